Source: an optimization exercise on an open RTL-to-GDS flow (aim: small area, a short achievable clock period and few clock cycles per item). Production flows keep margins and buffers that such runs may drop. In this exercise RTL edits were held to simulation tests only and were not proved equivalent to the original. Order is by start time. A run may have started before the one above it ended, and the first run may already hold edits. The series may have gaps, and a smaller design here may also do less where the tests do not look.

**flow/config.mk**
```make
export PLATFORM = sky130hd
export DESIGN_NAME = mul_div_unit
export DESIGN_NICKNAME = mul_div_unit
export VERILOG_FILES = /design/flow/design.v
export SDC_FILE = /design/flow/constraint.sdc
export NUM_CORES = 4
export LEC_CHECK = 0
export CAP_MARGIN = 20
export CORE_MARGIN = 2
export CORE_UTILIZATION = 40
export SLEW_MARGIN = 20
```
**flow/constraint.sdc**
```tcl
create_clock -name core_clock -period 11.0 [get_ports {CLK}]
set_input_delay 2.2000 -clock core_clock [delete_from_list [all_inputs] [get_ports {CLK}]]
set_output_delay 2.2000 -clock core_clock [all_outputs]
set_load 0.01 [all_outputs]
```
**flow/design.v**
```verilog
module mul_div_unit #(
  parameter int XLEN       = 32,
  parameter int DIV_CYCLES = 32
) (
  input  logic            CLK,
  input  logic            RESET_N,
  input  logic            start,
  input  logic            flush,
  input  logic [4:0]      ALU_sel,
  input  logic [XLEN-1:0] operand1,
  input  logic [XLEN-1:0] operand2,
  output logic            is_md,
  output logic            busy,
  output logic            done,
  output logic [XLEN-1:0] result
);
  localparam int CW = $clog2(DIV_CYCLES);
  typedef enum logic [1:0] {S_IDLE, S_MUL, S_DIV, S_DONE} state_t;
  state_t          r_state;
  state_t          w_next;
  logic [2:0]      r_op;
  logic [XLEN-1:0] r_a;
  logic [XLEN-1:0] r_b;
  logic [XLEN-1:0] r_rem;
  logic [XLEN-1:0] r_quo;
  logic [XLEN-1:0] r_dvs;
  logic [CW-1:0]   r_cnt;
  logic [XLEN-1:0] r_result;
  logic            w_accept;
  logic            w_signed_div;
  logic            w_special;
  logic [XLEN-1:0] w_abs1;
  logic [XLEN-1:0] w_abs2;
  assign is_md        = (ALU_sel[4:3] == 2'b01);
  assign w_accept     = (r_state == S_IDLE) && start && is_md && !flush;
  assign w_signed_div = is_md && ALU_sel[2] && !ALU_sel[0];
  assign w_special    = ALU_sel[2] &&
                        ((operand2 == '0) ||
                         (w_signed_div && (operand1 == {1'b1, {(XLEN-1){1'b0}}}) &&
                          (operand2 == '1)));
  assign w_abs1       = (w_signed_div && operand1[XLEN-1]) ? (~operand1 + 1'b1) : operand1;
  assign w_abs2       = (w_signed_div && operand2[XLEN-1]) ? (~operand2 + 1'b1) : operand2;
  logic [XLEN:0]   w_shift;
  logic            w_ge;
  logic [XLEN-1:0] w_sub;
  logic [XLEN-1:0] w_rem_nx;
  logic [XLEN-1:0] w_quo_nx;
  logic            w_neg_q;
  logic            w_neg_r;
  logic [XLEN-1:0] w_div_res;
  assign w_shift   = {r_rem, r_quo[XLEN-1]};
  assign w_ge      = (w_shift >= {1'b0, r_dvs});
  assign w_sub     = w_shift[XLEN-1:0] - r_dvs;
  assign w_rem_nx  = w_ge ? w_sub : w_shift[XLEN-1:0];
  assign w_quo_nx  = {r_quo[XLEN-2:0], w_ge};
  assign w_neg_q   = !r_op[0] && (r_a[XLEN-1] ^ r_b[XLEN-1]);
  assign w_neg_r   = !r_op[0] && r_a[XLEN-1];
  assign w_div_res = r_op[1] ? (w_neg_r ? (~w_rem_nx + 1'b1) : w_rem_nx)
                             : (w_neg_q ? (~w_quo_nx + 1'b1) : w_quo_nx);
  logic [XLEN:0]     w_a_ext;
  logic [XLEN:0]     w_b_ext;
  logic [2*XLEN-1:0] w_a_wide;
  logic [2*XLEN-1:0] w_b_wide;
  logic [2*XLEN-1:0] w_prod;
  logic [XLEN-1:0]   w_mul_res;
  logic [XLEN-1:0]   w_spc_res;
  logic [XLEN-1:0]   w_short_res;
  assign w_a_ext     = {((r_op == 3'b001) || (r_op == 3'b010)) && r_a[XLEN-1], r_a};
  assign w_b_ext     = {(r_op == 3'b001) && r_b[XLEN-1], r_b};
  assign w_a_wide    = {{(XLEN-1){w_a_ext[XLEN]}}, w_a_ext};
  assign w_b_wide    = {{(XLEN-1){w_b_ext[XLEN]}}, w_b_ext};
  assign w_prod      = w_a_wide * w_b_wide;
  assign w_mul_res   = (r_op[1:0] == 2'b00) ? w_prod[XLEN-1:0] : w_prod[2*XLEN-1:XLEN];
  assign w_spc_res   = (r_b == '0) ? (r_op[1] ? r_a : '1) : (r_op[1] ? '0 : r_a);
  assign w_short_res = r_op[2] ? w_spc_res : w_mul_res;
  always_ff @(posedge CLK or negedge RESET_N) begin
    if (!RESET_N) r_state <= S_IDLE;
    else          r_state <= w_next;
  end
  always_comb begin
    w_next = r_state;
    case (r_state)
      S_IDLE: if (w_accept) w_next = (!ALU_sel[2] || w_special) ? S_MUL : S_DIV;
      S_MUL:  w_next = flush ? S_IDLE : S_DONE;
      S_DIV:  if (flush) w_next = S_IDLE;
              else if (r_cnt == CW'(DIV_CYCLES-1)) w_next = S_DONE;
      S_DONE: w_next = S_IDLE;
      default: w_next = S_IDLE;
    endcase
  end
  always_ff @(posedge CLK or negedge RESET_N) begin
    if (!RESET_N) begin
      r_op     <= '0;
      r_a      <= '0;
      r_b      <= '0;
      r_rem    <= '0;
      r_quo    <= '0;
      r_dvs    <= '0;
      r_cnt    <= '0;
      r_result <= '0;
    end else begin
      case (r_state)
        S_IDLE: if (w_accept) begin
          r_op  <= ALU_sel[2:0];
          r_a   <= operand1;
          r_b   <= operand2;
          r_rem <= '0;
          r_quo <= w_abs1;
          r_dvs <= w_abs2;
          r_cnt <= '0;
        end
        S_MUL: if (!flush) r_result <= w_short_res;
        S_DIV: if (!flush) begin
          r_rem <= w_rem_nx;
          r_quo <= w_quo_nx;
          r_cnt <= r_cnt + 1'b1;
          if (r_cnt == CW'(DIV_CYCLES-1)) r_result <= w_div_res;
        end
        default: ;
      endcase
    end
  end
  assign busy      = (r_state != S_IDLE);
  assign done      = (r_state == S_DONE);
  assign result    = r_result;
endmodule
```
**flow/run.sh**
```bash
#!/bin/bash
# synth_recipe.tcl (not shown) runs the flow's synth.tcl, then flattens the netlist and writes it again
# the make line also repeats each setting of config.mk as NAME=value (left out here)
make -C /OpenROAD-flow-scripts/flow DESIGN_CONFIG=/design/flow/config.mk WORK_HOME=/design/flow/orfs CLKGATE_MAP_FILE= SYNTH_SCRIPT=/design/flow/synth_recipe.tcl finish
```
==> results of run 1 <==
-- layout make-up --
type	count	area [um2]
diodes	4	10.0
clock buffers	34	731
clock inverters	12	225
fillers	12924	73600
repair buffers	223	1960
inverters	1225	4600
multi-input cells	4310	41300
flip-flops and latches	201	5030
well taps	1742	2180
-- cell families after synthesis --
| kind of cell | count (synthesis) | synth area share [%] |
|---|---|---|
| AND/OR/NAND/NOR | 1966 | 17.0 |
| buffers and inverters | 1610 | 11.6 |
| adder cells (fa/ha/maj) | 1383 | 49.2 |
| AO/OA/AOI/OAI | 730 | 8.73 |
| XOR/XNOR | 203 | 3.39 |
| flip-flops | 201 | 9.60 |
| multiplexers | 28 | 0.535 |
-- layer usage --
| layer | track usage, % | up-vias | routed length [um] |
|---|---|---|---|
| met4 | 8.30 | 4 | 6670 |
| met5 | 0 | - | 23 |
| met2 | 41.1 | 1637 | 76900 |
| met3 | 3.23 | 276 | 12600 |
| met1 | 35.7 | 21812 | 71800 |
| li1 | - | 18237 | - |
-- worst register-to-register path: stages (launching register included) --
cell	delay, ns
dfrtp_1	0.51
xnor2_1	0.24
nor3b_2	0.07
buf_4	0.27
nand2_1	0.18
inv_1	0.10
fa_1	0.54
inv_1	0.13
fa_1	0.56
inv_1	0.07
fa_2	0.72
inv_1	0.27
fa_1	0.66
inv_1	0.50
fa_1	0.56
fa_1	0.54
inv_1	0.05
fa_1	0.41
fa_1	0.42
inv_1	0.07
ha_1	0.34
a21oi_1	0.48
nor4_1	0.12
a2111oi_1	0.88
nand4_1	0.36
a211oi_1	0.45
nor3_2	0.08
-- per-stage QoR --
step | setup slack (ns) | instance area (um2) | util, % | hold WS [ns] | std cells
CTS | 1.36 | 56000 | 43.2 | 0.480 | 7747
global route | 1.01 | 56000 | 43.2 | 0.498 | 7750
floorplan | 2.62 | 52400 | - | 0.450 | 6121
finish | 1.29 | 56000 | 43.2 | 0.479 | 7751
detailed placement | 1.37 | 55100 | 42.5 | 0.466 | 7701
global placement | 1.19 | 55100 | 42.5 | 0.462 | 7701
-- how the worst max path moves through the flow --
| stage | start | end |
|---|---|---|
| final | r_op[0] | r_result[30] |
| after global routing | r_op[0] | r_result[30] |
| after CTS | r_op[0] | r_result[30] |
| after detailed placement | r_op[0] | r_result[30] |
| after global placement | r_op[0] | r_result[30] |
| after floorplan | r_op[1] | r_result[28] |
-- placed cells by master, fill, tap and decap left out, types with 9 or more instances in the layout --
master           instances
inv_1                 1225
nand2_1               1125
fa_1                  1125
and2_1                 318
ha_1                   256
o21ai_0                215
nor2_1                 208
a21oi_1                202
dfrtp_1                201
xnor2_1                116
buf_4                  115
clkdlybuf4s50_1        106
xor2_1                  87
nand3_1                 74
a21o_1                  55
nor3_1                  46
nor4_1                  35
a31oi_1                 28
mux2i_1                 28
o31ai_1                 26
clkbuf_16               26
nand4_1                 25
or3_1                   24
a211oi_1                22
o211ai_1                22
nand2b_1                19
o22ai_1                 17
and3_1                  16
o21bai_1                15
or2_2                   14
o21ai_1                 13
o21a_1                  13
or4_1                   12
nor2b_1                 11
o41ai_1                  9
-- flip-flops by register name, indices dropped and copies added, names as in the netlist --
register and flops:
r_state 2, r_b 32, r_a 32, r_dvs 31, r_op 3, r_result 32
r_rem 32, r_cnt 5, r_quo 32
==> metrics.md, run 1 <==
| Metric | Value |
|---|---|
| Status | complete, no violations |
| Commonest cells in the netlist | 1225 x inv_1, 1126 x fa_1, 1126 x nand2_1 |
| Max Cap Viol | 0 |
| Crit share post-route | approximately 88% |
| Share of post-route cells with drive strength above 1 | about 3.6% |
| Clk buf depth | 3 |
| Sinks on Clock Net | 201 |
| Total setup buffers inserted after CTS | 0 |
| Clock Skew | 0.0165 ns |
| Hold Crit Depth | 2 |
| # DRC | 0 |
| Endpoint, Worst Hold | r_a[2] |
| Cells after Synth | 6121 |
| Slowest stage cell, crit path | a2111oi_1 |
| Most numerous cell in the Yosys netlist | inv_1 |
| Synth async-reset ratio | 100% |
| Die X | 366 um |
| Critical path class | reg -> reg |
| DRT Pass-1 Iters | 6 |
| Tot GR Track Use | 25.5% |
| Drt total wl | around 170 mm |
| Row cnt | 132 |
| Via density | 5.41 |
| Mapped cell area | 52400 um2 |
| Syn Area/Cell | 8.56 um2 |
| R2R Path Start | r_op[0] |
| Final setup viols | 0 |
| Ports | 108 |
| Area of the core | 130000 um2 |
| Initial antenna violation count | 6 |
| Sum of buffers and inverters on the critical path | 8 |
| Final min period | 9.71 ns |
| Worst reg2reg setup slack | roughly 1.3 ns |
| Worst-path clk slew | 0.06 ns |
| Cts repair resizes | 0 |
| Synth top area cells | fa_1 43%, dfrtp_1 9.6%, inv_1 8.8%, nand2_1 8.1%, ha_1 6.1% |
| I/O Buffers | 107 |
| Achievable frequency | ~0.10 GHz |
| Vias in the first global route | 44383 |
| Syn-to-layout area delta | 7.02% |
| Ys Warns | 1 |
| Final Max Slew Viols | 0 |
| ANT nets after route | 0 |
| Hold wc startpoint | r_a[2] |
| Synth unique cells | 86 |
| Die area | 134000 um2 |
| Worst Reg-to-Reg Cells | 26 |
| Synth top area share | 43.0% |
| HPWL after DPL | 135 mm |
| Worst path required time | around 11 ns |
| Hold/Removal Path Class | reg -> reg |
| Area leader, netlist | fa_1 |
| 1st-iter DRT viols | 3526 |
| Final Net Count | 7443 |
| Routability cong. | 0.960 |
| Largest net degree at the start of global routing | around 80 |
| Initial Util | roughly two fifths |
| CP top delay family | adder cells |
| Total CTS buffers | 26 |
| EDFF count, synth | 0 |
| Post-CTS Hold Fix Bufs | 0 |
| Setup TNS Final | 0 ns |
| Clock Tree Root | clkbuf_16 |
| CTS tree | built |
| Worst-skew pair later-pin latency | 0.57 ns |
| Max incr delay on CP | about 0.9 ns |
| Syn nets | 7577 |
| Final Hold Viols | 0 |
| Overflow after GRT | 0 |
| Seq/Total Area, Yosys | under 10% |
| RSZ-0062 raised after global routing | false |
| Critical path depth in cells | 26 |
| Slew @ Worst Pin | between 1 and 1.5 ns |
| Global-route wire length before repair | ~270 mm |
| Routed length per placed instance | 21.7 um |
| Die H | 366 um |
| Vias post-DR | 41966 |
| Slew headroom | 23.6% |
| Worst path arrival time | 10.14 ns |
| CP endpoint kind | register |
| H-Tree Depth | 1 |
| Startpoint Class | register |
| R2r endpoint | r_result[30] |
| CP max FO | 31 |
| Seq cells post-synth | 201 |
| Top FF cell, synth | dfrtp_1 |
Testbench counts, summed over its fixed seeds: cycles 24,684, ops 2,400.
Power of run 1 is not shown: default switching activity piles up to over one toggle a cycle in this logic, so the estimate is an artifact.
==> inputs of run 2 (changes only) <==
==> flow/design.v (replaced) <==
module mul_div_unit #(
  parameter int XLEN = 32
) (
  input  logic            CLK,
  input  logic            RESET_N,
  input  logic            start,
  input  logic            flush,
  input  logic [4:0]      ALU_sel,
  input  logic [XLEN-1:0] operand1,
  input  logic [XLEN-1:0] operand2,
  output logic            is_md,
  output logic            busy,
  output logic            done,
  output logic [XLEN-1:0] result
);
  typedef enum logic [2:0] {S_IDLE, S_MUL, S_DPREP, S_DIV, S_FIX, S_DONE} state_t;
  state_t       r_state;
  logic [2:0]   r_op;
  logic         r_neg_q;      
  logic         r_neg_r;      
  logic [32:0]  r_x;          
  logic [32:0]  r_y;          
  logic [63:0]  r_acc;        
  logic [4:0]   r_cnt;        
  logic [31:0]  r_result;
  assign is_md = (ALU_sel[4:3] == 2'b01);
  wire w_accept = (r_state == S_IDLE) && start && is_md && !flush;
  wire w_sa = !(ALU_sel[1] & ALU_sel[0]);
  wire w_sb = !ALU_sel[1];
  wire [32:0] w_a_ext = {w_sa & operand1[31], operand1};
  wire [32:0] w_b_ext = {w_sb & operand2[31], operand2};
  function automatic logic [3:0] chunks(input logic [32:0] v);
    chunks[0] = !((&v[32:7])  | ~(|v[32:7]));
    chunks[1] = !((&v[32:15]) | ~(|v[32:15]));
    chunks[2] = !((&v[32:23]) | ~(|v[32:23]));
    chunks[3] = !((&v[32:31]) | ~(|v[32:31]));
  endfunction
  wire [3:0] w_ta = chunks(w_a_ext);
  wire [3:0] w_tb = chunks(w_b_ext);
  wire       w_swap = |(w_tb & ~w_ta);           
  wire [3:0] w_tm = w_swap ? w_ta : w_tb;
  wire [2:0] w_top = {2'b00, w_tm[0]} + {2'b00, w_tm[1]} + {2'b00, w_tm[2]} + {2'b00, w_tm[3]};
  wire        w_dsgn  = !ALU_sel[0];
  wire        w_neg_a = w_dsgn & operand1[31];
  wire        w_neg_b = w_dsgn & operand2[31];
  wire [31:0] w_abs_a = w_neg_a ? (~operand1 + 32'd1) : operand1;
  wire [31:0] w_abs_b = w_neg_b ? (~operand2 + 32'd1) : operand2;
  logic [8:0] w_win;         
  wire  [40:0] w_yx = {{7{r_y[32]}}, r_y, 1'b0};
  always_comb begin
    case (r_cnt[2:0])
      3'd0:    w_win = w_yx[8:0];
      3'd1:    w_win = w_yx[16:8];
      3'd2:    w_win = w_yx[24:16];
      3'd3:    w_win = w_yx[32:24];
      default: w_win = w_yx[40:32];
    endcase
  end
  logic [63:0] w_pp [4];
  logic [3:0]  w_neg;
  always_comb begin
    for (int i = 0; i < 4; i++) begin
      logic b2, b1, b0, one, two;
      logic [33:0] mag, p;
      b0 = w_win[2*i];
      b1 = w_win[2*i+1];
      b2 = w_win[2*i+2];
      one = b1 ^ b0;
      two = (b2 & ~b1 & ~b0) | (~b2 & b1 & b0);
      mag = one ? {r_x[32], r_x} : (two ? {r_x, 1'b0} : 34'd0);
      p   = b2 ? ~mag : mag;
      w_neg[i] = b2;
      w_pp[i]  = {{30{p[33]}}, p} << (2*i);
    end
  end
  wire [63:0] w_acc_nx = {r_acc[55:0], 8'd0} + w_pp[0] + w_pp[1] + w_pp[2] + w_pp[3]
                       + {57'd0, w_neg[3], 1'b0, w_neg[2], 1'b0, w_neg[1], 1'b0, w_neg[0]};
  wire [31:0] w_mul_res = (r_op[1:0] == 2'b00) ? w_acc_nx[31:0] : w_acc_nx[63:32];
  function automatic logic [5:0] lzc(input logic [31:0] v);
    lzc = 6'd32;
    for (int i = 0; i < 32; i++) if (v[i]) lzc = 6'(31 - i);
  endfunction
  wire [31:0] w_ra   = r_acc[31:0];
  wire [5:0]  w_la   = lzc(w_ra);
  wire [5:0]  w_lb   = lzc(r_x[31:0]);
  wire        w_bz   = (r_x[31:0] == 32'd0);
  wire        w_qz   = (w_la > w_lb);                   
  wire [4:0]  w_sh   = 5'(w_lb - w_la);
  wire [31:0] w_dal  = r_x[31:0] << w_sh;
  wire [31:0] w_spc  = r_op[1] ? r_y[31:0] : (w_bz ? 32'hFFFFFFFF : 32'd0);
  wire [31:0] w_d0  = r_x[31:0];
  wire [31:0] w_d1  = {1'b0, r_x[31:1]};
  wire [32:0] w_s0  = {1'b0, w_ra} - {1'b0, w_d0};
  wire        w_q0  = !w_s0[32];
  wire [31:0] w_r0  = w_q0 ? w_s0[31:0] : w_ra;
  wire [32:0] w_s1  = {1'b0, w_r0} - {1'b0, w_d1};
  wire        w_q1  = !w_s1[32];
  wire [31:0] w_r1  = w_q1 ? w_s1[31:0] : w_r0;
  wire        w_one = (r_cnt == 5'd0);                  
  wire        w_last = (r_cnt[4:1] == 4'd0);
  wire [31:0] w_rem_nx = w_one ? w_r0 : w_r1;
  wire [31:0] w_quo_nx = w_one ? {r_acc[62:32], w_q0} : {r_acc[61:32], w_q0, w_q1};
  wire [31:0] w_div_res = r_op[1] ? w_rem_nx : w_quo_nx;
  wire        w_div_neg = r_op[1] ? r_neg_r : r_neg_q;
  wire [31:0] w_fix_in  = r_op[1] ? r_acc[31:0] : r_acc[63:32];
  wire [31:0] w_fix_res = ~w_fix_in + 32'd1;
  always_ff @(posedge CLK or negedge RESET_N) begin
    if (!RESET_N) begin
      r_state  <= S_IDLE;
      r_result <= '0;
    end else begin
      case (r_state)
        S_IDLE:  if (w_accept) r_state <= ALU_sel[2] ? S_DPREP : S_MUL;
        S_MUL:   if (flush) r_state <= S_IDLE;
                 else if (r_cnt[2:0] == 3'd0) begin
                   r_state  <= S_DONE;
                   r_result <= w_mul_res;
                 end
        S_DPREP: if (flush) r_state <= S_IDLE;
                 else if (w_bz || w_qz) begin
                   r_state  <= S_DONE;
                   r_result <= w_spc;
                 end else r_state <= S_DIV;
        S_DIV:   if (flush) r_state <= S_IDLE;
                 else if (w_last) begin
                   if (w_div_neg) r_state <= S_FIX;
                   else begin
                     r_state  <= S_DONE;
                     r_result <= w_div_res;
                   end
                 end
        S_FIX:   if (flush) r_state <= S_IDLE;
                 else begin
                   r_state  <= S_DONE;
                   r_result <= w_fix_res;
                 end
        default: r_state <= S_IDLE;
      endcase
    end
  end
  always_ff @(posedge CLK) begin
    case (r_state)
      S_IDLE: if (w_accept) begin
        r_op    <= ALU_sel[2:0];
        r_neg_q <= w_neg_a ^ w_neg_b;
        r_neg_r <= w_neg_a;
        if (ALU_sel[2]) begin
          r_x   <= {1'b0, w_abs_b};
          r_y   <= {1'b0, operand1};
          r_acc <= {32'd0, w_abs_a};
        end else begin
          r_x   <= w_swap ? w_b_ext : w_a_ext;
          r_y   <= w_swap ? w_a_ext : w_b_ext;
          r_acc <= '0;
          r_cnt <= {2'b00, w_top};
        end
      end
      S_MUL: begin
        r_acc <= w_acc_nx;
        r_cnt <= r_cnt - 5'd1;
      end
      S_DPREP: begin
        r_x   <= {1'b0, w_dal};
        r_cnt <= w_sh;
      end
      S_DIV: begin
        r_acc <= {w_quo_nx, w_rem_nx};
        r_x   <= {2'b00, r_x[32:2]};
        r_cnt <= r_cnt - 5'd2;
      end
      default: ;
    endcase
  end
  assign busy   = (r_state != S_IDLE);
  assign done   = (r_state == S_DONE);
  assign result = r_result;
endmodule
==> run 2 against run 1 <==
  * Clock skew rose by 0.0036 ns
  * Fmax rose by 3.3%
  * Cell area fell by 40%
  * Critical path depth fell by 2
  * Flip-flop and latch count fell by 27
  * Register-to-register slack improved by 0.31 ns
  * Cell count fell by 37%
  * Global-route usage rose by 10 points
  * Sequential share of layout area rose by 6.1 points
  * First-iteration DRC count rose by 43%
  * Die area fell by 41%
  * Non-clock buffer count fell by 24
==> metrics.md, run 2 <==
| Metric | Value |
|---|---|
| Status | complete, no violations |
| Largest net degree at the start of global routing | 76 (-2.6%) |
| Die area | 79100 um2 (-41%) |
| Worst-skew pair later-pin latency | 0.51 ns (-0.06 ns) |
| Worst path arrival time | 9.79 ns (-0.35 ns) |
| Die X | 281 um (-23%) |
| R2r endpoint | r_result[20] |
| Routed length per placed instance | 29.1 um (+34%) |
| CP endpoint kind | register |
| Final Net Count | 4274 (-43%) |
| Worst reg2reg setup slack | 1.60 ns (+0.31 ns) |
| Final Max Slew Viols | 0 (unchanged) |
| Most flop-heavy register | r_acc |
| Clock Skew | 0.0201 ns (+0.00362 ns) |
| Slew headroom | 19.9% (-3.7 points) |
| Final Instance Area | 33400 um2 (-40%) |
| Top FF cell, synth | edfxtp_1 |
| Achievable frequency | 0.106 GHz (+3.3%) |
| Initial antenna violation count | 3 (-3) |
| Total setup buffers inserted after CTS | 0 (unchanged) |
| Seq/Total Area, Yosys | 16.4% (+6.8 points) |
| Synth async-reset ratio | 20.1% (-80 points) |
| Hold/Removal Path Class | reg -> reg |
| Die H | 281 um (-23%) |
| Post-CTS Hold Fix Bufs | 0 (unchanged) |
| Synth top area cells | edfxtp_1 14%, fa_1 12%, xnor2_1 6.4%, ha_1 6.3%, a21oi_1 5.9% |
| Seq cells post-synth | 174 (-13%) |
| Syn-to-layout area delta | 8.76% |
| Vias post-DR | 31855 (-24%) |
| Drt total wl | 143 mm (-15%) |
| RSZ-0062 raised after global routing | false |
| Cells after Synth | 3922 (-36%) |
| ANT nets after route | 0 (unchanged) |
| I/O Buffers | 107 (unchanged) |
| Number of flip-flops under the largest register name | 64 |
| 1st-iter DRT viols | 5040 (+43%) |
| Area leader, netlist | edfxtp_1 |
| Hold Crit Depth | 1 (-1) |
| Final Hold Viols | 0 (unchanged) |
| DRT Pass-1 Iters | 6 (unchanged) |
| Syn Area/Cell | 7.84 um2 (-8.4%) |
| Synth top area share | 13.6% (-29 points) |
| R2R Path Start | r_cnt[1] |
| Commonest cells after routing, fill and taps aside | 363 x a21oi_1, 350 x nor2_1, 347 x nand2_1 |
| Endpoint, Worst Hold | r_result[19] |
| Startpoint Class | register |
| Syn nets | 4326 (-43%) |
| Synth unique cells | 94 (+9.3%) |
| EDFF count, synth | 139 (+139) |
| Critical path class | reg -> reg |
| Commonest cells in the netlist | 363 x a21oi_1, 357 x nor2_1, 350 x nand2_1 |
| Setup TNS Final | 0 ns (unchanged) |
| Overflow after GRT | 0 (unchanged) |
| Cts repair resizes | 0 (unchanged) |
| Hold Slack | 0.566 ns (+0.0878 ns) |
| Max Cap Viol | 0 (unchanged) |
| Total CTS buffers | 17 (-35%) |
| Regs by FF count | r_acc x64, r_x x33, r_y x33 |
| Sinks on Clock Net | 174 (-13%) |
| CP max FO | 43 (+39%) |
| Slew @ Worst Pin | 1.20 ns (+0.0512 ns) |
| Hold wc startpoint | r_result[19] |
| Final setup viols | 0 (unchanged) |
| CTS tree | built |
| Worst Reg-to-Reg Cells | 24 (-7.7%) |
| Share of post-route cells with drive strength above 1 | 6.82% (+3.3 points) |
| Row cnt | 101 (-23%) |
| Antenna Cells | 0 (-4) |
| Clock Tree Root | clkbuf_16 |
| Worst path required time | 11.40 ns (-0.03 ns) |
| H-Tree Depth | 4 (+3) |
| Global-route wire length before repair | 208 mm (-22%) |
| # DRC | 0 (unchanged) |
| Area of the core | 75900 um2 (-41%) |
| Worst-path clk slew | 0.08 ns (+0.02 ns) |
| Initial Util | 40.5% (+0.073 points) |
| Crit share post-route | 85.4% (-2.8 points) |
| Tot GR Track Use | 35.8% (+10 points) |
| Most numerous cell in the Yosys netlist | a21oi_1 |
| Placed Area | 32800 um2 (-40%) |
| Ports | 108 (unchanged) |
| Routability cong. | 1.05 (+9.7%) |
| HPWL after DPL | 111 mm (-18%) |
| Via density | 6.48 (+20%) |
| Clk buf depth | 2 (-1) |
| Ys Warns | 2 (+1) |
| Finished Core Util | 44.0% (+0.78 points) |
| Leading cell type in the layout, fill and taps excluded | a21oi_1 |
| Final min period | 9.40 ns (-0.310 ns) |
| Vias in the first global route | 29354 (-34%) |
| Mapped cell area | 30700 um2 (-41%) |
## run 2: changes by cell type in the layout (fill, tap and decap cells not counted), sizes merged, moves of 104 or more
cell    before  now
nand2     1126  350
and2       322   32
xnor2      116  223
dfrtp      201   35
edfxtp       0  139
a22oi        3  107
inv       1225  331
fa        1126  177
nor2       213  357
a21oi      204  365
## run 2: cell type report
cell class              instances  area, um2
flip-flops and latches        174       5050
fillers                      7708      42500
inverters                     327       1230
multi-input cells            3151      23500
repair buffers                199       1780
clock buffers                  18        429
clock inverters                14        150
well taps                    1030       1290
## run 2: kinds of logic after synthesis
| family | Yosys count | share of synthesized area (%) |
|---|---|---|
| buffers and inverters | 597 | 7.62 |
| flip-flops | 174 | 16.4 |
| multiplexers | 199 | 7.58 |
| adder cells (fa/ha/maj) | 332 | 17.8 |
| XOR/XNOR | 309 | 8.81 |
| AND/OR/NAND/NOR | 1076 | 15.9 |
| AO/OA/AOI/OAI | 1235 | 25.8 |
## run 2: per-layer routing
| layer | vias to the layer above | wire length [um] | global-route usage [%] |
|---|---|---|---|
| met5 | - | 46 | 0 |
| met4 | 6 | 10100 | 21.0 |
| met3 | 457 | 16800 | 8.93 |
| met2 | 2236 | 60000 | 52.8 |
| met1 | 15248 | 56200 | 47.4 |
| li1 | 13908 | - | - |
## run 2: how the worst max path moves through the flow
stage | startpoint | to | slack [ns] | depth (start not counted)
after floorplan | ALU_sel[3] | r_acc[0] | 3.27 | 3
after global placement | r_cnt[1] | r_acc[62] | 1.92 | 23
after detailed placement | r_cnt[1] | r_acc[62] | 1.84 | 23
after CTS | r_cnt[1] | r_acc[62] | 1.84 | 23
after global routing | r_cnt[1] | r_acc[60] | 1.32 | 25
final | r_cnt[1] | r_result[20] | 1.60 | 24
## run 2: worst max-delay path: stages, from the launching register on
cell and delay [ns]:
edfxtp_1 0.47, inv_1 0.18, ha_1 0.38, a222oi_1 0.17
o31ai_1 0.96, nand2b_2 0.73, a211oi_1 0.42, nor2_1 0.07
a221oi_1 0.50, fa_1 0.30, inv_1 0.06, fa_1 0.43
fa_1 0.52, inv_1 0.04, ha_1 0.39, a211oi_1 0.27
nor2_1 0.09, o41ai_1 0.47, a21oi_1 0.16, a211o_1 0.41
o31ai_1 0.87, o21ai_1 0.50, xor2_1 0.28, a221o_1 0.35
mux2_2 0.26
## run 2: metrics by stage
stage / instances / setup slack [ns]
2_1_floorplan: 3922 / 3.27
3_3_place_gp: 4880 / 1.92
3_5_place_dp: 4880 / 1.84
4_1_cts: 4912 / 1.84
5_1_grt: 4913 / 1.32
6_report: 4913 / 1.60
Testbench counts for the RTL of run 2, summed over its fixed seeds: cycles 10,330, ops 2,400.
Power of run 2 is left out for the same reason.
==> inputs of run 3 (changes only) <==
--- a/flow/config.mk
+++ b/flow/config.mk
@@ -7,2 +7,3 @@
 export LEC_CHECK = 0
+export ABC_CLOCK_PERIOD_IN_PS = 5000
 export CAP_MARGIN = 20
@@ -10,2 +11,3 @@
 export CORE_UTILIZATION = 40
+export SETUP_SLACK_MARGIN = 5
 export SLEW_MARGIN = 20
==> run 3 against run 2 <==
  * Synthesized cell count did not move
  * Setup slack improved by 2.3 ns
  * Synthesized area did not move
  * Critical path depth rose by 7
  * Highest routed layer unchanged
==> metrics.md, run 3 <==
| Metric | Value |
|---|---|
| Status | complete, no violations |
| Row cnt | 101 (unchanged) |
| Synth unique cells | 94 (unchanged) |
| CTS tree | built |
| Worst path required time | 11.36 ns (-0.04 ns) |
| Commonest cells after routing, fill and taps aside | 330 x nand2_1, 320 x nor2_1, 304 x a21oi_1 |
| Ports | 108 (unchanged) |
| H-Tree Depth | 4 (unchanged) |
| Overflow after GRT | 0 (unchanged) |
| Routed length per placed instance | 29.9 um (+2.5%) |
| Finished Core Util | 53.8% (+9.8 points) |
| Max Cap Viol | 0 (unchanged) |
| Die H | 281 um (unchanged) |
| Worst path arrival time | 7.49 ns (-2.30 ns) |
| Share of post-route cells with drive strength above 1 | 26.1% (+19 points) |
| Slew headroom | 26.4% (+6.5 points) |
| Synth top area cells | edfxtp_1 14%, fa_1 12%, xnor2_1 6.4%, ha_1 6.3%, a21oi_1 5.9% |
| Slew @ Worst Pin | 1.10 ns (-0.0932 ns) |
| Initial antenna violation count | 9 (+6) |
| EDFF count, synth | 139 (unchanged) |
| Final Hold Viols | 0 (unchanged) |
| Routability cong. | 1.05 (about the same) |
| CP max FO | 7 (-84%) |
| Startpoint Class | register |
| Area leader, netlist | edfxtp_1 |
| RSZ-0062 raised after global routing | true |
| Most flop-heavy register | r_acc |
| Sinks on Clock Net | 174 (unchanged) |
| Synth async-reset ratio | 20.1% (unchanged) |
| Global-route wire length before repair | 222 mm (+6.9%) |
| Syn nets | 4326 (unchanged) |
| Ys Warns | 2 (unchanged) |
| Seq/Total Area, Yosys | 16.4% (unchanged) |
| Via density | 6.59 (+1.6%) |
| Crit share post-route | 64.8% (-21 points) |
| HPWL after DPL | 108 mm (-2.5%) |
| Largest net degree at the start of global routing | 76 (unchanged) |
| CP endpoint kind | register |
| Final Max Slew Viols | 0 (unchanged) |
| Commonest cells in the netlist | 363 x a21oi_1, 357 x nor2_1, 350 x nand2_1 |
| I/O Buffers | 107 (unchanged) |
| Syn-to-layout area delta | 33.0% |
| Crit-path most repeated cell | buf_6 |
| Worst-path clk slew | 0.08 ns (about the same) |
| Critical path class | reg -> reg |
| Vias in the first global route | 31616 (+7.7%) |
| Cells after Synth | 3922 (unchanged) |
| Setup TNS Final | 0 ns (unchanged) |
| Clock Skew | 0.0184 ns (-0.00166 ns) |
| Die X | 281 um (unchanged) |
| Clk buf depth | 2 (unchanged) |
| Max incr delay on CP | 0.59 ns (-0.37 ns) |
| Regs by FF count | r_acc x64, r_x x33, r_y x33 |
| Initial Util | 40.5% (unchanged) |
| 1st-iter DRT viols | 5682 (+13%) |
| Die area | 79100 um2 (unchanged) |
| Number of flip-flops under the largest register name | 64 (unchanged) |
| Final Net Count | 4587 (+7.3%) |
| Seq cells post-synth | 174 (unchanged) |
| Achievable frequency | 0.140 GHz (+32%) |
| Placed Area | 33100 um2 (+0.97%) |
| # DRC | 0 (unchanged) |
| Final setup viols | 0 (unchanged) |
| Clock Tree Root | clkbuf_16 |
| Slowest stage cell, crit path | a221oi_1 |
| Leading cell type in the layout, fill and taps excluded | nand2_1 |
| Worst-skew pair later-pin latency | 0.51 ns (about the same) |
| Vias post-DR | 34463 (+8.2%) |
| Area of the core | 75900 um2 (unchanged) |
| Synth top area share | 13.6% (unchanged) |
| DRT Pass-1 Iters | 8 (+2) |
| ANT nets after route | 0 (unchanged) |
| Mapped cell area | 30700 um2 (unchanged) |
| Total CTS buffers | 17 (unchanged) |
| Hold/Removal Path Class | reg -> reg |
| Top FF cell, synth | edfxtp_1 |
| Final min period | 7.12 ns (-2.27 ns) |
| Final Instance Area | 40900 um2 (+22%) |
| Most numerous cell in the Yosys netlist | a21oi_1 |
| Drt total wl | 156 mm (+9.1%) |
| Tot GR Track Use | 38.5% (+2.6 points) |
| Syn Area/Cell | 7.84 um2 (unchanged) |
run 3: cell counts after synthesis:
Identical to the previous run, type by type.
run 3: area by class of cell:
type / instances / area, um2
Fill cell: 6896 / 35100
Multi-Input combinational cell: 3156 / 27500
Timing Repair Buffer: 506 / 5150
Sequential cell: 174 / 5050
Inverter: 327 / 1310
Tap cell: 1030 / 1290
Clock buffer: 17 / 425
Clock inverter: 15 / 173
Timing Repair inverter: 1 / 8.76
Antenna cell: 3 / 7.51
run 3: through the flow:
step | instances | hold slack, ns | setup slack, ns
after floorplan | 3922 | 0.540 | 4.49
after global placement | 4878 | 0.495 | 2.25
after detailed placement | 4878 | 0.503 | 2.14
after CTS | 5145 | 0.520 | 4.17
after global routing | 5228 | 0.535 | 3.67
final | 5229 | 0.516 | 3.88
run 3: metal layers:
| metal | global-route usage, % | vias to the layer above | wire (um) |
|---|---|---|---|
| li1 | - | 14554 | - |
| met1 | 49.2 | 16558 | 57500 |
| met2 | 55.3 | 2691 | 64300 |
| met3 | 11.4 | 644 | 20100 |
| met4 | 26.7 | 16 | 14000 |
| met5 | 0.938 | - | 279 |
run 3: cells by family after synthesis:
kind of cell	count (synthesis)	share of synthesized area (%)
adder cells (fa/ha/maj)	332	17.8
multiplexers	199	7.58
buffers and inverters	597	7.62
AO/OA/AOI/OAI	1235	25.8
flip-flops	174	16.4
XOR/XNOR	309	8.81
AND/OR/NAND/NOR	1076	15.9
run 3: worst paths after layout:
kind	end	cells past startpoint	slack, ns	from
setup / recovery	r_result[30]	31	3.88	r_cnt[0]
hold / removal	r_result[23]	1	0.52	r_result[23]
setup reg to reg	r_result[30]	31	3.88	r_cnt[0]
hold reg to reg	r_result[23]	1	0.52	r_result[23]
max in group asynchronous	r_state[1]	1	8.35	RESET_N
min in group asynchronous	r_result[14]	1	1.90	RESET_N
run 3: critical path: cells and delay by family, from the launching register on:
family	cells	cell delay [ns]
buf+inv	9	1.02
flops	1	0.51
compound gates	9	2.48
simple gates	7	0.86
xor+xnor	1	0.14
fa+ha+maj	5	1.99
run 3: timing repair:
action | 4_1_cts | 5_1_grt
setup buffers | 214 | 80
setup endpoints to repair | 154 | 114
gates resized for setup | 616 | 264
hold endpoints to repair | 0 | 0
hold buffers | 0 | 0
gates cloned | 21 | 0
pin swaps | 175 | 159
Power of run 3 is left out for the same reason.
==> inputs of run 4 (changes only) <==
--- a/flow/design.v
+++ b/flow/design.v
@@ -24,2 +24,3 @@
   logic [4:0]   r_cnt;        
+  logic [8:0]   r_win;        
   logic [31:0]  r_result;
@@ -40,4 +41,2 @@
   wire       w_swap = |(w_tb & ~w_ta);           
-  wire [3:0] w_tm = w_swap ? w_ta : w_tb;
-  wire [2:0] w_top = {2'b00, w_tm[0]} + {2'b00, w_tm[1]} + {2'b00, w_tm[2]} + {2'b00, w_tm[3]};
   wire        w_dsgn  = !ALU_sel[0];
@@ -47,13 +46,21 @@
   wire [31:0] w_abs_b = w_neg_b ? (~operand2 + 32'd1) : operand2;
-  logic [8:0] w_win;         
-  wire  [40:0] w_yx = {{7{r_y[32]}}, r_y, 1'b0};
-  always_comb begin
-    case (r_cnt[2:0])
-      3'd0:    w_win = w_yx[8:0];
-      3'd1:    w_win = w_yx[16:8];
-      3'd2:    w_win = w_yx[24:16];
-      3'd3:    w_win = w_yx[32:24];
-      default: w_win = w_yx[40:32];
+  function automatic logic [8:0] window(input logic [32:0] v, input logic [2:0] j);
+    logic [40:0] vx;
+    vx = {{7{v[32]}}, v, 1'b0};
+    case (j)
+      3'd0:    window = vx[8:0];
+      3'd1:    window = vx[16:8];
+      3'd2:    window = vx[24:16];
+      3'd3:    window = vx[32:24];
+      default: window = vx[40:32];
     endcase
-  end
+  endfunction
+  function automatic logic [2:0] count4(input logic [3:0] t);
+    count4 = {2'b00, t[0]} + {2'b00, t[1]} + {2'b00, t[2]} + {2'b00, t[3]};
+  endfunction
+  wire [2:0] w_topa = count4(w_ta);
+  wire [2:0] w_topb = count4(w_tb);
+  wire [8:0] w_wina = window(w_a_ext, w_topa);
+  wire [8:0] w_winb = window(w_b_ext, w_topb);
+  wire [8:0] w_win  = r_win;
   logic [63:0] w_pp [4];
@@ -154,3 +161,4 @@
           r_acc <= '0;
-          r_cnt <= {2'b00, w_top};
+          r_cnt <= {2'b00, w_swap ? w_topa : w_topb};
+          r_win <= w_swap ? w_wina : w_winb;
         end
@@ -160,2 +168,3 @@
         r_cnt <= r_cnt - 5'd1;
+        r_win <= window(r_y, r_cnt[2:0] - 3'd1);
       end
--- a/flow/config.mk
+++ b/flow/config.mk
@@ -7,3 +7,3 @@
 export LEC_CHECK = 0
-export ABC_CLOCK_PERIOD_IN_PS = 5000
+export ABC_AREA = 1
 export CAP_MARGIN = 20
==> run 4 against run 3 <==
  * Setup slack gained 0.91 ns
  * Cell area shrank 6.8%
  * Register-to-register slack gained 0.91 ns
  * Die area grew 3.4%
  * Non-clock buffer count shrank 190
  * Sequential share of layout area grew 1.6 points
  * First-iteration DRC count shrank 10%
  * Cell count grew 15%
  * Clock skew is essentially flat
  * Critical path depth shrank 2
  * Wire length grew 8.5%
  * Global-route usage grew 1.9 points
==> metrics.md, run 4 <==
| Metric | Value |
|---|---|
| Commonest cells after routing, fill and taps aside | 989 x nand2_1, 733 x inv_1, 507 x o21ai_0 |
| Routed length per placed instance | 28.1 um (-5.8%) |
| CP max FO | 20 (+13) |
| Critical path class | reg -> reg |
| Clock Tree Root | clkbuf_16 |
| Final Hold Viols | 0 (unchanged) |
| Initial Util | 40.3% (-0.15 points) |
| Startpoint Class | register |
| R2r endpoint | r_result[28] |
| Synth async-reset ratio | 19.1% (-0.99 points) |
| Regs by FF count | r_acc x64, r_x x33, r_y x33 |
| Clock Skew | 0.0189 ns (+0.000420 ns) |
| Vias post-DR | 36689 (+6.5%) |
| Max incr delay on CP | 0.58 ns (about the same) |
| Synth top area cells | edfxtp_1 14%, nand2_1 12%, fa_1 11%, inv_1 8.9%, o21ai_0 8.8% |
| Worst path required time | 11.38 ns (+0.02 ns) |
| Slowest stage cell, crit path | edfxtp_1 |
| EDFF count, synth | 148 (+6.5%) |
| 1st-iter DRT viols | 5108 (-10%) |
| Cells after Synth | 4818 (+23%) |
| Seq/Total Area, Yosys | 16.7% (+0.30 points) |
| Worst-skew pair later-pin latency | 0.48 ns (-0.03 ns) |
| Largest net degree at the start of global routing | 82 (+7.9%) |
| Multi-input gate area in the final layout | 24800 um2 (-9.7%) |
| HPWL after DPL | 131 mm (+21%) |
| Worst Reg-to-Reg Cells | 29 (-6.5%) |
| Die X | 286 um (+1.7%) |
| Worst reg2reg setup slack | 4.79 ns (+0.91 ns) |
| FF+latch area | 5320 um2 (+5.3%) |
| Worst path arrival time | 6.59 ns (-0.90 ns) |
| Leading cell type in the layout, fill and taps excluded | nand2_1 |
| Via density | 6.09 (-7.6%) |
| Synth unique cells | 66 (-30%) |
| DRT Pass-1 Iters | 7 (-1) |
| Sinks on Clock Net | 183 (+5.2%) |
| Syn-to-layout area delta | 19.8% |
| Die H | 286 um (+1.7%) |
| Routability cong. | 1.07 (+1.3%) |
| Synth top area share | 14.0% (+0.40 points) |
| Share of post-route cells with drive strength above 1 | 13.5% (-13 points) |
| Overflow after GRT | 0 (unchanged) |
| Commonest cells in the netlist | 1025 x nand2_1, 756 x inv_1, 559 x o21ai_0 |
| Area of the core | 78900 um2 (+3.8%) |
| H-Tree Depth | 4 (unchanged) |
| Number of flip-flops under the largest register name | 64 (unchanged) |
| Most numerous cell in the Yosys netlist | nand2_1 |
| Worst-path clk slew | 0.08 ns (about the same) |
| Most flop-heavy register | r_acc |
| RSZ-0062 raised after global routing | true |
| Final Max Slew Viols | 0 (unchanged) |
| Ports | 108 (unchanged) |
| Vias in the first global route | 34750 (+9.9%) |
| Final min period | 6.21 ns (-0.914 ns) |
| R2R Path Start | r_win[2] |
| # DRC | 0 (unchanged) |
| Achievable frequency | 0.161 GHz (+15%) |
| Ys Warns | 2 (unchanged) |
| CTS tree | built |
| Slew headroom | 28.7% (+2.3 points) |
| Critical path destination | r_result[28] |
| Clk buf depth | 2 (unchanged) |
| Area leader, netlist | edfxtp_1 |
| Slew @ Worst Pin | 1.07 ns (-0.0344 ns) |
| Total CTS buffers | 17 (unchanged) |
| Crit path from | r_win[2] |
| ANT nets after route | 0 (unchanged) |
| Final setup viols | 0 (unchanged) |
| Crit-path most repeated cell | inv_1 |
| I/O Buffers | 107 (unchanged) |
| Fillers | 8275 (+20%) |
| Global-route wire length before repair | 240 mm (+8.2%) |
| Row cnt | 103 (+2.0%) |
| Mapped cell area | 31800 um2 (+3.5%) |
| CP endpoint kind | register |
| Crit share post-route | 56.5% (-8.3 points) |
| Tot GR Track Use | 40.3% (+1.9 points) |
| Top FF cell, synth | edfxtp_1 |
| Seq cells post-synth | 183 (+5.2%) |
| Syn nets | 5225 (+21%) |
| Setup TNS Final | 0 ns (unchanged) |
| Max Cap Viol | 0 (unchanged) |
| Status | complete, no violations |
| Final Net Count | 5363 (+17%) |
| Hold/Removal Path Class | reg -> reg |
| Drt total wl | 169 mm (+8.5%) |
| Syn Area/Cell | 6.60 um2 (-16%) |
| Initial antenna violation count | 7 (-2) |
| Die area | 81800 um2 (+3.4%) |
## run 4: worst min-delay path by stage
| stage | startpoint | to | slack [ns] | depth (start not counted) |
|---|---|---|---|---|
| 5_1_grt | r_result[22] | r_result[22] | 0.52 | 2 |
| 4_1_cts | r_result[22] | r_result[22] | 0.50 | 2 |
| 3_3_place_gp | r_result[22] | r_result[22] | 0.47 | 2 |
| 3_5_place_dp | r_result[22] | r_result[22] | 0.47 | 2 |
| 6_report | r_result[22] | r_result[22] | 0.49 | 2 |
| 2_1_floorplan | r_result[22] | r_result[22] | 0.52 | 2 |
## run 4: cell type report
class / instances / area share [%]
Sequential cell: 183 / 14.0
Timing Repair Buffer: 316 / 7.86
Inverter: 793 / 8.09
Multi-Input combinational cell: 3642 / 65.1
Clock inverter: 13 / 0.355
Antenna cell: 3 / 0.0197
Timing Repair inverter: 3 / 0.0624
Clock buffer: 19 / 1.14
Tap cell: 1050 / 3.45
## run 4: worst max-delay path: cells and delay by family, from the launching register on
family | cells | cell delay (ns)
AO/OA/AOI/OAI | 7 | 1.12
AND/OR/NAND/NOR | 8 | 1.40
XOR/XNOR | 2 | 0.51
adder cells (fa/ha/maj) | 4 | 1.76
buffers and inverters | 8 | 0.72
flip-flops | 1 | 0.58
## run 4: layer usage
layer  share of wire, %  routed length [um]  GRT usage, %  vias to the layer above
met3                 11               19000          8.67                      605
met4                8.5               14400          28.2                        8
met1                 39               65400          51.8                    17397
li1                   -                   -             -                    16212
met5              0.025                  43             0                        -
met2                 42               70700          60.3                     2467
## run 4: repair_timing
| action | 4_1_cts | 5_1_grt |
|---|---|---|
| setup buffers | 68 | 65 |
| endpoints found under the setup margin | 168 | 157 |
| cloned | 12 | 2 |
| pin swaps | 43 | 37 |
| hold buffers | 0 | 0 |
| resized for setup | 296 | 255 |
## run 4: per-stage QoR
step                cell area, um2  cells  hold WS, ns  util, %  setup slack, ns
floorplan                    31800   4818        0.515        -             5.05
global placement             34000   5840        0.469     43.1             2.69
detailed placement           34000   5840        0.474     43.1             2.67
CTS                          36500   5952        0.495     46.3             4.94
global route                 38100   6019        0.522     48.3             4.61
finish                       38100   6022        0.489     48.3             4.79
## run 4: cell families (layout without fill, tap and decap cells)
kind of cell | count (synthesis) | count (layout) | share of synthesized area, %
and+or+nand+nor | 1686 | 1690 | 22.3
buffers and inverters | 997 | 1144 | 11.9
xor gates and xnor gates | 264 | 264 | 7.27
adders and majority gates | 334 | 334 | 17.3
AOI/OAI and AO/OA | 1315 | 1315 | 23.2
DFF | 183 | 183 | 16.7
muxes | 39 | 39 | 1.23
other | 0 | 3 | 0
Testbench counts for the RTL of run 4, summed over its fixed seeds: cycles 10,330, ops 2,400.
Power of run 4 is left out for the same reason.
==> inputs of run 5 (changes only) <==
--- a/flow/design.v
+++ b/flow/design.v
@@ -65,3 +65,3 @@
   wire [8:0] w_win  = r_win;
-  logic [63:0] w_pp [4];
+  logic [41:0] w_pp [4];
   logic [3:0]  w_neg;
@@ -79,7 +79,10 @@
       w_neg[i] = b2;
-      w_pp[i]  = {{30{p[33]}}, p} << (2*i);
+      w_pp[i]  = {{8{p[33]}}, p} << (2*i);
     end
   end
-  wire [63:0] w_acc_nx = {r_acc[55:0], 8'd0} + w_pp[0] + w_pp[1] + w_pp[2] + w_pp[3]
-                       + {57'd0, w_neg[3], 1'b0, w_neg[2], 1'b0, w_neg[1], 1'b0, w_neg[0]};
+  wire [41:0] w_low = {2'b01, r_acc[31:0], 8'd0} + w_pp[0] + w_pp[1] + w_pp[2] + w_pp[3]
+                    + {35'd0, w_neg[3], 1'b0, w_neg[2], 1'b0, w_neg[1], 1'b0, w_neg[0]};
+  wire [23:0] w_up    = r_acc[55:32];
+  wire [23:0] w_up_nx = w_low[41] ? (w_up + 24'd1) : (w_low[40] ? w_up : (w_up - 24'd1));
+  wire [63:0] w_acc_nx = {w_up_nx, w_low[39:0]};
   wire [31:0] w_mul_res = (r_op[1:0] == 2'b00) ? w_acc_nx[31:0] : w_acc_nx[63:32];
@@ -153,13 +156,7 @@
         r_neg_r <= w_neg_a;
-        if (ALU_sel[2]) begin
-          r_x   <= {1'b0, w_abs_b};
-          r_y   <= {1'b0, operand1};
-          r_acc <= {32'd0, w_abs_a};
-        end else begin
-          r_x   <= w_swap ? w_b_ext : w_a_ext;
-          r_y   <= w_swap ? w_a_ext : w_b_ext;
-          r_acc <= '0;
-          r_cnt <= {2'b00, w_swap ? w_topa : w_topb};
-          r_win <= w_swap ? w_wina : w_winb;
-        end
+        r_x     <= ALU_sel[2] ? {1'b0, w_abs_b} : (w_swap ? w_b_ext : w_a_ext);
+        r_y     <= (w_swap || ALU_sel[2]) ? w_a_ext : w_b_ext;
+        r_acc   <= {32'd0, ALU_sel[2] ? w_abs_a : 32'd0};
+        r_cnt   <= {2'b00, w_swap ? w_topa : w_topb};
+        r_win   <= w_swap ? w_wina : w_winb;
       end
==> run 5 against run 4 <==
  * Flip-flop and latch count did not move
  * Cell area fell by 4.7%
  * Synthesized area down 6.9%
  * Via count is 5.2% lower
  * Worst hold slack improved by 0.013 ns
  * Global-route usage is 2.2 points lower
  * Sequential share of layout area increased by 0.69 points
  * Setup slack gained 0.033 ns
  * Critical endpoint is now r_result[31]
  * Highest routed layer unchanged
==> metrics.md, run 5 <==
| Metric | Value |
|---|---|
| Synthesized-area fraction occupied by adder cells | 13.3% (-4.0 points) |
| XOR/XNOR Fraction of Synth Area | 7.90% (+0.63 points) |
| Achievable frequency | 0.162 GHz (+0.54%) |
| Multiplexer share of the synthesized area | 0.951% (-0.28 points) |
| CP max FO | 9 (-55%) |
| Compound-Gate Fraction of Synth Area | 23.6% (+0.36 points) |
| Worst path required time | 11.39 ns (about the same) |
| Most numerous cell in the Yosys netlist | nand2_1 |
| Synth top area share | 15.0% (+1.0 points) |
| HPWL after DPL | 114 mm (-13%) |
| Crit share post-route | 56.2% (-0.30 points) |
| Vias in the first global route | 31762 (-8.6%) |
| Routed length per placed instance | 26.8 um (-4.6%) |
| Largest net degree at the start of global routing | 69 (-16%) |
| Tot GR Track Use | 38.1% (-2.2 points) |
| Initial Util | 40.5% (+0.19 points) |
| Number of flip-flops under the largest register name | 64 (unchanged) |
| 1st-iter DRT viols | 4899 (-4.1%) |
| EDFF count, synth | 148 (unchanged) |
| Ports | 108 (unchanged) |
| Syn Area/Cell | 6.46 um2 (-2.1%) |
| Area leader, netlist | edfxtp_1 |
| Slew headroom | 23.1% (-5.6 points) |
| ANT nets after route | 0 (unchanged) |
| Total CTS buffers | 17 (unchanged) |
| Vias post-DR | 34763 (-5.2%) |
| Final Max Slew Viols | 0 (unchanged) |
| Final min period | 6.18 ns (-0.0331 ns) |
| Final setup viols | 0 (unchanged) |
| Slowest stage cell, crit path | edfxtp_1 |
| CP endpoint kind | register |
| Worst path arrival time | 6.57 ns (-0.02 ns) |
| Setup TNS Final | 0 ns (unchanged) |
| Seq cells post-synth | 183 (unchanged) |
| Worst-skew pair later-pin latency | 0.50 ns (+0.02 ns) |
| Drt total wl | 153 mm (-9.9%) |
| Cells after Synth | 4582 (-4.9%) |
| Share of post-route cells with drive strength above 1 | 15.3% (+1.8 points) |
| Hold/Removal Path Class | reg -> reg |
| Final Hold Viols | 0 (unchanged) |
| Post-Place Setup Slack | 2.91 ns (+0.242 ns) |
| Ys Warns | 2 (unchanged) |
| Synth top area cells | edfxtp_1 15%, nand2_1 13%, o21ai_0 9.1%, inv_1 8.5%, fa_1 7.5% |
| Simple-gate share of the synthesized area | 24.2% (+2.0 points) |
| Area of the core | 73100 um2 (-7.3%) |
| Mapped cell area | 29600 um2 (-6.9%) |
| Leading cell type in the layout, fill and taps excluded | nand2_1 |
| RSZ-0062 raised after global routing | true |
| Synth unique cells | 65 (-1.5%) |
| Slew @ Worst Pin | 1.15 ns (+0.0836 ns) |
| Initial antenna violation count | 5 (-2) |
| Top FF cell, synth | edfxtp_1 |
| Commonest cells in the netlist | 1023 x nand2_1, 670 x inv_1, 540 x o21ai_0 |
| H-Tree Depth | 4 (unchanged) |
| Worst-path clk slew | 0.08 ns (about the same) |
| Synth async-reset ratio | 19.1% (unchanged) |
| Max Cap Viol | 0 (unchanged) |
| Startpoint Class | register |
| Die area | 76200 um2 (-6.8%) |
| Setup WS post-layout | 4.82 ns (+0.0331 ns) |
| Die H | 276 um (-3.5%) |
| Via density | 6.11 (+0.37%) |
| Overflow after GRT | 0 (unchanged) |
| Multi-input gate area in the final layout | 23000 um2 (-7.1%) |
| Clk buf depth | 2 (unchanged) |
| Commonest cells after routing, fill and taps aside | 942 x nand2_1, 640 x inv_1, 454 x o21ai_0 |
| Seq/Total Area, Yosys | 18.0% (+1.2 points) |
| Regs by FF count | r_acc x64, r_x x33, r_y x33 |
| # DRC | 0 (unchanged) |
| Row cnt | 99 (-3.9%) |
| Largest family of logic cells by synthesized area | simple AND/OR/NAND/NOR gates |
| Most flop-heavy register | r_acc |
| Hold Slack | 0.502 ns (+0.0127 ns) |
| Sinks on Clock Net | 183 (unchanged) |
| Clock Tree Root | clkbuf_16 |
| Clock Skew | 0.0183 ns (-0.000578 ns) |
| Syn-to-layout area delta | 22.6% |
| Die X | 276 um (-3.5%) |
| Syn nets | 4903 (-6.2%) |
| DRT Pass-1 Iters | 7 (unchanged) |
| Final Net Count | 5031 (-6.2%) |
| Routability cong. | 1.05 (-1.9%) |
| Max incr delay on CP | 0.60 ns (+0.02 ns) |
| CTS tree | built |
| Global-route wire length before repair | 216 mm (-10%) |
| Fillers | 7494 (-9.4%) |
| Status | complete, no violations |
| I/O Buffers | 107 (unchanged) |
| Critical path class | reg -> reg |
| FF+latch area | 5320 um2 (unchanged) |
-- run 5: changes by cell type in the layout (fill, tap and decap cells not counted), moves of 29 or more --
cell / previous run / this run
o21ai_0: 507 / 454
fa_1: 171 / 107
nand2_1: 989 / 942
nand2_2: 34 / 63
o22ai_1: 30 / 98
inv_1: 733 / 640
a21oi_1: 355 / 255
-- run 5: through the flow --
stage	cells	instance area [um2]	util (%)
4_1_cts	5595	34100	46.6
6_report	5685	36300	49.7
3_5_place_dp	5491	31600	43.2
2_1_floorplan	4582	29600	-
5_1_grt	5682	36300	49.6
3_3_place_gp	5491	31600	43.2
-- run 5: cell type report --
class / count / area share [%]
antenna: 3 / 0.0207
clock buffer: 18 / 1.18
clock inverter: 14 / 0.476
inverter: 698 / 7.45
multi-input combinational: 3473 / 63.4
sequential: 183 / 14.7
tap: 959 / 3.31
timing repair buffer: 330 / 9.31
timing repair inverter: 7 / 0.145
-- run 5: per-layer routing --
metal,GRT usage [%],wire length [um]
met1,50.6,60000
met2,57.3,64600
met3,9.32,18800
met4,19.5,9100
met5,0,179
-- run 5: timing repair --
item / CTS / global route
pin swaps: 64 / 180
setup endpoints to repair: 138 / 129
hold buffers: 0 / 0
resized for setup: 284 / 398
setup buffers: 58 / 78
cloned: 14 / 9
-- run 5: worst paths after layout --
| kind | slack [ns] | startpoint | endpoint | cells after the start |
|---|---|---|---|---|
| min reg2reg | 0.50 | r_result[17] | r_result[17] | 2 |
| max reg2reg | 4.82 | r_x[16] | r_result[31] | 30 |
| min in group asynchronous | 1.72 | RESET_N | r_result[28] | 1 |
| max in group asynchronous | 8.84 | RESET_N | r_state[1] | 1 |
| min | 0.50 | r_result[17] | r_result[17] | 2 |
| max | 4.82 | r_x[16] | r_result[31] | 30 |
-- run 5: logic make-up (layout without fill, tap and decap cells) --
group,Yosys count,after routing
multiplexers,28,28
other,0,3
XOR/XNOR,267,267
flip-flops,183,183
AND/OR/NAND/NOR,1702,1707
adder cells (fa/ha/maj),248,248
AO/OA/AOI/OAI,1223,1223
buffers and inverters,931,1067
-- run 5: critical path, delay by kind of cell (launching register included) --
kind,cells,cell delay (ns)
flops,1,0.60
fa+ha+maj,4,1.74
compound gates,8,1.02
buf+inv,9,1.28
simple gates,8,1.07
xor+xnor,1,0.36
Testbench counts for the RTL of run 5, summed over its fixed seeds: cycles 10,330, ops 2,400.
Power of run 5 is left out for the same reason.
==> inputs of run 6 (changes only) <==
--- a/flow/design.v
+++ b/flow/design.v
@@ -87,3 +87,2 @@
   wire [63:0] w_acc_nx = {w_up_nx, w_low[39:0]};
-  wire [31:0] w_mul_res = (r_op[1:0] == 2'b00) ? w_acc_nx[31:0] : w_acc_nx[63:32];
   function automatic logic [5:0] lzc(input logic [31:0] v);
@@ -112,6 +111,6 @@
   wire [31:0] w_quo_nx = w_one ? {r_acc[62:32], w_q0} : {r_acc[61:32], w_q0, w_q1};
-  wire [31:0] w_div_res = r_op[1] ? w_rem_nx : w_quo_nx;
   wire        w_div_neg = r_op[1] ? r_neg_r : r_neg_q;
-  wire [31:0] w_fix_in  = r_op[1] ? r_acc[31:0] : r_acc[63:32];
-  wire [31:0] w_fix_res = ~w_fix_in + 32'd1;
+  wire        w_lo      = r_op[2] ? r_op[1] : (r_op[1:0] == 2'b00);
+  wire [31:0] w_sel     = w_lo ? r_acc[31:0] : r_acc[63:32];
+  wire [31:0] w_fix_res = ~w_sel + 32'd1;
   always_ff @(posedge CLK or negedge RESET_N) begin
@@ -124,24 +123,13 @@
         S_MUL:   if (flush) r_state <= S_IDLE;
-                 else if (r_cnt[2:0] == 3'd0) begin
-                   r_state  <= S_DONE;
-                   r_result <= w_mul_res;
-                 end
+                 else if (r_cnt[2:0] == 3'd0) r_state <= S_DONE;
         S_DPREP: if (flush) r_state <= S_IDLE;
-                 else if (w_bz || w_qz) begin
-                   r_state  <= S_DONE;
-                   r_result <= w_spc;
-                 end else r_state <= S_DIV;
+                 else r_state <= (w_bz || w_qz) ? S_DONE : S_DIV;
         S_DIV:   if (flush) r_state <= S_IDLE;
-                 else if (w_last) begin
-                   if (w_div_neg) r_state <= S_FIX;
-                   else begin
-                     r_state  <= S_DONE;
-                     r_result <= w_div_res;
-                   end
-                 end
+                 else if (w_last) r_state <= w_div_neg ? S_FIX : S_DONE;
         S_FIX:   if (flush) r_state <= S_IDLE;
-                 else begin
-                   r_state  <= S_DONE;
-                   r_result <= w_fix_res;
-                 end
+                 else r_state <= S_DONE;
+        S_DONE: begin
+          r_state  <= S_IDLE;
+          r_result <= w_sel;
+        end
         default: r_state <= S_IDLE;
@@ -170,2 +158,3 @@
         r_cnt <= w_sh;
+        if (w_bz || w_qz) r_acc <= {w_spc, w_spc};
       end
@@ -176,2 +165,3 @@
       end
+      S_FIX: r_acc <= {w_fix_res, w_fix_res};
       default: ;
@@ -181,3 +171,3 @@
   assign done   = (r_state == S_DONE);
-  assign result = r_result;
+  assign result = (r_state == S_DONE) ? w_sel : r_result;
 endmodule
==> run 6 against run 5 <==
  * Die area decreased by 4.1%
  * Critical path depth decreased by 2
  * Highest routed layer unchanged
  * Critical path type unchanged
  * Critical endpoint is now r_acc[52]
  * Still clean on timing, DRC and antenna
  * Clock-buffer cell count increased by 2
==> metrics.md, run 6 <==
| Metric | Value |
|---|---|
| Clock Skew | 0.0169 ns (-0.00143 ns) |
| CTS tree | built |
| CP endpoint kind | register |
| Commonest cells in the netlist | 820 x nand2_1, 578 x inv_1, 518 x o21ai_0 |
| Area leader, netlist | edfxtp_1 |
| Vias in the first global route | 29300 (-7.8%) |
| Routability cong. | 1.05 (+0.25%) |
| Crit-path most repeated cell | buf_12 |
| Most numerous cell in the Yosys netlist | nand2_1 |
| Top FF cell, synth | edfxtp_1 |
| Commonest cells after routing, fill and taps aside | 792 x nand2_1, 564 x inv_1, 492 x o21ai_0 |
| Final Hold Viols | 0 (unchanged) |
| Vias post-DR | 31725 (-8.7%) |
| Overflow after GRT | 0 (unchanged) |
| HPWL after DPL | 103 mm (-9.5%) |
| Syn Area/Cell | 6.60 um2 (+2.2%) |
| I/O Buffers | 107 (unchanged) |
| Area of the core | 70100 um2 (-4.0%) |
| Status | complete, no violations |
| Critical path depth in cells | 28 (-6.7%) |
| Largest net degree at the start of global routing | 67 (-2.9%) |
| Seq/Total Area, Yosys | 18.9% (+0.89 points) |
| CP top delay family | adder cells |
| Hold/Removal Path Class | reg -> reg |
| # DRC | 0 (unchanged) |
| Clock Tree Root | clkbuf_16 |
| Share of post-route cells with drive strength above 1 | 10.8% (-4.5 points) |
| Sinks on Clock Net | 184 (+0.55%) |
| Ys Warns | 2 (unchanged) |
| Slew headroom | 28.9% (+5.8 points) |
| Hold Crit Depth | 2 (unchanged) |
| Die H | 270 um (-2.1%) |
| Achievable frequency | 0.167 GHz (+3.1%) |
| Row cnt | 97 (-2.0%) |
| Worst-skew pair later-pin latency | 0.50 ns (about the same) |
| Slowest stage cell, crit path | fa_1 |
| Max Cap Viol | 0 (unchanged) |
| Worst path required time | 11.23 ns (-0.16 ns) |
| Sum of buffers and inverters on the critical path | 8 (-1) |
| ANT nets after route | 0 (unchanged) |
| Initial Util | 40.4% (-0.074 points) |
| Syn nets | 4618 (-5.8%) |
| Number of flip-flops under the largest register name | 64 (unchanged) |
| Final Net Count | 4702 (-6.5%) |
| Die area | 73100 um2 (-4.1%) |
| Mapped cell area | 28400 um2 (-4.2%) |
| Routed length per placed instance | 25.3 um (-5.7%) |
| Die X | 270 um (-2.1%) |
| Drt total wl | 135 mm (-12%) |
| RSZ-0062 raised after global routing | true |
| Cells after Synth | 4296 (-6.2%) |
| Clk buf depth | 2 (unchanged) |
| Global-route wire length before repair | 194 mm (-10%) |
| Fillers | 7346 (-2.0%) |
| Worst-path clk slew | 0.08 ns (about the same) |
| Crit share post-route | 54.5% (-1.7 points) |
| 1st-iter DRT viols | 4325 (-12%) |
| Worst Reg-to-Reg Cells | 28 (-6.7%) |
| Seq cells post-synth | 184 (+0.55%) |
| H-Tree Depth | 4 (unchanged) |
| Synth top area cells | edfxtp_1 16%, nand2_1 11%, o21ai_0 9.1%, fa_1 7.9%, inv_1 7.6% |
| DRT Pass-1 Iters | 9 (+2) |
| Synth top area share | 15.8% (+0.76 points) |
| EDFF count, synth | 149 (+0.68%) |
| Synth async-reset ratio | 19.0% (-0.10 points) |
| Synth unique cells | 68 (+4.6%) |
| Initial antenna violation count | 3 (-2) |
| Ports | 108 (unchanged) |
| Tot GR Track Use | 35.7% (-2.4 points) |
| Slew @ Worst Pin | 1.06 ns (-0.0976 ns) |
| Regs by FF count | r_acc x64, r_x x33, r_y x33 |
| Total CTS buffers | 17 (unchanged) |
| Via density | 5.95 (-2.7%) |
| Startpoint Class | register |
| Worst path arrival time | 6.23 ns (-0.34 ns) |
| Max incr delay on CP | 0.47 ns (-0.13 ns) |
| Setup TNS Final | 0 ns (unchanged) |
| Final Max Slew Viols | 0 (unchanged) |
| Final min period | 5.99 ns (-0.184 ns) |
| Final setup viols | 0 (unchanged) |
| Leading cell type in the layout, fill and taps excluded | nand2_1 |
| Syn-to-layout area delta | 16.7% |
| Critical path class | reg -> reg |
| CP max FO | 8 (-1) |
| Most flop-heavy register | r_acc |
[run 6: changes by cell type after synthesis, moves of 11 or more]
cell      previous run  this run
o22ai_1            110        94
inv_2                6        24
o21ai_0            540       518
o21ai_1             22        47
buf_4               12         0
nor2_1             278       326
a21oi_1            303       348
nand2_1           1023       820
xnor2_1             36        24
clkbuf_1           182       165
nor3_1              76        61
o21bai_1            21        10
inv_1              670       578
o221ai_1            34        22
[run 6: timing repair]
action                     in CTS  in global routing
setup buffers                  23                 43
gates cloned                   10                  8
hold buffers                    0                  0
gates resized for setup       109                185
setup endpoints to repair      87                103
pin swaps                      13                 71
[run 6: final timing paths]
| check | startpoint | end | slack [ns] |
|---|---|---|---|
| setup reg to reg | r_win[2] | r_acc[52] | 5.01 |
| hold / removal | r_result[19] | r_result[19] | 0.50 |
| min in group asynchronous | RESET_N | r_result[26] | 2.10 |
| max in group asynchronous | RESET_N | r_state[2] | 8.55 |
| hold reg to reg | r_result[19] | r_result[19] | 0.50 |
| setup / recovery | r_win[2] | r_acc[52] | 5.01 |
[run 6: cell families (layout without fill, tap and decap cells)]
logic type,Yosys count,after routing,share of synthesized area [%]
AND/OR/NAND/NOR,1523,1528,22.9
AO/OA/AOI/OAI,1222,1222,24.2
buffers and inverters,836,928,11.3
XOR/XNOR,263,263,8.12
adder cells (fa/ha/maj),249,249,13.9
flip-flops,184,184,18.9
multiplexers,19,19,0.671
other,0,1,0
[run 6: metrics by stage]
stage	instances	setup WS [ns]	hold slack (ns)	instance area, um2	util, %
2_1_floorplan	4296	5.11	0.560	28400	-
3_3_place_gp	5217	3.41	0.480	30400	43.4
3_5_place_dp	5217	3.57	0.490	30400	43.4
4_1_cts	5282	5.00	0.510	31900	45.4
5_1_grt	5333	4.80	0.532	33100	47.2
6_report	5334	5.01	0.502	33100	47.2
[run 6: final cells by class]
cell class                      count  area (um2)  share of cell area [%]
Sequential cell                   184        5350                    16.2
Timing Repair inverter              2        17.5                  0.0529
Antenna cell                        1        2.50                 0.00756
Clock buffer                       20         500                    1.51
Timing Repair Buffer              261        2690                    8.11
Clock inverter                     12         111                   0.337
Inverter                          633        2440                    7.38
Tap cell                          940        1180                    3.55
Multi-Input combinational cell   3281       20800                    62.9
[run 6: worst reg2reg max path, delay by kind of cell (launching register included)]
kind | cells | cell delay [ns]
buffers and inverters | 8 | 1.14
xor gates and xnor gates | 1 | 0.22
and+or+nand+nor | 8 | 0.78
adders and majority gates | 4 | 1.82
AOI/OAI and AO/OA | 7 | 1.36
DFF | 1 | 0.40
[run 6: layer usage]
metal / global-route usage [%] / vias to the layer above / share of wire, %
met1: 47.5 / 14811 / 40
met3: 7.99 / 400 / 11
met5: 0 / - / 0.014
li1: - / 14589 / -
met4: 22.1 / 4 / 7.5
met2: 52.5 / 1921 / 41
Testbench counts for the RTL of run 6, summed over its fixed seeds: cycles 10,330, ops 2,400.
Power of run 6 is left out for the same reason.
==> inputs of run 7 (changes only) <==
--- a/flow/config.mk
+++ b/flow/config.mk
@@ -10,4 +10,5 @@
 export CORE_MARGIN = 2
-export CORE_UTILIZATION = 40
+export CORE_UTILIZATION = 55
 export SETUP_SLACK_MARGIN = 5
 export SLEW_MARGIN = 20
+export TNS_END_PERCENT = 10
==> run 7 against run 6 <==
  * Worst hold slack lost 0.0018 ns
  * Cell count shrank 4.9%
  * Core utilization grew 16 points
  * Cell area shrank 2.2%
  * Sequential share of layout area grew 0.37 points
  * Highest routed layer unchanged
  * Synthesized area is the same
  * Clock skew shrank 0.0014 ns
  * Global-route usage grew 12 points
==> metrics.md, run 7 <==
| Metric | Value |
|---|---|
| Status | complete, no violations |
| DRT Pass-1 Iters | 8 (-1) |
| Area of the core | 51200 um2 (-27%) |
| FF+latch area | 5350 um2 (unchanged) |
| Slew @ Worst Pin | 1.15 ns (+0.0966 ns) |
| Share of post-route cells with drive strength above 1 | 9.23% (-1.6 points) |
| # DRC | 0 (unchanged) |
| Hold wc startpoint | r_result[26] |
| 1st-iter DRT viols | 5127 (+19%) |
| CP top delay family | adder cells |
| Die area | 53400 um2 (-27%) |
| Die X | 231 um (-15%) |
| Multi-input gate area in the final layout | 20500 um2 (-1.4%) |
| R2r endpoint | r_acc[35] |
| Drt total wl | 132 mm (-2.5%) |
| Via density | 6.43 (+8.0%) |
| Area leader, netlist | edfxtp_1 |
| Crit path from | r_win[5] |
| Commonest cells after routing, fill and taps aside | 814 x nand2_1, 565 x inv_1, 500 x o21ai_0 |
| Final Hold Viols | 0 (unchanged) |
| R2R Path Start | r_win[5] |
| Startpoint Class | register |
| Commonest cells in the netlist | 820 x nand2_1, 578 x inv_1, 518 x o21ai_0 |
| Final Max Slew Viols | 0 (unchanged) |
| Worst path required time | 11.22 ns (about the same) |
| Max incr delay on CP | 0.54 ns (+0.07 ns) |
| Top FF cell, synth | edfxtp_1 |
| I/O Buffers | 107 (unchanged) |
| Synth async-reset ratio | 19.0% (unchanged) |
| Synth top area share | 15.8% (unchanged) |
| Worst reg2reg setup slack | 4.87 ns (-0.14 ns) |
| Crit share post-route | 55.7% (+1.3 points) |
| Critical path class | reg -> reg |
| Largest net degree at the start of global routing | 67 (unchanged) |
| Seq/Total Area, Yosys | 18.9% (unchanged) |
| Mapped cell area | 28400 um2 (unchanged) |
| Seq cells post-synth | 184 (unchanged) |
| Row cnt | 83 (-14%) |
| Slew headroom | 22.4% (-6.5 points) |
| Slowest stage cell, crit path | fa_1 |
| Global-route wire length before repair | 188 mm (-3.3%) |
| Worst Reg-to-Reg Cells | 32 (+14%) |
| Clock Tree Root | clkbuf_16 |
| Vias post-DR | 32579 (+2.7%) |
| ANT nets after route | 0 (unchanged) |
| CTS tree | built |
| Crit-path most repeated cell | nand2_1 |
| HPWL after DPL | 100 mm (-2.8%) |
| Fillers | 4932 (-33%) |
| Routability cong. | 1.09 (+3.3%) |
| Leading cell type in the layout, fill and taps excluded | nand2_1 |
| Initial antenna violation count | 4 (+1) |
| Ports | 108 (unchanged) |
| Tot GR Track Use | 47.7% (+12 points) |
| Worst path arrival time | 6.35 ns (+0.12 ns) |
| Die H | 231 um (-15%) |
| Sum of buffers and inverters on the critical path | 6 (-2) |
| Post-Place Setup Slack | 3.20 ns (-0.377 ns) |
| Most numerous cell in the Yosys netlist | nand2_1 |
| Syn nets | 4618 (unchanged) |
| Endpoint, Worst Hold | r_result[26] |
| EDFF count, synth | 149 (unchanged) |
| Initial Util | 55.4% (+15 points) |
| Syn-to-layout area delta | 14.0% |
| H-Tree Depth | 4 (unchanged) |
| Synth unique cells | 68 (unchanged) |
| Hold/Removal Path Class | reg -> reg |
| Worst-path clk slew | 0.08 ns (about the same) |
| Routed length per placed instance | 26.0 um (+2.6%) |
| Setup WS post-layout | 4.87 ns (-0.138 ns) |
| Clock Skew | 0.0154 ns (-0.00144 ns) |
| RSZ-0062 raised after global routing | true |
| Cells after Synth | 4296 (unchanged) |
| Synth top area cells | edfxtp_1 16%, nand2_1 11%, o21ai_0 9.1%, fa_1 7.9%, inv_1 7.6% |
| Vias in the first global route | 29380 (+0.27%) |
| Regs by FF count | r_acc x64, r_x x33, r_y x33 |
| Syn Area/Cell | 6.60 um2 (unchanged) |
| Clk buf depth | 2 (unchanged) |
| Final Net Count | 4697 (-0.11%) |
| Hold Crit Depth | 2 (unchanged) |
| CP endpoint kind | register |
| Total CTS buffers | 17 (unchanged) |
| Ys Warns | 2 (unchanged) |
| Number of flip-flops under the largest register name | 64 (unchanged) |
| Final setup viols | 0 (unchanged) |
| CP max FO | 5 (-3) |
| Most flop-heavy register | r_acc |
| Setup TNS Final | 0 ns (unchanged) |
| Sinks on Clock Net | 184 (unchanged) |
| Final min period | 6.13 ns (+0.138 ns) |
| Overflow after GRT | 0 (unchanged) |
| Max Cap Viol | 0 (unchanged) |
| Worst-skew pair later-pin latency | 0.50 ns (about the same) |
| Achievable frequency | 0.163 GHz (-2.2%) |
| Post-CTS Hold Fix Bufs | 0 (unchanged) |
-- run 7: layout make-up --
cell class	count	share of cell area [%]
Multi-Input combinational cell	3284	63.4
Sequential cell	184	16.5
Timing Repair Buffer	252	7.91
Inverter	633	7.57
Tap cell	680	2.63
Clock buffer	17	1.32
Clock inverter	15	0.495
Timing Repair inverter	3	0.0774
Antenna cell	2	0.0155
-- run 7: metrics by stage --
stage	instance area (um2)	hold WS, ns	cells	util, %
after global placement	30000	0.478	4939	58.5
after global routing	32300	0.524	5068	63.2
after floorplan	28400	0.560	4296	-
after CTS	31300	0.504	5003	61.1
final	32300	0.500	5070	63.2
after detailed placement	30000	0.484	4939	58.5
-- run 7: logic make-up after synthesis --
| kind of cell | count (synthesis) | synth area share, % |
|---|---|---|
| adder cells (fa/ha/maj) | 249 | 13.9 |
| AO/OA/AOI/OAI | 1222 | 24.2 |
| flip-flops | 184 | 18.9 |
| multiplexers | 19 | 0.671 |
| XOR/XNOR | 263 | 8.12 |
| buffers and inverters | 836 | 11.3 |
| AND/OR/NAND/NOR | 1523 | 22.9 |
-- run 7: repair_timing --
| item | 4_1_cts | 5_1_grt |
|---|---|---|
| setup buffers | 22 | 55 |
| cloned | 10 | 9 |
| setup endpoints to repair | 169 | 176 |
| resized for setup | 93 | 108 |
| pin swaps | 8 | 37 |
-- run 7: worst max-delay path by stage --
| stage | end | slack (ns) | cells after the start |
|---|---|---|---|
| global route | r_acc[35] | 4.71 | 30 |
| CTS | r_x[31] | 4.88 | 16 |
| detailed placement | r_acc[58] | 3.20 | 32 |
| floorplan | r_acc[62] | 4.92 | 36 |
| finish | r_acc[35] | 4.87 | 32 |
| global placement | r_acc[63] | 3.23 | 32 |
-- run 7: per-layer routing --
layer  track usage [%]  vias to the layer above  wire [um]
li1                  -                    14600          -
met1              62.1                    14957      48500
met2              67.7                     2505      53400
met3              13.1                      513      18200
met4              34.6                        4      11500
met5                 0                        -        153
-- run 7: worst reg2reg max path: cells and delay by family (launching register included) --
kind | cells | cell delay (ns)
compound gates | 7 | 1.05
xor+xnor | 2 | 0.58
fa+ha+maj | 4 | 1.67
buf+inv | 6 | 0.46
flops | 1 | 0.50
simple gates | 13 | 1.59
Power of run 7 is left out for the same reason.
==> inputs of run 8 (changes only) <==
--- a/flow/design.v
+++ b/flow/design.v
@@ -24,3 +24,3 @@
   logic [4:0]   r_cnt;        
-  logic [8:0]   r_win;        
+  logic [11:0]  r_bs;         
   logic [31:0]  r_result;
@@ -64,3 +64,13 @@
   wire [8:0] w_winb = window(w_b_ext, w_topb);
-  wire [8:0] w_win  = r_win;
+  function automatic logic [11:0] bsel(input logic [8:0] w);
+    for (int i = 0; i < 4; i++) begin
+      logic b2, b1, b0;
+      b0 = w[2*i];
+      b1 = w[2*i+1];
+      b2 = w[2*i+2];
+      bsel[3*i]   = b1 ^ b0;
+      bsel[3*i+1] = (b2 & ~b1 & ~b0) | (~b2 & b1 & b0);
+      bsel[3*i+2] = b2;
+    end
+  endfunction
   logic [41:0] w_pp [4];
@@ -69,9 +79,7 @@
     for (int i = 0; i < 4; i++) begin
-      logic b2, b1, b0, one, two;
+      logic b2, one, two;
       logic [33:0] mag, p;
-      b0 = w_win[2*i];
-      b1 = w_win[2*i+1];
-      b2 = w_win[2*i+2];
-      one = b1 ^ b0;
-      two = (b2 & ~b1 & ~b0) | (~b2 & b1 & b0);
+      one = r_bs[3*i];
+      two = r_bs[3*i+1];
+      b2  = r_bs[3*i+2];
       mag = one ? {r_x[32], r_x} : (two ? {r_x, 1'b0} : 34'd0);
@@ -148,3 +156,3 @@
         r_cnt   <= {2'b00, w_swap ? w_topa : w_topb};
-        r_win   <= w_swap ? w_wina : w_winb;
+        r_bs    <= bsel(w_swap ? w_wina : w_winb);
       end
@@ -153,3 +161,3 @@
         r_cnt <= r_cnt - 5'd1;
-        r_win <= window(r_y, r_cnt[2:0] - 3'd1);
+        r_bs  <= bsel(window(r_y, r_cnt[2:0] - 3'd1));
       end
--- a/flow/config.mk
+++ b/flow/config.mk
@@ -10,5 +10,4 @@
 export CORE_MARGIN = 2
-export CORE_UTILIZATION = 55
+export CORE_UTILIZATION = 40
 export SETUP_SLACK_MARGIN = 5
 export SLEW_MARGIN = 20
-export TNS_END_PERCENT = 10
==> run 8 against run 7 <==
  * Still clean on timing, DRC and antenna
  * Die area is 37% higher
  * Setup slack better by 0.21 ns
  * Flip-flop and latch count is 3 higher
  * Synthesized cell count is 0.42% higher
  * Critical path depth is 12 lower
  * Global-route usage is 9.5 points lower
  * Via count is 0.11% higher
  * First-iteration DRC count is 13% lower
  * Highest routed layer unchanged
==> metrics.md, run 8 <==
| Metric | Value |
|---|---|
| Status | complete, no violations |
| Seq cells post-synth | 187 (+1.6%) |
| Worst-path clk slew | 0.09 ns (about the same) |
| Most numerous cell in the Yosys netlist | nand2_1 |
| Inst Count DP | 5224 (+5.8%) |
| Final cell count without fillers | 5421 (+6.9%) |
| HPWL after DPL | 110 mm (+10%) |
| I/O Buffers | 107 (unchanged) |
| Most flop-heavy register | r_acc |
| Routability cong. | 1.07 (-1.3%) |
| Worst path arrival time | 6.17 ns (-0.18 ns) |
| Final Net Count | 4790 (+2.0%) |
| Hold/Removal Path Class | reg -> reg |
| Synth async-reset ratio | 18.7% (-0.31 points) |
| Die area | 73400 um2 (+37%) |
| Final Instance Area | 33600 um2 (+4.0%) |
| Crit share post-route | 53.8% (-1.9 points) |
| CP max FO | 7 (+2) |
| Worst-skew pair later-pin latency | 0.51 ns (about the same) |
| Commonest cells after routing, fill and taps aside | 741 x nand2_1, 660 x o21ai_0, 581 x inv_1 |
| XOR/XNOR Fraction of Synth Area | 6.67% (-1.5 points) |
| Max Cap Viol | 0 (unchanged) |
| Ys Warns | 2 (unchanged) |
| Tot GR Track Use | 38.2% (-9.5 points) |
| Routed length per placed instance | 26.8 um (+3.3%) |
| Critical path class | in -> reg |
| Area leader, netlist | edfxtp_1 |
| Mapped cell area | 28500 um2 (+0.47%) |
| Share of post-route cells with drive strength above 1 | 12.7% (+3.4 points) |
| Syn nets | 4636 (+0.39%) |
| Leading cell type in the layout, fill and taps excluded | nand2_1 |
| Global-route wire length before repair | 206 mm (+9.6%) |
| Initial antenna violation count | 5 (+1) |
| Startpoint Class | input port |
| Synth unique cells | 67 (-1.5%) |
| CTS tree | built |
| Final Hold Viols | 0 (unchanged) |
| Syn Area/Cell | 6.61 um2 (about the same) |
| Slew headroom | 21.6% (-0.79 points) |
| RSZ-0062 raised after global routing | true |
| Final setup viols | 0 (unchanged) |
| Initial Util | 40.5% (-15 points) |
| Synth top area share | 16.0% (+0.24 points) |
| Slew @ Worst Pin | 1.16 ns (+0.0117 ns) |
| Synthesized-area fraction occupied by adder cells | 13.9% (-0.065 points) |
| Largest family of logic cells by synthesized area | compound AO/OA/AOI/OAI gates |
| Die H | 271 um (+17%) |
| Row cnt | 97 (+17%) |
| Clock Skew | 0.0176 ns (+0.00218 ns) |
| Fillers | 7289 (+48%) |
| Clk buf depth | 2 (unchanged) |
| Setup TNS Final | 0 ns (unchanged) |
| Compound-Gate Fraction of Synth Area | 26.6% (+2.4 points) |
| Post-CTS Hold Fix Bufs | 0 (unchanged) |
| Cells after Synth | 4314 (+0.42%) |
| Number of flip-flops under the largest register name | 64 (unchanged) |
| Total CTS buffers | 17 (unchanged) |
| CP endpoint kind | register |
| Largest net degree at the start of global routing | 75 (+12%) |
| EDFF count, synth | 152 (+2.0%) |
| Vias post-DR | 32614 (+0.11%) |
| Final min period | 5.92 ns (-0.214 ns) |
| Commonest cells in the netlist | 758 x nand2_1, 707 x o21ai_0, 627 x inv_1 |
| Achievable frequency | 0.169 GHz (+3.6%) |
| Via density | 6.02 (-6.4%) |
| Sinks on Clock Net | 187 (+1.6%) |
| Ports | 108 (unchanged) |
| Antenna Cells | 0 (-2) |
| Top FF cell, synth | edfxtp_1 |
| 1st-iter DRT viols | 4473 (-13%) |
| DRT Pass-1 Iters | 8 (unchanged) |
| Drt total wl | 145 mm (+10%) |
| Area of the core | 70300 um2 (+37%) |
| Syn-to-layout area delta | 18.0% |
| Final Max Slew Viols | 0 (unchanged) |
| # DRC | 0 (unchanged) |
| Placed Area | 30400 um2 (+1.5%) |
| Worst path required time | 11.26 ns (+0.04 ns) |
| Simple-gate share of the synthesized area | 21.6% (-1.3 points) |
| Multiplexer share of the synthesized area | 0.632% (-0.038 points) |
| Regs by FF count | r_acc x64, r_x x33, r_y x33 |
| ANT nets after route | 0 (unchanged) |
| H-Tree Depth | 4 (unchanged) |
| Vias in the first global route | 30137 (+2.6%) |
| Synth top area cells | edfxtp_1 16%, o21ai_0 12%, nand2_1 10%, inv_1 8.3%, fa_1 7.9% |
| Clock Tree Root | clkbuf_16 |
| Seq/Total Area, Yosys | 19.1% (+0.23 points) |
| Die X | 271 um (+17%) |
| Overflow after GRT | 0 (unchanged) |
[run 8: cell count changes in the layout (fill, tap and decap cells not counted), sizes merged, moves of 19 or more]
cell,before,now
o22ai,94,32
buf,138,209
nand2,843,769
a21oi,349,323
a31oi,25,44
inv,608,636
nor2,338,272
xor2,239,200
o21ai,579,782
[run 8: per-stage QoR]
stage / hold slack (ns) / setup WS (ns) / util (%)
final: 0.484 / 5.08 / 47.9
after global routing: 0.520 / 4.88 / 47.9
after CTS: 0.489 / 5.00 / 45.5
after detailed placement: 0.467 / 3.40 / 43.3
after global placement: 0.460 / 3.52 / 43.3
after floorplan: 0.506 / 5.18 / -
[run 8: kinds of logic after synthesis]
kind of cell,Yosys count
mux,18
simple gates,1422
fa+ha+maj,249
compound gates,1362
xor+xnor,217
buf+inv,859
flops,187
[run 8: cell type report]
| class | count | area [um2] | share of cell area [%] |
|---|---|---|---|
| tap | 940 | 1180 | 3.50 |
| sequential | 187 | 5440 | 16.2 |
| multi-input combinational | 3272 | 20800 | 62.0 |
| inverter | 667 | 2660 | 7.92 |
| clock buffer | 17 | 425 | 1.27 |
| timing repair buffer | 315 | 2800 | 8.34 |
| timing repair inverter | 8 | 77.6 | 0.231 |
| clock inverter | 15 | 209 | 0.621 |
[run 8: metal layers]
metal / wire (um) / GRT usage, % / vias to the layer above
li1: - / - / 14915
met1: 55700 / 49.5 / 15162
met2: 60400 / 56.8 / 2094
met3: 17600 / 8.78 / 439
met4: 11600 / 24.5 / 4
met5: 29 / 0 / -
[run 8: worst max-delay path, stage by stage]
cell             delay, ns
clkdlybuf4s50_1       0.65
inv_2                 0.32
nand4_1               0.17
nor2_2                0.23
nand2_1               0.10
o31ai_2               0.08
inv_1                 0.10
fa_1                  0.44
ha_1                  0.23
ha_4                  0.30
nor2_2                0.05
nand2_2               0.15
inv_1                 0.11
a221oi_2              0.29
o21ai_0               0.14
nand2_2               0.15
inv_1                 0.08
a21oi_2               0.15
o21ai_0               0.10
o21a_1                0.12
[run 8: what timing repair did]
action,in CTS,in global routing
resized for setup,143,245
hold endpoints to repair,0,0
setup buffers,59,92
pin swaps,9,51
endpoints found under the setup margin,98,100
cloned,6,7
[run 8: worst paths after layout]
kind                                end  depth (start not counted)  slack, ns         start
max in group asynchronous  r_result[25]                          1       8.72       RESET_N
min reg2reg                 r_result[3]                          2       0.48   r_result[3]
min in group asynchronous   r_result[1]                          1       1.77       RESET_N
max                             r_bs[3]                         20       5.08  operand2[11]
max reg2reg                   r_acc[52]                         26       5.13       r_x[18]
min                         r_result[3]                          2       0.48   r_result[3]
Testbench counts for the RTL of run 8, summed over its fixed seeds: cycles 10,330, ops 2,400.
Power of run 8 is left out for the same reason.
==> inputs of run 9 (changes only) <==
--- a/flow/design.v
+++ b/flow/design.v
@@ -46,2 +46,15 @@
   wire [31:0] w_abs_b = w_neg_b ? (~operand2 + 32'd1) : operand2;
+  function automatic logic [5:0] lzc(input logic [31:0] v);
+    lzc = 6'd32;
+    for (int i = 0; i < 32; i++) if (v[i]) lzc = 6'(31 - i);
+  endfunction
+  wire [5:0]  w_la   = lzc(w_abs_a);
+  wire [5:0]  w_lb   = lzc(w_abs_b);
+  wire        w_bz   = (operand2 == 32'd0);
+  wire        w_qz   = (w_la > w_lb);
+  wire [4:0]  w_sh   = 5'(w_lb - w_la);
+  wire [5:0]  w_lsa  = lzc(w_a_ext[31:0] ^ {32{w_a_ext[32]}});
+  wire [5:0]  w_lsb  = lzc(w_b_ext[31:0] ^ {32{w_b_ext[32]}});
+  wire        w_hshort = (ALU_sel[1:0] != 2'b00) && ({1'b0, w_lsa} + {1'b0, w_lsb} >= 7'd33);
+  wire        w_hneg = (w_a_ext[32] ^ w_b_ext[32]) && (operand1 != 32'd0) && (operand2 != 32'd0);
   function automatic logic [8:0] window(input logic [32:0] v, input logic [2:0] j);
@@ -95,14 +108,3 @@
   wire [63:0] w_acc_nx = {w_up_nx, w_low[39:0]};
-  function automatic logic [5:0] lzc(input logic [31:0] v);
-    lzc = 6'd32;
-    for (int i = 0; i < 32; i++) if (v[i]) lzc = 6'(31 - i);
-  endfunction
   wire [31:0] w_ra   = r_acc[31:0];
-  wire [5:0]  w_la   = lzc(w_ra);
-  wire [5:0]  w_lb   = lzc(r_x[31:0]);
-  wire        w_bz   = (r_x[31:0] == 32'd0);
-  wire        w_qz   = (w_la > w_lb);                   
-  wire [4:0]  w_sh   = 5'(w_lb - w_la);
-  wire [31:0] w_dal  = r_x[31:0] << w_sh;
-  wire [31:0] w_spc  = r_op[1] ? r_y[31:0] : (w_bz ? 32'hFFFFFFFF : 32'd0);
   wire [31:0] w_d0  = r_x[31:0];
@@ -129,3 +131,7 @@
       case (r_state)
-        S_IDLE:  if (w_accept) r_state <= ALU_sel[2] ? S_DPREP : S_MUL;
+        S_IDLE:  if (w_accept) begin
+                   if (!ALU_sel[2])        r_state <= w_hshort ? S_DONE : S_MUL;
+                   else if (w_bz || w_qz)  r_state <= (ALU_sel[1] && w_neg_a) ? S_FIX : S_DONE;
+                   else                    r_state <= S_DPREP;
+                 end
         S_MUL:   if (flush) r_state <= S_IDLE;
@@ -133,3 +139,3 @@
         S_DPREP: if (flush) r_state <= S_IDLE;
-                 else r_state <= (w_bz || w_qz) ? S_DONE : S_DIV;
+                 else r_state <= S_DIV;
         S_DIV:   if (flush) r_state <= S_IDLE;
@@ -150,8 +156,8 @@
         r_op    <= ALU_sel[2:0];
-        r_neg_q <= w_neg_a ^ w_neg_b;
+        r_neg_q <= (w_neg_a ^ w_neg_b) && !w_bz;
         r_neg_r <= w_neg_a;
         r_x     <= ALU_sel[2] ? {1'b0, w_abs_b} : (w_swap ? w_b_ext : w_a_ext);
-        r_y     <= (w_swap || ALU_sel[2]) ? w_a_ext : w_b_ext;
-        r_acc   <= {32'd0, ALU_sel[2] ? w_abs_a : 32'd0};
-        r_cnt   <= {2'b00, w_swap ? w_topa : w_topb};
+        r_y     <= w_swap ? w_a_ext : w_b_ext;
+        r_acc   <= ALU_sel[2] ? {{32{w_bz}}, w_abs_a} : {{32{w_hshort && w_hneg}}, 32'd0};
+        r_cnt   <= ALU_sel[2] ? w_sh : {2'b00, w_swap ? w_topa : w_topb};
         r_bs    <= bsel(w_swap ? w_wina : w_winb);
@@ -163,7 +169,3 @@
       end
-      S_DPREP: begin
-        r_x   <= {1'b0, w_dal};
-        r_cnt <= w_sh;
-        if (w_bz || w_qz) r_acc <= {w_spc, w_spc};
-      end
+      S_DPREP: r_x <= {1'b0, r_x[31:0] << r_cnt};
       S_DIV: begin
==> run 9 against run 8 <==
  * Setup slack got worse by 0.35 ns
  * First-iteration DRC count shrank 13%
  * Clock skew fell by 0.00090 ns
  * Critical path type is now reg -> reg
  * Critical endpoint is now r_acc[35]
==> metrics.md, run 9 <==
| Metric | Value |
|---|---|
| Status | complete, no violations |
| Worst path required time | 11.22 ns (-0.04 ns) |
| Placed Area | 31600 um2 (+3.9%) |
| Top FF cell, synth | edfxtp_1 |
| Synth top area share | 15.4% (-0.66 points) |
| 1st-iter DRT viols | 3902 (-13%) |
| Die area | 76500 um2 (+4.2%) |
| Largest net degree at the start of global routing | 85 (+13%) |
| Slew headroom | 30.7% (+9.1 points) |
| DRT Pass-1 Iters | 9 (+1) |
| Leading cell type in the layout, fill and taps excluded | nand2_1 |
| Die X | 277 um (+2.1%) |
| Worst Reg-to-Reg Cells | 23 (-12%) |
| Number of flip-flops under the largest register name | 64 (unchanged) |
| Setup TNS Final | 0 ns (unchanged) |
| Post-CTS Hold Fix Bufs | 0 (unchanged) |
| Synth unique cells | 68 (+1.5%) |
| # DRC | 0 (unchanged) |
| Hold wc startpoint | r_result[21] |
| Fillers | 7574 (+3.9%) |
| Seq/Total Area, Yosys | 18.3% (-0.78 points) |
| Seq cells post-synth | 187 (unchanged) |
| Sinks on Clock Net | 187 (unchanged) |
| Via density | 5.95 (-1.1%) |
| Syn Area/Cell | 6.64 um2 (+0.56%) |
| Most flop-heavy register | r_acc |
| Hold/Removal Path Class | reg -> reg |
| Achievable frequency | 0.160 GHz (-5.5%) |
| I/O Buffers | 107 (unchanged) |
| Synth async-reset ratio | 18.7% (unchanged) |
| Syn nets | 4805 (+3.6%) |
| Max Cap Viol | 0 (unchanged) |
| CP endpoint kind | register |
| RSZ-0062 raised after global routing | true |
| Global-route wire length before repair | 204 mm (-0.97%) |
| Final cell count without fillers | 5578 (+2.9%) |
| Tot GR Track Use | 35.6% (-2.6 points) |
| Final Instance Area | 35200 um2 (+4.6%) |
| Final setup viols | 0 (unchanged) |
| Endpoint, Worst Hold | r_result[21] |
| Ys Warns | 2 (unchanged) |
| Cell Chain, Critical Path | clkinvlp_4, buf_12, clkbuf_16, o21ai_0, xor2_1, fa_1, inv_1, fa_1, fa_1, inv_1, ha_1, a21oi_1, inv_1, a221oi_1, o21ai_1, a21oi_1, o21ai_0, nand4_1, o211ai_1, nand2_1, o211ai_1, o21ai_0, nand4_1 |
| Slew @ Worst Pin | 1.04 ns (-0.125 ns) |
| Drt total wl | 142 mm (-2.6%) |
| Crit share post-route | 56.9% (+3.2 points) |
| Row cnt | 99 (+2.1%) |
| Final Hold Viols | 0 (unchanged) |
| Area of the core | 73200 um2 (+4.2%) |
| Overflow after GRT | 0 (unchanged) |
| R2r endpoint | r_acc[35] |
| Total CTS buffers | 17 (unchanged) |
| Startpoint Class | register |
| EDFF count, synth | 152 (unchanged) |
| Ports | 108 (unchanged) |
| Worst reg2reg setup slack | 4.74 ns (-0.39 ns) |
| Most numerous cell in the Yosys netlist | nand2_1 |
| CP max FO | 32 (+25) |
| Synth top area cells | edfxtp_1 15%, o21ai_0 12%, nand2_1 10%, xor2_1 8.8%, inv_1 8.7% |
| Finished Core Util | 48.1% (+0.21 points) |
| ANT nets after route | 0 (unchanged) |
| Final Net Count | 4935 (+3.0%) |
| Inst Count DP | 5380 (+3.0%) |
| Hold Crit Depth | 2 (unchanged) |
| Initial antenna violation count | 7 (+2) |
| Final Max Slew Viols | 0 (unchanged) |
| Commonest cells after routing, fill and taps aside | 799 x nand2_1, 640 x o21ai_0, 639 x inv_1 |
| Vias post-DR | 33173 (+1.7%) |
| Routability cong. | 1.06 (-1.1%) |
| Share of post-route cells with drive strength above 1 | 13.5% (+0.84 points) |
| Worst-skew pair later-pin latency | 0.52 ns (about the same) |
| Regs by FF count | r_acc x64, r_x x33, r_y x33 |
| H-Tree Depth | 4 (unchanged) |
| Area leader, netlist | edfxtp_1 |
| Clk buf depth | 2 (unchanged) |
| Max incr delay on CP | 0.81 ns (+0.16 ns) |
| Cells after Synth | 4474 (+3.7%) |
| Clock Tree Root | clkbuf_16 |
| Slowest stage cell, crit path | o21ai_0 |
| Clock Skew | 0.0167 ns (-0.000903 ns) |
| Final min period | 6.26 ns (+0.347 ns) |
| Vias in the first global route | 31747 (+5.3%) |
| R2R Path Start | r_bs[3] |
| Commonest cells in the netlist | 825 x nand2_1, 700 x o21ai_0, 692 x inv_1 |
| Worst-path clk slew | 0.08 ns (about the same) |
| Syn-to-layout area delta | 18.4% |
| Initial Util | 40.6% (+0.042 points) |
| Mapped cell area | 29700 um2 (+4.3%) |
| Critical path class | reg -> reg |
| HPWL after DPL | 107 mm (-3.2%) |
| Routed length per placed instance | 25.4 um (-5.3%) |
| CTS tree | built |
| Die H | 277 um (+2.1%) |
| Worst path arrival time | 6.49 ns (+0.32 ns) |
==> run 9: changes by cell type after synthesis, sizes merged, moves of 18 or more <==
cell / previous run / this run
clkbuf: 144 / 162
o2111ai: 11 / 55
o21ai: 782 / 722
nor2: 272 / 324
nand2: 765 / 836
inv: 650 / 699
xor2: 200 / 300
a21oi: 323 / 277
nand3: 188 / 115
==> run 9: through the flow <==
step | hold slack [ns] | setup WS, ns
after floorplan | 0.560 | 5.00
after global placement | 0.480 | 2.72
after detailed placement | 0.486 | 2.64
after CTS | 0.505 | 4.83
after global routing | 0.535 | 4.38
final | 0.501 | 4.74
==> run 9: kinds of logic after synthesis <==
kind of cell	Yosys count	synth area share [%]
mux	19	0.644
flops	187	18.3
fa+ha+maj	258	13.7
compound gates	1309	25.1
simple gates	1456	20.8
xor+xnor	326	9.61
buf+inv	919	11.7
==> run 9: worst max path at each step <==
stage | startpoint | end | slack, ns
4_1_cts | ALU_sel[1] | r_acc[59] | 4.83
3_3_place_gp | operand1[0] | r_state[0] | 2.72
2_1_floorplan | ALU_sel[1] | r_acc[56] | 5.00
3_5_place_dp | operand1[0] | r_state[0] | 2.64
5_1_grt | operand1[0] | r_acc[37] | 4.38
6_report | r_bs[3] | r_acc[35] | 4.74
==> run 9: metal layers <==
layer,vias to the layer above,global-route usage [%],routed length [um]
met3,542,6.45,11700
met2,1770,58.5,64300
met1,15570,42.1,53600
met5,-,0,26
li1,15287,-,-
met4,4,24.9,12000
==> run 9: final cells by class <==
class	count	area, um2	area share, %
antenna	2	5.00	0.0142
clock buffer	17	425	1.21
clock inverter	15	139	0.395
inverter	718	2810	8.00
multi-input combinational	3371	22200	63.2
sequential	187	5440	15.5
tap	959	1200	3.41
timing repair buffer	307	2920	8.29
timing repair inverter	2	15.0	0.0427
==> run 9: worst max-delay path: cells and delay by family, from the launching register on <==
family,cells,cell delay (ns)
AO/OA/AOI/OAI,9,2.31
XOR/XNOR,1,0.22
adder cells (fa/ha/maj),4,1.82
buffers and inverters,6,0.80
flip-flops,1,0.44
AND/OR/NAND/NOR,3,0.37
==> run 9: repair_timing <==
item	in CTS	in global routing
setup buffers	88	60
setup endpoints to repair	138	93
gates resized for setup	351	236
pin swaps	31	51
gates cloned	9	7
Testbench counts for the RTL of run 9, summed over its fixed seeds: cycles 9,142, ops 2,400.
Power of run 9 is left out for the same reason.
==> inputs of run 10 (changes only) <==
--- a/flow/config.mk
+++ b/flow/config.mk
@@ -11,2 +11,3 @@
 export CORE_UTILIZATION = 40
+export CTS_BUF_LIST = sky130_fd_sc_hd__clkbuf_4 sky130_fd_sc_hd__clkbuf_8
 export SETUP_SLACK_MARGIN = 5
==> run 10 against run 9 <==
  * Highest routed layer unchanged
  * Global-route usage increased by 0.069 points
  * Setup slack improved by 0.0054 ns
  * Worst hold slack improved by 0.0078 ns
  * Core utilization decreased by 0.21 points
  * Die area unchanged
==> metrics.md, run 10 <==
| Metric | Value |
|---|---|
| Worst-skew pair later-pin latency | 0.60 ns (+0.08 ns) |
| Startpoint Class | register |
| Leading cell type in the layout, fill and taps excluded | nand2_1 |
| Max Cap Viol | 0 (unchanged) |
| Mapped cell area | 29700 um2 (unchanged) |
| Hold wc startpoint | r_result[28] |
| Achievable frequency | 0.160 GHz (about the same) |
| Ports | 108 (unchanged) |
| Overflow after GRT | 0 (unchanged) |
| Hold/Removal Path Class | reg -> reg |
| Syn-to-layout area delta | 17.9% |
| Ys Warns | 2 (unchanged) |
| Commonest cells after routing, fill and taps aside | 800 x nand2_1, 646 x o21ai_0, 635 x inv_1 |
| Area of the core | 73200 um2 (unchanged) |
| Final Hold Viols | 0 (unchanged) |
| Top FF cell, synth | edfxtp_1 |
| CP endpoint kind | register |
| Area leader, netlist | edfxtp_1 |
| Status | complete, no violations |
| Most flop-heavy register | r_acc |
| CP max FO | 26 (-19%) |
| Synth top area share | 15.4% (unchanged) |
| Clk buf depth | 2 (unchanged) |
| Number of flip-flops under the largest register name | 64 (unchanged) |
| Worst Reg-to-Reg Cells | 25 (+8.7%) |
| Worst reg2reg setup slack | 4.74 ns (about the same) |
| Syn nets | 4805 (unchanged) |
| ANT nets after route | 0 (unchanged) |
| Initial Util | 40.6% (unchanged) |
| CTS tree | built |
| DRT Pass-1 Iters | 6 (-3) |
| R2R Path Start | r_bs[0] |
| Syn Area/Cell | 6.64 um2 (unchanged) |
| GRT met1 Usage | 42.3% (+0.26 points) |
| Tot GR Track Use | 35.7% (+0.069 points) |
| Synth unique cells | 68 (unchanged) |
| Worst path arrival time | 6.61 ns (+0.12 ns) |
| Clock Tree Root | clkbuf_8 |
| Global-route wire length before repair | 204 mm (about the same) |
| Initial antenna violation count | 8 (+1) |
| Via density | 5.97 (+0.36%) |
| Vias in the first global route | 31527 (-0.69%) |
| Final setup viols | 0 (unchanged) |
| Critical path class | reg -> reg |
| Clock Skew | 0.0253 ns (+0.00865 ns) |
| Hold Crit Depth | 2 (unchanged) |
| RSZ-0062 raised after global routing | true |
| Most numerous cell in the Yosys netlist | nand2_1 |
| Seq/Total Area, Yosys | 18.3% (unchanged) |
| R2r endpoint | r_acc[61] |
| Worst-path clk slew | 0.11 ns (+0.03 ns) |
| Slew headroom | 31.0% (+0.34 points) |
| Vias post-DR | 33323 (+0.45%) |
| Sinks on Clock Net | 187 (unchanged) |
| Commonest cells in the netlist | 825 x nand2_1, 700 x o21ai_0, 692 x inv_1 |
| Worst path required time | 11.35 ns (+0.13 ns) |
| # DRC | 0 (unchanged) |
| Routability cong. | 1.06 (unchanged) |
| Share of post-route cells with drive strength above 1 | 13.7% (+0.23 points) |
| Final Max Slew Viols | 0 (unchanged) |
| Final min period | 6.26 ns (-0.00537 ns) |
| Met3 usage | 6.21% (-0.24 points) |
| Largest net degree at the start of global routing | 85 (unchanged) |
| Routed length per placed instance | 25.4 um (about the same) |
| 1st-iter DRT viols | 3692 (-5.4%) |
| Slew @ Worst Pin | 1.03 ns (-0.00508 ns) |
| Seq cells post-synth | 187 (unchanged) |
| Setup TNS Final | 0 ns (unchanged) |
| Endpoint, Worst Hold | r_result[28] |
| Cells after Synth | 4474 (unchanged) |
| Row cnt | 99 (unchanged) |
| Drt total wl | 142 mm (about the same) |
| Crit share post-route | 56.9% (about the same) |
| Synth async-reset ratio | 18.7% (unchanged) |
| Die X | 277 um (unchanged) |
| Die H | 277 um (unchanged) |
| Total CTS buffers | 17 (unchanged) |
| Regs by FF count | r_acc x64, r_x x33, r_y x33 |
| Met2 usage | 58.7% (+0.14 points) |
| H-Tree Depth | 4 (unchanged) |
| HPWL after DPL | 107 mm (unchanged) |
| Die area | 76500 um2 (unchanged) |
| Synth top area cells | edfxtp_1 15%, o21ai_0 12%, nand2_1 10%, xor2_1 8.8%, inv_1 8.7% |
| Final Net Count | 4938 (+0.061%) |
| GR peak layer | met2 |
| I/O Buffers | 107 (unchanged) |
| EDFF count, synth | 152 (unchanged) |
-- run 10: metrics by stage --
step	cells	hold slack [ns]	util (%)	setup slack (ns)	area, um2
2_1_floorplan	4474	0.560	-	5.00	29800
3_3_place_gp	5380	0.480	43.2	2.72	31600
3_5_place_dp	5380	0.486	43.2	2.64	31600
4_1_cts	5502	0.514	46.0	4.91	33700
5_1_grt	5581	0.543	47.8	4.49	35000
6_report	5583	0.509	47.8	4.74	35000
-- run 10: kinds of logic after synthesis --
group           share of synthesized area (%)
simple gates                             20.8
compound gates                           25.1
buf+inv                                  11.7
xor+xnor                                 9.61
fa+ha+maj                                13.7
flops                                    18.3
mux                                     0.644
-- run 10: layout make-up --
cell class                      instances  area (um2)
Tap cell                              959        1200
Timing Repair inverter                  1        7.51
Multi-Input combinational cell       3371       22200
Clock buffer                           17         234
Sequential cell                       187        5440
Fill cell                            7637       38200
Inverter                              718        2820
Timing Repair Buffer                  311        2960
Clock inverter                         15         139
Antenna cell                            4        10.0
-- run 10: critical path: stages (launching register included) --
cell and delay, ns:
edfxtp_1 0.47, buf_4 0.17, o21ai_2 0.26, xor2_2 0.34, inv_1 0.27, fa_1 0.55, inv_1 0.06, fa_1 0.48
fa_1 0.50, inv_1 0.05, ha_1 0.33, a21oi_1 0.25, o21ai_0 0.17, a221oi_1 0.31, nand4_1 0.15, or2_2 0.29
nand2_1 0.10, buf_8 0.19, clkinv_8 0.15, nor2_1 0.15, nand3_1 0.11, nand2_1 0.13, o21ai_0 0.13, o21ai_0 0.16
a21oi_1 0.06, nand3b_1 0.15
-- run 10: how the worst max path moves through the flow --
stage           startpoint          to  depth (start not counted)
6_report           r_bs[0]   r_acc[61]                         25
4_1_cts         ALU_sel[1]   r_acc[49]                         40
3_5_place_dp   operand1[0]  r_state[0]                         33
2_1_floorplan   ALU_sel[1]   r_acc[56]                         38
5_1_grt         ALU_sel[0]   r_acc[63]                         46
3_3_place_gp   operand1[0]  r_state[0]                         29
-- run 10: repair_timing --
item                       4_1_cts  5_1_grt
pin swaps                       28       53
setup endpoints to repair      138       90
gates cloned                    11        5
hold buffers                     0        0
gates resized for setup        345      222
setup buffers                   79       72
-- run 10: metal layers --
metal	wire [um]	part of all wire, %	vias to the layer above
met5	27	0.019	-
met4	11900	8.4	4
met1	53600	38	15688
li1	-	-	15272
met2	64200	45	1833
met3	11900	8.4	526
Power of run 10 is left out for the same reason.
==> inputs of run 11 (changes only) <==
--- a/flow/design.v
+++ b/flow/design.v
@@ -25,2 +25,3 @@
   logic [11:0]  r_bs;         
+  logic [1:0]   r_dlt;        
   logic [31:0]  r_result;
@@ -47,4 +48,17 @@
   function automatic logic [5:0] lzc(input logic [31:0] v);
-    lzc = 6'd32;
-    for (int i = 0; i < 32; i++) if (v[i]) lzc = 6'(31 - i);
+    logic [7:0] nz;
+    logic [1:0] pos [8];
+    logic [3:0] h4;
+    logic [1:0] h2;
+    logic [2:0] ln;
+    for (int j = 0; j < 8; j++) begin
+      nz[j]  = |v[4*j +: 4];
+      pos[j] = v[4*j+3] ? 2'd0 : (v[4*j+2] ? 2'd1 : (v[4*j+1] ? 2'd2 : 2'd3));
+    end
+    ln[2] = ~|nz[7:4];
+    h4    = ln[2] ? nz[3:0] : nz[7:4];
+    ln[1] = ~|h4[3:2];
+    h2    = ln[1] ? h4[1:0] : h4[3:2];
+    ln[0] = ~h2[1];
+    lzc   = (nz == 8'd0) ? 6'd32 : {1'b0, ln, pos[3'd7 - ln]};
   endfunction
@@ -105,5 +119,9 @@
                     + {35'd0, w_neg[3], 1'b0, w_neg[2], 1'b0, w_neg[1], 1'b0, w_neg[0]};
-  wire [23:0] w_up    = r_acc[55:32];
-  wire [23:0] w_up_nx = w_low[41] ? (w_up + 24'd1) : (w_low[40] ? w_up : (w_up - 24'd1));
-  wire [63:0] w_acc_nx = {w_up_nx, w_low[39:0]};
+  function automatic logic [23:0] adj24(input logic [23:0] v, input logic [1:0] d);
+    adj24 = d[1] ? (v + 24'd1) : (d[0] ? (v - 24'd1) : v);
+  endfunction
+  wire [15:0] w_up16   = r_dlt[1] ? (r_acc[55:40] + 16'd1) : (r_dlt[0] ? (r_acc[55:40] - 16'd1) : r_acc[55:40]);
+  wire [63:0] w_acc_nx = {w_up16, r_acc[39:32], w_low[39:0]};
+  wire [1:0]  w_dlt_nx = {w_low[41], !w_low[41] && !w_low[40]};
+  wire [31:0] w_hi     = {adj24(r_acc[63:40], r_dlt), r_acc[39:32]};
   wire [31:0] w_ra   = r_acc[31:0];
@@ -123,3 +141,3 @@
   wire        w_lo      = r_op[2] ? r_op[1] : (r_op[1:0] == 2'b00);
-  wire [31:0] w_sel     = w_lo ? r_acc[31:0] : r_acc[63:32];
+  wire [31:0] w_sel     = w_lo ? r_acc[31:0] : w_hi;
   wire [31:0] w_fix_res = ~w_sel + 32'd1;
@@ -163,2 +181,3 @@
         r_bs    <= bsel(w_swap ? w_wina : w_winb);
+        r_dlt   <= 2'b00;
       end
@@ -166,2 +185,3 @@
         r_acc <= w_acc_nx;
+        r_dlt <= w_dlt_nx;
         r_cnt <= r_cnt - 5'd1;
--- a/flow/config.mk
+++ b/flow/config.mk
@@ -11,3 +11,2 @@
 export CORE_UTILIZATION = 40
-export CTS_BUF_LIST = sky130_fd_sc_hd__clkbuf_4 sky130_fd_sc_hd__clkbuf_8
 export SETUP_SLACK_MARGIN = 5
==> run 11 against run 10 <==
  * Clock skew shrank 0.0034 ns
  * Cell count grew 10%
  * Die area increased by 6.8%
  * Global-route usage grew 1.0 points
  * Critical path depth grew 4
  * Core utilization is 1.5 points lower
  * First-iteration DRC count grew 11%
  * Setup slack improved by 0.12 ns
  * Still clean on timing, DRC and antenna
  * Via count increased by 8.8%
==> metrics.md, run 11 <==
| Metric | Value |
|---|---|
| Status | complete, no violations |
| Max Cap Viol | 0 (unchanged) |
| Worst path arrival time | 6.49 ns (-0.12 ns) |
| # DRC | 0 (unchanged) |
| Achievable frequency | 0.163 GHz (+2.0%) |
| Clock Skew | 0.0220 ns (-0.00335 ns) |
| Slew @ Worst Pin | 1.07 ns (+0.0360 ns) |
| 1st-iter DRT viols | 4112 (+11%) |
| Synth top area cells | edfxtp_1 15%, nand2_1 13%, o21ai_0 10%, inv_1 7.7%, fa_1 7.1% |
| Overflow after GRT | 0 (unchanged) |
| Tot GR Track Use | 36.7% (+1.0 points) |
| Synth async-reset ratio | 18.5% (-0.20 points) |
| ANT nets after route | 0 (unchanged) |
| Cells after Synth | 4974 (+11%) |
| R2R Path Start | r_x[20] |
| Commonest cells after routing, fill and taps aside | 1059 x nand2_1, 647 x o21ai_0, 617 x inv_1 |
| Number of flip-flops under the largest register name | 64 (unchanged) |
| Total CTS buffers | 17 (unchanged) |
| Mapped cell area | 31800 um2 (+6.9%) |
| Synth unique cells | 69 (+1.5%) |
| Initial antenna violation count | 5 (-3) |
| Final cell count without fillers | 6163 (+10%) |
| Global-route wire length before repair | 222 mm (+8.8%) |
| Top FF cell, synth | edfxtp_1 |
| Most numerous cell in the Yosys netlist | nand2_1 |
| DRT Pass-1 Iters | 6 (unchanged) |
| Hold/Removal Path Class | reg -> reg |
| Max incr delay on CP | 0.40 ns (-0.15 ns) |
| EDFF count, synth | 154 (+1.3%) |
| Area leader, netlist | edfxtp_1 |
| Ports | 108 (unchanged) |
| HPWL after DPL | 122 mm (+14%) |
| Hold wc startpoint | r_result[15] |
| Initial Util | 40.3% (-0.26 points) |
| CP max FO | 8 (-69%) |
| CP top delay family | simple AND/OR/NAND/NOR gates |
| Final min period | 6.14 ns (-0.122 ns) |
| Syn Area/Cell | 6.38 um2 (-3.9%) |
| Via density | 5.88 (-1.4%) |
| Crit share post-route | 55.8% (-1.1 points) |
| Largest net degree at the start of global routing | 68 (-20%) |
| Worst-skew pair later-pin latency | 0.51 ns (-0.09 ns) |
| Worst path required time | 11.35 ns (about the same) |
| Critical path class | in -> reg |
| Slowest stage cell, crit path | dlygate4sd2_1 |
| Die area | 81700 um2 (+6.8%) |
| Seq cells post-synth | 189 (+1.1%) |
| Sum of buffers and inverters on the critical path | 6 (unchanged) |
| CP endpoint kind | register |
| Setup TNS Final | 0 ns (unchanged) |
| I/O Buffers | 107 (unchanged) |
| Regs by FF count | r_acc x64, r_x x33, r_y x33 |
| Seq/Total Area, Yosys | 17.3% (-0.99 points) |
| Area of the core | 78700 um2 (+7.6%) |
| H-Tree Depth | 4 (unchanged) |
| Final setup viols | 0 (unchanged) |
| Ys Warns | 6 (+4) |
| Syn-to-layout area delta | 14.9% |
| Drt total wl | 153 mm (+8.3%) |
| Leading cell type in the layout, fill and taps excluded | nand2_1 |
| RSZ-0062 raised after global routing | true |
| Commonest cells in the netlist | 1081 x nand2_1, 666 x o21ai_0, 651 x inv_1 |
| Syn nets | 5303 (+10%) |
| Row cnt | 103 (+4.0%) |
| Sinks on Clock Net | 189 (+1.1%) |
| Routed length per placed instance | 24.9 um (-1.8%) |
| Startpoint Class | input port |
| Vias in the first global route | 33773 (+7.1%) |
| Final Hold Viols | 0 (unchanged) |
| Worst reg2reg setup slack | 5.06 ns (+0.32 ns) |
| Crit path from | operand2[30] |
| Clock Tree Root | clkbuf_16 |
| Clk buf depth | 2 (unchanged) |
| Routability cong. | 1.06 (-0.30%) |
| Finished Core Util | 46.3% (-1.5 points) |
| Vias post-DR | 36262 (+8.8%) |
| Most flop-heavy register | r_acc |
| Hold Slack | 0.485 ns (-0.0244 ns) |
| Slew headroom | 27.9% (-3.1 points) |
| Die X | 286 um (+3.3%) |
| Antenna Cells | 0 (-4) |
| CTS tree | built |
| Inst Count DP | 5991 (+11%) |
| Worst-path clk slew | 0.08 ns (-0.03 ns) |
| Synth top area share | 14.6% (-0.80 points) |
| Final Max Slew Viols | 0 (unchanged) |
| Die H | 286 um (+3.3%) |
| Share of post-route cells with drive strength above 1 | 13.0% (-0.76 points) |
| Final Net Count | 5429 (+9.9%) |
-- run 11: final cells by class --
cell class	instances	area (um2)
well taps	1050	1310
repair buffers	302	2690
inverters	714	2780
multi-input cells	3876	23600
flip-flops and latches	189	5500
clock buffers	20	468
clock inverters	12	139
fillers	8382	42300
-- run 11: stage by stage --
stage	cell area, um2	setup slack [ns]
6_report	36500	4.86
5_1_grt	36500	4.69
4_1_cts	35400	4.91
3_5_place_dp	33700	2.54
3_3_place_gp	33700	2.48
2_1_floorplan	31800	5.02
-- run 11: final timing paths --
check,cells after the start,endpoint
min in group asynchronous,1,r_result[13]
setup reg to reg,23,r_acc[37]
setup / recovery,29,r_acc[33]
hold / removal,2,r_result[15]
hold reg to reg,2,r_result[15]
max in group asynchronous,1,r_state[1]
-- run 11: kinds of logic after synthesis --
logic type,after synthesis,share of synthesized area (%)
and+or+nand+nor,2071,28.5
xor gates and xnor gates,237,6.54
AOI/OAI and AO/OA,1287,22.9
muxes,23,0.725
adders and majority gates,256,12.7
DFF,189,17.3
buffers and inverters,911,11.3
-- run 11: metal layers --
| metal | GRT usage, % | up-vias | part of all wire [%] |
|---|---|---|---|
| li1 | - | 16903 | - |
| met1 | 43.7 | 16947 | 38 |
| met2 | 59.6 | 1880 | 45 |
| met3 | 5.35 | 526 | 7.3 |
| met4 | 28.3 | 6 | 9.2 |
| met5 | 0 | - | 0.026 |
-- run 11: worst min-delay path, cell delays in order (launching register included) --
cell     delay [ns]
dfrtp_1        0.32
nand2_1        0.05
nand2_1        0.08
-- run 11: timing repair --
action / in CTS / in global routing
hold buffers: 0 / 0
pin swaps: 40 / 54
gates cloned: 5 / 0
endpoints found under the setup margin: 102 / 93
gates resized for setup: 299 / 187
setup buffers: 53 / 81
Testbench counts for the RTL of run 11, summed over its fixed seeds: cycles 9,142, ops 2,400.
Power of run 11 is left out for the same reason.
==> inputs of run 12 (changes only) <==
--- a/flow/design.v
+++ b/flow/design.v
@@ -48,26 +48,25 @@
   function automatic logic [5:0] lzc(input logic [31:0] v);
-    logic [7:0] nz;
-    logic [1:0] pos [8];
-    logic [3:0] h4;
-    logic [1:0] h2;
-    logic [2:0] ln;
-    for (int j = 0; j < 8; j++) begin
-      nz[j]  = |v[4*j +: 4];
-      pos[j] = v[4*j+3] ? 2'd0 : (v[4*j+2] ? 2'd1 : (v[4*j+1] ? 2'd2 : 2'd3));
-    end
-    ln[2] = ~|nz[7:4];
-    h4    = ln[2] ? nz[3:0] : nz[7:4];
-    ln[1] = ~|h4[3:2];
-    h2    = ln[1] ? h4[1:0] : h4[3:2];
-    ln[0] = ~h2[1];
-    lzc   = (nz == 8'd0) ? 6'd32 : {1'b0, ln, pos[3'd7 - ln]};
-  endfunction
-  wire [5:0]  w_la   = lzc(w_abs_a);
-  wire [5:0]  w_lb   = lzc(w_abs_b);
+    lzc = 6'd32;
+    for (int i = 0; i < 32; i++) if (v[i]) lzc = 6'(31 - i);
+  endfunction
+  function automatic logic [31:0] smear(input logic [31:0] v);    
+    smear = v | (v >> 1);
+    smear = smear | (smear >> 2);
+    smear = smear | (smear >> 4);
+    smear = smear | (smear >> 8);
+    smear = smear | (smear >> 16);
+  endfunction
   wire        w_bz   = (operand2 == 32'd0);
-  wire        w_qz   = (w_la > w_lb);
+  wire        w_qz   = ((w_abs_a & ~(smear(w_abs_b) >> 1)) == 32'd0);
+  wire [5:0]  w_la   = lzc(r_acc[31:0]);
+  wire [5:0]  w_lb   = lzc(r_x[31:0]);
   wire [4:0]  w_sh   = 5'(w_lb - w_la);
-  wire [5:0]  w_lsa  = lzc(w_a_ext[31:0] ^ {32{w_a_ext[32]}});
-  wire [5:0]  w_lsb  = lzc(w_b_ext[31:0] ^ {32{w_b_ext[32]}});
-  wire        w_hshort = (ALU_sel[1:0] != 2'b00) && ({1'b0, w_lsa} + {1'b0, w_lsb} >= 7'd33);
+  function automatic logic [3:0] sgroups(input logic [32:0] v);
+    logic [31:0] u;
+    u = v[31:0] ^ {32{v[32]}};      
+    sgroups = {3'd0, |u[31:3]}  + {3'd0, |u[31:7]}  + {3'd0, |u[31:11]} + {3'd0, |u[31:15]}
+            + {3'd0, |u[31:19]} + {3'd0, |u[31:23]} + {3'd0, |u[31:27]} + {3'd0, u[31]};
+  endfunction
+  wire [4:0]  w_gsum   = {1'b0, sgroups(w_a_ext)} + {1'b0, sgroups(w_b_ext)};
+  wire        w_hshort = (ALU_sel[1:0] != 2'b00) && (w_gsum <= 5'd6);
   wire        w_hneg = (w_a_ext[32] ^ w_b_ext[32]) && (operand1 != 32'd0) && (operand2 != 32'd0);
@@ -179,3 +178,3 @@
         r_acc   <= ALU_sel[2] ? {{32{w_bz}}, w_abs_a} : {{32{w_hshort && w_hneg}}, 32'd0};
-        r_cnt   <= ALU_sel[2] ? w_sh : {2'b00, w_swap ? w_topa : w_topb};
+        r_cnt   <= {2'b00, w_swap ? w_topa : w_topb};
         r_bs    <= bsel(w_swap ? w_wina : w_winb);
@@ -189,3 +188,6 @@
       end
-      S_DPREP: r_x <= {1'b0, r_x[31:0] << r_cnt};
+      S_DPREP: begin
+        r_x   <= {1'b0, r_x[31:0] << w_sh};
+        r_cnt <= w_sh;
+      end
       S_DIV: begin
==> run 12 against run 11 <==
  * Wire length fell by 4.0%
  * Synthesized area fell by 8.3%
  * Worst hold slack improved by 0.0018 ns
  * Sequential share of layout area rose by 0.70 points
  * Fmax fell by 12%
  * Die area fell by 8.2%
  * Cell area fell by 4.5%
  * Cell count fell by 10%
  * Setup slack got worse by 0.85 ns
  * First-iteration DRC count fell by 2.8%
  * Register-to-register slack got worse by 0.22 ns
==> metrics.md, run 12 <==
| Metric | Value |
|---|---|
| Status | complete, no violations |
| Worst-skew pair later-pin latency | 0.51 ns (about the same) |
| Synth top area cells | edfxtp_1 16%, o21ai_0 11%, nand2_1 11%, fa_1 8.2%, inv_1 7.6% |
| EDFF count, synth | 154 (unchanged) |
| Commonest cells in the netlist | 826 x nand2_1, 660 x o21ai_0, 592 x inv_1 |
| Multiplexer share of the synthesized area | 0.757% (+0.032 points) |
| Routed length per placed instance | 26.7 um (+7.2%) |
| Vias post-DR | 33267 (-8.3%) |
| ANT nets after route | 0 (unchanged) |
| Simple-gate share of the synthesized area | 23.7% (-4.8 points) |
| Die area | 74900 um2 (-8.2%) |
| HPWL after DPL | 115 mm (-5.6%) |
| Critical path class | in -> reg |
| Sum of buffers and inverters on the critical path | 7 (+1) |
| Clock Tree Root | clkbuf_16 |
| R2r endpoint | r_acc[32] |
| Die H | 274 um (-4.2%) |
| Final Net Count | 4888 (-10%) |
| Number of flip-flops under the largest register name | 64 (unchanged) |
| Sinks on Clock Net | 189 (unchanged) |
| Regs by FF count | r_acc x64, r_x x33, r_y x33 |
| Slowest stage cell, crit path | fa_1 |
| Final Max Slew Viols | 0 (unchanged) |
| I/O Buffers | 107 (unchanged) |
| Crit path from | operand2[25] |
| Area leader, netlist | edfxtp_1 |
| Slew @ Worst Pin | 1.06 ns (-0.0146 ns) |
| Synth top area share | 15.9% (+1.3 points) |
| Worst path arrival time | 7.17 ns (+0.68 ns) |
| Total CTS buffers | 17 (unchanged) |
| Final min period | 6.98 ns (+0.847 ns) |
| Via density | 6.02 (+2.4%) |
| Slew headroom | 29.4% (+1.5 points) |
| Seq/Total Area, Yosys | 18.9% (+1.6 points) |
| 1st-iter DRT viols | 3995 (-2.8%) |
| Critical path destination | r_acc[55] |
| Hold Slack | 0.486 ns (+0.00183 ns) |
| Ys Warns | 2 (-4) |
| Routability cong. | 1.04 (-1.7%) |
| Syn nets | 4684 (-12%) |
| Startpoint Class | input port |
| XOR/XNOR Fraction of Synth Area | 8.00% (+1.5 points) |
| Worst reg2reg setup slack | 4.84 ns (-0.22 ns) |
| Hold/Removal Path Class | reg -> reg |
| Overflow after GRT | 0 (unchanged) |
| Area of the core | 71700 um2 (-8.9%) |
| CP endpoint kind | register |
| Synthesized-area fraction occupied by adder cells | 14.1% (+1.4 points) |
| # DRC | 0 (unchanged) |
| Share of post-route cells with drive strength above 1 | 15.8% (+2.8 points) |
| Final Hold Viols | 0 (unchanged) |
| Crit-path most repeated cell | fa_1 |
| Setup TNS Final | 0 ns (unchanged) |
| Clk buf depth | 2 (unchanged) |
| Crit share post-route | 63.5% (+7.7 points) |
| Die X | 274 um (-4.2%) |
| Syn-to-layout area delta | 19.7% |
| Row cnt | 98 (-4.9%) |
| Most numerous cell in the Yosys netlist | nand2_1 |
| Finished Core Util | 48.6% (+2.3 points) |
| Post-Place Setup Slack | 2.45 ns (-0.0969 ns) |
| Cells after Synth | 4354 (-12%) |
| CTS tree | built |
| Hold wc startpoint | r_result[21] |
| Most flop-heavy register | r_acc |
| H-Tree Depth | 4 (unchanged) |
| Leading cell type in the layout, fill and taps excluded | nand2_1 |
| Drt total wl | 147 mm (-4.0%) |
| Achievable frequency | 0.143 GHz (-12%) |
| Critical path depth in cells | 26 (-10%) |
| DRT Pass-1 Iters | 7 (+1) |
| Seq cells post-synth | 189 (unchanged) |
| Mapped cell area | 29100 um2 (-8.3%) |
| Global-route wire length before repair | 209 mm (-5.8%) |
| Largest family of logic cells by synthesized area | compound AO/OA/AOI/OAI gates |
| Syn Area/Cell | 6.69 um2 (+4.7%) |
| CP max FO | 8 (unchanged) |
| Synth async-reset ratio | 18.5% (unchanged) |
| Worst-path clk slew | 0.08 ns (about the same) |
| Synth unique cells | 73 (+5.8%) |
| Vias in the first global route | 31275 (-7.4%) |
| Top FF cell, synth | edfxtp_1 |
| CP top delay family | adder cells |
| Post-CTS Hold Fix Bufs | 0 (unchanged) |
| R2R Path Start | r_x[8] |
| Worst Reg-to-Reg Cells | 24 (+4.3%) |
| Compound-Gate Fraction of Synth Area | 23.8% (+0.93 points) |
| Final setup viols | 0 (unchanged) |
| Initial antenna violation count | 6 (+1) |
| Largest net degree at the start of global routing | 76 (+12%) |
| Ports | 108 (unchanged) |
| Max incr delay on CP | 0.58 ns (+0.18 ns) |
| Setup WS post-layout | 4.02 ns (-0.847 ns) |
| Initial Util | 40.6% (+0.25 points) |
| Worst path required time | 11.19 ns (-0.16 ns) |
| RSZ-0062 raised after global routing | true |
| Commonest cells after routing, fill and taps aside | 807 x nand2_1, 612 x o21ai_0, 527 x inv_1 |
| Max Cap Viol | 0 (unchanged) |
| Clock Skew | 0.0259 ns (+0.00392 ns) |
| Tot GR Track Use | 38.2% (+1.6 points) |
-- run 12: kinds of logic after synthesis --
logic type,after synthesis
flip-flops,189
adder cells (fa/ha/maj),257
XOR/XNOR,266
AO/OA/AOI/OAI,1221
AND/OR/NAND/NOR,1591
multiplexers,22
buffers and inverters,808
-- run 12: how the worst min path moves through the flow --
stage | to | depth (start not counted) | slack [ns]
final | r_result[21] | 2 | 0.49
after global routing | r_result[21] | 2 | 0.52
after CTS | r_result[21] | 2 | 0.49
after detailed placement | r_result[21] | 2 | 0.47
after global placement | r_result[21] | 2 | 0.46
after floorplan | r_result[21] | 2 | 0.51
-- run 12: final cells by class --
type | count | area, um2
antenna | 1 | 2.50
clock buffer | 17 | 425
clock inverter | 15 | 166
fill | 7450 | 36900
inverter | 629 | 2490
multi-input combinational | 3360 | 21900
sequential | 189 | 5500
tap | 950 | 1190
timing repair buffer | 357 | 3130
timing repair inverter | 4 | 30.0
-- run 12: worst min-delay path, delay by kind of cell (launching register included) --
kind | cells | cell delay (ns)
simple gates | 2 | 0.12
flops | 1 | 0.33
-- run 12: what timing repair did --
| action | CTS | global route |
|---|---|---|
| endpoints found under the setup margin | 120 | 121 |
| gates cloned | 6 | 7 |
| gates resized for setup | 442 | 215 |
| setup buffers | 109 | 72 |
| pin swaps | 51 | 60 |
-- run 12: metal layers --
metal / up-vias / GRT usage [%] / part of all wire, %
li1: 15117 / - / -
met1: 15627 / 45.8 / 37
met2: 1975 / 59.7 / 43
met3: 538 / 8.40 / 9.9
met4: 10 / 29.3 / 9.4
met5: - / 0 / 0.047
-- run 12: per-stage QoR --
step           instance area, um2  std cells
4_1_cts                     33400       5442
2_1_floorplan               29200       4354
6_report                    34900       5522
5_1_grt                     34900       5521
3_3_place_gp                31200       5295
3_5_place_dp                31200       5295
Testbench counts for the RTL of run 12, summed over its fixed seeds: cycles 9,321, ops 2,400.
Power of run 12 is left out for the same reason.
==> inputs of run 13 (changes only) <==
--- a/flow/config.mk
+++ b/flow/config.mk
@@ -7,3 +7,2 @@
 export LEC_CHECK = 0
-export ABC_AREA = 1
 export CAP_MARGIN = 20
==> run 13 against run 12 <==
  * Sequential share of layout area is 0.75 points higher
  * Clock-buffer cell count up 1
  * Global-route usage down 4.2 points
  * Still clean
  * Register-to-register slack improved by 0.05 ns
  * Synthesized cell count shrank 15%
  * Cell area decreased by 4.5%
  * Die area grew 0.62%
  * Fmax down 3.2%
==> metrics.md, run 13 <==
| Metric | Value |
|---|---|
| Cell Chain, Critical Path | dlygate4sd2_1, nand4_1, o21ai_0, nand2_2, ha_1, or3_4, ha_1, inv_1, fa_1, fa_1, inv_1, ha_1, a21o_1, a21oi_1, a31oi_1, a311oi_2, o311a_1, nand4_1, buf_6, o21ai_4, a311oi_1, o211ai_1 |
| Routability cong. | 1.03 (-0.86%) |
| Mapped cell area | 29300 um2 (+0.63%) |
| Worst path required time | 11.35 ns (+0.16 ns) |
| Sum of buffers and inverters on the critical path | 4 (-3) |
| Status | complete, no violations |
| H-Tree Depth | 4 (unchanged) |
| Slew @ Worst Pin | 1.10 ns (+0.0498 ns) |
| Slowest stage cell, crit path | dlygate4sd2_1 |
| # DRC | 0 (unchanged) |
| Max Cap Viol | 0 (unchanged) |
| Initial Util | 40.3% (-0.29 points) |
| Synth async-reset ratio | 18.5% (unchanged) |
| Overflow after GRT | 0 (unchanged) |
| Finished Core Util | 45.8% (-2.8 points) |
| Worst Reg-to-Reg Cells | 21 (-13%) |
| Final min period | 7.22 ns (+0.234 ns) |
| Final setup viols | 0 (unchanged) |
| Number of flip-flops under the largest register name | 64 (unchanged) |
| Synth top area share | 15.8% (-0.10 points) |
| Clock Skew | 0.0183 ns (-0.00759 ns) |
| Area leader, netlist | edfxtp_1 |
| Die X | 275 um (+0.31%) |
| Worst-skew pair later-pin latency | 0.51 ns (about the same) |
| Clock Tree Root | clkbuf_16 |
| CTS tree | built |
| Max incr delay on CP | 0.60 ns (+0.02 ns) |
| Share of post-route cells with drive strength above 1 | 13.8% (-2.0 points) |
| Routed length per placed instance | 28.0 um (+4.9%) |
| CP top delay family | compound AO/OA/AOI/OAI gates |
| Global-route wire length before repair | 190 mm (-8.9%) |
| Achievable frequency | 0.139 GHz (-3.2%) |
| Tot GR Track Use | 34.0% (-4.2 points) |
| Final Hold Viols | 0 (unchanged) |
| Leading cell type in the layout, fill and taps excluded | nand2_1 |
| Die area | 75400 um2 (+0.62%) |
| Syn-to-layout area delta | 13.6% |
| CP max FO | 14 (+6) |
| Most numerous cell in the Yosys netlist | nand2_1 |
| EDFF count, synth | 154 (unchanged) |
| Largest net degree at the start of global routing | 65 (-14%) |
| Drt total wl | 131 mm (-11%) |
| DRT Pass-1 Iters | 7 (unchanged) |
| Final Max Slew Viols | 0 (unchanged) |
| I/O Buffers | 107 (unchanged) |
| Regs by FF count | r_acc x64, r_x x33, r_y x33 |
| Total CTS buffers | 17 (unchanged) |
| HPWL after DPL | 99.3 mm (-14%) |
| Worst-path clk slew | 0.08 ns (about the same) |
| Sinks on Clock Net | 189 (unchanged) |
| Slew headroom | 26.1% (-3.4 points) |
| RSZ-0062 raised after global routing | true |
| Commonest cells in the netlist | 378 x nand2_1, 291 x nor2_1, 283 x a21oi_1 |
| Critical path class | in -> reg |
| Via density | 6.48 (+7.6%) |
| Vias post-DR | 30359 (-8.7%) |
| Synth unique cells | 94 (+29%) |
| Ys Warns | 2 (unchanged) |
| Crit share post-route | 65.6% (+2.1 points) |
| Syn Area/Cell | 7.93 um2 (+19%) |
| Crit-path most repeated cell | ha_1 |
| Final Instance Area | 33300 um2 (-4.5%) |
| 1st-iter DRT viols | 3520 (-12%) |
| Row cnt | 99 (+1.0%) |
| Clk buf depth | 2 (unchanged) |
| Critical path depth in cells | 22 (-15%) |
| Worst path arrival time | 7.56 ns (+0.39 ns) |
| CP endpoint kind | register |
| Hold Crit Depth | 2 (unchanged) |
| Hold/Removal Path Class | reg -> reg |
| Syn nets | 4023 (-14%) |
| Area of the core | 72700 um2 (+1.4%) |
| Die H | 275 um (+0.31%) |
| Synth top area cells | edfxtp_1 16%, fa_1 8.1%, xnor2_1 6.2%, ha_1 5.9%, nand2_1 4.8% |
| Vias in the first global route | 28536 (-8.8%) |
| Setup TNS Final | 0 ns (unchanged) |
| Final Net Count | 4039 (-17%) |
| Startpoint Class | input port |
| Top FF cell, synth | edfxtp_1 |
| Initial antenna violation count | 5 (-1) |
| Commonest cells after routing, fill and taps aside | 369 x nand2_1, 281 x a21oi_1, 280 x nor2_1 |
| Ports | 108 (unchanged) |
| ANT nets after route | 0 (unchanged) |
| Placed Area | 31200 um2 (about the same) |
| Seq cells post-synth | 189 (unchanged) |
| Most flop-heavy register | r_acc |
| Cells after Synth | 3693 (-15%) |
| Seq/Total Area, Yosys | 18.8% (-0.12 points) |
run 13: changes by cell type in the layout (fill, tap and decap cells not counted), moves of 44 or more:
cell	previous run	this run
nand2_1	807	369
o21ai_0	612	225
mux2i_1	22	91
inv_1	527	207
buf_4	239	157
inv_2	52	4
xor2_1	227	121
nand3_1	162	58
a21oi_1	234	281
xnor2_1	28	203
o21ai_1	53	7
a22oi_1	3	129
a21o_1	3	52
mux2_2	0	44
run 13: worst paths after layout:
path / slack [ns] / start / to
setup / recovery: 3.78 / operand2[5] / r_acc[38]
max in group asynchronous: 8.57 / RESET_N / r_state[0]
setup reg to reg: 4.89 / r_bs[0] / r_acc[32]
min in group asynchronous: 1.82 / RESET_N / r_result[16]
hold / removal: 0.49 / r_result[0] / r_result[0]
hold reg to reg: 0.49 / r_result[0] / r_result[0]
run 13: cells by family (layout without fill, tap and decap cells):
kind of cell / after synthesis / after routing / share of synthesized area (%)
AO/OA/AOI/OAI: 1112 / 1115 / 24.8
XOR/XNOR: 333 / 333 / 10.0
adder cells (fa/ha/maj): 257 / 257 / 14.0
flip-flops: 189 / 189 / 18.8
buffers and inverters: 502 / 525 / 6.52
multiplexers: 171 / 171 / 7.53
other: 0 / 2 / 0
AND/OR/NAND/NOR: 1129 / 1132 / 18.4
run 13: per-stage QoR:
stage / hold WS, ns / cells / setup WS [ns]
floorplan: 0.513 / 3693 / 3.72
global placement: 0.472 / 4540 / 2.03
detailed placement: 0.480 / 4540 / 2.03
CTS: 0.496 / 4629 / 3.82
global route: 0.519 / 4681 / 3.68
finish: 0.490 / 4683 / 3.78
run 13: final cells by class:
| cell class | instances | area, um2 |
|---|---|---|
| flip-flops and latches | 189 | 5500 |
| clock inverters | 14 | 126 |
| multi-input cells | 3008 | 22800 |
| inverters | 212 | 800 |
| well taps | 959 | 1200 |
| diodes | 2 | 5.00 |
| repair buffers | 281 | 2380 |
| clock buffers | 18 | 429 |
| fillers | 7296 | 39400 |
run 13: timing repair:
action / 4_1_cts / 5_1_grt
pin swaps: 26 / 48
hold buffers: 0 / 0
gates resized for setup: 235 / 129
cloned: 3 / 4
setup endpoints to repair: 146 / 108
setup buffers: 54 / 48
endpoints found under the hold margin: 0 / 0
run 13: tightest hold or removal path: cells and delay by family (launching register included):
family           cells  cell delay [ns]
AND/OR/NAND/NOR      1             0.04
flip-flops           1             0.32
AO/OA/AOI/OAI        1             0.08
run 13: layer usage:
layer | track usage, % | up-vias | wire length [um]
met3 | 6.01 | 379 | 12300
met1 | 43.8 | 14634 | 51400
li1 | - | 13531 | -
met2 | 53.6 | 1813 | 58500
met4 | 20.1 | 2 | 8830
met5 | 0 | - | 17
Power of run 13 is left out for the same reason.
==> inputs of run 14 (changes only) <==
--- a/flow/design.v
+++ b/flow/design.v
@@ -51,22 +51,10 @@
   endfunction
-  function automatic logic [31:0] smear(input logic [31:0] v);    
-    smear = v | (v >> 1);
-    smear = smear | (smear >> 2);
-    smear = smear | (smear >> 4);
-    smear = smear | (smear >> 8);
-    smear = smear | (smear >> 16);
-  endfunction
+  wire [5:0]  w_la   = lzc(w_abs_a);
+  wire [5:0]  w_lb   = lzc(w_abs_b);
   wire        w_bz   = (operand2 == 32'd0);
-  wire        w_qz   = ((w_abs_a & ~(smear(w_abs_b) >> 1)) == 32'd0);
-  wire [5:0]  w_la   = lzc(r_acc[31:0]);
-  wire [5:0]  w_lb   = lzc(r_x[31:0]);
+  wire        w_qz   = (w_la > w_lb);
   wire [4:0]  w_sh   = 5'(w_lb - w_la);
-  function automatic logic [3:0] sgroups(input logic [32:0] v);
-    logic [31:0] u;
-    u = v[31:0] ^ {32{v[32]}};      
-    sgroups = {3'd0, |u[31:3]}  + {3'd0, |u[31:7]}  + {3'd0, |u[31:11]} + {3'd0, |u[31:15]}
-            + {3'd0, |u[31:19]} + {3'd0, |u[31:23]} + {3'd0, |u[31:27]} + {3'd0, u[31]};
-  endfunction
-  wire [4:0]  w_gsum   = {1'b0, sgroups(w_a_ext)} + {1'b0, sgroups(w_b_ext)};
-  wire        w_hshort = (ALU_sel[1:0] != 2'b00) && (w_gsum <= 5'd6);
+  wire [5:0]  w_lsa  = lzc(w_a_ext[31:0] ^ {32{w_a_ext[32]}});
+  wire [5:0]  w_lsb  = lzc(w_b_ext[31:0] ^ {32{w_b_ext[32]}});
+  wire        w_hshort = (ALU_sel[1:0] != 2'b00) && ({1'b0, w_lsa} + {1'b0, w_lsb} >= 7'd33);
   wire        w_hneg = (w_a_ext[32] ^ w_b_ext[32]) && (operand1 != 32'd0) && (operand2 != 32'd0);
@@ -178,3 +166,3 @@
         r_acc   <= ALU_sel[2] ? {{32{w_bz}}, w_abs_a} : {{32{w_hshort && w_hneg}}, 32'd0};
-        r_cnt   <= {2'b00, w_swap ? w_topa : w_topb};
+        r_cnt   <= ALU_sel[2] ? w_sh : {2'b00, w_swap ? w_topa : w_topb};
         r_bs    <= bsel(w_swap ? w_wina : w_winb);
@@ -188,6 +176,3 @@
       end
-      S_DPREP: begin
-        r_x   <= {1'b0, r_x[31:0] << w_sh};
-        r_cnt <= w_sh;
-      end
+      S_DPREP: r_x <= {1'b0, r_x[31:0] << r_cnt};
       S_DIV: begin
==> run 14 against run 13 <==
  * Still clean
  * Synthesized cell count up 4.0%
  * Global-route usage down 1.5 points
  * Synthesized area up 0.86%
  * Core utilization up 2.4 points
  * Register-to-register slack worse by 0.08 ns
  * Critical path depth up 1
  * Cell area up 5.7%
  * Cell count up 4.2%
  * Clock skew about the same
  * Via count up 3.2%
  * Fmax up 12%
  * Flip-flop and latch count unchanged
  * Highest routed layer is now met4
==> metrics.md, run 14 <==
| Metric | Value |
|---|---|
| Status | complete, no violations |
| Initial antenna violation count | 0 (-5) |
| Multiplexer share of the synthesized area | 5.98% (-1.5 points) |
| Hold/Removal Path Class | reg -> reg |
| Final Hold Viols | 0 (unchanged) |
| Final Net Count | 4236 (+4.9%) |
| Post-Place Setup Slack | 2.11 ns (+0.0799 ns) |
| XOR/XNOR Fraction of Synth Area | 10.7% (+0.70 points) |
| Max Cap Viol | 0 (unchanged) |
| H-Tree Depth | 4 (unchanged) |
| CP max FO | 11 (-3) |
| Overflow after GRT | 0 (unchanged) |
| ANT nets after route | 0 (unchanged) |
| Worst reg2reg setup slack | 4.81 ns (-0.08 ns) |
| Clock Tree Root | clkbuf_16 |
| Area of the core | 73100 um2 (+0.51%) |
| Syn-to-layout area delta | 19.1% |
| Via density | 6.42 (-1.0%) |
| Crit share post-route | 58.8% (-6.8 points) |
| Routability cong. | 1.00 (-2.7%) |
| HPWL after DPL | 91.2 mm (-8.2%) |
| Vias post-DR | 31317 (+3.2%) |
| Worst-skew pair later-pin latency | 0.53 ns (+0.02 ns) |
| Top FF cell, synth | edfxtp_1 |
| Syn nets | 4169 (+3.6%) |
| Ports | 108 (unchanged) |
| Total CTS buffers | 17 (unchanged) |
| Synthesized-area fraction occupied by adder cells | 13.7% (-0.30 points) |
| Simple-gate share of the synthesized area | 18.8% (+0.42 points) |
| Sinks on Clock Net | 189 (unchanged) |
| Final min period | 6.47 ns (-0.749 ns) |
| 1st-iter DRT viols | 4379 (+24%) |
| Final setup viols | 0 (unchanged) |
| Area leader, netlist | edfxtp_1 |
| Share of post-route cells with drive strength above 1 | 18.0% (+4.2 points) |
| Compound-Gate Fraction of Synth Area | 25.1% (+0.31 points) |
| Worst path arrival time | 6.74 ns (-0.82 ns) |
| Tot GR Track Use | 32.6% (-1.5 points) |
| Die X | 276 um (+0.42%) |
| Global-route wire length before repair | 186 mm (-2.4%) |
| Clock Skew | 0.0179 ns (-0.000426 ns) |
| Fillers | 7199 (-1.3%) |
| Initial Util | 40.4% (+0.14 points) |
| Commonest cells after routing, fill and taps aside | 413 x nand2_1, 265 x a21oi_1, 250 x nor2_1 |
| Startpoint Class | input port |
| R2R Path Start | r_x[5] |
| Clk buf depth | 2 (unchanged) |
| Row cnt | 99 (unchanged) |
| EDFF count, synth | 154 (unchanged) |
| Worst-path clk slew | 0.08 ns (about the same) |
| RSZ-0062 raised after global routing | true |
| Die H | 276 um (+0.42%) |
| Setup WS post-layout | 4.53 ns (+0.749 ns) |
| Largest family of logic cells by synthesized area | compound AO/OA/AOI/OAI gates |
| Synth top area cells | edfxtp_1 16%, fa_1 7.6%, xnor2_1 6.4%, ha_1 6.1%, nand2_1 5.5% |
| Slew headroom | 25.0% (-1.1 points) |
| CTS tree | built |
| Synth unique cells | 90 (-4.3%) |
| Worst path required time | 11.28 ns (-0.07 ns) |
| I/O Buffers | 107 (unchanged) |
| Leading cell type in the layout, fill and taps excluded | nand2_1 |
| Largest net degree at the start of global routing | 65 (unchanged) |
| Setup TNS Final | 0 ns (unchanged) |
| DRT Pass-1 Iters | 27 (+20) |
| Regs by FF count | r_acc x64, r_x x33, r_y x33 |
| Seq cells post-synth | 189 (unchanged) |
| Achievable frequency | 0.155 GHz (+12%) |
| Most flop-heavy register | r_acc |
| # DRC | 0 (unchanged) |
| Critical path class | in -> reg |
| Post-CTS Hold Fix Bufs | 0 (unchanged) |
| Most numerous cell in the Yosys netlist | nand2_1 |
| CP endpoint kind | register |
| Mapped cell area | 29500 um2 (+0.86%) |
| Slew @ Worst Pin | 1.12 ns (+0.0175 ns) |
| Number of flip-flops under the largest register name | 64 (unchanged) |
| Crit path from | operand1[13] |
| Die area | 76100 um2 (+0.85%) |
| Cells after Synth | 3839 (+4.0%) |
| Final Max Slew Viols | 0 (unchanged) |
| Syn Area/Cell | 7.70 um2 (-3.0%) |
| Drt total wl | 129 mm (-1.6%) |
| Ys Warns | 2 (unchanged) |
| Seq/Total Area, Yosys | 18.6% (-0.16 points) |
| Hold wc startpoint | r_result[5] |
| Commonest cells in the netlist | 432 x nand2_1, 289 x a21oi_1, 278 x clkbuf_1 |
| Synth async-reset ratio | 18.5% (unchanged) |
| Routed length per placed instance | 26.4 um (-5.5%) |
| Vias in the first global route | 28893 (+1.3%) |
| Synth top area share | 15.7% (-0.13 points) |
-- run 14: changes by cell type after synthesis, sizes merged, moves of 23 or more --
cell | before | now
o21ai | 236 | 282
nand3 | 71 | 100
mux2i | 91 | 63
xor2 | 123 | 146
nor4 | 53 | 15
nor2 | 291 | 266
a21o | 52 | 78
clkbuf | 252 | 278
nand2 | 378 | 432
-- run 14: layer usage --
metal  up-vias  track usage (%)  part of all wire, %
met1     15106             42.2                   38
met4         0             18.4                  7.1
li1      13919                -                    -
met3       398             5.17                  9.6
met5         -                0                    0
met2      1894             51.7                   45
-- run 14: worst paths after layout --
check / endpoint / cells past startpoint
worst max-delay path: r_acc[56] / 23
worst min-delay path: r_result[5] / 2
worst max register to register: r_acc[5] / 29
worst min register to register: r_result[5] / 2
max in group asynchronous: r_state[2] / 1
min in group asynchronous: r_result[25] / 1
-- run 14: what timing repair did --
item | 4_1_cts | 5_1_grt
hold endpoints to repair | 0 | 0
setup endpoints to repair | 161 | 99
pin swaps | 103 | 73
setup buffers | 97 | 68
resized for setup | 414 | 167
cloned | 13 | 6
-- run 14: per-stage QoR --
step	cells	cell area, um2	hold WS [ns]	utilization (%)
6_report	4880	35200	0.495	48.1
5_1_grt	4878	35200	0.526	48.1
4_1_cts	4804	34000	0.503	46.6
3_5_place_dp	4662	31400	0.485	43.0
3_3_place_gp	4662	31400	0.458	43.0
2_1_floorplan	3839	29800	0.502	-
-- run 14: area by class of cell --
class	instances	area, um2	share of cell area [%]
flip-flops and latches	189	5500	15.6
clock inverters	14	135	0.384
clock buffers	18	429	1.22
well taps	959	1200	3.41
multi-input cells	3102	23600	67.1
inverters	235	900	2.56
diodes	2	5.00	0.0142
repair buffers	361	3410	9.69
-- run 14: cell families (layout without fill, tap and decap cells) --
kind of cell / Yosys count / after routing
AND/OR/NAND/NOR: 1182 / 1184
AO/OA/AOI/OAI: 1156 / 1160
buffers and inverters: 554 / 628
XOR/XNOR: 361 / 361
adder cells (fa/ha/maj): 257 / 257
flip-flops: 189 / 189
multiplexers: 140 / 140
other: 0 / 2
-- run 14: critical path, cell delays in order --
cell and delay, ns:
clkdlybuf4s50_1 0.72, and3_1 0.33, o22ai_1 0.12, a22oi_1 0.10
a21oi_1 0.13, a21oi_1 0.06, o22ai_1 0.17, o21a_1 0.18
nor3_2 0.04, o21ai_1 0.15, o311a_1 0.33, ha_1 0.28
a21o_1 0.17, a21oi_2 0.17, o21bai_1 0.09, a21oi_1 0.17
xor2_1 0.16, a21oi_1 0.07, o32ai_2 0.20, buf_4 0.19
o21ai_4 0.10, nand3_4 0.20, or3b_1 0.38
Testbench counts for the RTL of run 14, summed over its fixed seeds: cycles 9,142, ops 2,400.
Power of run 14 is left out for the same reason.
==> inputs of run 15 (changes only) <==
--- a/flow/design.v
+++ b/flow/design.v
@@ -45,4 +45,8 @@
   wire        w_neg_b = w_dsgn & operand2[31];
-  wire [31:0] w_abs_a = w_neg_a ? (~operand1 + 32'd1) : operand1;
-  wire [31:0] w_abs_b = w_neg_b ? (~operand2 + 32'd1) : operand2;
+  function automatic logic [31:0] below(input logic [31:0] v);    
+    below = {v[30:0], 1'b0};
+    for (int l = 0; l < 5; l++) below = below | (below << (1 << l));
+  endfunction
+  wire [31:0] w_abs_a = operand1 ^ ({32{w_neg_a}} & below(operand1));
+  wire [31:0] w_abs_b = operand2 ^ ({32{w_neg_b}} & below(operand2));
   function automatic logic [5:0] lzc(input logic [31:0] v);
@@ -51,10 +55,25 @@
   endfunction
-  wire [5:0]  w_la   = lzc(w_abs_a);
-  wire [5:0]  w_lb   = lzc(w_abs_b);
+  function automatic logic [31:0] smear(input logic [31:0] v);    
+    smear = v | (v >> 1);
+    smear = smear | (smear >> 2);
+    smear = smear | (smear >> 4);
+    smear = smear | (smear >> 8);
+    smear = smear | (smear >> 16);
+  endfunction
   wire        w_bz   = (operand2 == 32'd0);
-  wire        w_qz   = (w_la > w_lb);
+  wire        w_qz   = ((w_abs_a & ~(smear(w_abs_b) >> 1)) == 32'd0);
+  wire [5:0]  w_la   = lzc(r_acc[31:0]);
+  wire [5:0]  w_lb   = lzc(r_x[31:0]);
   wire [4:0]  w_sh   = 5'(w_lb - w_la);
-  wire [5:0]  w_lsa  = lzc(w_a_ext[31:0] ^ {32{w_a_ext[32]}});
-  wire [5:0]  w_lsb  = lzc(w_b_ext[31:0] ^ {32{w_b_ext[32]}});
-  wire        w_hshort = (ALU_sel[1:0] != 2'b00) && ({1'b0, w_lsa} + {1'b0, w_lsb} >= 7'd33);
+  function automatic logic [7:0] sgroups(input logic [32:0] v);
+    logic [31:0] u;
+    u = v[31:0] ^ {32{v[32]}};      
+    for (int k = 0; k < 8; k++) sgroups[k] = |(u >> (4*k+3));
+  endfunction
+  wire [7:0]  w_ga = sgroups(w_a_ext);
+  wire [7:0]  w_gb = sgroups(w_b_ext);
+  wire        w_gbig = w_ga[6] | w_gb[6] | (w_ga[0] & w_gb[5]) | (w_ga[1] & w_gb[4])
+                     | (w_ga[2] & w_gb[3]) | (w_ga[3] & w_gb[2]) | (w_ga[4] & w_gb[1])
+                     | (w_ga[5] & w_gb[0]);
+  wire        w_hshort = (ALU_sel[1:0] != 2'b00) && !w_gbig;
   wire        w_hneg = (w_a_ext[32] ^ w_b_ext[32]) && (operand1 != 32'd0) && (operand2 != 32'd0);
@@ -104,6 +123,53 @@
   end
-  wire [41:0] w_low = {2'b01, r_acc[31:0], 8'd0} + w_pp[0] + w_pp[1] + w_pp[2] + w_pp[3]
-                    + {35'd0, w_neg[3], 1'b0, w_neg[2], 1'b0, w_neg[1], 1'b0, w_neg[0]};
+  function automatic logic [83:0] csa(input logic [41:0] a, input logic [41:0] b,
+                                      input logic [41:0] c);
+    logic [41:0] sm, cy;
+    sm = a ^ b ^ c;
+    cy = (a & b) | (a & c) | (b & c);
+    csa = {cy[40:0], 1'b0, sm};
+  endfunction
+  function automatic logic [41:0] add42(input logic [41:0] a, input logic [41:0] b);
+    logic [41:0] g, p, gg, pp;
+    g = a & b;
+    p = a ^ b;
+    gg = g;
+    pp = p;
+    for (int l = 0; l < 6; l++) begin
+      logic [41:0] gn, pn;
+      gn = gg;
+      pn = pp;
+      for (int i = 0; i < 42; i++) begin
+        if ((i >> l) & 1) begin
+          int j;
+          j = ((i >> l) << l) - 1;            
+          gn[i] = gg[i] | (pp[i] & gg[j]);
+          pn[i] = pp[i] & pp[j];
+        end
+      end
+      gg = gn;
+      pp = pn;
+    end
+    add42 = p ^ {gg[40:0], 1'b0};
+  endfunction
+  wire [41:0] w_a8  = {2'b01, r_acc[31:0], 8'd0};
+  wire [41:0] w_nv  = {35'd0, w_neg[3], 1'b0, w_neg[2], 1'b0, w_neg[1], 1'b0, w_neg[0]};
+  wire [83:0] w_l1a = csa(w_pp[0], w_pp[1], w_pp[2]);
+  wire [83:0] w_l1b = csa(w_pp[3], w_a8, w_nv);
+  wire [83:0] w_l2  = csa(w_l1a[41:0], w_l1a[83:42], w_l1b[41:0]);
+  wire [83:0] w_l3  = csa(w_l2[41:0], w_l2[83:42], w_l1b[83:42]);
+  wire [41:0] w_low = add42(w_l3[41:0], w_l3[83:42]);
   function automatic logic [23:0] adj24(input logic [23:0] v, input logic [1:0] d);
-    adj24 = d[1] ? (v + 24'd1) : (d[0] ? (v - 24'd1) : v);
+    logic [23:0] a1, a0;                  
+    a1 = {v[22:0], 1'b1};
+    a0 = {~v[22:0], 1'b1};
+    for (int l = 0; l < 5; l++) begin
+      logic [23:0] n1, n0;
+      for (int i = 0; i < 24; i++) begin
+        n1[i] = (i >= (1 << l)) ? (a1[i] & a1[i - (1 << l)]) : a1[i];
+        n0[i] = (i >= (1 << l)) ? (a0[i] & a0[i - (1 << l)]) : a0[i];
+      end
+      a1 = n1;
+      a0 = n0;
+    end
+    adj24 = v ^ (({24{d[1]}} & a1) | ({24{d[0]}} & a0));
   endfunction
@@ -129,3 +195,3 @@
   wire [31:0] w_sel     = w_lo ? r_acc[31:0] : w_hi;
-  wire [31:0] w_fix_res = ~w_sel + 32'd1;
+  wire [31:0] w_fix_res = ~(w_lo ? r_acc[31:0] : r_acc[63:32]) + 32'd1;
   always_ff @(posedge CLK or negedge RESET_N) begin
@@ -166,3 +232,3 @@
         r_acc   <= ALU_sel[2] ? {{32{w_bz}}, w_abs_a} : {{32{w_hshort && w_hneg}}, 32'd0};
-        r_cnt   <= ALU_sel[2] ? w_sh : {2'b00, w_swap ? w_topa : w_topb};
+        r_cnt   <= {2'b00, w_swap ? w_topa : w_topb};
         r_bs    <= bsel(w_swap ? w_wina : w_winb);
@@ -176,3 +242,6 @@
       end
-      S_DPREP: r_x <= {1'b0, r_x[31:0] << r_cnt};
+      S_DPREP: begin
+        r_x   <= {1'b0, r_x[31:0] << w_sh};
+        r_cnt <= w_sh;
+      end
       S_DIV: begin
--- a/flow/config.mk
+++ b/flow/config.mk
@@ -7,2 +7,3 @@
 export LEC_CHECK = 0
+export ABC_AREA = 1
 export CAP_MARGIN = 20
==> run 15 against run 14 <==
  * Fmax rose by 9.5%
  * Wire length rose by 11%
  * Global-route usage rose by 3.7 points
  * Critical path type unchanged
  * Clock skew rose by 0.014 ns
  * Still clean
==> metrics.md, run 15 <==
| Metric | Value |
|---|---|
| Die H | 275 um (-0.12%) |
| Status | complete, no violations |
| Final Net Count | 4917 (+16%) |
| H-Tree Depth | 4 (unchanged) |
| Leading cell type in the layout, fill and taps excluded | nand2_1 |
| Clk buf depth | 2 (unchanged) |
| Commonest cells after routing, fill and taps aside | 847 x nand2_1, 633 x o21ai_0, 534 x inv_1 |
| FF+latch area | 5500 um2 (unchanged) |
| Final min period | 5.91 ns (-0.560 ns) |
| Mapped cell area | 29500 um2 (-0.24%) |
| Syn nets | 4797 (+15%) |
| Vias post-DR | 33308 (+6.4%) |
| Initial antenna violation count | 3 (+3) |
| Achievable frequency | 0.169 GHz (+9.5%) |
| HPWL after DPL | 110 mm (+20%) |
| Final Max Slew Viols | 0 (unchanged) |
| Clock Skew | 0.0322 ns (+0.0143 ns) |
| CP max FO | 6 (-5) |
| Startpoint Class | input port |
| Seq/Total Area, Yosys | 18.7% (+0.045 points) |
| Area leader, netlist | edfxtp_1 |
| Synth unique cells | 75 (-17%) |
| CTS tree | built |
| Tot GR Track Use | 36.3% (+3.7 points) |
| Hold Crit Depth | 2 (unchanged) |
| Slew headroom | 21.9% (-3.1 points) |
| Slew @ Worst Pin | 1.17 ns (+0.0448 ns) |
| Crit share post-route | 53.7% (-5.1 points) |
| Max Cap Viol | 0 (unchanged) |
| Die X | 275 um (-0.12%) |
| Clock Tree Root | clkbuf_16 |
| Crit path from | operand1[21] |
| Synth top area cells | edfxtp_1 16%, o21ai_0 11%, nand2_1 11%, fa_1 7.7%, inv_1 7.1% |
| Commonest cells in the netlist | 863 x nand2_1, 657 x o21ai_0, 556 x inv_1 |
| Syn-to-layout area delta | 15.4% |
| Slowest stage cell, crit path | fa_1 |
| Final Hold Viols | 0 (unchanged) |
| Drt total wl | 143 mm (+11%) |
| Share of post-route cells with drive strength above 1 | 11.1% (-6.9 points) |
| Worst path required time | 11.25 ns (-0.03 ns) |
| Setup TNS Final | 0 ns (unchanged) |
| R2r endpoint | r_acc[21] |
| # DRC | 0 (unchanged) |
| CP endpoint kind | register |
| Max incr delay on CP | 0.44 ns (-0.28 ns) |
| Ys Warns | 2 (unchanged) |
| Largest net degree at the start of global routing | 69 (+6.2%) |
| EDFF count, synth | 154 (unchanged) |
| Total CTS buffers | 17 (unchanged) |
| Top FF cell, synth | edfxtp_1 |
| Worst path arrival time | 6.15 ns (-0.59 ns) |
| Routed length per placed instance | 25.8 um (-2.5%) |
| Vias in the first global route | 30719 (+6.3%) |
| ANT nets after route | 0 (unchanged) |
| Seq cells post-synth | 189 (unchanged) |
| Hold/Removal Path Class | reg -> reg |
| Overflow after GRT | 0 (unchanged) |
| Ports | 108 (unchanged) |
| Initial Util | 40.4% (about the same) |
| Final setup viols | 0 (unchanged) |
| Number of flip-flops under the largest register name | 64 (unchanged) |
| 1st-iter DRT viols | 3890 (-11%) |
| Fillers | 7634 (+6.0%) |
| Hold wc startpoint | r_result[16] |
| Most numerous cell in the Yosys netlist | nand2_1 |
| Routability cong. | 1.07 (+6.9%) |
| Worst Reg-to-Reg Cells | 34 (+17%) |
| Post-CTS Hold Fix Bufs | 0 (unchanged) |
| Worst-path clk slew | 0.09 ns (about the same) |
| Most flop-heavy register | r_acc |
| Crit-path most repeated cell | inv_1 |
| Global-route wire length before repair | 202 mm (+8.9%) |
| Cells after Synth | 4445 (+16%) |
| Multi-input gate area in the final layout | 21700 um2 (-8.0%) |
| Die area | 75900 um2 (-0.24%) |
| I/O Buffers | 107 (unchanged) |
| Critical path class | in -> reg |
| Worst reg2reg setup slack | 5.17 ns (+0.36 ns) |
| Row cnt | 99 (unchanged) |
| Area of the core | 73000 um2 (-0.17%) |
| Sinks on Clock Net | 189 (unchanged) |
| Endpoint, Worst Hold | r_result[16] |
| Via density | 6.01 (-6.3%) |
| RSZ-0062 raised after global routing | true |
| DRT Pass-1 Iters | 6 (-78%) |
| R2R Path Start | r_x[0] |
| Synth async-reset ratio | 18.5% (unchanged) |
| Syn Area/Cell | 6.63 um2 (-14%) |
| Worst-skew pair later-pin latency | 0.50 ns (-0.03 ns) |
| Synth top area share | 15.7% (+0.038 points) |
| Regs by FF count | r_acc x64, r_x x33, r_y x33 |
[run 15: cell count changes after synthesis, sizes merged, moves of 118 or more]
| cell | change |
|---|---|
| clkbuf | -138 |
| nand2 | +443 |
| xnor2 | -191 |
| o21ai | +421 |
| nor2 | +119 |
| inv | +345 |
| nand3 | +118 |
[run 15: metrics by stage]
step	util (%)	hold WS [ns]	cells	worst slack, ns	instance area, um2
final	46.6	0.484	5538	5.09	34000
after global routing	46.6	0.521	5537	4.93	34000
after CTS	44.7	0.486	5449	5.00	32600
after detailed placement	43.2	0.462	5388	3.10	31500
after global placement	43.2	0.462	5388	3.07	31500
after floorplan	-	0.496	4445	5.22	29500
[run 15: worst max path at each step]
stage               cells after the start  slack (ns)         to
floorplan                              23        5.22    r_bs[4]
global placement                       22        3.07    r_bs[9]
detailed placement                     23        3.10   r_bs[10]
CTS                                    25        5.00  r_acc[33]
global route                           33        4.93  r_acc[25]
finish                                 25        5.09    r_bs[4]
[run 15: repair_timing]
item	in CTS	in global routing
gates cloned	3	7
setup buffers	26	81
pin swaps	9	30
resized for setup	129	229
endpoints found under the setup margin	136	112
[run 15: area by class of cell]
type                    count  share of cell area (%)
repair buffers            291                    7.89
inverters                 601                    6.85
well taps                 959                    3.53
multi-input cells        3464                    63.8
clock buffers              18                    1.26
diodes                      1                 0.00736
clock inverters            14                   0.438
flip-flops and latches    189                    16.2
repair inverters            1                  0.0147
[run 15: worst max-delay path: cells and delay by family]
family	cells	cell delay, ns
fa+ha+maj	3	0.88
compound gates	3	0.67
simple gates	11	1.43
buf+inv	8	0.95
[run 15: routing by layer]
| metal | vias to the layer above | GRT usage (%) | share of wire (%) |
|---|---|---|---|
| met5 | - | 0 | 0.0049 |
| met4 | 2 | 22.8 | 7.6 |
| met3 | 502 | 6.81 | 9.0 |
| met2 | 1953 | 58.8 | 45 |
| met1 | 15554 | 44.5 | 38 |
| li1 | 15297 | - | - |
[run 15: cell families (layout without fill, tap and decap cells)]
group,Yosys count,in the layout,share of synthesized area [%]
buffers and inverters,794,925,10.4
AO/OA/AOI/OAI,1197,1198,22.9
adder cells (fa/ha/maj),279,279,14.7
multiplexers,23,23,0.781
flip-flops,189,189,18.7
other,0,1,0
AND/OR/NAND/NOR,1715,1716,25.2
XOR/XNOR,248,248,7.37
Testbench counts for the RTL of run 15, summed over its fixed seeds: cycles 9,321, ops 2,400.
Power of run 15 is left out for the same reason.
==> inputs of run 16 (changes only) <==
--- a/flow/config.mk
+++ b/flow/config.mk
@@ -7,3 +7,2 @@
 export LEC_CHECK = 0
-export ABC_AREA = 1
 export CAP_MARGIN = 20
==> run 16 against run 15 <==
  * Non-clock buffer count fell by 9
  * Largest cell class unchanged
  * Critical path type is now reg -> reg
  * Cell count fell by 20%
  * Fmax fell by 1.5%
  * Wire length fell by 16%
  * Critical path depth fell by 4
==> metrics.md, run 16 <==
| Metric | Value |
|---|---|
| Crit share post-route | 54.5% (+0.82 points) |
| Die X | 271 um (-1.5%) |
| Area leader, netlist | edfxtp_1 |
| CP endpoint kind | register |
| Slew headroom | 21.3% (-0.63 points) |
| Die area | 73700 um2 (-2.9%) |
| CP top delay family | adder cells |
| Leading cell type in the layout, fill and taps excluded | nand2_1 |
| RSZ-0062 raised after global routing | true |
| ANT nets after route | 0 (unchanged) |
| Largest net degree at the start of global routing | 65 (-5.8%) |
| Commonest cells after routing, fill and taps aside | 316 x nand2_1, 280 x nor2_1, 243 x xnor2_1 |
| Synth top area cells | edfxtp_1 16%, fa_1 7.9%, xnor2_1 7.5%, ha_1 7.3%, nand2_1 4.2% |
| Worst-skew pair later-pin latency | 0.51 ns (about the same) |
| CTS tree | built |
| Met3 usage | 5.71% (-1.1 points) |
| Initial Util | 40.2% (-0.18 points) |
| 1st-iter DRT viols | 3417 (-12%) |
| Post-Place Setup Slack | 3.39 ns (+0.294 ns) |
| Total CTS buffers | 17 (unchanged) |
| Slew @ Worst Pin | 1.18 ns (+0.00940 ns) |
| Ports | 108 (unchanged) |
| Seq/Total Area, Yosys | 19.2% (+0.57 points) |
| GRT met1 Usage | 40.0% (-4.5 points) |
| Syn Area/Cell | 8.25 um2 (+24%) |
| Routability cong. | 1.01 (-5.9%) |
| Drt total wl | 120 mm (-16%) |
| Seq cells post-synth | 189 (unchanged) |
| Final Hold Viols | 0 (unchanged) |
| Most flop-heavy register | r_acc |
| HPWL after DPL | 87.4 mm (-20%) |
| EDFF count, synth | 154 (unchanged) |
| Critical path class | reg -> reg |
| Syn-to-layout area delta | 14.7% |
| Clock Skew | 0.0196 ns (-0.0126 ns) |
| Die H | 271 um (-1.5%) |
| Row cnt | 98 (-1.0%) |
| Vias in the first global route | 26830 (-13%) |
| Syn nets | 3818 (-20%) |
| Synth async-reset ratio | 18.5% (unchanged) |
| Sinks on Clock Net | 189 (unchanged) |
| Setup TNS Final | 0 ns (unchanged) |
| Hold/Removal Path Class | reg -> reg |
| Overflow after GRT | 0 (unchanged) |
| Synth top area share | 16.2% (+0.48 points) |
| Worst path arrival time | 6.33 ns (+0.18 ns) |
| Regs by FF count | r_acc x64, r_x x33, r_y x33 |
| H-Tree Depth | 4 (unchanged) |
| Final setup viols | 0 (unchanged) |
| Status | complete, no violations |
| Clock Tree Root | clkbuf_16 |
| Tot GR Track Use | 31.0% (-5.3 points) |
| I/O Buffers | 107 (unchanged) |
| Synth unique cells | 105 (+40%) |
| Commonest cells in the netlist | 322 x nand2_1, 288 x nor2_1, 246 x xnor2_1 |
| Cell Chain, Critical Path | buf_12, nor2b_4, buf_4, buf_12, buf_12, a22oi_1, xnor2_1, fa_1, fa_1, fa_1, ha_1, and4_1, a221o_1, a21o_1, a221oi_4, o211ai_1, nand4_1, a21oi_2, or3_4, or3_1, a21oi_2 |
| Number of flip-flops under the largest register name | 64 (unchanged) |
| Final min period | 6.00 ns (+0.0897 ns) |
| Via density | 6.44 (+7.1%) |
| Achievable frequency | 0.167 GHz (-1.5%) |
| CP max FO | 11 (+5) |
| Worst-path clk slew | 0.09 ns (about the same) |
| Max Cap Viol | 0 (unchanged) |
| # DRC | 0 (unchanged) |
| Startpoint Class | register |
| Slowest stage cell, crit path | fa_1 |
| Global-route wire length before repair | 173 mm (-15%) |
| Top FF cell, synth | edfxtp_1 |
| GR peak layer | met2 |
| Cells after Synth | 3466 (-22%) |
| Share of post-route cells with drive strength above 1 | 14.4% (+3.3 points) |
| Ys Warns | 2 (unchanged) |
| Clk buf depth | 2 (unchanged) |
| Routed length per placed instance | 27.0 um (+4.7%) |
| Final Max Slew Viols | 0 (unchanged) |
| Initial antenna violation count | 1 (-2) |
| Sum of buffers and inverters on the critical path | 4 (-4) |
| Vias post-DR | 28640 (-14%) |
| Antenna Cells | 0 (-1) |
| Area of the core | 71100 um2 (-2.5%) |
| Most numerous cell in the Yosys netlist | nand2_1 |
| Max incr delay on CP | 0.53 ns (+0.09 ns) |
| Worst path required time | 11.33 ns (+0.08 ns) |
| Mapped cell area | 28600 um2 (-3.0%) |
| DRT Pass-1 Iters | 6 (unchanged) |
| Final Net Count | 3837 (-22%) |
| Met2 usage | 48.6% (-10 points) |
| Setup WS post-layout | 5.00 ns (-0.0897 ns) |
-- run 16: changes by cell type in the layout (fill, tap and decap cells not counted), moves of 128 or more --
cell	delta
nand2_1	-531
inv_1	-431
o21ai_0	-427
xnor2_1	+220
nand3_1	-130
xor2_1	-129
a22oi_1	+128
-- run 16: cells by family (layout without fill, tap and decap cells) --
kind of cell | count (synthesis) | after routing | share of synthesized area (%)
DFF | 189 | 189 | 19.2
AOI/OAI and AO/OA | 1026 | 1026 | 24.1
and+or+nand+nor | 1027 | 1028 | 16.9
muxes | 203 | 203 | 8.53
buffers and inverters | 398 | 429 | 5.48
adders and majority gates | 280 | 280 | 15.2
xor gates and xnor gates | 343 | 343 | 10.5
-- run 16: timing repair --
item | 4_1_cts | 5_1_grt
cloned | 2 | 7
pin swaps | 14 | 58
resized for setup | 140 | 150
endpoints found under the setup margin | 101 | 95
setup buffers | 59 | 55
hold buffers | 0 | 0
-- run 16: area by class of cell --
type | instances | area, um2
fillers | 7016 | 38300
multi-input cells | 2880 | 22400
flip-flops and latches | 189 | 5500
repair buffers | 282 | 2690
well taps | 950 | 1190
inverters | 115 | 437
clock buffers | 17 | 425
clock inverters | 15 | 146
-- run 16: layer usage --
layer,vias up,share of wire [%]
met1,13698,39
li1,12812,-
met2,1762,44
met4,2,7.3
met5,-,0.0092
met3,366,9.8
-- run 16: worst paths after layout --
check	endpoint	from	depth (start not counted)	slack, ns
max in group asynchronous	r_result[7]	RESET_N	1	8.56
min in group asynchronous	r_result[26]	RESET_N	1	1.83
hold / removal	r_result[8]	r_result[8]	1	0.49
hold reg to reg	r_result[8]	r_result[8]	1	0.49
setup / recovery	r_dlt[0]	r_bs[3]	21	5.00
setup reg to reg	r_dlt[0]	r_bs[3]	21	5.00
-- run 16: stage by stage --
| stage | area, um2 | hold slack, ns | instances | util (%) |
|---|---|---|---|---|
| after global routing | 32800 | 0.527 | 4448 | 46.1 |
| after global placement | 30200 | 0.461 | 4293 | 42.5 |
| final | 32800 | 0.489 | 4448 | 46.1 |
| after CTS | 31700 | 0.497 | 4386 | 44.6 |
| after floorplan | 28600 | 0.505 | 3466 | - |
| after detailed placement | 30200 | 0.475 | 4293 | 42.5 |
Power of run 16 is not shown: the default activity estimate is doubtful for this run.
==> inputs of run 17 (changes only) <==
==> flow/flow/run.sh (new file) <==
#!/bin/bash
set -euo pipefail
export BUFFER_PORTS_ARGS="-buffer_cell sky130_fd_sc_hd__buf_2"
bash standard.sh > standard.log 2>&1
==> flow/standard.sh (new file) <==
#!/bin/bash
# synth_recipe.tcl (not shown) runs the flow's synth.tcl, then flattens the netlist and writes it again
# the make line also repeats each setting of config.mk as NAME=value (left out here)
make -C /OpenROAD-flow-scripts/flow DESIGN_CONFIG=/design/flow/config.mk WORK_HOME=/design/flow/orfs CLKGATE_MAP_FILE= SYNTH_SCRIPT=/design/flow/synth_recipe.tcl "${@:-finish}"
removed: flow/run.sh
==> run 17 against run 16 <==
  * Setup slack better by 0.093 ns
  * Via count shrank 0.44%
  * Synthesized area unchanged
  * Global-route usage hardly changed
  * Cell count is essentially flat
  * Sequential share of layout area is 0.42 points higher
  * Critical path depth down 1
  * Die area unchanged
  * Cell area decreased by 2.5%
  * First-iteration DRC count rose by 5.1%
  * Wire length is 1.2% lower
  * Critical endpoint is now r_acc[32]
==> metrics.md, run 17 <==
| Metric | Value |
|---|---|
| Status | complete, no violations |
| Global-route wire length before repair | 173 mm (-0.12%) |
| Sinks on Clock Net | 189 (unchanged) |
| Syn nets | 3818 (unchanged) |
| Commonest cells after routing, fill and taps aside | 316 x nand2_1, 282 x nor2_1, 243 x xnor2_1 |
| Cells after Synth | 3466 (unchanged) |
| Area leader, netlist | edfxtp_1 |
| I/O Buffers | 107 (unchanged) |
| Total CTS buffers | 17 (unchanged) |
| Hold/Removal Path Class | reg -> reg |
| Seq cells post-synth | 189 (unchanged) |
| Area of the core | 71100 um2 (unchanged) |
| CTS tree | built |
| CP max FO | 15 (+4) |
| Crit share post-route | 53.7% (-0.84 points) |
| Slowest stage cell, crit path | edfxtp_1 |
| Hold Slack | 0.486 ns (-0.00372 ns) |
| Max Cap Viol | 0 (unchanged) |
| Die H | 271 um (unchanged) |
| Largest net degree at the start of global routing | 68 (+4.6%) |
| Die X | 271 um (unchanged) |
| Clock Skew | 0.0193 ns (-0.000323 ns) |
| 1st-iter DRT viols | 3591 (+5.1%) |
| Row cnt | 98 (unchanged) |
| CP endpoint kind | register |
| Worst-skew pair later-pin latency | 0.51 ns (about the same) |
| Post-Place Setup Slack | 3.46 ns (+0.0717 ns) |
| Syn Area/Cell | 8.25 um2 (unchanged) |
| Post-CTS Hold Fix Bufs | 0 (unchanged) |
| DRT Pass-1 Iters | 10 (+4) |
| Top FF cell, synth | edfxtp_1 |
| Finished Core Util | 45.0% (-1.1 points) |
| Worst-path clk slew | 0.08 ns (about the same) |
| Die area | 73700 um2 (unchanged) |
| Worst path arrival time | 6.14 ns (-0.19 ns) |
| Vias post-DR | 28513 (-0.44%) |
| Final setup viols | 0 (unchanged) |
| H-Tree Depth | 4 (unchanged) |
| Share of post-route cells with drive strength above 1 | 16.3% (+1.9 points) |
| Seq/Total Area, Yosys | 19.2% (unchanged) |
| Most numerous cell in the Yosys netlist | nand2_1 |
| Ys Warns | 2 (unchanged) |
| Number of flip-flops under the largest register name | 64 (unchanged) |
| HPWL after DPL | 88.6 mm (+1.3%) |
| Slew @ Worst Pin | 1.09 ns (-0.0864 ns) |
| Critical path class | reg -> reg |
| CP top delay family | compound AO/OA/AOI/OAI gates |
| Regs by FF count | r_acc x64, r_x x33, r_y x33 |
| ANT nets after route | 0 (unchanged) |
| Initial antenna violation count | 3 (+2) |
| Achievable frequency | 0.169 GHz (+1.6%) |
| Clock Tree Root | clkbuf_16 |
| Setup WS post-layout | 5.09 ns (+0.0925 ns) |
| Via density | 6.41 (-0.38%) |
| Routed length per placed instance | 26.7 um (-1.1%) |
| Final Max Slew Viols | 0 (unchanged) |
| Synth unique cells | 105 (unchanged) |
| Worst path required time | 11.23 ns (-0.10 ns) |
| RSZ-0062 raised after global routing | false |
| Initial Util | 40.2% (unchanged) |
| Final min period | 5.91 ns (-0.0925 ns) |
| Vias in the first global route | 26489 (-1.3%) |
| Startpoint Class | register |
| Cell Chain, Critical Path | inv_1, ha_1, a221o_1, o21a_1, o211ai_1, buf_4, nand3_4, mux2_4, ha_2, or4_1, o22a_2, a31o_2, a311o_1, a21oi_2, o31ai_4, o21ba_4, buf_12, buf_4, a21oi_1, o211ai_2 |
| # DRC | 0 (unchanged) |
| Routability cong. | 1.00 (-0.39%) |
| Max incr delay on CP | 0.73 ns (+0.20 ns) |
| Tot GR Track Use | 31.0% (about the same) |
| Ports | 108 (unchanged) |
| Synth top area cells | edfxtp_1 16%, fa_1 7.9%, xnor2_1 7.5%, ha_1 7.3%, nand2_1 4.2% |
| EDFF count, synth | 154 (unchanged) |
| Sum of buffers and inverters on the critical path | 4 (unchanged) |
| Final Net Count | 3833 (-0.10%) |
| Mapped cell area | 28600 um2 (unchanged) |
| Drt total wl | 119 mm (-1.2%) |
| Leading cell type in the layout, fill and taps excluded | nand2_1 |
| Clk buf depth | 2 (unchanged) |
| Overflow after GRT | 0 (unchanged) |
| Slew headroom | 27.3% (+6.1 points) |
| Syn-to-layout area delta | 11.9% |
| Crit-path most repeated cell | buf_4 |
| Final Hold Viols | 0 (unchanged) |
| Setup TNS Final | 0 ns (unchanged) |
| Commonest cells in the netlist | 322 x nand2_1, 288 x nor2_1, 246 x xnor2_1 |
| Synth async-reset ratio | 18.5% (unchanged) |
| Synth top area share | 16.2% (unchanged) |
| Most flop-heavy register | r_acc |
run 17: cell counts after synthesis:
Identical to the previous run, type by type.
run 17: metrics by stage:
| step | cell area (um2) | instances |
|---|---|---|
| floorplan | 28600 | 3466 |
| global placement | 29700 | 4290 |
| detailed placement | 29700 | 4290 |
| CTS | 31000 | 4376 |
| global route | 32000 | 4445 |
| finish | 32000 | 4445 |
run 17: area by class of cell:
type,instances,area [um2]
Antenna cell,1,2.50
Fill cell,7084,39100
Tap cell,950,1190
Clock inverter,14,149
Clock buffer,18,429
Sequential cell,189,5500
Multi-Input combinational cell,2882,22300
Timing Repair Buffer,276,2000
Inverter,115,435
run 17: cell families after synthesis:
kind of cell               Yosys count  synth area share (%)
and+or+nand+nor                   1027                  16.9
AOI/OAI and AO/OA                 1026                  24.1
buffers and inverters              398                  5.48
xor gates and xnor gates           343                  10.5
adders and majority gates          280                  15.2
muxes                              203                  8.53
DFF                                189                  19.2
run 17: repair_timing:
action | 4_1_cts | 5_1_grt
setup buffers | 53 | 63
endpoints found under the setup margin | 60 | 63
pin swaps | 10 | 27
gates cloned | 1 | 5
gates resized for setup | 57 | 94
run 17: metal layers:
metal  track usage (%)  vias to the layer above  part of all wire (%)
met5                 0                        -                 0.011
met4              15.8                        2                   5.8
met3              6.25                      276                   9.8
met2              49.1                     1636                    45
met1              40.1                    13782                    39
li1                  -                    12817                     -
run 17: path summary, 6_finish.rpt:
| kind | start | end | slack [ns] | cells after the start |
|---|---|---|---|---|
| max | r_x[15] | r_acc[32] | 5.09 | 20 |
| min | r_result[8] | r_result[8] | 0.49 | 1 |
| max reg2reg | r_x[15] | r_acc[32] | 5.09 | 20 |
| min reg2reg | r_result[8] | r_result[8] | 0.49 | 1 |
| max in group asynchronous | RESET_N | r_result[4] | 8.57 | 1 |
| min in group asynchronous | RESET_N | r_result[25] | 1.84 | 1 |
Power of run 17 is not shown: the default activity estimate is doubtful for this run.
==> inputs of run 18 (changes only) <==
==> flow/run.sh (new file) <==
#!/bin/bash
# synth_recipe.tcl (not shown) runs the flow's synth.tcl, then flattens the netlist and writes it again
# the make line also repeats each setting of config.mk as NAME=value (left out here)
make -C /OpenROAD-flow-scripts/flow DESIGN_CONFIG=/design/flow/config.mk WORK_HOME=/design/flow/orfs CLKGATE_MAP_FILE= SYNTH_SCRIPT=/design/flow/synth_recipe.tcl finish
--- a/flow/config.mk
+++ b/flow/config.mk
@@ -12 +12,2 @@
 export SLEW_MARGIN = 20
+export TNS_END_PERCENT = 20
removed: flow/flow/run.sh
removed: flow/standard.sh
==> run 18 against run 17 <==
  * Still clean
  * Fmax shrank 5.1%
  * Synthesized area unchanged
  * Global-route usage is 0.24 points lower
  * Cell area up 2.6%
  * Non-clock buffer count rose by 14
  * First-iteration DRC count decreased by 3.6%
  * Highest routed layer unchanged
==> metrics.md, run 18 <==
| Metric | Value |
|---|---|
| Initial Util | 40.2% (unchanged) |
| Status | complete, no violations |
| Final setup viols | 0 (unchanged) |
| 1st-iter DRT viols | 3461 (-3.6%) |
| Tot GR Track Use | 30.8% (-0.24 points) |
| Max incr delay on CP | 0.97 ns (+0.24 ns) |
| ANT nets after route | 0 (unchanged) |
| Cell Chain, Critical Path | clkdlybuf4s50_1, nor3_4, nand4b_1, or3_1, o31ai_1, xnor2_1, a21oi_1, nor2_1, nor4_1, a311oi_1, o311ai_1 |
| Die H | 271 um (unchanged) |
| CP max FO | 9 (-6) |
| Initial antenna violation count | 1 (-2) |
| Clk buf depth | 2 (unchanged) |
| Synth top area share | 16.2% (unchanged) |
| Seq cells post-synth | 189 (unchanged) |
| Top FF cell, synth | edfxtp_1 |
| Vias post-DR | 28678 (+0.58%) |
| Share of post-route cells with drive strength above 1 | 13.9% (-2.3 points) |
| Largest net degree at the start of global routing | 65 (-4.4%) |
| CTS tree | built |
| DRT Pass-1 Iters | 8 (-2) |
| Max Cap Viol | 0 (unchanged) |
| CP endpoint kind | register |
| Setup TNS Final | 0 ns (unchanged) |
| Synth async-reset ratio | 18.5% (unchanged) |
| Total CTS buffers | 17 (unchanged) |
| Slew headroom | 18.3% (-9.0 points) |
| # DRC | 0 (unchanged) |
| Worst path required time | 11.38 ns (+0.15 ns) |
| Ys Warns | 2 (unchanged) |
| Compound-Gate Fraction of Synth Area | 24.1% (unchanged) |
| Sinks on Clock Net | 189 (unchanged) |
| Via density | 6.44 (+0.33%) |
| Worst-path clk slew | 0.08 ns (about the same) |
| H-Tree Depth | 4 (unchanged) |
| Syn nets | 3818 (unchanged) |
| Startpoint Class | input port |
| Regs by FF count | r_acc x64, r_x x33, r_y x33 |
| Overflow after GRT | 0 (unchanged) |
| Crit share post-route | 56.6% (+2.9 points) |
| Leading cell type in the layout, fill and taps excluded | nand2_1 |
| Global-route wire length before repair | 172 mm (-0.51%) |
| Final min period | 6.22 ns (+0.315 ns) |
| Most flop-heavy register | r_acc |
| Slowest stage cell, crit path | clkdlybuf4s50_1 |
| Slew @ Worst Pin | 1.22 ns (+0.130 ns) |
| EDFF count, synth | 154 (unchanged) |
| Antenna Cells | 0 (-1) |
| Commonest cells in the netlist | 322 x nand2_1, 288 x nor2_1, 246 x xnor2_1 |
| Final Hold Viols | 0 (unchanged) |
| Routed length per placed instance | 27.2 um (+1.9%) |
| Ports | 108 (unchanged) |
| Area leader, netlist | edfxtp_1 |
| Simple-gate share of the synthesized area | 16.9% (unchanged) |
| Synth top area cells | edfxtp_1 16%, fa_1 7.9%, xnor2_1 7.5%, ha_1 7.3%, nand2_1 4.2% |
| Achievable frequency | 0.161 GHz (-5.1%) |
| Syn-to-layout area delta | 14.8% |
| Multiplexer share of the synthesized area | 8.53% (unchanged) |
| Mapped cell area | 28600 um2 (unchanged) |
| Clock Skew | 0.0168 ns (-0.00249 ns) |
| Most numerous cell in the Yosys netlist | nand2_1 |
| Die X | 271 um (unchanged) |
| Number of flip-flops under the largest register name | 64 (unchanged) |
| Hold/Removal Path Class | reg -> reg |
| Synthesized-area fraction occupied by adder cells | 15.2% (unchanged) |
| Syn Area/Cell | 8.25 um2 (unchanged) |
| Seq/Total Area, Yosys | 19.2% (unchanged) |
| Vias in the first global route | 26666 (+0.67%) |
| Cells after Synth | 3466 (unchanged) |
| Worst path arrival time | 6.60 ns (+0.46 ns) |
| Clock Tree Root | clkbuf_16 |
| RSZ-0062 raised after global routing | true |
| Commonest cells after routing, fill and taps aside | 316 x nand2_1, 281 x nor2_1, 243 x xnor2_1 |
| Row cnt | 98 (unchanged) |
| Die area | 73700 um2 (unchanged) |
| Synth unique cells | 105 (unchanged) |
| Critical path class | in -> reg |
| Area of the core | 71100 um2 (unchanged) |
| I/O Buffers | 107 (unchanged) |
| Final Net Count | 3845 (+0.31%) |
| Drt total wl | 121 mm (+2.2%) |
| HPWL after DPL | 87.4 mm (-1.3%) |
| Largest family of logic cells by synthesized area | compound AO/OA/AOI/OAI gates |
| Worst-skew pair later-pin latency | 0.51 ns (about the same) |
| Routability cong. | 1.01 (+0.39%) |
| Final Max Slew Viols | 0 (unchanged) |
| XOR/XNOR Fraction of Synth Area | 10.5% (unchanged) |
-- run 18: cell types whose count changed in the layout (fill, tap and decap cells not counted), sizes merged --
cell	change
clkbuf	+17
clkinv	-3
buf	-95
dlymetal6s2s	+30
nand3	-3
clkdlybuf4s50	+56
bufbuf	+1
dlygate4sd2	+3
clkdlybuf4s15	+1
inv	+2
nand2	+1
clkinvlp	+2
diode	-1
-- run 18: area by class of cell --
cell class,instances,area (um2)
clock buffer,17,425
clock inverter,15,146
fill,6997,38300
inverter,115,439
multi-input combinational,2880,22300
sequential,189,5500
tap,950,1190
timing repair buffer,290,2820
-- run 18: worst max-delay path, delay by kind of cell --
| kind | cells | cell delay, ns |
|---|---|---|
| xor gates and xnor gates | 1 | 0.29 |
| AOI/OAI and AO/OA | 4 | 1.13 |
| and+or+nand+nor | 5 | 1.99 |
| buffers and inverters | 1 | 0.97 |
-- run 18: kinds of logic (layout without fill, tap and decap cells) --
| family | count (synthesis) | after routing |
|---|---|---|
| and+or+nand+nor | 1027 | 1028 |
| AOI/OAI and AO/OA | 1026 | 1026 |
| buffers and inverters | 398 | 437 |
| xor gates and xnor gates | 343 | 343 |
| adders and majority gates | 280 | 280 |
| muxes | 203 | 203 |
| DFF | 189 | 189 |
-- run 18: worst paths after layout --
path / cells after the start / slack [ns] / endpoint / from
setup / recovery: 11 / 4.78 / r_state[0] / operand1[0]
hold / removal: 1 / 0.49 / r_result[8] / r_result[8]
min in group asynchronous: 1 / 1.84 / r_result[28] / RESET_N
setup reg to reg: 21 / 4.93 / r_acc[28] / r_x[27]
hold reg to reg: 1 / 0.49 / r_result[8] / r_result[8]
max in group asynchronous: 1 / 8.55 / r_result[8] / RESET_N
-- run 18: per-stage QoR --
stage | area, um2 | cells | util (%) | setup WS (ns) | hold slack, ns
4_1_cts | 31400 | 4370 | 44.2 | 4.75 | 0.497
3_3_place_gp | 30200 | 4293 | 42.5 | 3.50 | 0.461
3_5_place_dp | 30200 | 4293 | 42.5 | 3.39 | 0.475
5_1_grt | 32800 | 4456 | 46.2 | 4.78 | 0.527
2_1_floorplan | 28600 | 3466 | - | 4.97 | 0.505
6_report | 32800 | 4456 | 46.2 | 4.78 | 0.489
-- run 18: routing by layer --
layer  vias up  routed length [um]  track usage, %
met5         -                  12               0
met4         2                8350            16.5
met3       345               11300            5.44
met2      1694               54000            48.8
met1     13816               47500            39.9
li1      12821                   -               -
-- run 18: what timing repair did --
item / 4_1_cts / 5_1_grt
pin swaps: 10 / 45
gates cloned: 1 / 10
resized for setup: 75 / 183
endpoints found under the setup margin: 101 / 123
hold buffers: 0 / 0
setup buffers: 44 / 76
Power of run 18 is not shown: the default activity estimate is doubtful for this run.

-- port drivers added, routing unchanged --
How much do the figures lean on ideal ports? The routed layouts below were timed once more, with nothing changed but the port constraints. Step 1 sets driving cells, clkbuf_16 on the clock port and buf_2 on the other inputs (assumed; they add their load-dependent delay and slew). Step 2 adds t to the input delays and takes it off the output delays; t is the mean of the earliest and latest rising clock arrival at the registers after step 1. Input paths then give back, and output paths get back, about the clock's delay inside the block. a / b / c = ideal / step 1 / step 2; a / b = the first two.
run	t, ns	setup slack, ns	hold WS [ns]	latest minus earliest clock arrival (ns)
run 1	0.605	1.294 / 1.294 / 1.294	0.479 / 0.479 / 0.479	0.017 / 0.018
run 2	0.561	1.604 / 1.604 / 1.604	0.566 / 0.566 / 0.566	0.020 / 0.020
run 3	0.558	3.876 / 3.876 / 3.876	0.516 / 0.516 / 0.516	0.018 / 0.018
run 4	0.518	4.790 / 4.790 / 4.577	0.489 / 0.489 / 0.489	0.019 / 0.019
run 5	0.559	4.823 / 4.823 / 4.494	0.502 / 0.502 / 0.502	0.020 / 0.021
run 6	0.555	5.007 / 5.007 / 4.610	0.502 / 0.502 / 0.502	0.017 / 0.017
run 7	0.555	4.869 / 4.869 / 4.465	0.500 / 0.500 / 0.500	0.016 / 0.016
run 8	0.567	5.084 / 5.029 / 4.563	0.484 / 0.484 / 0.484	0.018 / 0.017
run 9	0.573	4.737 / 4.737 / 4.221	0.501 / 0.501 / 0.501	0.017 / 0.017
run 10	0.651	4.742 / 4.742 / 4.210	0.509 / 0.509 / 0.509	0.026 / 0.025
run 11	0.571	4.864 / 4.897 / 4.326	0.485 / 0.485 / 0.485	0.024 / 0.024
run 12	0.563	4.017 / 4.026 / 3.463	0.486 / 0.486 / 0.486	0.026 / 0.026
run 13	0.566	3.783 / 3.834 / 3.269	0.490 / 0.490 / 0.490	0.021 / 0.021
run 14	0.583	4.532 / 4.566 / 3.984	0.495 / 0.495 / 0.495	0.019 / 0.019
run 15	0.561	5.091 / 5.129 / 4.581	0.484 / 0.484 / 0.484	0.038 / 0.037
run 16	0.566	5.002 / 5.001 / 4.508	0.489 / 0.489 / 0.489	0.020 / 0.020
run 17	0.564	5.094 / 5.094 / 4.583	0.486 / 0.486 / 0.486	0.019 / 0.020
run 18	0.568	4.779 / 4.812 / 4.254	0.489 / 0.489 / 0.489	0.017 / 0.018
After both steps every run listed still meets setup and hold. For run 12, which loses most, drivers alone change the setup slack by +0.009 ns; drivers and shift together by -0.554 ns.
